Background: an optimization exercise with open tools, aiming at small area, a short achievable clock period and few clock cycles. Do not read the settings as production practice.
At most, simulation tests tie the RTL to the original design; equivalence was not proved.
The runs stand in the order in which they began. Some may have run side by side, so a run need not build on the results above it, and the first need not be the original design.
The series may have gaps, and a smaller design here may also do less where the tests do not look.
No functional check of the RTL was part of runs 1 to 5 and 7.
Power is estimated from default activity; no workload was simulated.

==> design.v <==
`timescale 1ns / 1ps
package rmtp_pkg;
  localparam int MaxTasksDef = 16;
  localparam int CfgDataW = 5;
  localparam int CfgIdxW  = 1;
  localparam logic [CfgIdxW-1:0] REG_TASK_COUNT = 1'd0;
  localparam logic [CfgIdxW-1:0] REG_IDLE_TASK  = 1'd1;
  localparam logic [2:0] OP_LOAD     = 3'd0;
  localparam logic [2:0] OP_TICK     = 3'd1;
  localparam logic [2:0] OP_SET      = 3'd2;
  localparam logic [2:0] OP_WAKE_REQ = 3'd3;
  localparam logic [2:0] OP_WAIT_REQ = 3'd4;
  localparam logic [1:0] ST_OTHER   = 2'd0;
  localparam logic [1:0] ST_READY   = 2'd1;
  localparam logic [1:0] ST_RUNNING = 2'd2;
  localparam logic [1:0] ST_WAIT    = 2'd3;
  typedef struct packed {
    logic [2:0]  opcode;
    logic [3:0]  task_index;
    logic [15:0] period;
    logic [15:0] deadline;
    logic [1:0]  new_state;
    logic [15:0] wait_ticks;
    logic [3:0]  current_task;
    logic [31:0] now;
  } in_item_t;
  typedef struct packed {
    logic [3:0] chosen_idx;
    logic       is_idle;
  } out_item_t;
  typedef enum logic [2:0] {
    STEP_NONE,
    STEP_CHG_RD,
    STEP_CHG_WR,
    STEP_SCAN,
    STEP_POST
  } step_e;
  typedef struct packed {
    logic  take;
    step_e step;
  } cmd_t;
  typedef struct packed {
    logic scan_done;
    logic out_free;
  } status_t;
endpackage
`timescale 1ns / 1ps
module rmtp_ctrl (
  input  logic       clk_i,
  input  logic       rst_ni,
  input  logic       in_valid_i,
  input  logic [2:0] in_opcode_i,
  output logic       in_stall_o,
  output logic       take_o,
  input  logic       out_stall_i,
  output logic       out_valid_o
);
  logic out_vld_q;
  assign in_stall_o  = out_vld_q;
  assign take_o      = in_valid_i && !out_vld_q;
  assign out_valid_o = out_vld_q;
  always_ff @(posedge clk_i or negedge rst_ni) begin
    if (!rst_ni) begin
      out_vld_q <= 1'b0;
    end else if (take_o && in_opcode_i == rmtp_pkg::OP_TICK) begin
      out_vld_q <= 1'b1;
    end else if (!out_stall_i) begin
      out_vld_q <= 1'b0;
    end
  end
endmodule
`timescale 1ns / 1ps
module rmtp_dpath (
  input  logic                              clk_i,
  input  logic                              rst_ni,
  input  logic                              take_i,
  input  rmtp_pkg::in_item_t                in_data_i,
  output rmtp_pkg::out_item_t               out_data_o,
  input  logic                              cfg_we_i,
  input  logic [rmtp_pkg::CfgIdxW-1:0]      cfg_idx_i,
  input  logic [rmtp_pkg::CfgDataW-1:0]     cfg_wdata_i
);
  localparam int N = 16;
  logic [N-1:0][15:0] per_q, dl_q, qt_q, tmr_q;
  logic [N-1:0][31:0] rel_q;
  logic [N-1:0][1:0]  st_q;
  logic [N-1:0]       wake_q, wait_q;
  logic [N-1:0][N-1:0] le_q;
  logic [4:0]          task_count_q;
  logic [3:0]          idle_task_q;
  logic [31:0]         now_q;
  logic            is_load, is_tick, is_set, is_wake, is_wait;
  logic [N-1:0]    ksel, csel, act;
  logic [3:0]      cur;
  logic            chg_en, refill;
  logic [15:0]     q_cur, p_cur, q_dec;
  logic [31:0]     r_cur, r_sum;
  logic [N-1:0]    p_lt, p_eq;
  assign is_load = take_i && in_data_i.opcode == rmtp_pkg::OP_LOAD;
  assign is_tick = take_i && in_data_i.opcode == rmtp_pkg::OP_TICK;
  assign is_set  = take_i && in_data_i.opcode == rmtp_pkg::OP_SET;
  assign is_wake = take_i && in_data_i.opcode == rmtp_pkg::OP_WAKE_REQ;
  assign is_wait = take_i && in_data_i.opcode == rmtp_pkg::OP_WAIT_REQ;
  assign cur     = in_data_i.current_task;
  assign chg_en  = is_tick && cur != idle_task_q;
  assign q_cur  = qt_q[cur];
  assign p_cur  = per_q[cur];
  assign r_cur  = rel_q[cur];
  assign q_dec  = q_cur - 16'd1;
  assign refill = (q_cur == 16'd1) || wait_q[cur];
  assign r_sum  = r_cur + 32'(p_cur);
  always_comb begin
    for (int i = 0; i < N; i++) begin
      ksel[i] = in_data_i.task_index == 4'(i);
      csel[i] = cur == 4'(i);
      act[i]  = (task_count_q[4] || task_count_q[3:0] > 4'(i)) && idle_task_q != 4'(i);
      p_lt[i] = per_q[i] < in_data_i.period;
      p_eq[i] = per_q[i] == in_data_i.period;
    end
  end
  for (genvar i = 0; i < N; i++) begin : g_ent
    logic [1:0]  st_nx;
    logic [15:0] tmr_nx;
    logic        wk_hit, tm_dec;
    always_comb begin
      wk_hit = st_q[i] == rmtp_pkg::ST_WAIT && wake_q[i];
      tm_dec = st_q[i] == rmtp_pkg::ST_WAIT && !wake_q[i] && tmr_q[i] != 16'd0;
      st_nx  = st_q[i];
      tmr_nx = tmr_q[i];
      if (wk_hit || (tm_dec && tmr_q[i] == 16'd1)) begin
        st_nx = rmtp_pkg::ST_READY;
      end
      if (tm_dec) begin
        tmr_nx = tmr_q[i] - 16'd1;
      end
    end
    always_ff @(posedge clk_i) begin
      if (is_load && ksel[i]) begin
        per_q[i] <= in_data_i.period;
        dl_q[i]  <= in_data_i.deadline;
      end
      if (is_load && ksel[i]) begin
        qt_q[i] <= in_data_i.deadline;
      end else if (chg_en && csel[i]) begin
        qt_q[i] <= refill ? dl_q[i] : q_dec;
      end
      if (is_load && ksel[i]) begin
        rel_q[i] <= 32'd1;
      end else if (chg_en && csel[i] && refill) begin
        rel_q[i] <= r_sum;
      end
      if (is_set && ksel[i]) begin
        tmr_q[i] <= in_data_i.wait_ticks;
      end else if (is_tick && act[i]) begin
        tmr_q[i] <= tmr_nx;
      end
    end
    always_ff @(posedge clk_i or negedge rst_ni) begin
      if (!rst_ni) begin
        st_q[i]   <= rmtp_pkg::ST_OTHER;
        wake_q[i] <= 1'b0;
        wait_q[i] <= 1'b0;
      end else begin
        if (is_set && ksel[i]) begin
          st_q[i] <= in_data_i.new_state;
        end else if (is_tick && act[i]) begin
          st_q[i] <= st_nx;
        end
        if (is_wake && ksel[i]) begin
          wake_q[i] <= 1'b1;
        end else if (is_tick && act[i] && wk_hit) begin
          wake_q[i] <= 1'b0;
        end
        if (is_wait && ksel[i]) begin
          wait_q[i] <= 1'b1;
        end else if (chg_en && csel[i] && refill) begin
          wait_q[i] <= 1'b0;
        end
      end
    end
    for (genvar j = i + 1; j < N; j++) begin : g_ord
      always_ff @(posedge clk_i) begin
        if (is_load && ksel[i]) begin
          le_q[i][j] <= !p_lt[j];
        end else if (is_load && ksel[j]) begin
          le_q[i][j] <= p_lt[i] || p_eq[i];
        end
      end
    end
  end
  always_ff @(posedge clk_i) begin
    if (is_tick) begin
      now_q <= in_data_i.now;
    end
  end
  always_ff @(posedge clk_i or negedge rst_ni) begin
    if (!rst_ni) begin
      task_count_q <= '0;
      idle_task_q  <= '0;
    end else if (cfg_we_i) begin
      if (cfg_idx_i == rmtp_pkg::REG_TASK_COUNT) begin
        task_count_q <= cfg_wdata_i;
      end else begin
        idle_task_q <= cfg_wdata_i[3:0];
      end
    end
  end
  logic [N-1:0] rdy, win;
  logic [3:0]   win_idx;
  always_comb begin
    for (int i = 0; i < N; i++) begin
      rdy[i] = act[i] && (st_q[i] == rmtp_pkg::ST_READY || st_q[i] == rmtp_pkg::ST_RUNNING) &&
               rel_q[i] <= now_q;
    end
    for (int i = 0; i < N; i++) begin
      win[i] = rdy[i];
      for (int j = 0; j < N; j++) begin
        if (j < i) begin
          win[i] = win[i] && (!rdy[j] || !le_q[j][i]);
        end else if (j > i) begin
          win[i] = win[i] && (!rdy[j] || le_q[i][j]);
        end
      end
    end
    win_idx = '0;
    for (int i = 0; i < N; i++) begin
      if (win[i]) begin
        win_idx = win_idx | 4'(i);
      end
    end
    out_data_o.chosen_idx = (|rdy) ? win_idx : idle_task_q;
    out_data_o.is_idle    = !(|rdy);
  end
endmodule
`timescale 1ns / 1ps
module rate_monotonic_task_picker #(
  parameter int MAX_TASKS = rmtp_pkg::MaxTasksDef
) (
  input  logic                          clk_i,
  input  logic                          rst_ni,
  input  logic                          in_valid_i,
  output logic                          in_stall_o,
  input  logic [92:0]                   in_data_i,
  output logic                          out_valid_o,
  input  logic                          out_stall_i,
  output logic [4:0]                    out_data_o,
  input  logic                          cfg_we_i,
  input  logic [0:0]                    cfg_idx_i,
  input  logic [4:0]                    cfg_wdata_i
);
  rmtp_pkg::in_item_t  in_item;
  rmtp_pkg::out_item_t out_item;
  logic                take;
  assign in_item    = rmtp_pkg::in_item_t'(in_data_i);
  assign out_data_o = out_item;
  rmtp_ctrl u_ctrl (
    .clk_i       (clk_i),
    .rst_ni      (rst_ni),
    .in_valid_i  (in_valid_i),
    .in_opcode_i (in_item.opcode),
    .in_stall_o  (in_stall_o),
    .take_o      (take),
    .out_stall_i (out_stall_i),
    .out_valid_o (out_valid_o)
  );
  rmtp_dpath u_dpath (
    .clk_i       (clk_i),
    .rst_ni      (rst_ni),
    .take_i      (take),
    .in_data_i   (in_item),
    .out_data_o  (out_item),
    .cfg_we_i    (cfg_we_i),
    .cfg_idx_i   (cfg_idx_i),
    .cfg_wdata_i (cfg_wdata_i)
  );
endmodule
==> run.sh <==
#!/bin/bash
# synth_recipe.tcl (not shown) runs the flow's synth.tcl, then flattens the netlist and writes it again
# the make line also repeats each setting of config.mk as NAME=value (left out here)
make -C /OpenROAD-flow-scripts/flow DESIGN_CONFIG=/design/flow/config.mk WORK_HOME=/design/flow/orfs CLKGATE_MAP_FILE= SYNTH_SCRIPT=/design/flow/synth_recipe.tcl finish
==> config.mk <==
export PLATFORM = sky130hd
export DESIGN_NAME = rate_monotonic_task_picker
export DESIGN_NICKNAME = rate_monotonic_task_picker
export VERILOG_FILES = /design/flow/design.v
export SDC_FILE = /design/flow/constraint.sdc
export NUM_CORES = 4
export LEC_CHECK = 0
export CAP_MARGIN = 20
export CORE_MARGIN = 2
export CORE_UTILIZATION = 40
export PLACE_DENSITY = 0.6
export SLEW_MARGIN = 20
==> constraint.sdc <==
create_clock -name core_clock -period 10.0 [get_ports {clk_i}]
set_input_delay 2.0000 -clock core_clock [delete_from_list [all_inputs] [get_ports {clk_i}]]
set_output_delay 2.0000 -clock core_clock [all_outputs]
set_load 0.01 [all_outputs]
==> metrics.md, run 1 <==
| Metric | Value |
|---|---|
| Grt ovf | `0` |
| Fin nets | `approximately 10000` |
| Cts hold-fix bufs | `0` |
| Fraction of registers with async set or reset after synthesis | `~4.2%` |
| Worst setup margin | `around 1.3 ns` |
| Fill cell count | `about 22000` |
| FF+latch count, synth | `between 1500 and 2000` |
| Net Sw Power | `approximately 0.0046 W` |
| Later-pin clock latency in the skew report | `0.91 ns` |
| Yosys warning count | `2` |
| Die width | `between 400 and 500 µm` |
| Fin Setup TNS | `0 ns` |
| Fraction of layout cells with a size suffix above 1 | `11.09%` |
| CP startpoint kind | `flip-flop` |
| Post-route clock period utilization | `about 87%` |
| Worst slew pin tran | `around 1.2 ns` |
| Clock-pin slew on the worst setup and hold paths | `roughly 0.060 ns` |
| Vias per inst | `around 6.1` |
| CP bufs+invs | `4` |
| Hold WC Path Type | `flip-flop to flip-flop` |
| WL per Instance | `about 27 µm` |
| Pleak | `about 40 nW` |
| Die area | `0.2451 mm²` |
| Top FF cell, synth | `edfxtp_1` |
| Post-CTS setup buffers | `0` |
| Rows | `180` |
| Detail Placement HPWL | `223.9 mm` |
| Number of max-cap violations | `0` |
| Total CTS buffers | `~200` |
| Port bufs | `110` |
| Max-slew violation count | `0` |
| H-tree depth | `4` |
| Largest net degree at the start of global routing | `roughly 180` |
| Cell internal pwr | `around 0.013 W` |
| Worst vdd ir | `0.1639 mV` |
| Total global routing track utilization | `26.36%` |
| Drt pass-1 iters | `8` |
| Slew margin rel. | `between 20% and 30%` |
| Worst setup EP type | `output pin` |
| Minimum clock period | `around 8.7 ns` |
| Global-route wire length before repair | `between 400 and 500 mm` |
| Fin. Hold Viols | `0` |
| Cell area after layout | `approximately 0.11 mm²` |
| Initial core utilization | `between 40% and 50%` |
| CTS Root Cell | `clkbuf_16` |
| WS Path Type | `flip-flop to output pin` |
| FMAX | `~0.12 GHz` |
| Routability-driven placement congestion ratio | `~1` |
| Post_cts resized | `0` |
| Dominant cell type by area after synthesis | `edfxtp_1` |
| Die Span Y | `~500 µm` |
| Synth area leaders | `edfxtp_1, ha_1, dfxtp_1` |
| CP peak stage delay | `0.83 ns` |
| Antenna violations before repair | `19` |
| Area growth syn-to-layout | `12.01%` |
| IO Count | `between 100 and 150` |
| Worst path slowest cell | `o211ai_1` |
| Clock power frac | `42.4%` |
| Post-Syn Nets | `roughly 10000` |
| Core area | `0.2401 mm²` |
| Family with the most delay on the worst path | `compound AO/OA/AOI/OAI gates` |
| Clock buffer depth | `3` |
| Pre-CTS setup slack | `approximately 1.4 ns` |
| Pwr per Cell Area | `between 150 and 200 mW/mm²` |
| Switching Fraction | `between 20% and 30%` |
| DRT Wirelength | `about 330 mm` |
| Mean Syn Cell Area | `about 11 µm²` |
| Logic gate share of total power | `11.1%` |
| Distinct cell type count after synthesis | `a little over 90` |
| Sequential share of power | `46.5%` |
| Clock sink count | `1762` |
| DRT iter0 DRCs | `around 8300` |
| CP Max Fanout | `11` |
| Post-DP Area | `a little over 0.1 mm²` |
| Number of global-route vias before repair | `between 70000 and 80000` |
| Via count | `between 70000 and 80000` |
| Unrepaired setup endpoints after global routing | `false` |
| Mapped Area | `0.09645 mm²` |
| Setup Skew | `about 0.079 ns` |
| EDFF count, synth | `1176` |
| Share of the synthesized area in the top cell type | `between 30% and 40%` |
| Antenna-violating nets left | `0` |
| Final setup vio count | `0` |
| Req. time, crit path | `about 8 ns` |
| Post-synthesis sequential area ratio | `49.16%` |
| Post-Syn Instances | `9103` |
| Critical path arrival | `between 6 and 7 ns` |
| CTS tree | `done` |
| Residual DRC count | `0` |
| Status | `complete, no violations` |
| Critical Path, Cell by Cell | `inv_1 > buf_4 > ha_1 > a21oi_1 > nor2_1 > a211oi_1 > a31oi_1 > o211ai_1 > nand2_1 > nand4_1 > nor3_1 > buf_4 > a21oi_1 > o41ai_1 > o41a_1 > clkdlybuf4s50_1` |
-- cell usage after synthesis, drive strengths merged, types with 15 or more instances --
| master | instances |
|---|---|
| nand2 | 1191 |
| edfxtp | 1176 |
| o21ai | 982 |
| a21oi | 951 |
| ha | 833 |
| nor2 | 691 |
| dfxtp | 512 |
| clkbuf | 417 |
| mux4 | 324 |
| inv | 207 |
| xnor2 | 187 |
| nand4 | 185 |
| buf | 133 |
| nor3 | 126 |
| nor4 | 105 |
| nand3 | 101 |
| nor2b | 95 |
| a31oi | 89 |
| dfrtp | 74 |
| a21o | 72 |
| o21a | 67 |
| a211oi | 63 |
| xor2 | 52 |
| o211ai | 46 |
| nand2b | 44 |
| or4 | 32 |
| o31ai | 25 |
| and4b | 16 |
| o22a | 16 |
| a2111oi | 15 |
| and4 | 15 |
| o22ai | 15 |
-- cells by family after synthesis --
family,Yosys count,share of synthesized area [%]
xor gates and xnor gates,239,2.170
DFF,1762,49.16
buffers and inverters,761,3.152
adders and majority gates,834,10.83
AOI/OAI and AO/OA,2509,14.67
muxes,335,7.693
and+or+nand+nor,2663,12.32
-- worst reg2reg max path, stage by stage, from the launching register on --
cell and delay (ns):
edfxtp_1 0.43, mux4_2 0.59, mux4_2 0.60, ha_1 0.30
a21o_1 0.20, a21oi_1 0.27, o211a_1 0.21, o311ai_0 0.17
o21ai_0 0.20, o21a_1 0.24, o21ai_0 0.17, nor2_1 0.48
buf_4 0.30, and4b_1 0.23, xnor2_1 0.60, buf_4 0.29
a21oi_1 0.07
-- sequential cells by signal (all words and copies together), names as in the netlist --
| name | count |
|---|---|
| u_ctrl.out_vld_q | 1 |
| u_dpath.dl_q | 256 |
| u_dpath.idle_task_q | 4 |
| u_dpath.le_q | 120 |
| u_dpath.now_q | 32 |
| u_dpath.per_q | 256 |
| u_dpath.qt_q | 256 |
| u_dpath.rel_q | 512 |
| u_dpath.st_q | 32 |
| u_dpath.task_count_q | 5 |
| u_dpath.tmr_q | 256 |
| u_dpath.wait_q | 16 |
| u_dpath.wake_q | 16 |
-- layer usage --
layer | routed length (µm) | global-route usage [%] | vias to the layer above
met1 | 135000 | 35.81 | 37419
met3 | 30160 | 4.421 | 691
met4 | 16950 | 12.52 | 4
met5 | 18 | 0 | -
li1 | - | - | 33959
met2 | 148300 | 41.01 | 3728
-- final cells by class --
cell class	instances	area (µm²)	share of cell area, %
tap	3185	3985	3.689
clock buffer	270	5572	5.158
multi-input combinational	6580	46500	43.04
antenna	12	30.03	0.02780
inverter	211	832.0	0.7702
clock inverter	100	928.4	0.8594
timing repair buffer	328	2766	2.561
sequential	1762	47420	43.89
-- power groups by stage --
| stage | logic (W) | registers, W | clock network, W |
|---|---|---|---|
| floorplan | 0.00115 | 0.00812 | 0 |
| finish | 0.00191 | 0.00803 | 0.00731 |
| detailed placement | 0.00187 | 0.00818 | 0 |
| global placement | 0.00183 | 0.00817 | 0 |
| CTS | 0.00188 | 0.00802 | 0.00740 |
| global route | 0.00205 | 0.00803 | 0.00769 |
-- stage by stage --
step	hold WS, ns	utilization, %	instances	power [W]
after floorplan	0.4446	-	9103	0.009271
after global placement	0.4612	42.25	12060	0.01000
after detailed placement	0.4686	42.27	12062	0.01004
after CTS	0.4770	44.97	12432	0.01730
after global routing	0.4970	44.99	12441	0.01777
final	0.4816	45.00	12448	0.01725
-- cell usage in the layout (no fill, tap or decap), drive strengths merged, types with 78 or more instances in the layout --
cell type         n
a21oi           951
nor2b            95
nand4           185
a31oi            89
mux4            324
clkbuf          270
nand2          1191
nor3            126
nand3           101
clkdlybuf4s50    87
inv             223
dfxtp           512
edfxtp         1176
o21ai           982
clkinv           78
xnor2           187
nor4            105
nor2            691
buf             241
ha              833
-- worst paths after layout --
kind	cells past startpoint	from	slack [ns]	endpoint
hold / removal	2	u_dpath.rel_q[259]	0.48	u_dpath.rel_q[259]
hold reg to reg	2	u_dpath.rel_q[259]	0.48	u_dpath.rel_q[259]
min in group asynchronous	1	rst_ni	1.22	u_dpath.st_q[2]
setup / recovery	16	u_dpath.now_q[13]	1.31	out_data_o[2]
max in group asynchronous	1	rst_ni	8.26	u_dpath.wait_q[5]
setup reg to reg	16	u_dpath.per_q[48]	4.52	u_dpath.rel_q[343]
==> run 2, diff against run 1 <==
--- a/design.v
+++ b/design.v
@@ -72,2 +72,31 @@
 `timescale 1ns / 1ps
+module rmtp_pick (
+  input  logic [15:0]        rdy_i,
+  input  logic [15:0][15:0]  le_i,
+  input  logic [3:0]         idle_i,
+  output rmtp_pkg::out_item_t pick_o
+);
+  logic [15:0] win;
+  logic [3:0]  idx;
+  always_comb begin
+    for (int i = 0; i < 16; i++) begin
+      win[i] = rdy_i[i];
+      for (int j = 0; j < 16; j++) begin
+        if (j < i) begin
+          win[i] = win[i] && (!rdy_i[j] || !le_i[j][i]);
+        end else if (j > i) begin
+          win[i] = win[i] && (!rdy_i[j] || le_i[i][j]);
+        end
+      end
+    end
+    idx = '0;
+    for (int i = 0; i < 16; i++) begin
+      if (win[i]) begin
+        idx = idx | 4'(i);
+      end
+    end
+    pick_o.chosen_idx = (|rdy_i) ? idx : idle_i;
+    pick_o.is_idle    = !(|rdy_i);
+  end
+endmodule
 module rmtp_dpath (
@@ -90,7 +119,7 @@
   logic [3:0]          idle_task_q;
-  logic [31:0]         now_q;
+  rmtp_pkg::out_item_t out_q;
   logic            is_load, is_tick, is_set, is_wake, is_wait;
-  logic [N-1:0]    ksel, csel, act;
+  logic [N-1:0]    ksel, csel, act, run_ok, base;
   logic [3:0]      cur;
-  logic            chg_en, refill;
+  logic            chg_en, refill, sum_le, cur_ok;
   logic [15:0]     q_cur, p_cur, q_dec;
@@ -98,2 +127,3 @@
   logic [N-1:0]    p_lt, p_eq;
+  rmtp_pkg::out_item_t pick_wo, pick_w;
   assign is_load = take_i && in_data_i.opcode == rmtp_pkg::OP_LOAD;
@@ -111,2 +141,3 @@
   assign r_sum  = r_cur + 32'(p_cur);
+  assign sum_le = r_sum <= in_data_i.now;
   always_comb begin
@@ -136,2 +167,4 @@
     end
+    assign run_ok[i] = act[i] && (st_nx == rmtp_pkg::ST_READY || st_nx == rmtp_pkg::ST_RUNNING);
+    assign base[i]   = run_ok[i] && rel_q[i] <= in_data_i.now;
     always_ff @(posedge clk_i) begin
@@ -190,5 +223,18 @@
   end
+  assign cur_ok = (chg_en && refill) ? (|(run_ok & csel) && sum_le) : |(base & csel);
+  rmtp_pick u_pick_wo (
+    .rdy_i  (base & ~csel),
+    .le_i   (le_q),
+    .idle_i (idle_task_q),
+    .pick_o (pick_wo)
+  );
+  rmtp_pick u_pick_w (
+    .rdy_i  (base | csel),
+    .le_i   (le_q),
+    .idle_i (idle_task_q),
+    .pick_o (pick_w)
+  );
   always_ff @(posedge clk_i) begin
     if (is_tick) begin
-      now_q <= in_data_i.now;
+      out_q <= cur_ok ? pick_w : pick_wo;
     end
@@ -207,28 +253,3 @@
   end
-  logic [N-1:0] rdy, win;
-  logic [3:0]   win_idx;
-  always_comb begin
-    for (int i = 0; i < N; i++) begin
-      rdy[i] = act[i] && (st_q[i] == rmtp_pkg::ST_READY || st_q[i] == rmtp_pkg::ST_RUNNING) &&
-               rel_q[i] <= now_q;
-    end
-    for (int i = 0; i < N; i++) begin
-      win[i] = rdy[i];
-      for (int j = 0; j < N; j++) begin
-        if (j < i) begin
-          win[i] = win[i] && (!rdy[j] || !le_q[j][i]);
-        end else if (j > i) begin
-          win[i] = win[i] && (!rdy[j] || le_q[i][j]);
-        end
-      end
-    end
-    win_idx = '0;
-    for (int i = 0; i < N; i++) begin
-      if (win[i]) begin
-        win_idx = win_idx | 4'(i);
-      end
-    end
-    out_data_o.chosen_idx = (|rdy) ? win_idx : idle_task_q;
-    out_data_o.is_idle    = !(|rdy);
-  end
+  assign out_data_o = out_q;
 endmodule
==> run 2 against run 1 <==
Still clean. Sequential power decreased by 2%. Combinational power increased by 16%. Clock-buffer cell count decreased by 27. Sequential share of layout area decreased by 1.6 points. First-iteration DRC count increased by 34%. Total power increased by 0.75%. Via count increased by 8.1%. Die area increased by 1.8%. Clock power decreased by 0.5%. Critical path depth increased by 10. Flip-flop and latch count decreased by 27. Final cell count increased by 3.7%. Largest power group unchanged.
==> metrics.md, run 2 <==
| Metric | Value |
|---|---|
| EDFF count, synth | `1149 (was 1176)` |
| Fraction of layout cells with a size suffix above 1 | `11.37% (was 11.09%)` |
| Later-pin clock latency in the skew report | `0.91 ns (about the same)` |
| Vias per inst | `6.347 (was 6.089)` |
| Residual DRC count | `0 (unchanged)` |
| Mux cell area share after synthesis | `7.566% (was 7.693%)` |
| DRT iter0 DRCs | `11175 (was 8328)` |
| Slew margin rel. | `6.917% (was 20.30%)` |
| Mapped Area | `0.09820 mm² (was 0.09645 mm²)` |
| Main combinational cell family by area after synthesis | `compound AO/OA/AOI/OAI gates (unchanged)` |
| Distinct cell type count after synthesis | `89 (was 91)` |
| Worst path slowest cell | `mux4_2 (was o211ai_1)` |
| FMAX | `0.1097 GHz (was 0.1151 GHz)` |
| Max reg flops | `512 (unchanged)` |
| Post-Syn Nets | `10452 (was 10041)` |
| WL per Instance | `30.34 µm (was 26.55 µm)` |
| Clock buffer depth | `3 (unchanged)` |
| Cts hold-fix bufs | `0 (unchanged)` |
| Worst slew pin tran | `1.383 ns (was 1.190 ns)` |
| Unrepaired setup endpoints after global routing | `false (unchanged)` |
| Antenna violations before repair | `19 (unchanged)` |
| Req. time, crit path | `10.60 ns (was 8.00 ns)` |
| Global-route wire length before repair | `557.9 mm (was 482.4 mm)` |
| Final setup vio count | `0 (unchanged)` |
| Number of cells on the worst reg-to-reg path | `29 (was 16)` |
| Status | `complete, no violations (unchanged)` |
| Crit path capture | `u_dpath.out_q[4] (was out_data_o[2])` |
| Die Span Y | `499.5 µm (was 495.0 µm)` |
| Complex-gate fraction of the synthesized area | `15.25% (was 14.67%)` |
| Routability-driven placement congestion ratio | `1.033 (was 0.9826)` |
| CP Max Fanout | `33 (was 11)` |
| FF+latch count, synth | `1735 (was 1762)` |
| Initial core utilization | `40.30% (was 40.17%)` |
| Worst Setup SP | `in_data_i[32] (was u_dpath.now_q[13])` |
| Post-synth top cells | `nand2_1, edfxtp_1, a21oi_1, ha_1, o21ai_0 (was nand2_1, edfxtp_1, a21oi_1, o21ai_0, ha_1)` |
| Post-synthesis simple-gate area fraction | `13.59% (was 12.32%)` |
| Mean Syn Cell Area | `10.34 µm² (was 10.59 µm²)` |
| CP startpoint kind | `input pin (was flip-flop)` |
| Clock-pin slew on the worst setup and hold paths | `0.06 ns (about the same)` |
| Post-Syn Instances | `9498 (was 9103)` |
| Pleak | `40.65 nW (was 40.10 nW)` |
| Commonest non-fill, non-tap cell in the layout | `nand2_1 (was edfxtp_1)` |
| DRT Wirelength | `391.6 mm (was 330.5 mm)` |
| Die width | `499.5 µm (was 495.0 µm)` |
| Rows | `181 (was 180)` |
| CTS Root Cell | `clkbuf_16 (unchanged)` |
| Total power | `0.01738 W (was 0.01725 W)` |
| CP dominant cell by count | `o21ai_0` |
| Max-slew violation count | `0 (unchanged)` |
| Area growth syn-to-layout | `12.27% (was 12.01%)` |
| Dominant cell type by area after synthesis | `edfxtp_1 (unchanged)` |
| CP peak stage delay | `0.61 ns (was 0.83 ns)` |
| Fraction of registers with async set or reset after synthesis | `4.265% (was 4.200%)` |
| Core area | `0.2437 mm² (was 0.2401 mm²)` |
| Number of global-route vias before repair | `77144 (was 72616)` |
| Most flops, register | `u_dpath.rel_q (unchanged)` |
| Critical path arrival | `9.72 ns (was 6.69 ns)` |
| Top FF cell, synth | `edfxtp_1 (unchanged)` |
| Largest net degree at the start of global routing | `150 (was 175)` |
| Setup Skew | `0.05354 ns (was 0.07910 ns)` |
| Post-synthesis xor/xnor area fraction | `2.158% (was 2.170%)` |
| Yosys warning count | `3 (was 2)` |
| Post-route clock period utilization | `91.15% (was 86.90%)` |
| Clock sink count | `1735 (was 1762)` |
| IO Count | `111 (unchanged)` |
| Worst r2r src | `u_dpath.per_q[160] (was u_dpath.per_q[48])` |
| H-tree depth | `4 (unchanged)` |
| WS Path Type | `input pin to flip-flop (was flip-flop to output pin)` |
| Port bufs | `110 (unchanged)` |
| Die area | `0.2495 mm² (was 0.2451 mm²)` |
| Synth area leaders | `edfxtp_1, ha_1, dfxtp_1 (unchanged)` |
| Number of max-cap violations | `0 (unchanged)` |
| Hold WC Path Type | `flip-flop to flip-flop (unchanged)` |
| Most common cell in the netlist | `nand2_1 (unchanged)` |
| Post-synthesis sequential area ratio | `47.46% (was 49.16%)` |
| Worst setup EP type | `flip-flop (was output pin)` |
| CTS tree | `done (unchanged)` |
| Minimum clock period | `9.115 ns (was 8.690 ns)` |
| Grt ovf | `0 (unchanged)` |
| Total CTS buffers | `195 (was 197)` |
| Fin Setup TNS | `0 ns (unchanged)` |
| Detail Placement HPWL | `270.5 mm (was 223.9 mm)` |
| Pwr per Cell Area | `157.7 mW/mm² (was 159.7 mW/mm²)` |
| Antenna-violating nets left | `0 (unchanged)` |
| Total global routing track utilization | `30.59% (was 26.36%)` |
| Via count | `81909 (was 75801)` |
| Worst vdd ir | `0.1995 mV (was 0.1639 mV)` |
| RR Endpoint | `u_dpath.out_q[4] (was u_dpath.rel_q[343])` |
| Most frequent cells in the layout | `nand2_1, edfxtp_1, a21oi_1 (was edfxtp_1, nand2_1, a21oi_1)` |
| Post-CTS setup buffers | `0 (unchanged)` |
| R2R Setup Slk | `2.08 ns (was 4.52 ns)` |
| Adder-cell share of the synthesized area | `10.84% (was 10.83%)` |
| Drt pass-1 iters | `6 (was 8)` |
| Fin. Hold Viols | `0 (unchanged)` |
| Share of the synthesized area in the top cell type | `35.14% (was 36.62%)` |
| Fin nets | `10483 (was 10018)` |
| Post_cts resized | `0 (unchanged)` |
-- run 2: cell types whose count changed after synthesis, sizes merged, moves of 30 or more --
cell | before | now
a31oi | 89 | 152
a211oi | 63 | 149
nor2 | 691 | 763
a21oi | 951 | 867
nand3 | 101 | 155
o21ai | 982 | 853
nand2 | 1191 | 1347
o22ai | 15 | 45
-- run 2: power breakdown --
| group | switching (W) | total [W] | internal (W) |
|---|---|---|---|
| clock | 0.00321 | 0.00727 | 0.00406 |
| combinational | 0.00148 | 0.00221 | 0.000730 |
| sequential | 0.000120 | 0.00790 | 0.00778 |
-- run 2: worst min path at each step --
stage                  startpoint            endpoint  cells past startpoint
6_report       u_dpath.rel_q[166]  u_dpath.rel_q[166]                      2
5_1_grt        u_dpath.rel_q[486]  u_dpath.rel_q[486]                      2
4_1_cts        u_dpath.rel_q[166]  u_dpath.rel_q[166]                      2
3_5_place_dp   u_dpath.rel_q[486]  u_dpath.rel_q[486]                      2
3_3_place_gp    u_dpath.wait_q[7]   u_dpath.wait_q[7]                      2
2_1_floorplan  u_dpath.wait_q[10]  u_dpath.wait_q[10]                      2
-- run 2: cell type report --
class                   count  area [µm²]
multi-input cells        6985       49090
diodes                      6       15.01
clock buffers             243        5248
clock inverters           123        1172
repair buffers            396        3264
fillers                 22515      133400
well taps                3202        4006
inverters                 216       850.8
flip-flops and latches   1735       46600
-- run 2: logic make-up (layout without fill, tap and decap cells) --
| family | count (synthesis) | after routing |
|---|---|---|
| multiplexers | 335 | 335 |
| flip-flops | 1735 | 1735 |
| other | 0 | 6 |
| AO/OA/AOI/OAI | 2559 | 2559 |
| buffers and inverters | 778 | 978 |
| AND/OR/NAND/NOR | 2999 | 2999 |
| adder cells (fa/ha/maj) | 850 | 850 |
| XOR/XNOR | 242 | 242 |
-- run 2: layer usage --
metal | wire, µm | global-route usage (%) | part of all wire (%) | up-vias
met1 | 163000 | 43.12 | 42 | 40552
met5 | 82 | 0 | 0.021 | -
met3 | 40970 | 6.269 | 10 | 875
met2 | 168400 | 45.42 | 43 | 4746
met4 | 19100 | 13.27 | 4.9 | 10
li1 | - | - | - | 35726
-- run 2: critical path, delay by kind of cell --
kind / cells / cell delay (ns)
compound gates: 14 / 4.06
mux: 2 / 1.16
simple gates: 4 / 0.73
buf+inv: 3 / 0.68
fa+ha+maj: 2 / 0.68
xor+xnor: 1 / 0.21
-- run 2: metrics by stage --
| step | area [µm²] | hold slack, ns | util [%] | setup WS (ns) | std cells |
|---|---|---|---|---|---|
| floorplan | 98230 | 0.4446 | - | 0.03001 | 9498 |
| CTS | 110200 | 0.4735 | 45.24 | 1.205 | 12898 |
| global route | 110200 | 0.4986 | 45.24 | 0.7047 | 12903 |
| finish | 110200 | 0.4746 | 45.24 | 0.8853 | 12906 |
| detailed placement | 103800 | 0.4688 | 42.61 | 0.3228 | 12532 |
| global placement | 103800 | 0.4644 | 42.60 | 0.3342 | 12532 |
==> run 3, diff against run 2 <==
--- a/config.mk
+++ b/config.mk
@@ -7,2 +7,3 @@
 export LEC_CHECK = 0
+export ABC_CLOCK_PERIOD_IN_PS = 5000
 export CAP_MARGIN = 20
@@ -11,2 +12,3 @@
 export PLACE_DENSITY = 0.6
+export SETUP_SLACK_MARGIN = 4.5
 export SLEW_MARGIN = 20
==> run 3 against run 2 <==
Synthesized cell count unchanged. Die area unchanged. Maximum frequency up 22%. Synthesized area unchanged. Still clean on timing, DRC and antenna. Register-to-register slack better by 1.4 ns. Highest routed layer unchanged. Clock skew up 0.035 ns. Total power up 2.3%. Core utilization up 2.0 points.
==> metrics.md, run 3 <==
| Metric | Value |
|---|---|
| Detail Placement HPWL | `265.5 mm (was 270.5 mm)` |
| Fraction of registers with async set or reset after synthesis | `4.265% (unchanged)` |
| Via count | `84066 (was 81909)` |
| Fin nets | `10727 (was 10483)` |
| Family with the most delay on the worst path | `compound AO/OA/AOI/OAI gates (unchanged)` |
| Logic gate share of total power | `13.6% (was 12.7%)` |
| Number of max-cap violations | `0 (unchanged)` |
| Mapped Area | `0.09820 mm² (unchanged)` |
| Antenna violations before repair | `23 (was 19)` |
| CP startpoint kind | `input pin (unchanged)` |
| Fraction of layout cells with a size suffix above 1 | `14.94% (was 11.37%)` |
| Rows | `181 (unchanged)` |
| Post-Syn Instances | `9498 (unchanged)` |
| Yosys warning count | `3 (unchanged)` |
| Post-synth top cells | `nand2_1, edfxtp_1, a21oi_1, ha_1, o21ai_0 (unchanged)` |
| CP peak stage delay | `1.08 ns (was 0.61 ns)` |
| Clock power frac | `42.0% (was 41.8%)` |
| Area growth syn-to-layout | `17.12% (was 12.27%)` |
| Commonest non-fill, non-tap cell in the layout | `nand2_1 (unchanged)` |
| Number of global-route vias before repair | `78872 (was 77144)` |
| Clock-pin slew on the worst setup and hold paths | `0.06 ns (about the same)` |
| Hold WC Path Type | `flip-flop to flip-flop (unchanged)` |
| Die Span Y | `499.5 µm (unchanged)` |
| EDFF count, synth | `1149 (unchanged)` |
| CP Max Fanout | `11 (was 33)` |
| WL per Instance | `30.98 µm (was 30.34 µm)` |
| Critical Path, Cell by Cell | `clkdlybuf4s50_1 > inv_1 > buf_4 > ha_1 > nand4_1 > or4_1 > o211ai_1 > a41oi_1 > buf_4 > or3_1 > nand2_1 > o2111ai_1 > a2111oi_1 > a22oi_1 > o211ai_1 > o31ai_1 > o21ai_1` |
| Worst setup EP type | `flip-flop (unchanged)` |
| Post-Syn Nets | `10452 (unchanged)` |
| Grt ovf | `0 (unchanged)` |
| Pwr per Cell Area | `154.6 mW/mm² (was 157.7 mW/mm²)` |
| Critical path arrival | `8.13 ns (was 9.72 ns)` |
| Pleak | `42.51 nW (was 40.65 nW)` |
| Worst vdd ir | `0.1948 mV (was 0.1995 mV)` |
| Top FF cell, synth | `edfxtp_1 (unchanged)` |
| Synth area leaders | `edfxtp_1, ha_1, dfxtp_1 (unchanged)` |
| Most flops, register | `u_dpath.rel_q (unchanged)` |
| Req. time, crit path | `10.68 ns (was 10.60 ns)` |
| Post-route clock period utilization | `74.44% (was 91.15%)` |
| Total global routing track utilization | `31.27% (was 30.59%)` |
| Initial core utilization | `40.30% (unchanged)` |
| Vias per inst | `6.396 (was 6.347)` |
| CTS tree | `done (unchanged)` |
| Most frequent cells in the layout | `nand2_1, edfxtp_1, ha_1 (was nand2_1, edfxtp_1, a21oi_1)` |
| DRT Wirelength | `407.2 mm (was 391.6 mm)` |
| Largest net degree at the start of global routing | `91 (was 150)` |
| Mean Syn Cell Area | `10.34 µm² (unchanged)` |
| Worst path slowest cell | `a2111oi_1 (was mux4_2)` |
| Distinct cell type count after synthesis | `89 (unchanged)` |
| Die area | `0.2495 mm² (unchanged)` |
| Share of the synthesized area in the top cell type | `35.14% (unchanged)` |
| Max reg flops | `512 (unchanged)` |
| Status | `complete, no violations (unchanged)` |
| Clock sink count | `1735 (unchanged)` |
| Cts hold-fix bufs | `0 (unchanged)` |
| Most common cell in the netlist | `nand2_1 (unchanged)` |
| Final setup vio count | `0 (unchanged)` |
| Minimum clock period | `7.444 ns (was 9.115 ns)` |
| Post-synthesis sequential area ratio | `47.46% (unchanged)` |
| Antenna-violating nets left | `0 (unchanged)` |
| Slew margin rel. | `11.63% (was 6.917%)` |
| CP bufs+invs | `4 (was 3)` |
| Total CTS buffers | `196 (was 195)` |
| Worst slew pin tran | `1.307 ns (was 1.383 ns)` |
| Core area | `0.2437 mm² (unchanged)` |
| Unrepaired setup endpoints after global routing | `true (was false)` |
| Setup Skew | `0.08886 ns (was 0.05354 ns)` |
| DRT iter0 DRCs | `12204 (was 11175)` |
| Fin Setup TNS | `0 ns (unchanged)` |
| Die width | `499.5 µm (unchanged)` |
| Sequential share of power | `44.4% (was 45.5%)` |
| Cell internal pwr | `0.01284 W (was 0.01258 W)` |
| FF+latch count, synth | `1735 (unchanged)` |
| Later-pin clock latency in the skew report | `0.92 ns (was 0.91 ns)` |
| Global-route wire length before repair | `569.8 mm (was 557.9 mm)` |
| WS Path Type | `input pin to flip-flop (unchanged)` |
| FMAX | `0.1343 GHz (was 0.1097 GHz)` |
| CTS Root Cell | `clkbuf_16 (unchanged)` |
| Drt pass-1 iters | `7 (was 6)` |
| Fin. Hold Viols | `0 (unchanged)` |
| Residual DRC count | `0 (unchanged)` |
| Dominant cell type by area after synthesis | `edfxtp_1 (unchanged)` |
| Max-slew violation count | `0 (unchanged)` |
| Routability-driven placement congestion ratio | `1.050 (was 1.033)` |
| Clock buffer depth | `3 (unchanged)` |
| Switching Fraction | `27.76% (was 27.65%)` |
| H-tree depth | `4 (unchanged)` |
| Total power | `0.01778 W (was 0.01738 W)` |
| Port bufs | `110 (unchanged)` |
| IO Count | `111 (unchanged)` |
| Net Sw Power | `0.004934 W (was 0.004807 W)` |
==> run 3: changes by cell type in the layout (fill, tap and decap cells not counted), sizes merged <==
cell,change
inv,-4
dlymetal6s2s,+2
diode,+3
clkbuf,+37
clkinv,-33
nor2,+15
clkinvlp,+5
bufbuf,+6
buf,+206
a31o,+1
clkdlybuf4s50,-1
nand2b,+1
==> run 3: what timing repair did <==
item / CTS / global route
pin swaps: 41 / 59
setup endpoints to repair: 814 / 664
resized for setup: 108 / 239
setup buffers: 83 / 131
gates cloned: 25 / 16
==> run 3: power by group through the flow <==
stage,clock [W],sequential (W),combinational [W]
2_1_floorplan,0,0.00799,0.00132
3_3_place_gp,0,0.00804,0.00211
3_5_place_dp,0,0.00804,0.00214
4_1_cts,0.00751,0.00789,0.00224
5_1_grt,0.00779,0.00790,0.00255
6_report,0.00747,0.00790,0.00241
==> run 3: per-stage QoR <==
| stage | instances | worst slack [ns] | utilization (%) | hold WS, ns | cell area (µm²) |
|---|---|---|---|---|---|
| after floorplan | 9498 | 1.503 | - | 0.4446 | 98770 |
| after global placement | 12517 | 0.6349 | 42.64 | 0.4604 | 103900 |
| after detailed placement | 12518 | 0.6420 | 42.65 | 0.4661 | 103900 |
| after CTS | 12984 | 2.913 | 46.09 | 0.4745 | 112300 |
| after global routing | 13137 | 2.667 | 47.19 | 0.5067 | 115000 |
| final | 13144 | 2.556 | 47.20 | 0.4790 | 115000 |
==> run 3: logic make-up (layout without fill, tap and decap cells) <==
kind of cell	Yosys count	in the layout	share of synthesized area (%)
xor gates and xnor gates	242	242	2.158
and+or+nand+nor	2999	3015	13.59
adders and majority gates	850	850	10.84
other	0	9	0
buffers and inverters	778	1196	3.145
AOI/OAI and AO/OA	2559	2560	15.25
muxes	335	335	7.566
DFF	1735	1735	47.46
==> run 3: worst register-to-register path: cells and delay by family, from the launching register on <==
family	cells	cell delay [ns]
buffers and inverters	4	0.47
DFF	1	0.50
adders and majority gates	3	0.89
AOI/OAI and AO/OA	15	2.42
xor gates and xnor gates	1	0.13
muxes	2	1.12
and+or+nand+nor	5	0.66
==> run 3: per-layer routing <==
metal | vias to the layer above | global-route usage, % | share of wire, %
met4 | 4 | 14.22 | 5.4
li1 | 36206 | - | -
met1 | 41482 | 42.61 | 40
met2 | 5333 | 47.00 | 43
met5 | - | 0 | 0.0059
met3 | 1041 | 7.545 | 11
==> run 3: path summary, 6_finish.rpt <==
kind / from / end / slack [ns] / depth (start not counted)
worst min register to register: u_dpath.rel_q[76] / u_dpath.rel_q[76] / 0.48 / 2
min in group asynchronous: rst_ni / u_dpath.wake_q[13] / 1.17 / 1
worst max-delay path: in_data_i[13] / u_dpath.out_q[1] / 2.56 / 17
worst max register to register: u_dpath.per_q[176] / u_dpath.out_q[1] / 3.48 / 30
max in group asynchronous: rst_ni / u_dpath.wake_q[0] / 8.29 / 1
worst min-delay path: u_dpath.rel_q[76] / u_dpath.rel_q[76] / 0.48 / 2
==> run 3: layout make-up <==
| type | instances | area, µm² |
|---|---|---|
| Antenna cell | 9 | 22.52 |
| Clock buffer | 267 | 5514 |
| Clock inverter | 91 | 1077 |
| Fill cell | 22007 | 128700 |
| Inverter | 216 | 888.4 |
| Multi-Input combinational cell | 7002 | 50280 |
| Sequential cell | 1735 | 46600 |
| Tap cell | 3202 | 4006 |
| Timing Repair Buffer | 622 | 6618 |
==> run 4, diff against run 3 <==
--- a/config.mk
+++ b/config.mk
@@ -12,3 +12,2 @@
 export PLACE_DENSITY = 0.6
-export SETUP_SLACK_MARGIN = 4.5
 export SLEW_MARGIN = 20
==> run 4 against run 3 <==
Still clean on timing, DRC and antenna. First-iteration DRC count fell by 8.4%. Sequential share of layout area up 1.7 points. Hold slack got worse by 0.0044 ns. Design area fell by 4.1%. Clock power fell by 3%.
==> metrics.md, run 4 <==
| Metric | Value |
|---|---|
| Status | `complete, no violations (unchanged)` |
| Clock buffer depth | `3 (unchanged)` |
| Met2 Routed Length | `168.4 mm (was 175.3 mm)` |
| Die area | `0.2495 mm² (unchanged)` |
| DRT Wirelength | `391.6 mm (was 407.2 mm)` |
| CTS Root Cell | `clkbuf_16 (unchanged)` |
| Final Core Density | `45.24% (was 47.20%)` |
| Worst slew pin tran | `1.383 ns (was 1.307 ns)` |
| Antenna violations before repair | `19 (was 23)` |
| Pwr per Cell Area | `157.7 mW/mm² (was 154.6 mW/mm²)` |
| Mapped Area | `0.09820 mm² (unchanged)` |
| Routability-driven placement congestion ratio | `1.033 (was 1.050)` |
| CP peak stage delay | `0.61 ns (was 1.08 ns)` |
| Later-pin clock latency in the skew report | `0.91 ns (was 0.92 ns)` |
| CP startpoint kind | `input pin (unchanged)` |
| IO Count | `111 (unchanged)` |
| Grt ovf | `0 (unchanged)` |
| CP Max Fanout | `33 (was 11)` |
| Via count | `81909 (was 84066)` |
| Drt pass-1 iters | `6 (was 7)` |
| Sequential share of power | `45.5% (was 44.4%)` |
| Antenna-violating nets left | `0 (unchanged)` |
| Fill cell count | `22515 (was 22007)` |
| WL per Instance | `30.34 µm (was 30.98 µm)` |
| Post-synthesis sequential area ratio | `47.46% (unchanged)` |
| Yosys warning count | `3 (unchanged)` |
| Post_cts resized | `0 (was 108)` |
| Fraction of layout cells with a size suffix above 1 | `11.37% (was 14.94%)` |
| Slew margin rel. | `6.917% (was 11.63%)` |
| Post-Syn Instances | `9498 (unchanged)` |
| Clock sink count | `1735 (unchanged)` |
| Total power | `0.01738 W (was 0.01778 W)` |
| Cell internal pwr | `0.01258 W (was 0.01284 W)` |
| CTS tree | `done (unchanged)` |
| Global-route wire length before repair | `557.9 mm (was 569.8 mm)` |
| Req. time, crit path | `10.60 ns (was 10.68 ns)` |
| Fin Setup TNS | `0 ns (unchanged)` |
| Number of global-route vias before repair | `77144 (was 78872)` |
| Most flops, register | `u_dpath.rel_q (unchanged)` |
| Vias per inst | `6.347 (was 6.396)` |
| Clock-pin slew on the worst setup and hold paths | `0.06 ns (about the same)` |
| Switching Fraction | `27.65% (was 27.76%)` |
| Pleak | `40.65 nW (was 42.51 nW)` |
| Port bufs | `110 (unchanged)` |
| Cts hold-fix bufs | `0 (unchanged)` |
| Met1 WL | `163.0 mm (was 163.4 mm)` |
| Top sig layer | `met5 (unchanged)` |
| Residual DRC count | `0 (unchanged)` |
| Critical path arrival | `9.72 ns (was 8.13 ns)` |
| Family with the most delay on the worst path | `compound AO/OA/AOI/OAI gates (unchanged)` |
| Worst path slowest cell | `mux4_2 (was a2111oi_1)` |
| Routed length on met3 | `40.97 mm (was 46.49 mm)` |
| Post-route clock period utilization | `91.15% (was 74.44%)` |
| Cell area after layout | `0.1102 mm² (was 0.1150 mm²)` |
| H-tree depth | `4 (unchanged)` |
| Max-slew violation count | `0 (unchanged)` |
| Synth area leaders | `edfxtp_1, ha_1, dfxtp_1 (unchanged)` |
| Setup Skew | `0.05354 ns (was 0.08886 ns)` |
| Die width | `499.5 µm (unchanged)` |
| Post-CTS setup buffers | `0 (was 83)` |
| CP bufs+invs | `3 (was 4)` |
| Worst vdd ir | `0.1995 mV (was 0.1948 mV)` |
| Post-Syn Nets | `10452 (unchanged)` |
| Total global routing track utilization | `30.59% (was 31.27%)` |
| Die Span Y | `499.5 µm (unchanged)` |
| Worst setup EP type | `flip-flop (unchanged)` |
| Logic gate share of total power | `12.7% (was 13.6%)` |
| Minimum clock period | `9.115 ns (was 7.444 ns)` |
| Distinct cell type count after synthesis | `89 (unchanged)` |
| FMAX | `0.1097 GHz (was 0.1343 GHz)` |
| FF+latch count, synth | `1735 (unchanged)` |
| Core area | `0.2437 mm² (unchanged)` |
| Clock power frac | `41.8% (was 42.0%)` |
| Post-DP Area | `0.1038 mm² (was 0.1039 mm²)` |
| Net Sw Power | `0.004807 W (was 0.004934 W)` |
| Top FF cell, synth | `edfxtp_1 (unchanged)` |
| WS Path Type | `input pin to flip-flop (unchanged)` |
| Most frequent cells in the layout | `nand2_1, edfxtp_1, a21oi_1 (was nand2_1, edfxtp_1, ha_1)` |
| Hold WC Path Type | `flip-flop to flip-flop (unchanged)` |
| CP dominant cell by count | `o21ai_0` |
| Post-synth top cells | `nand2_1, edfxtp_1, a21oi_1, ha_1, o21ai_0 (unchanged)` |
| Max reg flops | `512 (unchanged)` |
| DRT iter0 DRCs | `11175 (was 12204)` |
| Fin nets | `10483 (was 10727)` |
| Share of the synthesized area in the top cell type | `35.14% (unchanged)` |
| Rows | `181 (unchanged)` |
| Detail Placement HPWL | `270.5 mm (was 265.5 mm)` |
| Most common cell in the netlist | `nand2_1 (unchanged)` |
| EDFF count, synth | `1149 (unchanged)` |
| Initial core utilization | `40.30% (unchanged)` |
| Dominant cell type by area after synthesis | `edfxtp_1 (unchanged)` |
| Fin. Hold Viols | `0 (unchanged)` |
| Unrepaired setup endpoints after global routing | `false (was true)` |
| Commonest non-fill, non-tap cell in the layout | `nand2_1 (unchanged)` |
| Largest net degree at the start of global routing | `150 (was 91)` |
| Final setup vio count | `0 (unchanged)` |
| Area growth syn-to-layout | `12.27% (was 17.12%)` |
| Mean Syn Cell Area | `10.34 µm² (unchanged)` |
| Total CTS buffers | `195 (was 196)` |
| Number of max-cap violations | `0 (unchanged)` |
| Fraction of registers with async set or reset after synthesis | `4.265% (unchanged)` |
-- run 4: per-stage QoR --
stage | cells | hold slack [ns] | setup WS [ns]
3_5_place_dp | 12532 | 0.4688 | 0.3228
4_1_cts | 12898 | 0.4735 | 1.205
6_report | 12906 | 0.4746 | 0.8853
5_1_grt | 12903 | 0.4986 | 0.7047
2_1_floorplan | 9498 | 0.4446 | 0.03001
3_3_place_gp | 12532 | 0.4644 | 0.3342
-- run 4: worst reg2reg max path, delay by kind of cell (launching register included) --
family,cells,cell delay (ns)
compound gates,15,3.60
mux,2,1.07
fa+ha+maj,3,0.99
simple gates,5,0.76
buf+inv,3,0.57
flops,1,0.50
xor+xnor,1,0.13
-- run 4: kinds of logic after synthesis --
family / after synthesis / synth area share [%]
AND/OR/NAND/NOR: 2999 / 13.59
flip-flops: 1735 / 47.46
adder cells (fa/ha/maj): 850 / 10.84
multiplexers: 335 / 7.566
XOR/XNOR: 242 / 2.158
AO/OA/AOI/OAI: 2559 / 15.25
buffers and inverters: 778 / 3.145
-- run 4: path summary, 6_finish.rpt --
check / cells after the start / slack, ns / from / end
max in group asynchronous: 2 / 7.84 / rst_ni / u_dpath.st_q[23]
min in group asynchronous: 1 / 0.91 / rst_ni / u_dpath.st_q[7]
min: 2 / 0.47 / u_dpath.rel_q[166] / u_dpath.rel_q[166]
max reg2reg: 29 / 2.08 / u_dpath.per_q[160] / u_dpath.out_q[4]
max: 26 / 0.89 / in_data_i[32] / u_dpath.out_q[4]
min reg2reg: 2 / 0.47 / u_dpath.rel_q[166] / u_dpath.rel_q[166]
-- run 4: layout make-up --
type	count	area [µm²]	area share [%]
Inverter	216	850.8	0.7717
Timing Repair Buffer	396	3264	2.961
Sequential cell	1735	46600	42.27
Tap cell	3202	4006	3.634
Antenna cell	6	15.01	0.01362
Clock buffer	243	5248	4.760
Clock inverter	123	1172	1.063
Multi-Input combinational cell	6985	49090	44.52
-- run 4: power by group through the flow --
stage          registers, W  logic, W  clock network, W
2_1_floorplan       0.00799   0.00130                 0
3_3_place_gp        0.00804   0.00211                 0
3_5_place_dp        0.00805   0.00214                 0
4_1_cts             0.00789   0.00215           0.00735
5_1_grt             0.00790   0.00235           0.00762
6_report            0.00790   0.00221           0.00727
-- run 4: routing by layer --
layer | global-route usage, % | up-vias
li1 | - | 35726
met1 | 43.12 | 40552
met2 | 45.42 | 4746
met3 | 6.269 | 875
met4 | 13.27 | 10
met5 | 0 | -
==> run 5, diff against run 4 <==
--- a/design.v
+++ b/design.v
@@ -123,3 +123,3 @@
   logic [3:0]      cur;
-  logic            chg_en, refill, sum_le, cur_ok;
+  logic            chg_en, refill, sum_le;
   logic [15:0]     q_cur, p_cur, q_dec;
@@ -135,9 +135,32 @@
   assign chg_en  = is_tick && cur != idle_task_q;
-  assign q_cur  = qt_q[cur];
-  assign p_cur  = per_q[cur];
-  assign r_cur  = rel_q[cur];
+  logic        w_cur;
+  always_comb begin
+    q_cur = '0;
+    p_cur = '0;
+    r_cur = '0;
+    w_cur = 1'b0;
+    for (int i = 0; i < N; i++) begin
+      q_cur = q_cur | (qt_q[i] & {16{csel[i]}});
+      p_cur = p_cur | (per_q[i] & {16{csel[i]}});
+      r_cur = r_cur | (rel_q[i] & {32{csel[i]}});
+      w_cur = w_cur | (wait_q[i] & csel[i]);
+    end
+  end
   assign q_dec  = q_cur - 16'd1;
-  assign refill = (q_cur == 16'd1) || wait_q[cur];
+  assign refill = (q_cur == 16'd1) || w_cur;
   assign r_sum  = r_cur + 32'(p_cur);
-  assign sum_le = r_sum <= in_data_i.now;
+  logic [33:0] cs_a, cs_b, cs_c, cs_s, cs_y, cs_x;
+  logic [34:0] cs_t;
+  logic        r_cy;
+  always_comb begin
+    cs_a   = {2'b00, in_data_i.now};
+    cs_b   = ~{2'b00, r_cur};
+    cs_c   = ~{18'd0, p_cur};
+    cs_s   = cs_a ^ cs_b ^ cs_c;
+    cs_y   = {(cs_a[32:0] & cs_b[32:0]) | (cs_a[32:0] & cs_c[32:0]) | (cs_b[32:0] & cs_c[32:0]), 1'b1};
+    cs_t   = {cs_s, 1'b1} + {cs_y, 1'b1};
+    cs_x   = cs_t[34:1];
+    r_cy   = 1'((({1'b0, r_cur} + 33'(p_cur)) >> 32));
+    sum_le = r_cy ? !(cs_x[33] && !cs_x[32]) : !cs_x[33];
+  end
   always_comb begin
@@ -223,3 +246,5 @@
   end
-  assign cur_ok = (chg_en && refill) ? (|(run_ok & csel) && sum_le) : |(base & csel);
+  logic ok_le1, ok_le0;
+  assign ok_le1 = (chg_en && refill) ? |(run_ok & csel) : |(base & csel);
+  assign ok_le0 = (chg_en && refill) ? 1'b0 : |(base & csel);
   rmtp_pick u_pick_wo (
@@ -238,3 +263,7 @@
     if (is_tick) begin
-      out_q <= cur_ok ? pick_w : pick_wo;
+      if (sum_le) begin
+        out_q <= ok_le1 ? pick_w : pick_wo;
+      end else begin
+        out_q <= ok_le0 ? pick_w : pick_wo;
+      end
     end
--- a/config.mk
+++ b/config.mk
@@ -7,3 +7,2 @@
 export LEC_CHECK = 0
-export ABC_CLOCK_PERIOD_IN_PS = 5000
 export CAP_MARGIN = 20
@@ -12,2 +11,4 @@
 export PLACE_DENSITY = 0.6
+export SETUP_SLACK_MARGIN = 4.5
 export SLEW_MARGIN = 20
+export TNS_END_PERCENT = 0
==> run 5 against run 4 <==
First-iteration DRC count up 24%. Synthesized cell count rose by 8.5%. Core utilization up 2.1 points. Via count increased by 14%. Total power grew 4.0%. Global-route usage increased by 9.8 points. Design area increased by 5.6%. Worst setup slack gained 2.1 ns. Critical path type unchanged. Critical endpoint is now u_dpath.le_q[15]. Largest power group unchanged.
==> metrics.md, run 5 <==
| Metric | Value |
|---|---|
| Status | `complete, no violations (unchanged)` |
| EDFF count, synth | `1149 (unchanged)` |
| Area growth syn-to-layout | `17.52% (was 12.27%)` |
| CP bufs+invs | `2 (was 3)` |
| Fin nets | `11571 (was 10483)` |
| WS Path Type | `input pin to flip-flop (unchanged)` |
| Most flops, register | `u_dpath.rel_q (unchanged)` |
| Most frequent cells in the layout | `nand2_1, edfxtp_1, a21oi_1 (unchanged)` |
| Pwr per Cell Area | `155.3 mW/mm² (was 157.7 mW/mm²)` |
| Clock sink count | `1735 (unchanged)` |
| Yosys warning count | `3 (unchanged)` |
| Post-route clock period utilization | `70.32% (was 91.15%)` |
| DRT Wirelength | `525.7 mm (was 391.6 mm)` |
| Dpl cells | `13396 (was 12532)` |
| Worst r2r src | `u_dpath.rel_q[446] (was u_dpath.per_q[160])` |
| Mapped Area | `0.09902 mm² (was 0.09820 mm²)` |
| Post-Syn Nets | `11292 (was 10452)` |
| Clock buffer depth | `3 (unchanged)` |
| Minimum clock period | `7.032 ns (was 9.115 ns)` |
| Grt ovf | `0 (unchanged)` |
| GR Util met3 | `11.15% (was 6.269%)` |
| WL per Instance | `37.56 µm (was 30.34 µm)` |
| Total CTS buffers | `202 (was 195)` |
| Max-slew violation count | `0 (unchanged)` |
| Most common cell in the netlist | `nand2_1 (unchanged)` |
| Final setup vio count | `0 (unchanged)` |
| Clock power frac | `42.8% (was 41.8%)` |
| Worst Setup SP | `in_data_i[84] (was in_data_i[32])` |
| CP Depth | `8 (was 26)` |
| Clock-pin slew on the worst setup and hold paths | `0.06 ns (about the same)` |
| Slew margin rel. | `6.595% (was 6.917%)` |
| Number of global-route vias before repair | `86708 (was 77144)` |
| FF+latch count, synth | `1735 (unchanged)` |
| Antenna-violating nets left | `0 (unchanged)` |
| Vias per inst | `6.643 (was 6.347)` |
| Critical Path, Cell by Cell | `clkdlybuf4s50_1 > inv_1 > ha_1 > nand4_1 > or2_2 > o41ai_2 > nand2_1 > o21ai_0` |
| Logic gate share of total power | `13.8% (was 12.7%)` |
| Post-Syn Instances | `10308 (was 9498)` |
| Core area | `0.2459 mm² (was 0.2437 mm²)` |
| Crit path capture | `u_dpath.le_q[15] (was u_dpath.out_q[4])` |
| Worst slew pin tran | `1.390 ns (was 1.383 ns)` |
| H-tree depth | `4 (unchanged)` |
| Number of max-cap violations | `0 (unchanged)` |
| Fraction of layout cells with a size suffix above 1 | `12.73% (was 11.37%)` |
| Detail Placement HPWL | `359.1 mm (was 270.5 mm)` |
| Residual DRC count | `0 (unchanged)` |
| Final std cells w/o fill | `13997 (was 12906)` |
| Die area | `0.2516 mm² (was 0.2495 mm²)` |
| Req. time, crit path | `10.64 ns (was 10.60 ns)` |
| Via count | `92988 (was 81909)` |
| Port bufs | `110 (unchanged)` |
| Switching Fraction | `28.75% (was 27.65%)` |
| CP Max Fanout | `17 (was 33)` |
| Met1 Use GR | `50.70% (was 43.12%)` |
| CTS tree | `done (unchanged)` |
| Cell internal pwr | `0.01288 W (was 0.01258 W)` |
| Synth area leaders | `edfxtp_1, ha_1, dfxtp_1 (unchanged)` |
| RR Endpoint | `u_dpath.out_q[3] (was u_dpath.out_q[4])` |
| Distinct cell type count after synthesis | `103 (was 89)` |
| IO Count | `111 (unchanged)` |
| Antenna violations before repair | `40 (was 19)` |
| Drt pass-1 iters | `9 (was 6)` |
| Worst vdd ir | `0.1941 mV (was 0.1995 mV)` |
| Share of the synthesized area in the top cell type | `34.84% (was 35.14%)` |
| Fin Setup TNS | `0 ns (unchanged)` |
| Initial core utilization | `40.26% (was 40.30%)` |
| Rows | `182 (was 181)` |
| Multi-input logic area | `0.05102 mm² (was 0.04909 mm²)` |
| Total power | `0.01808 W (was 0.01738 W)` |
| Reg area | `0.04660 mm² (unchanged)` |
| Number of cells on the worst reg-to-reg path | `19 (was 29)` |
| Sequential share of power | `43.4% (was 45.5%)` |
| Routability-driven placement congestion ratio | `1.052 (was 1.033)` |
| Critical path arrival | `7.67 ns (was 9.72 ns)` |
| Hold WC Path Type | `flip-flop to flip-flop (unchanged)` |
| Fraction of registers with async set or reset after synthesis | `4.265% (unchanged)` |
| Dominant cell type by area after synthesis | `edfxtp_1 (unchanged)` |
| Die Span Y | `501.6 µm (was 499.5 µm)` |
| Largest net degree at the start of global routing | `158 (was 150)` |
| Total global routing track utilization | `40.43% (was 30.59%)` |
| CTS Root Cell | `clkbuf_16 (unchanged)` |
| FMAX | `0.1422 GHz (was 0.1097 GHz)` |
| Worst setup EP type | `flip-flop (unchanged)` |
| Worst path slowest cell | `o41ai_2 (was mux4_2)` |
| Top FF cell, synth | `edfxtp_1 (unchanged)` |
| Setup Skew | `0.1360 ns (was 0.05354 ns)` |
| Post-synthesis sequential area ratio | `47.06% (was 47.46%)` |
| R2R Setup Slk | `4.48 ns (was 2.08 ns)` |
| Fill cell count | `22735 (was 22515)` |
| Met2 Track Usage GR | `61.35% (was 45.42%)` |
| DRT iter0 DRCs | `13880 (was 11175)` |
| Unrepaired setup endpoints after global routing | `true (was false)` |
| Later-pin clock latency in the skew report | `0.96 ns (was 0.91 ns)` |
| Grt peak-use layer | `met2 (unchanged)` |
| Post-synth top cells | `nand2_1, edfxtp_1, a21oi_1, o21ai_0, ha_1 (was nand2_1, edfxtp_1, a21oi_1, ha_1, o21ai_0)` |
| Net Sw Power | `0.005197 W (was 0.004807 W)` |
| Global-route wire length before repair | `710.0 mm (was 557.9 mm)` |
| Family with the most delay on the worst path | `buffers and inverters (was compound AO/OA/AOI/OAI gates)` |
| CP startpoint kind | `input pin (unchanged)` |
| Commonest non-fill, non-tap cell in the layout | `nand2_1 (unchanged)` |
| Max reg flops | `512 (unchanged)` |
| CP peak stage delay | `1.21 ns (was 0.61 ns)` |
| Fin. Hold Viols | `0 (unchanged)` |
| Die width | `501.6 µm (was 499.5 µm)` |
| Mean Syn Cell Area | `9.606 µm² (was 10.34 µm²)` |
| Cts hold-fix bufs | `0 (unchanged)` |
| Pleak | `42.98 nW (was 40.65 nW)` |
[run 5: what timing repair did]
| item | 4_1_cts | 5_1_grt |
|---|---|---|
| endpoints found under the setup margin | 958 | 990 |
| pin swaps | 45 | 51 |
| cloned | 17 | 3 |
| resized for setup | 168 | 116 |
| setup buffers | 101 | 84 |
[run 5: logic make-up after synthesis]
group / after synthesis / synth area share [%]
simple gates: 3333 / 15.30
flops: 1735 / 47.06
compound gates: 3108 / 19.49
mux: 103 / 1.164
fa+ha+maj: 881 / 11.25
buf+inv: 902 / 3.561
xor+xnor: 246 / 2.176
[run 5: worst min-delay path by stage]
stage / startpoint / slack [ns] / cells after the start / to
2_1_floorplan: u_dpath.wait_q[3] / 0.44 / 2 / u_dpath.wait_q[3]
3_3_place_gp: u_dpath.rel_q[471] / 0.46 / 2 / u_dpath.rel_q[471]
3_5_place_dp: u_dpath.rel_q[51] / 0.47 / 2 / u_dpath.rel_q[51]
4_1_cts: u_dpath.rel_q[358] / 0.47 / 2 / u_dpath.rel_q[358]
5_1_grt: u_dpath.rel_q[51] / 0.49 / 2 / u_dpath.rel_q[51]
6_report: u_dpath.rel_q[177] / 0.47 / 2 / u_dpath.rel_q[177]
[run 5: power by group through the flow]
| stage | sequential [W] | combinational [W] | clock, W |
|---|---|---|---|
| 2_1_floorplan | 0.00793 | 0.00121 | 0 |
| 3_3_place_gp | 0.00798 | 0.00220 | 0 |
| 3_5_place_dp | 0.00798 | 0.00222 | 0 |
| 4_1_cts | 0.00783 | 0.00234 | 0.00776 |
| 5_1_grt | 0.00784 | 0.00260 | 0.00804 |
| 6_report | 0.00784 | 0.00250 | 0.00774 |
[run 5: layer usage]
layer	routed length (µm)	up-vias
li1	-	39093
met1	197200	45761
met2	226700	6450
met3	60520	1664
met4	41090	20
met5	138	-
[run 5: area by class of cell]
type                       count  area share (%)
antenna                       14         0.03011
multi-input combinational   7675           43.84
timing repair buffer         709           5.837
tap                         3220           3.462
inverter                     264          0.9429
sequential                  1735           40.05
clock inverter               112           1.185
clock buffer                 268           4.652
[run 5: stage by stage]
step / util [%] / instance area [µm²] / hold slack, ns / worst slack, ns
after detailed placement: 43.12 / 106100 / 0.4655 / 0.4015
final: 47.32 / 116400 / 0.4729 / 2.968
after floorplan: - / 99490 / 0.4444 / 3.154
after CTS: 46.75 / 115000 / 0.4743 / 3.233
after global routing: 47.31 / 116300 / 0.4907 / 3.165
after global placement: 43.08 / 105900 / 0.4605 / 0.1899
[run 5: worst min-delay path, stage by stage (launching register included)]
cell and delay [ns]:
dfxtp_1 0.32, nand2_1 0.05, a21oi_1 0.05
==> run 6, diff against run 5 <==
--- a/design.v
+++ b/design.v
@@ -123,3 +123,3 @@
   logic [3:0]      cur;
-  logic            chg_en, refill, sum_le;
+  logic            chg_en, refill, sum_le, cur_ok;
   logic [15:0]     q_cur, p_cur, q_dec;
@@ -135,20 +135,9 @@
   assign chg_en  = is_tick && cur != idle_task_q;
-  logic        w_cur;
-  always_comb begin
-    q_cur = '0;
-    p_cur = '0;
-    r_cur = '0;
-    w_cur = 1'b0;
-    for (int i = 0; i < N; i++) begin
-      q_cur = q_cur | (qt_q[i] & {16{csel[i]}});
-      p_cur = p_cur | (per_q[i] & {16{csel[i]}});
-      r_cur = r_cur | (rel_q[i] & {32{csel[i]}});
-      w_cur = w_cur | (wait_q[i] & csel[i]);
-    end
-  end
+  assign q_cur  = qt_q[cur];
+  assign p_cur  = per_q[cur];
+  assign r_cur  = rel_q[cur];
   assign q_dec  = q_cur - 16'd1;
-  assign refill = (q_cur == 16'd1) || w_cur;
+  assign refill = (q_cur == 16'd1) || wait_q[cur];
   assign r_sum  = r_cur + 32'(p_cur);
   logic [33:0] cs_a, cs_b, cs_c, cs_s, cs_y, cs_x;
-  logic [34:0] cs_t;
   logic        r_cy;
@@ -159,5 +148,4 @@
     cs_s   = cs_a ^ cs_b ^ cs_c;
-    cs_y   = {(cs_a[32:0] & cs_b[32:0]) | (cs_a[32:0] & cs_c[32:0]) | (cs_b[32:0] & cs_c[32:0]), 1'b1};
-    cs_t   = {cs_s, 1'b1} + {cs_y, 1'b1};
-    cs_x   = cs_t[34:1];
+    cs_y   = {(cs_a[32:0] & cs_b[32:0]) | (cs_a[32:0] & cs_c[32:0]) | (cs_b[32:0] & cs_c[32:0]), 1'b0};
+    cs_x   = cs_s + cs_y + 34'd2;
     r_cy   = 1'((({1'b0, r_cur} + 33'(p_cur)) >> 32));
@@ -246,5 +234,3 @@
   end
-  logic ok_le1, ok_le0;
-  assign ok_le1 = (chg_en && refill) ? |(run_ok & csel) : |(base & csel);
-  assign ok_le0 = (chg_en && refill) ? 1'b0 : |(base & csel);
+  assign cur_ok = (chg_en && refill) ? (|(run_ok & csel) && sum_le) : |(base & csel);
   rmtp_pick u_pick_wo (
@@ -263,7 +249,3 @@
     if (is_tick) begin
-      if (sum_le) begin
-        out_q <= ok_le1 ? pick_w : pick_wo;
-      end else begin
-        out_q <= ok_le0 ? pick_w : pick_wo;
-      end
+      out_q <= cur_ok ? pick_w : pick_wo;
     end
--- a/config.mk
+++ b/config.mk
@@ -13,2 +13 @@
 export SLEW_MARGIN = 20
-export TNS_END_PERCENT = 0
==> run 6 against run 5 <==
Via count is 8.1% lower. Largest power group unchanged. Wire length down 22%. Clock power shrank 3.0%. Design area grew 1.8%.
==> metrics.md, run 6 <==
| Metric | Value |
|---|---|
| Status | `complete, no violations (unchanged)` |
| Clock-pin slew on the worst setup and hold paths | `0.06 ns (about the same)` |
| Critical path arrival | `7.37 ns (was 7.67 ns)` |
| Routability-driven placement congestion ratio | `1.051 (was 1.052)` |
| Synth area leaders | `edfxtp_1, ha_1, dfxtp_1 (unchanged)` |
| Setup Skew | `0.1126 ns (was 0.1360 ns)` |
| Hold Slack | `0.4770 ns (was 0.4729 ns)` |
| Area growth syn-to-layout | `18.00% (was 17.52%)` |
| R2R Setup Slk | `4.37 ns (was 4.48 ns)` |
| Vias per inst | `6.346 (was 6.643)` |
| Grt ovf | `0 (unchanged)` |
| Total CTS buffers | `196 (was 202)` |
| Total power | `0.01805 W (was 0.01808 W)` |
| Worst setup margin | `3.334 ns (was 2.968 ns)` |
| FMAX | `0.1500 GHz (was 0.1422 GHz)` |
| Commonest non-fill, non-tap cell in the layout | `nand2_1 (unchanged)` |
| Antenna-violating nets left | `0 (unchanged)` |
| Share of the synthesized area in the top cell type | `34.36% (was 34.84%)` |
| EDFF count, synth | `1149 (unchanged)` |
| Distinct cell type count after synthesis | `101 (was 103)` |
| Fin nets | `10991 (was 11571)` |
| Number of global-route vias before repair | `81423 (was 86708)` |
| Total global routing track utilization | `31.08% (was 40.43%)` |
| Mean Syn Cell Area | `10.36 µm² (was 9.606 µm²)` |
| Later-pin clock latency in the skew report | `0.93 ns (was 0.96 ns)` |
| IO Count | `111 (unchanged)` |
| Rows | `183 (was 182)` |
| Via count | `85480 (was 92988)` |
| Max reg flops | `512 (unchanged)` |
| Fraction of registers with async set or reset after synthesis | `4.265% (unchanged)` |
| Reg area | `0.04660 mm² (unchanged)` |
| Fraction of layout cells with a size suffix above 1 | `17.21% (was 12.73%)` |
| Cts hold-fix bufs | `0 (unchanged)` |
| Worst slew pin tran | `1.288 ns (was 1.390 ns)` |
| Final setup vio count | `0 (unchanged)` |
| Most frequent cells in the layout | `nand2_1, edfxtp_1, ha_1 (was nand2_1, edfxtp_1, a21oi_1)` |
| Hold WC Path Type | `flip-flop to flip-flop (unchanged)` |
| Fin Setup TNS | `0 ns (unchanged)` |
| Multi-input logic area | `0.05329 mm² (was 0.05102 mm²)` |
| H-tree depth | `4 (unchanged)` |
| Post-synth top cells | `nand2_1, edfxtp_1, ha_1, a21oi_1, nor2_1 (was nand2_1, edfxtp_1, a21oi_1, o21ai_0, ha_1)` |
| Most common cell in the netlist | `nand2_1 (unchanged)` |
| Number of max-cap violations | `0 (unchanged)` |
| Residual DRC count | `0 (unchanged)` |
| CTS Root Cell | `clkbuf_16 (unchanged)` |
| Port bufs | `110 (unchanged)` |
| Pre-CTS setup slack | `1.445 ns (was 0.4015 ns)` |
| Die Span Y | `505.0 µm (was 501.6 µm)` |
| Detail Placement HPWL | `270.2 mm (was 359.1 mm)` |
| Minimum clock period | `6.666 ns (was 7.032 ns)` |
| Cell area after layout | `0.1185 mm² (was 0.1164 mm²)` |
| Post-Syn Instances | `9690 (was 10308)` |
| Yosys warning count | `3 (unchanged)` |
| Req. time, crit path | `10.70 ns (was 10.64 ns)` |
| Post-route clock period utilization | `66.66% (was 70.32%)` |
| Clock buffer depth | `3 (unchanged)` |
| DRT iter0 DRCs | `11649 (was 13880)` |
| Most flops, register | `u_dpath.rel_q (unchanged)` |
| Mapped Area | `0.1004 mm² (was 0.09902 mm²)` |
| Dominant cell type by area after synthesis | `edfxtp_1 (unchanged)` |
| CTS tree | `done (unchanged)` |
| Pleak | `43.90 nW (was 42.98 nW)` |
| Slew margin rel. | `13.90% (was 6.595%)` |
| Largest net degree at the start of global routing | `88 (was 158)` |
| Unrepaired setup endpoints after global routing | `true (unchanged)` |
| Global-route wire length before repair | `581.7 mm (was 710.0 mm)` |
| Max-slew violation count | `0 (unchanged)` |
| WL per Instance | `30.55 µm (was 37.56 µm)` |
| Fin. Hold Viols | `0 (unchanged)` |
| CP Max Fanout | `9 (was 17)` |
| Clock sink count | `1735 (unchanged)` |
| Pwr per Cell Area | `152.4 mW/mm² (was 155.3 mW/mm²)` |
| CP startpoint kind | `input pin (unchanged)` |
| FF+latch count, synth | `1735 (unchanged)` |
| Antenna violations before repair | `26 (was 40)` |
| Drt pass-1 iters | `9 (unchanged)` |
| WS Path Type | `input pin to flip-flop (unchanged)` |
| Initial core utilization | `40.31% (was 40.26%)` |
| Fill cell count | `22513 (was 22735)` |
| Post-synthesis sequential area ratio | `46.42% (was 47.06%)` |
| Post-DP Area | `0.1065 mm² (was 0.1061 mm²)` |
| Die area | `0.2550 mm² (was 0.2516 mm²)` |
| Die width | `505.0 µm (was 501.6 µm)` |
| Post-Syn Nets | `10719 (was 11292)` |
| Worst vdd ir | `0.1933 mV (was 0.1941 mV)` |
| Top FF cell, synth | `edfxtp_1 (unchanged)` |
| Worst setup EP type | `flip-flop (unchanged)` |
| Core area | `0.2491 mm² (was 0.2459 mm²)` |
| DRT Wirelength | `411.5 mm (was 525.7 mm)` |
run 6: changes by cell type in the layout (fill, tap and decap cells not counted), sizes merged, moves of 162 or more:
| cell | previous run | this run |
|---|---|---|
| a211oi | 83 | 245 |
| a21oi | 991 | 829 |
| a22oi | 258 | 31 |
| mux4 | 4 | 325 |
| nand2 | 1839 | 1360 |
| nor2 | 394 | 851 |
| o21ai | 914 | 693 |
run 6: worst max-delay path, cell delays in order:
cell and delay [ns]:
clkdlybuf4s50_1 0.65, inv_1 0.31, buf_4 0.28, ha_1 0.32, nand4_1 0.38, or3_1 0.51, a21oi_1 0.38, nor4b_1 0.11
buf_4 0.19, o211a_1 0.42, and2_2 0.42, a222oi_1 0.42, o221ai_1 0.22, nor2_1 0.36, o41a_1 0.23, mux2_4 0.14
run 6: timing repair:
item,CTS,global route
setup buffers,169,67
cloned,40,9
endpoints found under the setup margin,859,802
gates resized for setup,280,193
pin swaps,50,42
run 6: report_power, final:
| part | switching [W] | internal [W] |
|---|---|---|
| clock | 0.00323 | 0.00428 |
| sequential | 0.000118 | 0.00778 |
| combinational | 0.00168 | 0.000962 |
run 6: kinds of logic (layout without fill, tap and decap cells):
family / Yosys count / count (layout) / synth area share (%)
compound gates: 2491 / 2491 / 14.97
xor+xnor: 248 / 249 / 2.171
fa+ha+maj: 925 / 925 / 11.65
buf+inv: 867 / 1277 / 3.548
flops: 1735 / 1735 / 46.42
mux: 341 / 341 / 7.466
other cells: 0 / 17 / 0
simple gates: 3083 / 3105 / 13.79
run 6: routing by layer:
| layer | GRT usage (%) | vias up | wire [µm] |
|---|---|---|---|
| met5 | 0 | - | 74 |
| met4 | 16.98 | 12 | 25280 |
| li1 | - | 36832 | - |
| met2 | 46.40 | 5195 | 177100 |
| met3 | 6.976 | 1115 | 45280 |
| met1 | 41.81 | 42326 | 163800 |
run 6: final timing paths:
kind                                          from                  to  depth (start not counted)
min in group asynchronous                   rst_ni   u_dpath.wake_q[2]                          1
worst min-delay path            u_dpath.rel_q[482]  u_dpath.rel_q[482]                          2
worst min register to register  u_dpath.rel_q[482]  u_dpath.rel_q[482]                          2
max in group asynchronous                   rst_ni   u_dpath.wait_q[8]                          2
worst max register to register   u_dpath.tmr_q[32]    u_dpath.out_q[2]                         14
worst max-delay path                 in_data_i[14]    u_dpath.out_q[3]                         16
run 6: area by class of cell:
type	instances	share of cell area, %
clock inverters	108	1.066
clock buffers	251	4.535
repair buffers	632	5.527
multi-input cells	7111	44.98
diodes	17	0.03590
flip-flops and latches	1735	39.33
well taps	3330	3.517
inverters	286	1.007
run 6: through the flow:
stage	util (%)	std cells
floorplan	-	9690
global placement	42.67	12797
detailed placement	42.75	12807
CTS	46.85	13375
global route	47.55	13456
finish	47.56	13470
Testbench counts for the RTL of run 6, summed over its fixed seeds: cycles 8,596.
==> run 7, diff against run 6 <==
--- a/design.v
+++ b/design.v
@@ -119,3 +119,2 @@
   logic [3:0]          idle_task_q;
-  rmtp_pkg::out_item_t out_q;
   logic            is_load, is_tick, is_set, is_wake, is_wait;
@@ -123,3 +122,3 @@
   logic [3:0]      cur;
-  logic            chg_en, refill, sum_le, cur_ok;
+  logic            chg_en, refill, sum_le;
   logic [15:0]     q_cur, p_cur, q_dec;
@@ -135,9 +134,20 @@
   assign chg_en  = is_tick && cur != idle_task_q;
-  assign q_cur  = qt_q[cur];
-  assign p_cur  = per_q[cur];
-  assign r_cur  = rel_q[cur];
+  logic        w_cur;
+  always_comb begin
+    q_cur = '0;
+    p_cur = '0;
+    r_cur = '0;
+    w_cur = 1'b0;
+    for (int i = 0; i < N; i++) begin
+      q_cur = q_cur | (qt_q[i] & {16{csel[i]}});
+      p_cur = p_cur | (per_q[i] & {16{csel[i]}});
+      r_cur = r_cur | (rel_q[i] & {32{csel[i]}});
+      w_cur = w_cur | (wait_q[i] & csel[i]);
+    end
+  end
   assign q_dec  = q_cur - 16'd1;
-  assign refill = (q_cur == 16'd1) || wait_q[cur];
+  assign refill = (q_cur == 16'd1) || w_cur;
   assign r_sum  = r_cur + 32'(p_cur);
   logic [33:0] cs_a, cs_b, cs_c, cs_s, cs_y, cs_x;
+  logic [34:0] cs_t;
   logic        r_cy;
@@ -148,4 +158,5 @@
     cs_s   = cs_a ^ cs_b ^ cs_c;
-    cs_y   = {(cs_a[32:0] & cs_b[32:0]) | (cs_a[32:0] & cs_c[32:0]) | (cs_b[32:0] & cs_c[32:0]), 1'b0};
-    cs_x   = cs_s + cs_y + 34'd2;
+    cs_y   = {(cs_a[32:0] & cs_b[32:0]) | (cs_a[32:0] & cs_c[32:0]) | (cs_b[32:0] & cs_c[32:0]), 1'b1};
+    cs_t   = {cs_s, 1'b1} + {cs_y, 1'b1};
+    cs_x   = cs_t[34:1];
     r_cy   = 1'((({1'b0, r_cur} + 33'(p_cur)) >> 32));
@@ -192,4 +203,4 @@
         rel_q[i] <= 32'd1;
-      end else if (chg_en && csel[i] && refill) begin
-        rel_q[i] <= r_sum;
+      end else if (rwr_en_q && rwr_idx_q == 4'(i)) begin
+        rel_q[i] <= r_sum_q;
       end
@@ -234,3 +245,5 @@
   end
-  assign cur_ok = (chg_en && refill) ? (|(run_ok & csel) && sum_le) : |(base & csel);
+  logic ok_le1, ok_le0;
+  assign ok_le1 = (chg_en && refill) ? |(run_ok & csel) : |(base & csel);
+  assign ok_le0 = (chg_en && refill) ? 1'b0 : |(base & csel);
   rmtp_pick u_pick_wo (
@@ -247,5 +260,25 @@
   );
+  logic [31:0] r_sum_q;
+  logic [3:0]  rwr_idx_q;
+  logic        rwr_en_q;
+  always_ff @(posedge clk_i) begin
+    r_sum_q   <= r_sum;
+    rwr_idx_q <= cur;
+  end
+  always_ff @(posedge clk_i or negedge rst_ni) begin
+    if (!rst_ni) begin
+      rwr_en_q <= 1'b0;
+    end else begin
+      rwr_en_q <= chg_en && refill;
+    end
+  end
+  rmtp_pkg::out_item_t pick_w_q, pick_wo_q;
+  logic                ok_le1_q, ok_le0_q, sum_le_q;
   always_ff @(posedge clk_i) begin
     if (is_tick) begin
-      out_q <= cur_ok ? pick_w : pick_wo;
+      pick_w_q  <= pick_w;
+      pick_wo_q <= pick_wo;
+      ok_le1_q  <= ok_le1;
+      ok_le0_q  <= ok_le0;
+      sum_le_q  <= sum_le;
     end
@@ -264,3 +297,3 @@
   end
-  assign out_data_o = out_q;
+  assign out_data_o = (sum_le_q ? ok_le1_q : ok_le0_q) ? pick_w_q : pick_wo_q;
 endmodule
--- a/config.mk
+++ b/config.mk
@@ -9,5 +9,8 @@
 export CORE_MARGIN = 2
-export CORE_UTILIZATION = 40
-export PLACE_DENSITY = 0.6
+export CORE_UTILIZATION = 50
+export CTS_CLUSTER_DIAMETER = 80
+export CTS_CLUSTER_SIZE = 30
+export PLACE_DENSITY = 0.65
 export SETUP_SLACK_MARGIN = 4.5
 export SLEW_MARGIN = 20
+export TNS_END_PERCENT = 10
==> run 7 against run 6 <==
Sequential power up 16%. Die area down 20%. Worst setup slack better by 0.68 ns. Hold slack about the same. Synthesized area down 0.45%. Largest cell class unchanged.
==> metrics.md, run 7 <==
| Metric | Value |
|---|---|
| Mapped Area | `0.09995 mm² (was 0.1004 mm²)` |
| Die Span Y | `451.1 µm (was 505.0 µm)` |
| Dpl cells | `12808 (was 12807)` |
| Post-synthesis sequential area ratio | `47.61% (was 46.42%)` |
| Initial core utilization | `50.16% (was 40.31%)` |
| CP startpoint kind | `input pin (unchanged)` |
| Pwr per Cell Area | `164.4 mW/mm² (was 152.4 mW/mm²)` |
| Clock power frac | `29.9% (was 41.6%)` |
| Yosys warning count | `3 (unchanged)` |
| Clock sink count | `1780 (was 1735)` |
| CP peak stage delay | `0.52 ns (was 0.65 ns)` |
| Cell internal pwr | `0.01233 W (was 0.01302 W)` |
| Net Sw Power | `0.006477 W (was 0.005033 W)` |
| Max-slew violation count | `0 (unchanged)` |
| Global-route wire length before repair | `654.9 mm (was 581.7 mm)` |
| Most frequent cells in the layout | `nand2_1, edfxtp_1, a21oi_1 (was nand2_1, edfxtp_1, ha_1)` |
| Status | `complete, no violations (unchanged)` |
| Port bufs | `110 (unchanged)` |
| Vias per inst | `6.924 (was 6.346)` |
| Reg area | `0.04759 mm² (was 0.04660 mm²)` |
| Dominant cell type by area after synthesis | `edfxtp_1 (unchanged)` |
| Antenna violations before repair | `33 (was 26)` |
| Post-Syn Instances | `10455 (was 9690)` |
| Fin. Hold Viols | `0 (unchanged)` |
| Worst vdd ir | `0.1706 mV (was 0.1933 mV)` |
| Detail Placement HPWL | `308.7 mm (was 270.2 mm)` |
| Sequential share of power | `48.6% (was 43.8%)` |
| EDFF count, synth | `1157 (was 1149)` |
| Multi-input logic area | `0.05107 mm² (was 0.05329 mm²)` |
| WL per Instance | `35.43 µm (was 30.55 µm)` |
| Fraction of layout cells with a size suffix above 1 | `12.86% (was 17.21%)` |
| Post-route clock period utilization | `59.87% (was 66.66%)` |
| Total global routing track utilization | `45.09% (was 31.08%)` |
| Clock buffer depth | `3 (unchanged)` |
| Top FF cell, synth | `edfxtp_1 (unchanged)` |
| Logic gate share of total power | `21.5% (was 14.6%)` |
| Worst setup EP type | `flip-flop (unchanged)` |
| Drt pass-1 iters | `9 (unchanged)` |
| Req. time, crit path | `10.58 ns (was 10.70 ns)` |
| Switching Fraction | `34.44% (was 27.88%)` |
| Total CTS buffers | `115 (was 196)` |
| Fill cell count | `17048 (was 22513)` |
| CP Max Fanout | `9 (unchanged)` |
| Antenna-violating nets left | `0 (unchanged)` |
| CTS Root Cell | `clkbuf_16 (unchanged)` |
| FF+latch count, synth | `1780 (was 1735)` |
| Rows | `164 (was 183)` |
| IO Count | `111 (unchanged)` |
| Number of global-route vias before repair | `85733 (was 81423)` |
| H-tree depth | `3 (was 4)` |
| Fraction of registers with async set or reset after synthesis | `4.213% (was 4.265%)` |
| DRT Wirelength | `474.1 mm (was 411.5 mm)` |
| Critical path arrival | `6.57 ns (was 7.37 ns)` |
| WS Path Type | `input pin to flip-flop (unchanged)` |
| Setup Skew | `0.06326 ns (was 0.1126 ns)` |
| Grt ovf | `0 (unchanged)` |
| Slew margin rel. | `17.28% (was 13.90%)` |
| Cts hold-fix bufs | `0 (unchanged)` |
| Residual DRC count | `0 (unchanged)` |
| Pre-CTS setup slack | `1.236 ns (was 1.445 ns)` |
| Share of the synthesized area in the top cell type | `34.76% (was 34.36%)` |
| Most flops, register | `u_dpath.rel_q (unchanged)` |
| Via count | `92660 (was 85480)` |
| FMAX | `0.1670 GHz (was 0.1500 GHz)` |
| Unrepaired setup endpoints after global routing | `true (unchanged)` |
| Distinct cell type count after synthesis | `108 (was 101)` |
| Clock-pin slew on the worst setup and hold paths | `0.08 ns (was 0.06 ns)` |
| DRT iter0 DRCs | `14441 (was 11649)` |
| Cell area after layout | `0.1144 mm² (was 0.1185 mm²)` |
| Final std cells w/o fill | `13382 (was 13470)` |
| Die area | `0.2035 mm² (was 0.2550 mm²)` |
| Worst slew pin tran | `1.241 ns (was 1.288 ns)` |
| Final setup vio count | `0 (unchanged)` |
| Max reg flops | `512 (unchanged)` |
| Critical Path, Cell by Cell | `buf_12 > buf_16 > nor4bb_4 > buf_6 > buf_16 > a22oi_2 > nand2_1 > or4_4 > inv_1 > fa_1 > ha_1 > a21o_1 > a21oi_4 > nand4_1 > nand4_1 > a2111oi_4 > buf_4 > nor3_4 > o31ai_2 > maj3_2 (was clkdlybuf4s50_1 > inv_1 > buf_4 > ha_1 > nand4_1 > or3_1 > a21oi_1 > nor4b_1 > buf_4 > o211a_1 > and2_2 > a222oi_1 > o221ai_1 > nor2_1 > o41a_1 > mux2_4)` |
| Mean Syn Cell Area | `9.560 µm² (was 10.36 µm²)` |
| Synth area leaders | `edfxtp_1, dfxtp_1, ha_1 (was edfxtp_1, ha_1, dfxtp_1)` |
| Fin Setup TNS | `0 ns (unchanged)` |
| Post-DP Area | `0.1041 mm² (was 0.1065 mm²)` |
| Pleak | `44.10 nW (was 43.90 nW)` |
| Most common cell in the netlist | `nand2_1 (unchanged)` |
| Post-Syn Nets | `11446 (was 10719)` |
| Worst path slowest cell | `or4_4 (was clkdlybuf4s50_1)` |
| CTS tree | `done (unchanged)` |
| Later-pin clock latency in the skew report | `0.86 ns (was 0.93 ns)` |
| Number of max-cap violations | `0 (unchanged)` |
| Routability-driven placement congestion ratio | `1.085 (was 1.051)` |
| Commonest non-fill, non-tap cell in the layout | `nand2_1 (unchanged)` |
| Worst setup margin | `4.013 ns (was 3.334 ns)` |
| Minimum clock period | `5.987 ns (was 6.666 ns)` |
| Hold WC Path Type | `flip-flop to flip-flop (unchanged)` |
| Post-synth top cells | `nand2_1, edfxtp_1, a21oi_1, ha_1, o21ai_0 (was nand2_1, edfxtp_1, ha_1, a21oi_1, nor2_1)` |
| Area growth syn-to-layout | `14.46% (was 18.00%)` |
| Core area | `0.1992 mm² (was 0.2491 mm²)` |
| Final Core Density | `57.42% (was 47.56%)` |
| Fin nets | `11603 (was 10991)` |
| Die width | `451.1 µm (was 505.0 µm)` |
| Largest net degree at the start of global routing | `72 (was 88)` |
[run 7: changes by cell type after synthesis, moves of 43 or more]
cell | before | now
o21ai_1 | 31 | 185
a221oi_1 | 24 | 88
nand3_1 | 122 | 175
mux4_2 | 325 | 5
buf_2 | 105 | 52
a31oi_1 | 170 | 71
clkbuf_1 | 394 | 471
a22oi_1 | 31 | 414
a21oi_1 | 829 | 1046
nand2_1 | 1358 | 2039
buf_1 | 52 | 95
nor2_1 | 812 | 407
a211oi_1 | 245 | 44
a22o_1 | 3 | 68
[run 7: critical path, delay by kind of cell]
kind	cells	cell delay, ns
AOI/OAI and AO/OA	5	0.88
adders and majority gates	3	1.06
buffers and inverters	6	0.94
and+or+nand+nor	6	1.65
[run 7: cell families after synthesis]
family / synth area share (%)
muxes: 0.5120
other: 0.003752
xor gates and xnor gates: 2.147
DFF: 47.61
AOI/OAI and AO/OA: 18.88
buffers and inverters: 3.956
and+or+nand+nor: 15.65
adders and majority gates: 11.23
[run 7: final timing paths]
path | end | from | slack, ns | cells past startpoint
worst max-delay path | u_dpath.sum_le_q | in_data_i[33] | 4.01 | 20
min in group asynchronous | u_dpath.wake_q[10] | rst_ni | 0.96 | 1
worst min-delay path | u_dpath.rel_q[392] | u_dpath.rel_q[392] | 0.48 | 2
worst min register to register | u_dpath.rel_q[392] | u_dpath.rel_q[392] | 0.48 | 2
worst max register to register | u_dpath.sum_le_q | u_dpath.per_q[64] | 5.24 | 19
max in group asynchronous | u_dpath.wake_q[9] | rst_ni | 8.01 | 2
[run 7: layer usage]
layer  up-vias  GRT usage, %  part of all wire, %
li1      38901             -                    -
met1     45013         58.37                   37
met2      6925         65.98                   42
met3      1797         12.85                   13
met4        24         29.13                  8.0
met5         -             0                0.056
[run 7: through the flow]
| stage | hold WS [ns] | power (W) |
|---|---|---|
| finish | 0.4765 | 0.01880 |
| global route | 0.5021 | 0.01930 |
| CTS | 0.4762 | 0.01842 |
| detailed placement | 0.4657 | 0.01264 |
| global placement | 0.4636 | 0.01256 |
| floorplan | 0.4486 | 0.01107 |
[run 7: final cells by class]
class / count / area share, %
multi-input cells: 7728 / 44.64
flip-flops and latches: 1780 / 41.60
repair buffers: 700 / 6.005
well taps: 2656 / 2.905
clock buffers: 124 / 2.647
inverters: 286 / 1.107
clock inverters: 90 / 1.057
diodes: 17 / 0.03719
repair inverters: 1 / 0.004375
[run 7: timing repair]
item,4_1_cts,5_1_grt
setup buffers,178,134
setup endpoints to repair,466,429
gates resized for setup,379,261
endpoints found under the hold margin,0,0
pin swaps,100,117
gates cloned,24,3
[run 7: power groups by stage]
stage,logic [W],clock network (W),registers (W)
2_1_floorplan,0.00239,0,0.00868
3_3_place_gp,0.00334,0,0.00922
3_5_place_dp,0.00342,0,0.00922
4_1_cts,0.00374,0.00562,0.00906
5_1_grt,0.00431,0.00586,0.00913
6_report,0.00404,0.00562,0.00914
==> run 8, diff against run 7 <==
--- a/design.v
+++ b/design.v
@@ -75,15 +75,12 @@
   input  logic [15:0][15:0]  le_i,
-  input  logic [3:0]         idle_i,
-  output rmtp_pkg::out_item_t pick_o
+  output logic [15:0]        win_o
 );
-  logic [15:0] win;
-  logic [3:0]  idx;
   always_comb begin
     for (int i = 0; i < 16; i++) begin
-      win[i] = rdy_i[i];
+      win_o[i] = rdy_i[i];
       for (int j = 0; j < 16; j++) begin
         if (j < i) begin
-          win[i] = win[i] && (!rdy_i[j] || !le_i[j][i]);
+          win_o[i] = win_o[i] && (!rdy_i[j] || !le_i[j][i]);
         end else if (j > i) begin
-          win[i] = win[i] && (!rdy_i[j] || le_i[i][j]);
+          win_o[i] = win_o[i] && (!rdy_i[j] || le_i[i][j]);
         end
@@ -91,5 +88,14 @@
     end
+  end
+endmodule
+module rmtp_enc (
+  input  logic [15:0]         win_i,
+  input  logic [3:0]          idle_i,
+  output rmtp_pkg::out_item_t pick_o
+);
+  logic [3:0] idx;
+  always_comb begin
     idx = '0;
     for (int i = 0; i < 16; i++) begin
-      if (win[i]) begin
+      if (win_i[i]) begin
         idx = idx | 4'(i);
@@ -97,4 +103,4 @@
     end
-    pick_o.chosen_idx = (|rdy_i) ? idx : idle_i;
-    pick_o.is_idle    = !(|rdy_i);
+    pick_o.chosen_idx = (|win_i) ? idx : idle_i;
+    pick_o.is_idle    = !(|win_i);
   end
@@ -112,2 +118,6 @@
   localparam int N = 16;
+  logic [31:0] r_cur_q;
+  logic [15:0] p_cur_q, qt_new_q;
+  logic [3:0]  cwr_idx_q;
+  logic        cwr_en_q, rwr_en_q;
   logic [N-1:0][15:0] per_q, dl_q, qt_q, tmr_q;
@@ -124,4 +134,5 @@
   logic [15:0]     q_cur, p_cur, q_dec;
-  logic [31:0]     r_cur, r_sum;
+  logic [31:0]     r_cur;
   logic [N-1:0]    p_lt, p_eq;
+  logic [N-1:0]        win_wo, win_w;
   rmtp_pkg::out_item_t pick_wo, pick_w;
@@ -148,4 +159,13 @@
   assign q_dec  = q_cur - 16'd1;
+  logic [15:0] d_cur, qt_d;
+  logic [31:0] rel_d;
+  always_comb begin
+    d_cur = '0;
+    for (int i = 0; i < N; i++) begin
+      d_cur = d_cur | (dl_q[i] & {16{csel[i]}});
+    end
+  end
+  assign qt_d  = cwr_en_q ? qt_new_q : in_data_i.deadline;
+  assign rel_d = rwr_en_q ? r_cur_q + 32'(p_cur_q) : 32'd1;
   assign refill = (q_cur == 16'd1) || w_cur;
-  assign r_sum  = r_cur + 32'(p_cur);
   logic [33:0] cs_a, cs_b, cs_c, cs_s, cs_y, cs_x;
@@ -196,11 +216,7 @@
       end
-      if (is_load && ksel[i]) begin
-        qt_q[i] <= in_data_i.deadline;
-      end else if (chg_en && csel[i]) begin
-        qt_q[i] <= refill ? dl_q[i] : q_dec;
+      if ((is_load && ksel[i]) || (cwr_en_q && cwr_idx_q == 4'(i))) begin
+        qt_q[i] <= qt_d;
       end
-      if (is_load && ksel[i]) begin
-        rel_q[i] <= 32'd1;
-      end else if (rwr_en_q && rwr_idx_q == 4'(i)) begin
-        rel_q[i] <= r_sum_q;
+      if ((is_load && ksel[i]) || (rwr_en_q && cwr_idx_q == 4'(i))) begin
+        rel_q[i] <= rel_d;
       end
@@ -251,4 +267,3 @@
     .le_i   (le_q),
-    .idle_i (idle_task_q),
-    .pick_o (pick_wo)
+    .win_o  (win_wo)
   );
@@ -257,11 +272,9 @@
     .le_i   (le_q),
-    .idle_i (idle_task_q),
-    .pick_o (pick_w)
+    .win_o  (win_w)
   );
-  logic [31:0] r_sum_q;
-  logic [3:0]  rwr_idx_q;
-  logic        rwr_en_q;
   always_ff @(posedge clk_i) begin
-    r_sum_q   <= r_sum;
-    rwr_idx_q <= cur;
+    r_cur_q   <= r_cur;
+    p_cur_q   <= p_cur;
+    qt_new_q  <= refill ? d_cur : q_dec;
+    cwr_idx_q <= cur;
   end
@@ -269,4 +282,6 @@
     if (!rst_ni) begin
+      cwr_en_q <= 1'b0;
       rwr_en_q <= 1'b0;
     end else begin
+      cwr_en_q <= chg_en;
       rwr_en_q <= chg_en && refill;
@@ -274,3 +289,3 @@
   end
-  rmtp_pkg::out_item_t pick_w_q, pick_wo_q;
+  logic [N-1:0]        win_w_q, win_wo_q;
   logic                ok_le1_q, ok_le0_q, sum_le_q;
@@ -278,4 +293,4 @@
     if (is_tick) begin
-      pick_w_q  <= pick_w;
-      pick_wo_q <= pick_wo;
+      win_w_q   <= win_w;
+      win_wo_q  <= win_wo;
       ok_le1_q  <= ok_le1;
@@ -297,3 +312,13 @@
   end
-  assign out_data_o = (sum_le_q ? ok_le1_q : ok_le0_q) ? pick_w_q : pick_wo_q;
+  rmtp_enc u_enc_w (
+    .win_i  (win_w_q),
+    .idle_i (idle_task_q),
+    .pick_o (pick_w)
+  );
+  rmtp_enc u_enc_wo (
+    .win_i  (win_wo_q),
+    .idle_i (idle_task_q),
+    .pick_o (pick_wo)
+  );
+  assign out_data_o = (sum_le_q ? ok_le1_q : ok_le0_q) ? pick_w : pick_wo;
 endmodule
--- a/config.mk
+++ b/config.mk
@@ -9,6 +9,6 @@
 export CORE_MARGIN = 2
-export CORE_UTILIZATION = 50
+export CORE_UTILIZATION = 45
 export CTS_CLUSTER_DIAMETER = 80
 export CTS_CLUSTER_SIZE = 30
-export PLACE_DENSITY = 0.65
+export PLACE_DENSITY = 0.62
 export SETUP_SLACK_MARGIN = 4.5
==> run 8 against run 7 <==
Design area decreased by 1.8%. Via count shrank 13%. Global-route usage down 6.4 points. Hold slack improved by 0.046 ns. Clock power increased by 4.1%. Total power fell by 12%. Flip-flop and latch count is 55 higher. Worst setup slack worse by 0.035 ns.
==> metrics.md, run 8 <==
| Metric | Value |
|---|---|
| Max-slew violation count | `0 (unchanged)` |
| H-tree depth | `3 (unchanged)` |
| Via count | `80199 (was 92660)` |
| Fin nets | `9551 (was 11603)` |
| Worst Setup SP | `in_data_i[35] (was in_data_i[33])` |
| Post-DP Area | `0.1037 mm² (was 0.1041 mm²)` |
| Top FF cell, synth | `edfxtp_1 (unchanged)` |
| Drt pass-1 iters | `10 (was 9)` |
| Clock power frac | `35.2% (was 29.9%)` |
| Cts hold-fix bufs | `0 (unchanged)` |
| Pwr per Cell Area | `147.6 mW/mm² (was 164.4 mW/mm²)` |
| Setup Skew | `0.07125 ns (was 0.06326 ns)` |
| Worst vdd ir | `0.1940 mV (was 0.1706 mV)` |
| Post-synthesis sequential area ratio | `55.46% (was 47.61%)` |
| Die area | `0.2203 mm² (was 0.2035 mm²)` |
| Switching Fraction | `29.92% (was 34.44%)` |
| Post-route clock period utilization | `60.22% (was 59.87%)` |
| Fraction of layout cells with a size suffix above 1 | `13.72% (was 12.86%)` |
| Fill cell count | `18418 (was 17048)` |
| Synth area leaders | `edfxtp_1, ha_1, o21ai_0 (was edfxtp_1, dfxtp_1, ha_1)` |
| Clock-pin slew on the worst setup and hold paths | `0.12 ns (was 0.08 ns)` |
| Req. time, crit path | `10.62 ns (was 10.58 ns)` |
| DRT iter0 DRCs | `12950 (was 14441)` |
| Number of cells on the worst reg-to-reg path | `12 (was 19)` |
| Number of max-cap violations | `0 (unchanged)` |
| Worst setup EP type | `flip-flop (unchanged)` |
| Mapped Area | `0.09744 mm² (was 0.09995 mm²)` |
| FMAX | `0.1661 GHz (was 0.1670 GHz)` |
| Yosys warning count | `4 (was 3)` |
| WS Path Type | `input pin to flip-flop (unchanged)` |
| Antenna-violating nets left | `0 (unchanged)` |
| Fraction of registers with async set or reset after synthesis | `4.142% (was 4.213%)` |
| Later-pin clock latency in the skew report | `0.87 ns (was 0.86 ns)` |
| Detail Placement HPWL | `295.4 mm (was 308.7 mm)` |
| Logic gate share of total power | `13.5% (was 21.5%)` |
| Crit path capture | `u_dpath.sum_le_q (unchanged)` |
| Post-synth top cells | `edfxtp_1, ha_1, nand2_1, o21ai_0, nor2_1 (was nand2_1, edfxtp_1, a21oi_1, ha_1, o21ai_0)` |
| Routability-driven placement congestion ratio | `1.072 (was 1.085)` |
| Mean Syn Cell Area | `11.93 µm² (was 9.560 µm²)` |
| Vias per inst | `6.957 (was 6.924)` |
| Net Sw Power | `0.004964 W (was 0.006477 W)` |
| IO Count | `111 (unchanged)` |
| Largest net degree at the start of global routing | `57 (was 72)` |
| CP startpoint kind | `input pin (unchanged)` |
| FF+latch count, synth | `1835 (was 1780)` |
| Cell area after layout | `0.1124 mm² (was 0.1144 mm²)` |
| Share of the synthesized area in the top cell type | `52.11% (was 34.76%)` |
| Dominant cell type by area after synthesis | `edfxtp_1 (unchanged)` |
| Total CTS buffers | `117 (was 115)` |
| DRT Wirelength | `440.8 mm (was 474.1 mm)` |
| Residual DRC count | `0 (unchanged)` |
| Core area | `0.2148 mm² (was 0.1992 mm²)` |
| Global-route wire length before repair | `600.7 mm (was 654.9 mm)` |
| Slew margin rel. | `12.49% (was 17.28%)` |
| Unrepaired setup endpoints after global routing | `true (unchanged)` |
| Clock sink count | `1835 (was 1780)` |
| Status | `complete, no violations (unchanged)` |
| Fin. Hold Viols | `0 (unchanged)` |
| Worst r2r src | `u_dpath.p_cur_q[0] (was u_dpath.per_q[64])` |
| Commonest non-fill, non-tap cell in the layout | `edfxtp_1 (was nand2_1)` |
| Hold WC Path Type | `flip-flop to flip-flop (unchanged)` |
| Antenna violations before repair | `55 (was 33)` |
| Die Span Y | `469.3 µm (was 451.1 µm)` |
| Minimum clock period | `6.022 ns (was 5.987 ns)` |
| Most flops, register | `u_dpath.rel_q (unchanged)` |
| Post-Syn Instances | `8168 (was 10455)` |
| Fin Setup TNS | `0 ns (unchanged)` |
| Distinct cell type count after synthesis | `93 (was 108)` |
| CTS tree | `done (unchanged)` |
| Final setup vio count | `0 (unchanged)` |
| Critical path arrival | `6.64 ns (was 6.57 ns)` |
| Pleak | `40.31 nW (was 44.10 nW)` |
| Sequential share of power | `51.2% (was 48.6%)` |
| Port bufs | `110 (unchanged)` |
| Post-Syn Nets | `9161 (was 11446)` |
| Cell internal pwr | `0.01163 W (was 0.01233 W)` |
| Total power | `0.01659 W (was 0.01880 W)` |
| Initial core utilization | `45.35% (was 50.16%)` |
| CP Max Fanout | `19 (was 9)` |
| R2R Setup Slk | `4.72 ns (was 5.24 ns)` |
| EDFF count, synth | `1691 (was 1157)` |
| Worst slew pin tran | `1.303 ns (was 1.241 ns)` |
| Area growth syn-to-layout | `15.34% (was 14.46%)` |
| Most common cell in the netlist | `edfxtp_1 (was nand2_1)` |
| Rows | `170 (was 164)` |
| Die width | `469.3 µm (was 451.1 µm)` |
| RR Endpoint | `u_dpath.rel_q[276] (was u_dpath.sum_le_q)` |
| Grt ovf | `0 (unchanged)` |
| Number of global-route vias before repair | `74646 (was 85733)` |
| Max reg flops | `512 (unchanged)` |
| CTS Root Cell | `clkbuf_16 (unchanged)` |
| Most frequent cells in the layout | `edfxtp_1, ha_1, nand2_1 (was nand2_1, edfxtp_1, a21oi_1)` |
| WL per Instance | `38.24 µm (was 35.43 µm)` |
| Hold Slack | `0.5221 ns (was 0.4765 ns)` |
| Clock buffer depth | `3 (unchanged)` |
| Total global routing track utilization | `38.72% (was 45.09%)` |
[run 8: changes by cell type in the layout (fill, tap and decap cells not counted), moves of 55 or more]
| cell | change |
|---|---|
| o21ai_0 | +55 |
| a22oi_1 | -64 |
| nand2_1 | -1305 |
| o21ai_1 | -180 |
| edfxtp_1 | +534 |
| dfxtp_1 | -480 |
| a21oi_1 | -754 |
[run 8: critical path: stages]
cell       delay [ns]
buf_12           0.19
buf_16           0.19
nor2b_4          0.55
nand2_1          0.55
o21ai_0          0.39
a221oi_1         0.09
nand4_1          0.33
ha_1             0.31
inv_1            0.06
ha_1             0.24
nand4_1          0.20
nor4_4           0.10
o21ai_2          0.10
nand2_1          0.12
o41ai_4          0.58
o2111ai_2        0.20
maj3_2           0.37
[run 8: through the flow]
stage | setup slack, ns | instances | util, %
after CTS | 4.248 | 11447 | 51.92
after floorplan | 3.983 | 8168 | -
after detailed placement | 1.219 | 11028 | 48.25
final | 3.978 | 11527 | 52.31
after global routing | 4.097 | 11502 | 52.28
after global placement | 1.271 | 11025 | 48.22
[run 8: per-layer routing]
| layer | global-route usage [%] | wire length, µm | up-vias |
|---|---|---|---|
| li1 | - | - | 32897 |
| met1 | 51.66 | 168400 | 39857 |
| met2 | 56.14 | 183300 | 6070 |
| met3 | 11.74 | 59150 | 1333 |
| met4 | 21.48 | 29530 | 42 |
| met5 | 0.1730 | 375 | - |
[run 8: cell families (layout without fill, tap and decap cells)]
group	Yosys count	after routing	share of synthesized area, %
compound gates	2290	2290	15.90
simple gates	2156	2162	10.92
flops	1835	1835	55.46
fa+ha+maj	892	892	11.50
buf+inv	616	1104	2.457
xor+xnor	255	255	2.292
mux	124	124	1.466
other cells	0	27	0
[run 8: how the worst min path moves through the flow]
| stage | slack [ns] | cells past startpoint | endpoint | from |
|---|---|---|---|---|
| after CTS | 0.52 | 2 | u_dpath.wait_q[10] | u_dpath.wait_q[10] |
| after global placement | 0.49 | 2 | u_dpath.wait_q[10] | u_dpath.wait_q[10] |
| after detailed placement | 0.50 | 2 | u_dpath.wait_q[10] | u_dpath.wait_q[10] |
| final | 0.52 | 2 | u_dpath.wait_q[10] | u_dpath.wait_q[10] |
| after floorplan | 0.45 | 2 | u_dpath.wait_q[2] | u_dpath.wait_q[2] |
| after global routing | 0.54 | 2 | u_dpath.wait_q[10] | u_dpath.wait_q[10] |
[run 8: final cells by class]
| type | count | area (µm²) | area share, % |
|---|---|---|---|
| antenna | 27 | 67.56 | 0.06012 |
| clock buffer | 123 | 2950 | 2.625 |
| clock inverter | 100 | 1521 | 1.354 |
| inverter | 256 | 1089 | 0.9686 |
| multi-input combinational | 5723 | 42940 | 38.21 |
| sequential | 1835 | 54040 | 48.09 |
| tap | 2838 | 3551 | 3.160 |
| timing repair buffer | 625 | 6221 | 5.535 |
[run 8: what timing repair did]
action / 4_1_cts / 5_1_grt
endpoints found under the setup margin: 190 / 158
endpoints found under the hold margin: 0 / 0
pin swaps: 66 / 15
resized for setup: 313 / 64
gates cloned: 23 / 2
setup buffers: 173 / 51
[run 8: power by group through the flow]
stage / logic, W / registers, W / clock network, W
finish: 0.00224 / 0.00850 / 0.00585
global route: 0.00232 / 0.00851 / 0.00611
CTS: 0.00211 / 0.00850 / 0.00586
detailed placement: 0.00192 / 0.00867 / 0
global placement: 0.00190 / 0.00867 / 0
floorplan: 0.00104 / 0.00863 / 0
Testbench counts for the RTL of run 8, summed over its fixed seeds: cycles 8,596.
==> run 9, diff against run 8 <==
==> flow/run.sh (new file) <==
#!/bin/bash
# The standard layout (standard.sh), with two changes to how it is made:
# timing repair may resize a cell to one of another footprint, and the port
# buffers are buf_4 cells.
set -euo pipefail
bash standard.sh MATCH_CELL_FOOTPRINT=0 "BUFFER_PORTS_ARGS=-buffer_cell sky130_fd_sc_hd__buf_4" finish > standard.log 2>&1
==> standard.sh (new file) <==
#!/bin/bash
# synth_recipe.tcl (not shown) runs the flow's synth.tcl, then flattens the netlist and writes it again
# the make line also repeats each setting of config.mk as NAME=value (left out here)
make -C /OpenROAD-flow-scripts/flow DESIGN_CONFIG=/design/flow/config.mk WORK_HOME=/design/flow/orfs CLKGATE_MAP_FILE= SYNTH_SCRIPT=/design/flow/synth_recipe.tcl "${@:-finish}"
--- a/config.mk
+++ b/config.mk
@@ -8,6 +8,8 @@
 export CAP_MARGIN = 20
+export CELL_PAD_IN_SITES_DETAIL_PLACEMENT = 1
+export CELL_PAD_IN_SITES_GLOBAL_PLACEMENT = 1
 export CORE_MARGIN = 2
 export CORE_UTILIZATION = 45
-export CTS_CLUSTER_DIAMETER = 80
-export CTS_CLUSTER_SIZE = 30
+export CTS_CLUSTER_DIAMETER = 60
+export CTS_CLUSTER_SIZE = 20
 export PLACE_DENSITY = 0.62
removed: run.sh
==> run 9 against run 8 <==
Final cell count barely moved. Worst setup slack improved by 0.10 ns. Flip-flop and latch count stayed put. Design area increased by 0.12%. Clock power increased by 23%. Maximum frequency increased by 1.7%. Sequential power is essentially flat. Clock skew fell by 0.032 ns. Hold slack improved by 0.0029 ns.
==> metrics.md, run 9 <==
| Metric | Value |
|---|---|
| Pleak | `40.46 nW (was 40.31 nW)` |
| Worst slew pin tran | `1.305 ns (was 1.303 ns)` |
| Unrepaired setup endpoints after global routing | `true (unchanged)` |
| Hold Path Depth | `2 (unchanged)` |
| CP peak stage delay | `0.44 ns (was 0.58 ns)` |
| Cell area after layout | `0.1125 mm² (was 0.1124 mm²)` |
| CP bufs+invs | `4 (was 3)` |
| Minimum clock period | `5.920 ns (was 6.022 ns)` |
| Worst setup margin | `4.080 ns (was 3.978 ns)` |
| Detail Placement HPWL | `320.1 mm (was 295.4 mm)` |
| CP dominant cell by count | `ha_1` |
| WHS Endpoint | `u_dpath.wake_q[6] (was u_dpath.wait_q[10])` |
| Post-DP Area | `0.1035 mm² (was 0.1037 mm²)` |
| Grt ovf | `0 (unchanged)` |
| Post-Syn Instances | `8168 (unchanged)` |
| CTS tree | `done (unchanged)` |
| Min-delay src | `u_dpath.wake_q[6] (was u_dpath.wait_q[10])` |
| Final setup vio count | `0 (unchanged)` |
| Synth area leaders | `edfxtp_1, ha_1, o21ai_0 (unchanged)` |
| Mean Syn Cell Area | `11.93 µm² (unchanged)` |
| CTS Root Cell | `clkbuf_16 (unchanged)` |
| Die area | `0.2203 mm² (unchanged)` |
| Clock buffer depth | `3 (unchanged)` |
| Fin nets | `9508 (was 9551)` |
| Fraction of layout cells with a size suffix above 1 | `14.13% (was 13.72%)` |
| Core area | `0.2148 mm² (unchanged)` |
| Share of the synthesized area in the top cell type | `52.11% (unchanged)` |
| Total power | `0.01790 W (was 0.01659 W)` |
| Worst path slowest cell | `ha_1 (was o41ai_4)` |
| Most common cell in the netlist | `edfxtp_1 (unchanged)` |
| Most frequent cells in the layout | `edfxtp_1, ha_1, nand2_1 (unchanged)` |
| Worst vdd ir | `0.1746 mV (was 0.1940 mV)` |
| Post-synthesis sequential area ratio | `55.46% (unchanged)` |
| Residual DRC count | `0 (unchanged)` |
| Initial core utilization | `45.35% (unchanged)` |
| Hold WC Path Type | `flip-flop to flip-flop (unchanged)` |
| Die width | `469.3 µm (unchanged)` |
| Post-synth top cells | `edfxtp_1, ha_1, nand2_1, o21ai_0, nor2_1 (unchanged)` |
| Max reg flops | `512 (unchanged)` |
| WL per Instance | `40.19 µm (was 38.24 µm)` |
| Later-pin clock latency in the skew report | `0.87 ns (about the same)` |
| Family with the most delay on the worst path | `compound AO/OA/AOI/OAI gates (was simple AND/OR/NAND/NOR gates)` |
| Via count | `80037 (was 80199)` |
| Setup Skew | `0.03968 ns (was 0.07125 ns)` |
| Slew margin rel. | `12.79% (was 12.49%)` |
| Clock-pin slew on the worst setup and hold paths | `0.08 ns (was 0.12 ns)` |
| Top FF cell, synth | `edfxtp_1 (unchanged)` |
| Die Span Y | `469.3 µm (unchanged)` |
| Clock sink count | `1835 (unchanged)` |
| Antenna violations before repair | `34 (was 55)` |
| R2R Setup Slk | `4.63 ns (was 4.72 ns)` |
| Worst r2r src | `u_dpath.idle_task_q[2] (was u_dpath.p_cur_q[0])` |
| Drt pass-1 iters | `9 (was 10)` |
| Area growth syn-to-layout | `15.48% (was 15.34%)` |
| Post-Syn Nets | `9161 (unchanged)` |
| Number of cells on the worst reg-to-reg path | `9 (was 12)` |
| Dominant cell type by area after synthesis | `edfxtp_1 (unchanged)` |
| Antenna-violating nets left | `0 (unchanged)` |
| EDFF count, synth | `1691 (unchanged)` |
| Distinct cell type count after synthesis | `93 (unchanged)` |
| Most flops, register | `u_dpath.rel_q (unchanged)` |
| Yosys warning count | `4 (unchanged)` |
| Number of global-route vias before repair | `79035 (was 74646)` |
| Critical path arrival | `6.66 ns (was 6.64 ns)` |
| Pwr per Cell Area | `159.1 mW/mm² (was 147.6 mW/mm²)` |
| IO Count | `111 (unchanged)` |
| WS Path Type | `input pin to flip-flop (unchanged)` |
| Total global routing track utilization | `41.09% (was 38.72%)` |
| Fin Setup TNS | `0 ns (unchanged)` |
| Number of max-cap violations | `0 (unchanged)` |
| Fin. Hold Viols | `0 (unchanged)` |
| Critical Path, Cell by Cell | `clkbuf_16 > clkinvlp_4 > buf_4 > nor2_1 > a22oi_2 > o221ai_1 > a211oi_1 > o21ai_0 > ha_1 > inv_1 > ha_1 > nand4_1 > nor2_2 > nand3_1 > a311o_1 > o2111ai_2 > maj3_2 (was buf_12 > buf_16 > nor2b_4 > nand2_1 > o21ai_0 > a221oi_1 > nand4_1 > ha_1 > inv_1 > ha_1 > nand4_1 > nor4_4 > o21ai_2 > nand2_1 > o41ai_4 > o2111ai_2 > maj3_2)` |
| Global-route wire length before repair | `637.4 mm (was 600.7 mm)` |
| DRT iter0 DRCs | `11258 (was 12950)` |
| Rows | `170 (unchanged)` |
| Req. time, crit path | `10.74 ns (was 10.62 ns)` |
| RR Endpoint | `u_dpath.win_wo_q[10] (was u_dpath.rel_q[276])` |
| DRT Wirelength | `463.3 mm (was 440.8 mm)` |
| CP startpoint kind | `input pin (unchanged)` |
| Port bufs | `110 (unchanged)` |
| Pre-CTS setup slack | `1.396 ns (was 1.219 ns)` |
| Fraction of registers with async set or reset after synthesis | `4.142% (unchanged)` |
| FMAX | `0.1689 GHz (was 0.1661 GHz)` |
| Total CTS buffers | `174 (was 117)` |
| FF+latch count, synth | `1835 (unchanged)` |
| Cts hold-fix bufs | `0 (unchanged)` |
| Routability-driven placement congestion ratio | `1.031 (was 1.072)` |
| Final Core Density | `52.38% (was 52.31%)` |
| Commonest non-fill, non-tap cell in the layout | `edfxtp_1 (unchanged)` |
| Largest net degree at the start of global routing | `64 (was 57)` |
| Worst setup EP type | `flip-flop (unchanged)` |
| CP Max Fanout | `16 (was 19)` |
| Vias per inst | `6.944 (was 6.957)` |
| Max-slew violation count | `0 (unchanged)` |
| Mapped Area | `0.09744 mm² (unchanged)` |
| Post-route clock period utilization | `59.20% (was 60.22%)` |
| Status | `complete, no violations (unchanged)` |
| H-tree depth | `4 (was 3)` |
[run 9: cell types whose count changed in the layout (fill, tap and decap cells not counted), moves of 13 or more]
cell / change
clkdlybuf4s50_1: -78
bufbuf_16: -16
inv_1: +21
inv_6: +22
clkinv_4: +16
inv_12: -14
clkbuf_16: +80
inv_16: -13
[run 9: how the worst max path moves through the flow]
stage | slack, ns | end | cells after the start | from
finish | 4.08 | u_dpath.sum_le_q | 17 | in_data_i[34]
global route | 4.11 | u_dpath.sum_le_q | 20 | in_data_i[33]
CTS | 4.22 | u_dpath.sum_le_q | 19 | in_data_i[32]
detailed placement | 1.40 | u_dpath.sum_le_q | 18 | in_data_i[34]
global placement | 1.45 | u_dpath.sum_le_q | 18 | in_data_i[34]
floorplan | 4.03 | u_dpath.sum_le_q | 21 | in_data_i[35]
[run 9: cells by family (layout without fill, tap and decap cells)]
logic type	after synthesis	in the layout	share of synthesized area, %
adders and majority gates	892	892	11.50
muxes	124	124	1.466
other	0	23	0
xor gates and xnor gates	255	255	2.292
AOI/OAI and AO/OA	2290	2290	15.90
and+or+nand+nor	2156	2158	10.92
buffers and inverters	616	1111	2.457
DFF	1835	1835	55.46
[run 9: worst min-delay path, stage by stage (launching register included)]
cell and delay (ns):
dfrtp_1 0.38, nand2_1 0.05, o21ai_0 0.06
[run 9: timing repair]
action	4_1_cts	5_1_grt
gates cloned	24	0
setup buffers	92	26
resized for setup	210	61
endpoints found under the setup margin	73	40
pin swaps	44	19
endpoints found under the hold margin	0	0
[run 9: power by group]
part	internal (W)	switching, W	total, W
clock network	0.00374	0.00349	0.00722
registers	0.00842	0.0000855	0.00851
logic	0.000715	0.00145	0.00217
total	0.0129	0.00503	0.0179
[run 9: area by class of cell]
cell class / count / area, µm²
timing repair buffer: 529 / 5051
sequential: 1835 / 54040
multi-input combinational: 5719 / 42720
tap: 2838 / 3551
clock inverter: 129 / 1539
clock buffer: 197 / 4536
antenna: 23 / 57.56
fill: 21807 / 102300
inverter: 256 / 1025
[run 9: per-stage QoR]
step                      cells  hold slack, ns
after detailed placement  11035          0.4919
after global routing      11506          0.5504
after global placement    11032          0.4739
final                     11526          0.5250
after floorplan            8168          0.4487
after CTS                 11477          0.5135
[run 9: metal layers]
| layer | vias to the layer above | part of all wire, % | track usage (%) |
|---|---|---|---|
| li1 | 32812 | - | - |
| met1 | 41047 | 39 | 54.17 |
| met2 | 4932 | 43 | 61.59 |
| met3 | 1226 | 11 | 10.36 |
| met4 | 20 | 6.8 | 23.55 |
| met5 | - | 0.076 | 0 |
==> run 10, diff against run 9 <==
--- a/config.mk
+++ b/config.mk
@@ -8,8 +8,6 @@
 export CAP_MARGIN = 20
-export CELL_PAD_IN_SITES_DETAIL_PLACEMENT = 1
-export CELL_PAD_IN_SITES_GLOBAL_PLACEMENT = 1
 export CORE_MARGIN = 2
 export CORE_UTILIZATION = 45
-export CTS_CLUSTER_DIAMETER = 60
-export CTS_CLUSTER_SIZE = 20
+export CTS_CLUSTER_DIAMETER = 80
+export CTS_CLUSTER_SIZE = 30
 export PLACE_DENSITY = 0.62
==> run 10 against run 9 <==
Still clean on timing, DRC and antenna. First-iteration DRC count increased by 24%. Non-clock buffer count increased by 10. Register-to-register slack improved by 0.19 ns. Combinational power about the same. Largest power group unchanged.
==> metrics.md, run 10 <==
| Metric | Value |
|---|---|
| DRT iter0 DRCs | `13969 (was 11258)` |
| RR Endpoint | `u_dpath.rel_q[55] (was u_dpath.win_wo_q[10])` |
| Most common cell in the netlist | `edfxtp_1 (unchanged)` |
| Hold Slack | `0.5319 ns (was 0.5250 ns)` |
| WS Path Type | `input pin to flip-flop (unchanged)` |
| Worst path slowest cell | `nand2_1 (was ha_1)` |
| Complex-gate fraction of the synthesized area | `15.90% (unchanged)` |
| Antenna-violating nets left | `0 (unchanged)` |
| Post-Syn Nets | `9161 (unchanged)` |
| FF+latch count, synth | `1835 (unchanged)` |
| Adder-cell share of the synthesized area | `11.50% (unchanged)` |
| Unrepaired setup endpoints after global routing | `true (unchanged)` |
| Max reg flops | `512 (unchanged)` |
| Post-synthesis simple-gate area fraction | `10.92% (unchanged)` |
| Minimum clock period | `5.826 ns (was 5.920 ns)` |
| Via count | `79491 (was 80037)` |
| Yosys warning count | `4 (unchanged)` |
| Final setup vio count | `0 (unchanged)` |
| Post-route clock period utilization | `58.26% (was 59.20%)` |
| Critical Path, Cell by Cell | `buf_16 > clkinvlp_4 > nand2_1 > o21ai_0 > a2111oi_2 > o21ai_2 > ha_1 > inv_1 > ha_1 > a21o_1 > a21oi_1 > nor2_1 > o41ai_4 > o2111ai_1 > maj3_2 (was clkbuf_16 > clkinvlp_4 > buf_4 > nor2_1 > a22oi_2 > o221ai_1 > a211oi_1 > o21ai_0 > ha_1 > inv_1 > ha_1 > nand4_1 > nor2_2 > nand3_1 > a311o_1 > o2111ai_2 > maj3_2)` |
| Mean Syn Cell Area | `11.93 µm² (unchanged)` |
| Pwr per Cell Area | `148.6 mW/mm² (was 159.1 mW/mm²)` |
| Drt pass-1 iters | `12 (was 9)` |
| Detail Placement HPWL | `295.7 mm (was 320.1 mm)` |
| Post-synthesis xor/xnor area fraction | `2.292% (unchanged)` |
| Switching Fraction | `29.50% (was 28.08%)` |
| Distinct cell type count after synthesis | `93 (unchanged)` |
| Residual DRC count | `0 (unchanged)` |
| Main combinational cell family by area after synthesis | `compound AO/OA/AOI/OAI gates (unchanged)` |
| Total power | `0.01650 W (was 0.01790 W)` |
| Req. time, crit path | `10.60 ns (was 10.74 ns)` |
| Slew margin rel. | `17.84% (was 12.79%)` |
| Area growth syn-to-layout | `13.95% (was 15.48%)` |
| Synth area leaders | `edfxtp_1, ha_1, o21ai_0 (unchanged)` |
| Global-route wire length before repair | `589.4 mm (was 637.4 mm)` |
| Pleak | `39.72 nW (was 40.46 nW)` |
| CP dominant cell by count | `ha_1 (unchanged)` |
| Mapped Area | `0.09744 mm² (unchanged)` |
| CP peak stage delay | `0.70 ns (was 0.44 ns)` |
| Clock sink count | `1835 (unchanged)` |
| Critical path arrival | `6.43 ns (was 6.66 ns)` |
| Fin nets | `9462 (was 9508)` |
| Initial core utilization | `45.35% (unchanged)` |
| Mux cell area share after synthesis | `1.466% (unchanged)` |
| Sequential share of power | `51.5% (was 47.5%)` |
| CP bufs+invs | `3 (was 4)` |
| DRT Wirelength | `435.9 mm (was 463.3 mm)` |
| Worst slew pin tran | `1.225 ns (was 1.305 ns)` |
| Hold WC Path Type | `flip-flop to flip-flop (unchanged)` |
| Net Sw Power | `0.004867 W (was 0.005026 W)` |
| Number of max-cap violations | `0 (unchanged)` |
| Fraction of layout cells with a size suffix above 1 | `13.35% (was 14.13%)` |
| WL per Instance | `38.15 µm (was 40.19 µm)` |
| Family with the most delay on the worst path | `compound AO/OA/AOI/OAI gates (unchanged)` |
| Clock buffer depth | `3 (unchanged)` |
| R2R Setup Slk | `4.82 ns (was 4.63 ns)` |
| Grt ovf | `0 (unchanged)` |
| CP startpoint kind | `input pin (unchanged)` |
| Clock-pin slew on the worst setup and hold paths | `0.10 ns (was 0.08 ns)` |
| Cell internal pwr | `0.01163 W (was 0.01288 W)` |
| Fin Setup TNS | `0 ns (unchanged)` |
| Core area | `0.2148 mm² (unchanged)` |
| Port bufs | `110 (unchanged)` |
| Total CTS buffers | `117 (was 174)` |
| Clock power frac | `35.4% (was 40.4%)` |
| Routability-driven placement congestion ratio | `1.083 (was 1.031)` |
| Total global routing track utilization | `37.88% (was 41.09%)` |
| Worst setup EP type | `flip-flop (unchanged)` |
| Share of the synthesized area in the top cell type | `52.11% (unchanged)` |
| EDFF count, synth | `1691 (unchanged)` |
| Post-synthesis sequential area ratio | `55.46% (unchanged)` |
| Worst vdd ir | `0.1643 mV (was 0.1746 mV)` |
| Die Span Y | `469.3 µm (unchanged)` |
| Largest net degree at the start of global routing | `58 (was 64)` |
| Fin. Hold Viols | `0 (unchanged)` |
| Number of cells on the worst reg-to-reg path | `11 (was 9)` |
| Logic gate share of total power | `13.0% (was 12.1%)` |
| Setup Skew | `0.05748 ns (was 0.03968 ns)` |
| CTS Root Cell | `clkbuf_16 (unchanged)` |
| Max-slew violation count | `0 (unchanged)` |
| IO Count | `111 (unchanged)` |
| WHS Endpoint | `u_dpath.wait_q[6] (was u_dpath.wake_q[6])` |
| CTS tree | `done (unchanged)` |
| Post-Syn Instances | `8168 (unchanged)` |
| Die area | `0.2203 mm² (unchanged)` |
| Most frequent cells in the layout | `edfxtp_1, ha_1, nand2_1 (unchanged)` |
| Number of global-route vias before repair | `73387 (was 79035)` |
| Top FF cell, synth | `edfxtp_1 (unchanged)` |
| Dominant cell type by area after synthesis | `edfxtp_1 (unchanged)` |
| Worst r2r src | `u_dpath.p_cur_q[1] (was u_dpath.idle_task_q[2])` |
| Commonest non-fill, non-tap cell in the layout | `edfxtp_1 (unchanged)` |
| Dpl cells | `11009 (was 11035)` |
| Hold Path Depth | `2 (unchanged)` |
| Cts hold-fix bufs | `0 (unchanged)` |
| Post-synth top cells | `edfxtp_1, ha_1, nand2_1, o21ai_0, nor2_1 (unchanged)` |
| H-tree depth | `3 (was 4)` |
| FMAX | `0.1716 GHz (was 0.1689 GHz)` |
| Rows | `170 (unchanged)` |
| Min-delay src | `u_dpath.wait_q[6] (was u_dpath.wake_q[6])` |
| Most flops, register | `u_dpath.rel_q (unchanged)` |
| Status | `complete, no violations (unchanged)` |
| Fraction of registers with async set or reset after synthesis | `4.142% (unchanged)` |
| Final std cells w/o fill | `11426 (was 11526)` |
| Later-pin clock latency in the skew report | `0.86 ns (was 0.87 ns)` |
| Antenna violations before repair | `38 (was 34)` |
| CP Max Fanout | `15 (was 16)` |
| Final Core Density | `51.68% (was 52.38%)` |
| Vias per inst | `6.957 (was 6.944)` |
| Die width | `469.3 µm (unchanged)` |
==> run 10: power by group through the flow <==
| stage | Combinational, W | Sequential (W) | Clock [W] |
|---|---|---|---|
| floorplan | 0.00104 | 0.00863 | 0 |
| global placement | 0.00185 | 0.00867 | 0 |
| detailed placement | 0.00187 | 0.00867 | 0 |
| CTS | 0.00199 | 0.00850 | 0.00586 |
| global route | 0.00223 | 0.00851 | 0.00615 |
| finish | 0.00215 | 0.00850 | 0.00585 |
==> run 10: layout make-up <==
| type | count | area, µm² |
|---|---|---|
| Inverter | 256 | 1027 |
| Tap cell | 2838 | 3551 |
| Antenna cell | 14 | 35.03 |
| Clock buffer | 124 | 2997 |
| Fill cell | 18484 | 103800 |
| Clock inverter | 100 | 1534 |
| Sequential cell | 1835 | 54040 |
| Timing Repair Buffer | 539 | 5160 |
| Multi-Input combinational cell | 5720 | 42680 |
==> run 10: metal layers <==
metal	up-vias	global-route usage, %	share of wire [%]
li1	32686	-	-
met4	32	22.84	7.5
met5	-	0.6273	0.093
met2	6168	54.86	42
met3	1406	11.06	14
met1	39199	50.10	37
==> run 10: worst min-delay path, cell delays in order (launching register included) <==
cell,delay [ns]
dfrtp_1,0.36
o21ai_0,0.07
o21ai_0,0.07
==> run 10: how the worst max path moves through the flow <==
stage                     cells past startpoint               end  slack (ns)          start
after detailed placement                     19  u_dpath.sum_le_q        1.84  in_data_i[35]
final                                        15  u_dpath.sum_le_q        4.17  in_data_i[34]
after CTS                                    19  u_dpath.sum_le_q        4.33  in_data_i[33]
after global routing                         18  u_dpath.sum_le_q        4.25  in_data_i[33]
after global placement                       19  u_dpath.sum_le_q        1.86  in_data_i[35]
after floorplan                              21  u_dpath.sum_le_q        4.03  in_data_i[35]
==> run 10: what timing repair did <==
| action | CTS | global route |
|---|---|---|
| gates resized for setup | 204 | 98 |
| pin swaps | 24 | 33 |
| cloned | 18 | 11 |
| setup endpoints to repair | 73 | 42 |
| setup buffers | 92 | 57 |
==> run 10: cells by family after synthesis <==
kind of cell | Yosys count
AO/OA/AOI/OAI | 2290
AND/OR/NAND/NOR | 2156
flip-flops | 1835
adder cells (fa/ha/maj) | 892
buffers and inverters | 616
XOR/XNOR | 255
multiplexers | 124
==> run 10: metrics by stage <==
step                area (µm²)  setup WS (ns)
floorplan                98090          4.033
detailed placement      103300          1.837
global placement        103200          1.859
CTS                     109800          4.332
global route            111000          4.246
finish                  111000          4.174
==> run 11, diff against run 10 <==
--- a/config.mk
+++ b/config.mk
@@ -10,7 +10,7 @@
 export CORE_UTILIZATION = 45
-export CTS_CLUSTER_DIAMETER = 80
-export CTS_CLUSTER_SIZE = 30
+export CTS_CLUSTER_DIAMETER = 70
+export CTS_CLUSTER_SIZE = 25
 export PLACE_DENSITY = 0.62
-export SETUP_SLACK_MARGIN = 4.5
+export SETUP_SLACK_MARGIN = 5
 export SLEW_MARGIN = 20
-export TNS_END_PERCENT = 10
+export TNS_END_PERCENT = 5
==> run 11 against run 10 <==
Still clean on timing, DRC and antenna. Total power increased by 3.6%. Via count rose by 0.80%. Critical path depth is 2 higher. Die area unchanged. Hold slack got worse by 0.012 ns. Non-clock buffer count up 66. Design area grew 1.4%. Clock-buffer cell count is 43 higher. Clock power rose by 9.1%. Synthesized area did not move. Critical endpoint unchanged. Highest routed layer unchanged.
==> metrics.md, run 11 <==
| Metric | Value |
|---|---|
| Status | `complete, no violations (unchanged)` |
| Critical Path, Cell by Cell | `buf_16 > buf_4 > nor2b_2 > buf_4 > a22o_1 > a222oi_1 > and3_1 > o221ai_1 > ha_1 > inv_1 > ha_1 > nand4_1 > nor2_4 > nand3_1 > a311o_1 > o2111ai_2 > maj3_2 (was buf_16 > clkinvlp_4 > nand2_1 > o21ai_0 > a2111oi_2 > o21ai_2 > ha_1 > inv_1 > ha_1 > a21o_1 > a21oi_1 > nor2_1 > o41ai_4 > o2111ai_1 > maj3_2)` |
| Fin. Hold Viols | `0 (unchanged)` |
| Final setup vio count | `0 (unchanged)` |
| Worst Setup SP | `in_data_i[35] (was in_data_i[34])` |
| Mapped Area | `0.09744 mm² (unchanged)` |
| Post-synthesis sequential area ratio | `55.46% (unchanged)` |
| Post-route clock period utilization | `57.88% (was 58.26%)` |
| Critical path arrival | `6.52 ns (was 6.43 ns)` |
| CP Max Fanout | `10 (was 15)` |
| Share of the synthesized area in the top cell type | `52.11% (unchanged)` |
| Min-delay src | `u_dpath.wake_q[6] (was u_dpath.wait_q[6])` |
| Later-pin clock latency in the skew report | `0.88 ns (was 0.86 ns)` |
| Cell area after layout | `0.1125 mm² (was 0.1110 mm²)` |
| DRT iter0 DRCs | `13360 (was 13969)` |
| Hold Slack | `0.5198 ns (was 0.5319 ns)` |
| Port bufs | `110 (unchanged)` |
| EDFF count, synth | `1691 (unchanged)` |
| Most frequent cells in the layout | `edfxtp_1, ha_1, nand2_1 (unchanged)` |
| Area growth syn-to-layout | `15.49% (was 13.95%)` |
| Hold Path Depth | `2 (unchanged)` |
| Distinct cell type count after synthesis | `93 (unchanged)` |
| Largest net degree at the start of global routing | `61 (was 58)` |
| WS Path Type | `input pin to flip-flop (unchanged)` |
| Pwr per Cell Area | `151.9 mW/mm² (was 148.6 mW/mm²)` |
| Final std cells w/o fill | `11531 (was 11426)` |
| Detail Placement HPWL | `303.7 mm (was 295.7 mm)` |
| Hold WC Path Type | `flip-flop to flip-flop (unchanged)` |
| Core area | `0.2148 mm² (unchanged)` |
| Number of global-route vias before repair | `74854 (was 73387)` |
| DRT Wirelength | `442.5 mm (was 435.9 mm)` |
| Fraction of registers with async set or reset after synthesis | `4.142% (unchanged)` |
| Unrepaired setup endpoints after global routing | `true (unchanged)` |
| Fin nets | `9555 (was 9462)` |
| Top FF cell, synth | `edfxtp_1 (unchanged)` |
| Family with the most delay on the worst path | `simple AND/OR/NAND/NOR gates (was compound AO/OA/AOI/OAI gates)` |
| Max-slew violation count | `0 (unchanged)` |
| Residual DRC count | `0 (unchanged)` |
| WHS Endpoint | `u_dpath.wake_q[6] (was u_dpath.wait_q[6])` |
| Post-Syn Instances | `8168 (unchanged)` |
| Fill cell count | `18427 (was 18484)` |
| Worst slew pin tran | `1.330 ns (was 1.225 ns)` |
| FF+latch count, synth | `1835 (unchanged)` |
| Worst path slowest cell | `nor2b_2 (was nand2_1)` |
| Initial core utilization | `45.35% (unchanged)` |
| Req. time, crit path | `10.73 ns (was 10.60 ns)` |
| Worst setup EP type | `flip-flop (unchanged)` |
| Worst vdd ir | `0.2231 mV (was 0.1643 mV)` |
| CP peak stage delay | `0.63 ns (was 0.70 ns)` |
| Dpl cells | `11015 (was 11009)` |
| Total global routing track utilization | `38.79% (was 37.88%)` |
| Yosys warning count | `4 (unchanged)` |
| R2R Setup Slk | `5.03 ns (was 4.82 ns)` |
| CTS Root Cell | `clkbuf_16 (unchanged)` |
| Pleak | `40.41 nW (was 39.72 nW)` |
| Mean Syn Cell Area | `11.93 µm² (unchanged)` |
| Routability-driven placement congestion ratio | `1.056 (was 1.083)` |
| Vias per inst | `6.949 (was 6.957)` |
| Antenna violations before repair | `36 (was 38)` |
| H-tree depth | `4 (was 3)` |
| Grt ovf | `0 (unchanged)` |
| Global-route wire length before repair | `601.1 mm (was 589.4 mm)` |
| Clock-pin slew on the worst setup and hold paths | `0.08 ns (was 0.10 ns)` |
| Post-DP Area | `0.1033 mm² (about the same)` |
| Minimum clock period | `5.788 ns (was 5.826 ns)` |
| Die Span Y | `469.3 µm (unchanged)` |
| Die area | `0.2203 mm² (unchanged)` |
| WL per Instance | `38.37 µm (was 38.15 µm)` |
| Clock buffer depth | `3 (unchanged)` |
| Max reg flops | `512 (unchanged)` |
| Clock sink count | `1835 (unchanged)` |
| Via count | `80128 (was 79491)` |
| Total power | `0.01710 W (was 0.01650 W)` |
| Slew margin rel. | `10.53% (was 17.84%)` |
| Fraction of layout cells with a size suffix above 1 | `15.02% (was 13.35%)` |
| Post-Syn Nets | `9161 (unchanged)` |
| Number of max-cap violations | `0 (unchanged)` |
| Die width | `469.3 µm (unchanged)` |
| IO Count | `111 (unchanged)` |
| Antenna-violating nets left | `0 (unchanged)` |
| Synth area leaders | `edfxtp_1, ha_1, o21ai_0 (unchanged)` |
| Setup Skew | `0.06417 ns (was 0.05748 ns)` |
| Post-synth top cells | `edfxtp_1, ha_1, nand2_1, o21ai_0, nor2_1 (unchanged)` |
| Total CTS buffers | `142 (was 117)` |
| CP startpoint kind | `input pin (unchanged)` |
| Fin Setup TNS | `0 ns (unchanged)` |
| Most flops, register | `u_dpath.rel_q (unchanged)` |
| Number of cells on the worst reg-to-reg path | `13 (was 11)` |
| FMAX | `0.1728 GHz (was 0.1716 GHz)` |
| CP bufs+invs | `4 (was 3)` |
| Commonest non-fill, non-tap cell in the layout | `edfxtp_1 (unchanged)` |
| Drt pass-1 iters | `9 (was 12)` |
| RR Endpoint | `u_dpath.rel_q[180] (was u_dpath.rel_q[55])` |
| Worst r2r src | `u_dpath.p_cur_q[0] (was u_dpath.p_cur_q[1])` |
| CTS tree | `done (unchanged)` |
| Dominant cell type by area after synthesis | `edfxtp_1 (unchanged)` |
| Rows | `170 (unchanged)` |
| Most common cell in the netlist | `edfxtp_1 (unchanged)` |
run 11: worst max path at each step:
stage / cells after the start / slack (ns) / end
floorplan: 21 / 4.03 / u_dpath.sum_le_q
CTS: 17 / 4.43 / u_dpath.sum_le_q
global route: 18 / 4.21 / u_dpath.sum_le_q
detailed placement: 20 / 1.69 / u_dpath.sum_le_q
finish: 17 / 4.21 / u_dpath.sum_le_q
global placement: 20 / 1.85 / u_dpath.sum_le_q
run 11: logic make-up (layout without fill, tap and decap cells):
family,count (synthesis),after routing,synth area share (%)
simple gates,2156,2161,10.92
mux,124,124,1.466
fa+ha+maj,892,892,11.50
compound gates,2290,2290,15.90
xor+xnor,255,255,2.292
flops,1835,1835,55.46
other cells,0,11,0
buf+inv,616,1125,2.457
run 11: cell type report:
type / count / area (µm²) / share of cell area [%]
Antenna cell: 11 / 27.53 / 0.02446
Clock buffer: 167 / 3899 / 3.465
Clock inverter: 97 / 1209 / 1.074
Inverter: 256 / 1060 / 0.9418
Multi-Input combinational cell: 5722 / 43150 / 38.35
Sequential cell: 1835 / 54040 / 48.03
Tap cell: 2838 / 3551 / 3.156
Timing Repair Buffer: 605 / 5589 / 4.967
run 11: timing repair:
item | CTS | global route
pin swaps | 59 | 56
gates resized for setup | 235 | 148
setup buffers | 142 | 75
setup endpoints to repair | 93 | 144
cloned | 19 | 3
hold buffers | 0 | 0
run 11: power by group:
part,total (W),switching (W),internal (W)
clock,0.00638,0.00331,0.00307
combinational,0.00221,0.00146,0.000747
sequential,0.00851,0.0000872,0.00842
run 11: per-stage QoR:
step / setup WS (ns) / utilization [%]
global route: 4.210 / 52.37
CTS: 4.433 / 51.69
floorplan: 4.033 / -
global placement: 1.855 / 48.04
finish: 4.212 / 52.38
detailed placement: 1.688 / 48.07
run 11: tightest hold or removal path: stages (launching register included):
cell     delay [ns]
dfrtp_1        0.38
nand2_1        0.05
o21ai_0        0.06
run 11: layer usage:
| layer | up-vias | global-route usage [%] | routed length, µm |
|---|---|---|---|
| li1 | 32867 | - | - |
| met1 | 39738 | 51.05 | 167000 |
| met2 | 6111 | 56.63 | 185500 |
| met3 | 1377 | 11.77 | 58200 |
| met4 | 35 | 22.19 | 31150 |
| met5 | - | 1.233 | 612 |
==> run 12, diff against run 11 <==
--- a/config.mk
+++ b/config.mk
@@ -9,6 +9,6 @@
 export CORE_MARGIN = 2
-export CORE_UTILIZATION = 45
+export CORE_UTILIZATION = 40
 export CTS_CLUSTER_DIAMETER = 70
 export CTS_CLUSTER_SIZE = 25
-export PLACE_DENSITY = 0.62
+export PLACE_DENSITY = 0.6
 export SETUP_SLACK_MARGIN = 5
==> run 12 against run 11 <==
Via count grew 0.19%. Global-route usage shrank 3.5 points. Core utilization shrank 5.7 points. Worst setup slack gained 0.21 ns. Critical path type unchanged. Wire length grew 2.1%.
==> metrics.md, run 12 <==
| Metric | Value |
|---|---|
| Status | `complete, no violations (unchanged)` |
| R2R Setup Slk | `4.75 ns (was 5.03 ns)` |
| Antenna violations before repair | `43 (was 36)` |
| Die area | `0.2476 mm² (was 0.2203 mm²)` |
| Final setup vio count | `0 (unchanged)` |
| Slew margin rel. | `13.12% (was 10.53%)` |
| CP Max Fanout | `17 (was 10)` |
| DRT Wirelength | `451.7 mm (was 442.5 mm)` |
| Drt pass-1 iters | `9 (unchanged)` |
| Distinct cell type count after synthesis | `93 (unchanged)` |
| Via count | `80281 (was 80128)` |
| Global-route wire length before repair | `613.3 mm (was 601.1 mm)` |
| CTS tree | `done (unchanged)` |
| WL per Instance | `38.00 µm (was 38.37 µm)` |
| Die width | `497.6 µm (was 469.3 µm)` |
| Most common cell in the netlist | `edfxtp_1 (unchanged)` |
| CP peak stage delay | `0.95 ns (was 0.63 ns)` |
| Final Core Density | `46.72% (was 52.38%)` |
| Most frequent cells in the layout | `edfxtp_1, ha_1, nand2_1 (unchanged)` |
| Mapped Area | `0.09744 mm² (unchanged)` |
| H-tree depth | `4 (unchanged)` |
| Fin Setup TNS | `0 ns (unchanged)` |
| Fin. Hold Viols | `0 (unchanged)` |
| Worst setup margin | `4.426 ns (was 4.212 ns)` |
| CTS Root Cell | `clkbuf_16 (unchanged)` |
| Most flops, register | `u_dpath.rel_q (unchanged)` |
| Worst slew pin tran | `1.297 ns (was 1.330 ns)` |
| Number of global-route vias before repair | `74313 (was 74854)` |
| Pleak | `40.51 nW (was 40.41 nW)` |
| Residual DRC count | `0 (unchanged)` |
| Post-Syn Nets | `9161 (unchanged)` |
| Total CTS buffers | `137 (was 142)` |
| Worst setup EP type | `flip-flop (unchanged)` |
| Dominant cell type by area after synthesis | `edfxtp_1 (unchanged)` |
| FF+latch count, synth | `1835 (unchanged)` |
| Area growth syn-to-layout | `16.41% (was 15.49%)` |
| Mean Syn Cell Area | `11.93 µm² (unchanged)` |
| Later-pin clock latency in the skew report | `0.89 ns (was 0.88 ns)` |
| Max-slew violation count | `0 (unchanged)` |
| Total global routing track utilization | `35.29% (was 38.79%)` |
| Req. time, crit path | `10.72 ns (was 10.73 ns)` |
| Synth area leaders | `edfxtp_1, ha_1, o21ai_0 (unchanged)` |
| Worst path slowest cell | `a2111oi_0 (was nor2b_2)` |
| Family with the most delay on the worst path | `compound AO/OA/AOI/OAI gates (was simple AND/OR/NAND/NOR gates)` |
| Clock-pin slew on the worst setup and hold paths | `0.08 ns (about the same)` |
| WS Path Type | `input pin to flip-flop (unchanged)` |
| Max reg flops | `512 (unchanged)` |
| Post-route clock period utilization | `55.74% (was 57.88%)` |
| Grt ovf | `0 (unchanged)` |
| CP bufs+invs | `3 (was 4)` |
| Critical path arrival | `6.29 ns (was 6.52 ns)` |
| Unrepaired setup endpoints after global routing | `true (unchanged)` |
| Rows | `181 (was 170)` |
| Commonest non-fill, non-tap cell in the layout | `edfxtp_1 (unchanged)` |
| Pwr per Cell Area | `150.5 mW/mm² (was 151.9 mW/mm²)` |
| Post-synth top cells | `edfxtp_1, ha_1, nand2_1, o21ai_0, nor2_1 (unchanged)` |
| Yosys warning count | `4 (unchanged)` |
| Number of max-cap violations | `0 (unchanged)` |
| Vias per inst | `6.753 (was 6.949)` |
| Fraction of layout cells with a size suffix above 1 | `15.36% (was 15.02%)` |
| Post-synthesis sequential area ratio | `55.46% (unchanged)` |
| Detail Placement HPWL | `309.4 mm (was 303.7 mm)` |
| Pre-CTS setup slack | `2.093 ns (was 1.688 ns)` |
| Fraction of registers with async set or reset after synthesis | `4.142% (unchanged)` |
| DRT iter0 DRCs | `13778 (was 13360)` |
| Post-Syn Instances | `8168 (unchanged)` |
| Die Span Y | `497.6 µm (was 469.3 µm)` |
| Core area | `0.2428 mm² (was 0.2148 mm²)` |
| IO Count | `111 (unchanged)` |
| Port bufs | `110 (unchanged)` |
| Worst vdd ir | `0.1381 mV (was 0.2231 mV)` |
| Setup Skew | `0.06658 ns (was 0.06417 ns)` |
| Fill cell count | `21653 (was 18427)` |
| Share of the synthesized area in the top cell type | `52.11% (unchanged)` |
| Fin nets | `9550 (was 9555)` |
| Largest net degree at the start of global routing | `73 (was 61)` |
| Clock buffer depth | `3 (unchanged)` |
| Critical Path, Cell by Cell | `buf_4 > inv_1 > ha_1 > a21o_1 > a21o_1 > a21o_1 > a21o_1 > a21o_1 > a2111oi_0 > o31ai_1 > o21ai_0 > o21ai_0 > buf_4 > o21ai_0 (was buf_16 > buf_4 > nor2b_2 > buf_4 > a22o_1 > a222oi_1 > and3_1 > o221ai_1 > ha_1 > inv_1 > ha_1 > nand4_1 > nor2_4 > nand3_1 > a311o_1 > o2111ai_2 > maj3_2)` |
| CP dominant cell by count | `a21o_1` |
| Top FF cell, synth | `edfxtp_1 (unchanged)` |
| FMAX | `0.1794 GHz (was 0.1728 GHz)` |
| CP startpoint kind | `input pin (unchanged)` |
| Minimum clock period | `5.574 ns (was 5.788 ns)` |
| Antenna-violating nets left | `0 (unchanged)` |
| Initial core utilization | `40.13% (was 45.35%)` |
| Hold WC Path Type | `flip-flop to flip-flop (unchanged)` |
| EDFF count, synth | `1691 (unchanged)` |
| Clock sink count | `1835 (unchanged)` |
| Routability-driven placement congestion ratio | `1.055 (was 1.056)` |
## run 12: cell counts after synthesis
No cell type changed its count.
## run 12: tightest hold or removal path, cell delays in order (launching register included)
cell     delay [ns]
dfrtp_1        0.37
nand2_1        0.06
o21ai_0        0.06
## run 12: final timing paths
check	startpoint	endpoint	depth (start not counted)
hold / removal	u_dpath.wake_q[15]	u_dpath.wake_q[15]	2
max in group asynchronous	rst_ni	u_dpath.st_q[31]	2
min in group asynchronous	rst_ni	u_ctrl.out_vld_q	1
hold reg to reg	u_dpath.wake_q[15]	u_dpath.wake_q[15]	2
setup reg to reg	u_dpath.p_cur_q[0]	u_dpath.rel_q[86]	13
setup / recovery	in_data_i[79]	u_dpath.le_q[23]	14
## run 12: routing by layer
layer	wire length [µm]	track usage [%]
met5	152	0
met4	30520	19.87
met3	57470	10.74
met2	188500	50.90
met1	175000	47.05
## run 12: cells by family after synthesis
kind of cell    count (synthesis)  synth area share (%)
xor+xnor                      255                 2.292
mux                           124                 1.466
flops                        1835                 55.46
fa+ha+maj                     892                 11.50
simple gates                 2156                 10.92
buf+inv                       616                 2.457
compound gates               2290                 15.90
## run 12: metrics by stage
step	instance area (µm²)	std cells	hold WS [ns]	total power, W
4_1_cts	112200	11823	0.5212	0.01695
6_report	113400	11888	0.5235	0.01707
2_1_floorplan	98090	8168	0.4487	0.009665
3_3_place_gp	103800	11381	0.4879	0.01055
5_1_grt	113400	11871	0.5380	0.01744
3_5_place_dp	103800	11383	0.5041	0.01057
## run 12: final cells by class
cell class | instances | area (µm²) | share of cell area [%]
Antenna cell | 20 | 50.05 | 0.04412
Multi-Input combinational cell | 5722 | 43470 | 38.32
Tap cell | 3202 | 4006 | 3.532
Sequential cell | 1835 | 54040 | 47.64
Inverter | 256 | 1051 | 0.9266
Timing Repair Buffer | 605 | 5838 | 5.147
Clock buffer | 158 | 3727 | 3.286
Clock inverter | 90 | 1245 | 1.098
## run 12: report_power, final
| group | internal [W] | total [W] | switching [W] |
|---|---|---|---|
| sequential | 0.00842 | 0.00851 | 0.0000887 |
| clock | 0.00303 | 0.00632 | 0.00329 |
| combinational | 0.000756 | 0.00224 | 0.00148 |
## run 12: what timing repair did
item	4_1_cts	5_1_grt
pin swaps	76	57
setup endpoints to repair	176	191
cloned	24	2
hold endpoints to repair	0	0
setup buffers	168	43
hold buffers	0	0
gates resized for setup	342	148
==> run 13, diff against run 12 <==
--- a/config.mk
+++ b/config.mk
@@ -8,9 +8,11 @@
 export CAP_MARGIN = 20
+export CELL_PAD_IN_SITES_DETAIL_PLACEMENT = 1
+export CELL_PAD_IN_SITES_GLOBAL_PLACEMENT = 1
 export CORE_MARGIN = 2
-export CORE_UTILIZATION = 40
+export CORE_UTILIZATION = 45
 export CTS_CLUSTER_DIAMETER = 70
 export CTS_CLUSTER_SIZE = 25
-export PLACE_DENSITY = 0.6
+export PLACE_DENSITY = 0.62
 export SETUP_SLACK_MARGIN = 5
 export SLEW_MARGIN = 20
-export TNS_END_PERCENT = 5
+export TNS_END_PERCENT = 20
==> run 13 against run 12 <==
First-iteration DRC count is 12% lower. Register-to-register slack better by 0.13 ns. Total power is 0.27% higher. Design area hardly changed. Synthesized area stayed put. Worst setup slack worse by 0.18 ns. Via count is 1.1% higher. Sequential power hardly changed. Wire length is 4.3% higher. Flip-flop and latch count stayed put. Maximum frequency is 3.1% lower.
==> metrics.md, run 13 <==
| Metric | Value |
|---|---|
| Residual DRC count | `0 (unchanged)` |
| Yosys warning count | `4 (unchanged)` |
| Post-DP Area | `0.1035 mm² (was 0.1038 mm²)` |
| Post-synthesis sequential area ratio | `55.46% (unchanged)` |
| Port bufs | `110 (unchanged)` |
| Dominant cell type by area after synthesis | `edfxtp_1 (unchanged)` |
| Antenna violations before repair | `32 (was 43)` |
| Clock sink count | `1835 (unchanged)` |
| Rows | `170 (was 181)` |
| CTS tree | `done (unchanged)` |
| Met2 Routed Length | `201.6 mm (was 188.5 mm)` |
| Post-synth top cells | `edfxtp_1, ha_1, nand2_1, o21ai_0, nor2_1 (unchanged)` |
| Number of cells on the worst reg-to-reg path | `12 (was 13)` |
| Pwr per Cell Area | `150.8 mW/mm² (was 150.5 mW/mm²)` |
| Largest net degree at the start of global routing | `62 (was 73)` |
| Pleak | `40.78 nW (was 40.51 nW)` |
| Core area | `0.2148 mm² (was 0.2428 mm²)` |
| Initial core utilization | `45.35% (was 40.13%)` |
| Post-Syn Nets | `9161 (unchanged)` |
| CP startpoint kind | `input pin (unchanged)` |
| Most frequent cells in the layout | `edfxtp_1, ha_1, nand2_1 (unchanged)` |
| Pre-CTS setup slack | `1.693 ns (was 2.093 ns)` |
| IO Count | `111 (unchanged)` |
| Hold Path Depth | `2 (unchanged)` |
| Distinct cell type count after synthesis | `93 (unchanged)` |
| Post-Syn Instances | `8168 (unchanged)` |
| Total CTS buffers | `145 (was 137)` |
| R2R Setup Slk | `4.88 ns (was 4.75 ns)` |
| Slew margin rel. | `17.18% (was 13.12%)` |
| Share of the synthesized area in the top cell type | `52.11% (unchanged)` |
| Detail Placement HPWL | `322.4 mm (was 309.4 mm)` |
| Critical path arrival | `6.38 ns (was 6.29 ns)` |
| Fill cell count | `21942 (was 21653)` |
| CP peak stage delay | `0.50 ns (was 0.95 ns)` |
| Clock power frac | `37.0% (about the same)` |
| Fraction of layout cells with a size suffix above 1 | `16.25% (was 15.36%)` |
| Top FF cell, synth | `edfxtp_1 (unchanged)` |
| Number of max-cap violations | `0 (unchanged)` |
| Cts hold-fix bufs | `0 (unchanged)` |
| Worst slew pin tran | `1.235 ns (was 1.297 ns)` |
| Routability-driven placement congestion ratio | `1.048 (was 1.055)` |
| Req. time, crit path | `10.63 ns (was 10.72 ns)` |
| Final Core Density | `52.81% (was 46.72%)` |
| Adder-cell share of the synthesized area | `11.50% (unchanged)` |
| Cell area after layout | `0.1134 mm² (about the same)` |
| EDFF count, synth | `1691 (unchanged)` |
| Min-delay src | `u_dpath.wait_q[2] (was u_dpath.wake_q[15])` |
| Vias per inst | `7.009 (was 6.753)` |
| CP Max Fanout | `24 (was 17)` |
| Switching Fraction | `28.53% (was 28.46%)` |
| FMAX | `0.1738 GHz (was 0.1794 GHz)` |
| Number of global-route vias before repair | `79640 (was 74313)` |
| Area growth syn-to-layout | `16.43% (was 16.41%)` |
| RR Endpoint | `u_dpath.rel_q[346] (was u_dpath.rel_q[86])` |
| Clock buffer depth | `3 (unchanged)` |
| Net Sw Power | `0.004883 W (was 0.004857 W)` |
| Complex-gate fraction of the synthesized area | `15.90% (unchanged)` |
| WHS Endpoint | `u_dpath.wait_q[2] (was u_dpath.wake_q[15])` |
| Antenna-violating nets left | `0 (unchanged)` |
| Die Span Y | `469.3 µm (was 497.6 µm)` |
| Worst setup EP type | `flip-flop (unchanged)` |
| Fraction of registers with async set or reset after synthesis | `4.142% (unchanged)` |
| Post-route clock period utilization | `57.53% (was 55.74%)` |
| Worst r2r src | `u_dpath.p_cur_q[0] (unchanged)` |
| Top sig layer | `met5 (unchanged)` |
| Reg area | `0.05404 mm² (about the same)` |
| Sequential share of power | `49.7% (was 49.9%)` |
| DRT iter0 DRCs | `12117 (was 13778)` |
| WL per Instance | `40.68 µm (was 38.00 µm)` |
| Later-pin clock latency in the skew report | `0.88 ns (was 0.89 ns)` |
| CTS Root Cell | `clkbuf_16 (unchanged)` |
| FF+latch count, synth | `1835 (unchanged)` |
| CP bufs+invs | `4 (was 3)` |
| Total global routing track utilization | `41.74% (was 35.29%)` |
| Global-route wire length before repair | `646.0 mm (was 613.3 mm)` |
| Setup Skew | `0.06591 ns (was 0.06658 ns)` |
| Hold Slack | `0.5088 ns (was 0.5235 ns)` |
| Fin. Hold Viols | `0 (unchanged)` |
| Mean Syn Cell Area | `11.93 µm² (unchanged)` |
| WS Path Type | `input pin to flip-flop (unchanged)` |
| Minimum clock period | `5.753 ns (was 5.574 ns)` |
| Mapped Area | `0.09744 mm² (unchanged)` |
| H-tree depth | `4 (unchanged)` |
| Via count | `81191 (was 80281)` |
| Max reg flops | `512 (unchanged)` |
| Fin Setup TNS | `0 ns (unchanged)` |
| Most common cell in the netlist | `edfxtp_1 (unchanged)` |
| Commonest non-fill, non-tap cell in the layout | `edfxtp_1 (unchanged)` |
| Hold WC Path Type | `flip-flop to flip-flop (unchanged)` |
| Fin nets | `9610 (was 9550)` |
| Most flops, register | `u_dpath.rel_q (unchanged)` |
| Grt ovf | `0 (unchanged)` |
| Worst path slowest cell | `a222oi_1 (was a2111oi_0)` |
| Mux cell area share after synthesis | `1.466% (unchanged)` |
| Worst setup margin | `4.247 ns (was 4.426 ns)` |
| Multi-input logic area | `0.04354 mm² (was 0.04347 mm²)` |
| Critical Path, Cell by Cell | `buf_16 > buf_16 > nand2_8 > nor2_4 > buf_4 > a222oi_1 > o21ai_0 > or4_4 > ha_1 > inv_1 > ha_1 > nand4_1 > nor4_2 > o21ai_1 > nand2_1 > o41ai_4 > o2111ai_2 > maj3_2 (was buf_4 > inv_1 > ha_1 > a21o_1 > a21o_1 > a21o_1 > a21o_1 > a21o_1 > a2111oi_0 > o31ai_1 > o21ai_0 > o21ai_0 > buf_4 > o21ai_0)` |
| Worst vdd ir | `0.1949 mV (was 0.1381 mV)` |
| Final setup vio count | `0 (unchanged)` |
| Max-slew violation count | `0 (unchanged)` |
| Clock-pin slew on the worst setup and hold paths | `0.09 ns (was 0.08 ns)` |
| Die area | `0.2203 mm² (was 0.2476 mm²)` |
| Logic gate share of total power | `13.3% (was 13.1%)` |
| Post-synthesis simple-gate area fraction | `10.92% (unchanged)` |
| Routed length on met3 | `52.32 mm (was 57.47 mm)` |
| Main combinational cell family by area after synthesis | `compound AO/OA/AOI/OAI gates (unchanged)` |
| Synth area leaders | `edfxtp_1, ha_1, o21ai_0 (unchanged)` |
| Family with the most delay on the worst path | `compound AO/OA/AOI/OAI gates (unchanged)` |
| Post-synthesis xor/xnor area fraction | `2.292% (unchanged)` |
| Met1 WL | `183.4 mm (was 175.0 mm)` |
| Status | `complete, no violations (unchanged)` |
| DRT Wirelength | `471.2 mm (was 451.7 mm)` |
| Unrepaired setup endpoints after global routing | `true (unchanged)` |
| Drt pass-1 iters | `7 (was 9)` |
| Cell internal pwr | `0.01223 W (was 0.01221 W)` |
| Die width | `469.3 µm (was 497.6 µm)` |
-- run 13: kinds of logic (layout without fill, tap and decap cells) --
logic type | after synthesis | in the layout
simple gates | 2156 | 2159
buf+inv | 616 | 1181
xor+xnor | 255 | 255
compound gates | 2290 | 2290
fa+ha+maj | 892 | 892
other cells | 0 | 9
mux | 124 | 124
flops | 1835 | 1835
-- run 13: per-layer routing --
layer  track usage (%)  up-vias
met1             54.94    41601
met4             24.26       26
li1                  -    32967
met3             11.09     1321
met5                 0        -
met2             62.08     5276
-- run 13: how the worst max path moves through the flow --
stage	endpoint	from	depth (start not counted)
after floorplan	u_dpath.sum_le_q	in_data_i[35]	21
after detailed placement	u_dpath.sum_le_q	in_data_i[33]	16
after global routing	u_dpath.sum_le_q	in_data_i[34]	21
final	u_dpath.sum_le_q	in_data_i[32]	18
after CTS	u_dpath.sum_le_q	in_data_i[34]	17
after global placement	u_dpath.win_w_q[9]	in_data_i[31]	14
-- run 13: worst min-delay path, stage by stage, from the launching register on --
cell and delay [ns]:
dfrtp_1 0.35, nand2_1 0.05, o21ai_0 0.07
-- run 13: power by group through the flow --
stage	registers (W)	logic (W)	clock network (W)
global route	0.00852	0.00236	0.00658
floorplan	0.00863	0.00104	0
finish	0.00851	0.00228	0.00632
CTS	0.00850	0.00217	0.00635
detailed placement	0.00868	0.00192	0
global placement	0.00867	0.00188	0
-- run 13: what timing repair did --
item                                    in CTS  in global routing
cloned                                      27                  0
endpoints found under the setup margin     252                287
pin swaps                                  122                 16
resized for setup                          477                 36
setup buffers                              235                  7
-- run 13: cell type report --
cell class                 instances  share of cell area [%]
clock buffer                     166                   3.454
multi-input combinational       5720                   38.38
clock inverter                   100                  0.8922
tap                             2838                   3.130
sequential                      1835                   47.64
timing repair buffer             659                   5.539
inverter                         256                  0.9496
antenna                            9                 0.01985
-- run 13: stage by stage --
step | std cells | power (W)
after floorplan | 8168 | 0.009665
after global placement | 11031 | 0.01056
after detailed placement | 11038 | 0.01060
after CTS | 11566 | 0.01702
after global routing | 11575 | 0.01746
final | 11583 | 0.01711
==> run 14, diff against run 13 <==
--- a/design.v
+++ b/design.v
@@ -75,12 +75,15 @@
   input  logic [15:0][15:0]  le_i,
-  output logic [15:0]        win_o
+  input  logic [3:0]         idle_i,
+  output rmtp_pkg::out_item_t pick_o
 );
+  logic [15:0] win;
+  logic [3:0]  idx;
   always_comb begin
     for (int i = 0; i < 16; i++) begin
-      win_o[i] = rdy_i[i];
+      win[i] = rdy_i[i];
       for (int j = 0; j < 16; j++) begin
         if (j < i) begin
-          win_o[i] = win_o[i] && (!rdy_i[j] || !le_i[j][i]);
+          win[i] = win[i] && (!rdy_i[j] || !le_i[j][i]);
         end else if (j > i) begin
-          win_o[i] = win_o[i] && (!rdy_i[j] || le_i[i][j]);
+          win[i] = win[i] && (!rdy_i[j] || le_i[i][j]);
         end
@@ -88,14 +91,5 @@
     end
-  end
-endmodule
-module rmtp_enc (
-  input  logic [15:0]         win_i,
-  input  logic [3:0]          idle_i,
-  output rmtp_pkg::out_item_t pick_o
-);
-  logic [3:0] idx;
-  always_comb begin
     idx = '0;
     for (int i = 0; i < 16; i++) begin
-      if (win_i[i]) begin
+      if (win[i]) begin
         idx = idx | 4'(i);
@@ -103,4 +97,4 @@
     end
-    pick_o.chosen_idx = (|win_i) ? idx : idle_i;
-    pick_o.is_idle    = !(|win_i);
+    pick_o.chosen_idx = (|rdy_i) ? idx : idle_i;
+    pick_o.is_idle    = !(|rdy_i);
   end
@@ -136,3 +130,2 @@
   logic [N-1:0]    p_lt, p_eq;
-  logic [N-1:0]        win_wo, win_w;
   rmtp_pkg::out_item_t pick_wo, pick_w;
@@ -267,3 +260,4 @@
     .le_i   (le_q),
-    .win_o  (win_wo)
+    .idle_i (idle_task_q),
+    .pick_o (pick_wo)
   );
@@ -272,3 +266,4 @@
     .le_i   (le_q),
-    .win_o  (win_w)
+    .idle_i (idle_task_q),
+    .pick_o (pick_w)
   );
@@ -289,3 +284,3 @@
   end
-  logic [N-1:0]        win_w_q, win_wo_q;
+  rmtp_pkg::out_item_t pick_w_q, pick_wo_q;
   logic                ok_le1_q, ok_le0_q, sum_le_q;
@@ -293,4 +288,4 @@
     if (is_tick) begin
-      win_w_q   <= win_w;
-      win_wo_q  <= win_wo;
+      pick_w_q  <= pick_w;
+      pick_wo_q <= pick_wo;
       ok_le1_q  <= ok_le1;
@@ -312,13 +307,3 @@
   end
-  rmtp_enc u_enc_w (
-    .win_i  (win_w_q),
-    .idle_i (idle_task_q),
-    .pick_o (pick_w)
-  );
-  rmtp_enc u_enc_wo (
-    .win_i  (win_wo_q),
-    .idle_i (idle_task_q),
-    .pick_o (pick_wo)
-  );
-  assign out_data_o = (sum_le_q ? ok_le1_q : ok_le0_q) ? pick_w : pick_wo;
+  assign out_data_o = (sum_le_q ? ok_le1_q : ok_le0_q) ? pick_w_q : pick_wo_q;
 endmodule
--- a/config.mk
+++ b/config.mk
@@ -8,4 +8,2 @@
 export CAP_MARGIN = 20
-export CELL_PAD_IN_SITES_DETAIL_PLACEMENT = 1
-export CELL_PAD_IN_SITES_GLOBAL_PLACEMENT = 1
 export CORE_MARGIN = 2
@@ -17,2 +15,2 @@
 export SLEW_MARGIN = 20
-export TNS_END_PERCENT = 20
+export TNS_END_PERCENT = 5
==> run 14 against run 13 <==
Global-route usage fell by 6.4 points. Synthesized area shrank 1.3%. Core utilization decreased by 0.11 points. Highest routed layer unchanged. Final cell count shrank 1.4%. Maximum frequency increased by 3.6%. Combinational power barely moved.
==> metrics.md, run 14 <==
| Metric | Value |
|---|---|
| Unrepaired setup endpoints after global routing | `true (unchanged)` |
| Setup Skew | `0.05146 ns (was 0.06591 ns)` |
| Post-synthesis simple-gate area fraction | `11.02% (was 10.92%)` |
| Via count | `77526 (was 81191)` |
| Area growth syn-to-layout | `16.36% (was 16.43%)` |
| Hold WC Path Type | `flip-flop to flip-flop (unchanged)` |
| Die Span Y | `466.3 µm (was 469.3 µm)` |
| Global-route wire length before repair | `550.0 mm (was 646.0 mm)` |
| Fin Setup TNS | `0 ns (unchanged)` |
| Fraction of layout cells with a size suffix above 1 | `15.84% (was 16.25%)` |
| Mux cell area share after synthesis | `0.8145% (was 1.466%)` |
| Final Core Density | `52.70% (was 52.81%)` |
| Fraction of registers with async set or reset after synthesis | `4.192% (was 4.142%)` |
| Drt pass-1 iters | `8 (was 7)` |
| Share of the synthesized area in the top cell type | `52.12% (was 52.11%)` |
| Post-synth top cells | `edfxtp_1, ha_1, nand2_1, o21ai_0, a22oi_1 (was edfxtp_1, ha_1, nand2_1, o21ai_0, nor2_1)` |
| CTS Root Cell | `clkbuf_16 (unchanged)` |
| Post-synthesis xor/xnor area fraction | `2.195% (was 2.292%)` |
| Total CTS buffers | `131 (was 145)` |
| Detail Placement HPWL | `258.4 mm (was 322.4 mm)` |
| CP Max Fanout | `7 (was 24)` |
| Die width | `466.3 µm (was 469.3 µm)` |
| Top FF cell, synth | `edfxtp_1 (unchanged)` |
| Total global routing track utilization | `35.35% (was 41.74%)` |
| Main combinational cell family by area after synthesis | `compound AO/OA/AOI/OAI gates (unchanged)` |
| Clock buffer depth | `3 (unchanged)` |
| Fin. Hold Viols | `0 (unchanged)` |
| Status | `complete, no violations (unchanged)` |
| Mapped Area | `0.09616 mm² (was 0.09744 mm²)` |
| Synth area leaders | `edfxtp_1, ha_1, o21ai_0 (unchanged)` |
| Slew margin rel. | `17.57% (was 17.18%)` |
| Rows | `169 (was 170)` |
| Initial core utilization | `45.29% (was 45.35%)` |
| Die area | `0.2174 mm² (was 0.2203 mm²)` |
| FF+latch count, synth | `1813 (was 1835)` |
| Dominant cell type by area after synthesis | `edfxtp_1 (unchanged)` |
| Most flops, register | `u_dpath.rel_q (unchanged)` |
| Port bufs | `110 (unchanged)` |
| Core area | `0.2123 mm² (was 0.2148 mm²)` |
| Worst path slowest cell | `or4_4 (was a222oi_1)` |
| CP peak stage delay | `0.54 ns (was 0.50 ns)` |
| Final setup vio count | `0 (unchanged)` |
| Later-pin clock latency in the skew report | `0.86 ns (was 0.88 ns)` |
| Clock-pin slew on the worst setup and hold paths | `0.07 ns (was 0.09 ns)` |
| Post-route clock period utilization | `55.55% (was 57.53%)` |
| Worst setup EP type | `flip-flop (unchanged)` |
| Yosys warning count | `3 (was 4)` |
| Fin nets | `9493 (was 9610)` |
| Worst slew pin tran | `1.225 ns (was 1.235 ns)` |
| IO Count | `111 (unchanged)` |
| Max-slew violation count | `0 (unchanged)` |
| Commonest non-fill, non-tap cell in the layout | `edfxtp_1 (unchanged)` |
| FMAX | `0.1800 GHz (was 0.1738 GHz)` |
| Worst vdd ir | `0.1986 mV (was 0.1949 mV)` |
| Pleak | `39.66 nW (was 40.78 nW)` |
| CP dominant cell by count | `a21oi_2` |
| Antenna violations before repair | `17 (was 32)` |
| Post-synthesis sequential area ratio | `55.51% (was 55.46%)` |
| Most frequent cells in the layout | `edfxtp_1, ha_1, nand2_1 (unchanged)` |
| DRT iter0 DRCs | `12179 (was 12117)` |
| Post-Syn Instances | `8048 (was 8168)` |
| EDFF count, synth | `1669 (was 1691)` |
| WS Path Type | `input pin to flip-flop (unchanged)` |
| Clock sink count | `1813 (was 1835)` |
| DRT Wirelength | `397.7 mm (was 471.2 mm)` |
| Req. time, crit path | `10.58 ns (was 10.63 ns)` |
| Number of max-cap violations | `0 (unchanged)` |
| Complex-gate fraction of the synthesized area | `15.98% (was 15.90%)` |
| CP startpoint kind | `input pin (unchanged)` |
| Distinct cell type count after synthesis | `101 (was 93)` |
| Pwr per Cell Area | `149.1 mW/mm² (was 150.8 mW/mm²)` |
| Number of global-route vias before repair | `73257 (was 79640)` |
| Mean Syn Cell Area | `11.95 µm² (was 11.93 µm²)` |
| CTS tree | `done (unchanged)` |
| Max reg flops | `512 (unchanged)` |
| Critical path arrival | `6.13 ns (was 6.38 ns)` |
| WL per Instance | `34.81 µm (was 40.68 µm)` |
| Cts hold-fix bufs | `0 (unchanged)` |
| Largest net degree at the start of global routing | `74 (was 62)` |
| Residual DRC count | `0 (unchanged)` |
| Most common cell in the netlist | `edfxtp_1 (unchanged)` |
| H-tree depth | `4 (unchanged)` |
| Vias per inst | `6.785 (was 7.009)` |
| Grt ovf | `0 (unchanged)` |
| Critical Path, Cell by Cell | `buf_16 > and4bb_4 > buf_8 > buf_12 > buf_6 > a22o_1 > a221o_1 > or4_4 > inv_2 > fa_1 > ha_4 > a21o_1 > a21oi_2 > nor2b_2 > o41ai_4 > a21oi_2 > a211oi_4 > o21ai_1 > maj3_2 (was buf_16 > buf_16 > nand2_8 > nor2_4 > buf_4 > a222oi_1 > o21ai_0 > or4_4 > ha_1 > inv_1 > ha_1 > nand4_1 > nor4_2 > o21ai_1 > nand2_1 > o41ai_4 > o2111ai_2 > maj3_2)` |
| Adder-cell share of the synthesized area | `11.87% (was 11.50%)` |
| Post-Syn Nets | `9053 (was 9161)` |
| Minimum clock period | `5.555 ns (was 5.753 ns)` |
| Antenna-violating nets left | `0 (unchanged)` |
| Routability-driven placement congestion ratio | `1.061 (was 1.048)` |
run 14: cell count changes after synthesis, sizes merged, moves of 48 or more:
cell and change:
a22oi +49, nor2 -51, o21ai -70, clkbuf -56, a22o +51, a21oi +86
buf +48
run 14: worst max-delay path, delay by kind of cell:
kind / cells / cell delay [ns]
buffers and inverters: 5 / 0.60
AND/OR/NAND/NOR: 3 / 0.86
AO/OA/AOI/OAI: 8 / 1.63
adder cells (fa/ha/maj): 3 / 1.03
run 14: what timing repair did:
item	in CTS	in global routing
resized for setup	282	197
endpoints found under the hold margin	0	0
pin swaps	92	96
setup buffers	235	93
endpoints found under the setup margin	76	142
gates cloned	24	10
run 14: layout make-up:
cell class,instances,area (µm²)
Antenna cell,9,22.52
Timing Repair Buffer,649,6116
Multi-Input combinational cell,5614,42950
Tap cell,2821,3530
Inverter,279,1159
Sequential cell,1813,53380
Fill cell,18047,100400
Clock inverter,92,1275
Clock buffer,149,3451
run 14: metal layers:
| metal | up-vias | global-route usage [%] | share of wire [%] |
|---|---|---|---|
| li1 | 32457 | - | - |
| met1 | 38447 | 48.27 | 39 |
| met2 | 5449 | 52.57 | 43 |
| met3 | 1157 | 9.118 | 12 |
| met4 | 16 | 16.65 | 5.6 |
| met5 | - | 0 | 0.029 |
run 14: logic make-up (layout without fill, tap and decap cells):
kind of cell	after synthesis	in the layout
flops	1813	1813
other cells	1	10
compound gates	2274	2274
simple gates	2115	2125
xor+xnor	241	241
buf+inv	631	1169
mux	70	70
fa+ha+maj	903	903
run 14: final timing paths:
path                                     from            endpoint  slack, ns  cells after the start
min reg2reg                u_dpath.wait_q[10]  u_dpath.wait_q[10]       0.50                      2
max in group asynchronous              rst_ni   u_dpath.wait_q[0]       7.79                      2
max reg2reg                u_dpath.p_cur_q[0]  u_dpath.rel_q[244]       4.80                     12
min                        u_dpath.wait_q[10]  u_dpath.wait_q[10]       0.50                      2
min in group asynchronous              rst_ni    u_ctrl.out_vld_q       1.10                      1
max                             in_data_i[33]    u_dpath.sum_le_q       4.45                     19
run 14: through the flow:
stage	power, W	hold slack [ns]	setup slack [ns]	instances	cell area [µm²]
after CTS	0.01652	0.5004	4.458	11313	110000
after detailed placement	0.01041	0.4848	1.639	10813	101300
final	0.01668	0.5001	4.445	11426	111900
after global placement	0.01038	0.4833	1.676	10812	101300
after global routing	0.01709	0.5385	4.420	11418	111900
after floorplan	0.009594	0.4611	3.661	8048	96560
run 14: power breakdown:
group	internal, W	switching, W	total [W]
clock network	0.00291	0.00313	0.00604
registers	0.00832	0.0000794	0.00840
logic	0.000817	0.00143	0.00225
total	0.0120	0.00464	0.0167
Testbench counts for the RTL of run 14, summed over its fixed seeds: cycles 8,596.
==> run 15, diff against run 14 <==
--- a/config.mk
+++ b/config.mk
@@ -9,6 +9,6 @@
 export CORE_MARGIN = 2
-export CORE_UTILIZATION = 45
+export CORE_UTILIZATION = 40
 export CTS_CLUSTER_DIAMETER = 70
 export CTS_CLUSTER_SIZE = 25
-export PLACE_DENSITY = 0.62
+export PLACE_DENSITY = 0.6
 export SETUP_SLACK_MARGIN = 5
==> run 15 against run 14 <==
Still clean on timing, DRC and antenna. Synthesized area unchanged. Register-to-register slack better by 0.06 ns. First-iteration DRC count down 6.0%. Sequential power about the same. Global-route usage down 3.2 points. Clock power up 1%. Critical path depth down 5. Synthesized cell count unchanged. Clock-buffer cell count up 3. Die area up 12%. Combinational power about the same.
==> metrics.md, run 15 <==
| Metric | Value |
|---|---|
| Status | `complete, no violations (unchanged)` |
| Core area | `0.2385 mm² (was 0.2123 mm²)` |
| Worst setup EP type | `flip-flop (unchanged)` |
| WL per Instance | `34.57 µm (was 34.81 µm)` |
| Met1 Use GR | `43.73% (was 48.27%)` |
| Setup Skew | `0.06530 ns (was 0.05146 ns)` |
| Top FF cell, synth | `edfxtp_1 (unchanged)` |
| EDFF count, synth | `1669 (unchanged)` |
| Req. time, crit path | `10.60 ns (was 10.58 ns)` |
| Clock sink count | `1813 (unchanged)` |
| Fraction of layout cells with a size suffix above 1 | `16.79% (was 15.84%)` |
| Detail Placement HPWL | `271.9 mm (was 258.4 mm)` |
| Dominant cell type by area after synthesis | `edfxtp_1 (unchanged)` |
| CP Max Fanout | `33 (was 7)` |
| Critical path arrival | `6.49 ns (was 6.13 ns)` |
| CTS Root Cell | `clkbuf_16 (unchanged)` |
| CP startpoint kind | `input pin (unchanged)` |
| Area growth syn-to-layout | `17.61% (was 16.36%)` |
| Share of the synthesized area in the top cell type | `52.12% (unchanged)` |
| WS Path Type | `input pin to flip-flop (unchanged)` |
| Die Span Y | `494.3 µm (was 466.3 µm)` |
| Rows | `179 (was 169)` |
| Fin nets | `9534 (was 9493)` |
| Routability-driven placement congestion ratio | `1.020 (was 1.061)` |
| Number of global-route vias before repair | `73446 (was 73257)` |
| Worst vdd ir | `0.1938 mV (was 0.1986 mV)` |
| Mean Syn Cell Area | `11.95 µm² (unchanged)` |
| Drt pass-1 iters | `10 (was 8)` |
| Fin Setup TNS | `0 ns (unchanged)` |
| Antenna violations before repair | `19 (was 17)` |
| CTS tree | `done (unchanged)` |
| Later-pin clock latency in the skew report | `0.86 ns (about the same)` |
| Fraction of registers with async set or reset after synthesis | `4.192% (unchanged)` |
| Final Core Density | `47.41% (was 52.70%)` |
| H-tree depth | `4 (unchanged)` |
| DRT iter0 DRCs | `11452 (was 12179)` |
| Cts hold-fix bufs | `0 (unchanged)` |
| Worst slew pin tran | `1.220 ns (was 1.225 ns)` |
| Via count | `77588 (was 77526)` |
| Number of max-cap violations | `0 (unchanged)` |
| Pwr per Cell Area | `148.4 mW/mm² (was 149.1 mW/mm²)` |
| Max-slew violation count | `0 (unchanged)` |
| Vias per inst | `6.567 (was 6.785)` |
| Met2 Track Usage GR | `48.24% (was 52.57%)` |
| Grt peak-use layer | `met2 (unchanged)` |
| Post-synthesis sequential area ratio | `55.51% (unchanged)` |
| Clock-pin slew on the worst setup and hold paths | `0.08 ns (was 0.07 ns)` |
| Post-route clock period utilization | `58.91% (was 55.55%)` |
| Mapped Area | `0.09616 mm² (unchanged)` |
| Clock buffer depth | `3 (unchanged)` |
| Die width | `494.3 µm (was 466.3 µm)` |
| Most common cell in the netlist | `edfxtp_1 (unchanged)` |
| Total CTS buffers | `131 (unchanged)` |
| GR Util met3 | `8.653% (was 9.118%)` |
| Residual DRC count | `0 (unchanged)` |
| Post-Syn Instances | `8048 (unchanged)` |
| IO Count | `111 (unchanged)` |
| Post-Syn Nets | `9053 (unchanged)` |
| Antenna-violating nets left | `0 (unchanged)` |
| Synth area leaders | `edfxtp_1, ha_1, o21ai_0 (unchanged)` |
| Most flops, register | `u_dpath.rel_q (unchanged)` |
| Max reg flops | `512 (unchanged)` |
| Slew margin rel. | `18.29% (was 17.57%)` |
| Grt ovf | `0 (unchanged)` |
| Port bufs | `110 (unchanged)` |
| Yosys warning count | `3 (unchanged)` |
| Hold WC Path Type | `flip-flop to flip-flop (unchanged)` |
| Largest net degree at the start of global routing | `61 (was 74)` |
| Final setup vio count | `0 (unchanged)` |
| Unrepaired setup endpoints after global routing | `true (unchanged)` |
| FMAX | `0.1698 GHz (was 0.1800 GHz)` |
| Fin. Hold Viols | `0 (unchanged)` |
| FF+latch count, synth | `1813 (unchanged)` |
| Most frequent cells in the layout | `edfxtp_1, ha_1, nand2_1 (unchanged)` |
| Commonest non-fill, non-tap cell in the layout | `edfxtp_1 (unchanged)` |
| Total global routing track utilization | `32.19% (was 35.35%)` |
| Pleak | `39.94 nW (was 39.66 nW)` |
| DRT Wirelength | `408.4 mm (was 397.7 mm)` |
| Post-synth top cells | `edfxtp_1, ha_1, nand2_1, o21ai_0, a22oi_1 (unchanged)` |
| Minimum clock period | `5.891 ns (was 5.555 ns)` |
| Initial core utilization | `40.31% (was 45.29%)` |
| Global-route wire length before repair | `561.3 mm (was 550.0 mm)` |
| Die area | `0.2443 mm² (was 0.2174 mm²)` |
| Distinct cell type count after synthesis | `101 (unchanged)` |
| Total power | `0.01678 W (was 0.01668 W)` |
## run 15: metrics by stage
stage	cells	setup WS, ns	hold WS (ns)	area, µm²
floorplan	8048	3.661	0.4611	96560
global placement	11173	1.891	0.4866	101800
detailed placement	11176	1.901	0.4995	101900
CTS	11633	4.350	0.5191	109900
global route	11808	4.212	0.5568	113100
finish	11815	4.109	0.5205	113100
## run 15: power by group
part | total, W | switching, W | internal, W
logic | 0.00228 | 0.00145 | 0.000831
clock network | 0.00610 | 0.00319 | 0.00291
registers | 0.00840 | 0.0000803 | 0.00832
## run 15: layer usage
| layer | wire [µm] | vias up |
|---|---|---|
| met2 | 176100 | 5103 |
| met3 | 48020 | 1064 |
| met5 | 141 | - |
| met1 | 162700 | 38898 |
| met4 | 21430 | 16 |
| li1 | - | 32507 |
## run 15: layout make-up
| type | count | area (µm²) |
|---|---|---|
| Sequential cell | 1813 | 53380 |
| Antenna cell | 8 | 20.02 |
| Inverter | 279 | 1154 |
| Clock buffer | 152 | 3428 |
| Multi-Input combinational cell | 5612 | 43390 |
| Timing Repair Buffer | 691 | 6390 |
| Clock inverter | 92 | 1359 |
| Tap cell | 3167 | 3963 |
| Timing Repair inverter | 1 | 5.005 |
| Fill cell | 21245 | 125400 |
## run 15: kinds of logic (layout without fill, tap and decap cells)
kind of cell / count (synthesis) / after routing / synth area share (%)
buffers and inverters: 631 / 1215 / 2.606
flip-flops: 1813 / 1813 / 55.51
AO/OA/AOI/OAI: 2274 / 2274 / 15.98
adder cells (fa/ha/maj): 903 / 903 / 11.87
other: 1 / 9 / 0.003900
multiplexers: 70 / 70 / 0.8145
AND/OR/NAND/NOR: 2115 / 2123 / 11.02
XOR/XNOR: 241 / 241 / 2.195
## run 15: worst paths after layout
| kind | startpoint | to | slack [ns] | cells past startpoint |
|---|---|---|---|---|
| setup / recovery | in_data_i[34] | u_dpath.sum_le_q | 4.11 | 14 |
| hold / removal | u_dpath.wake_q[2] | u_dpath.wake_q[2] | 0.52 | 2 |
| setup reg to reg | u_dpath.p_cur_q[0] | u_dpath.rel_q[22] | 4.86 | 14 |
| hold reg to reg | u_dpath.wake_q[2] | u_dpath.wake_q[2] | 0.52 | 2 |
| max in group asynchronous | rst_ni | u_dpath.wait_q[13] | 7.70 | 2 |
| min in group asynchronous | rst_ni | u_dpath.st_q[2] | 1.05 | 1 |
## run 15: worst max-delay path, cell delays in order
cell and delay (ns):
buf_12 0.22, and4bb_4 0.35, buf_4 0.20, buf_4 0.21
a22o_1 0.24, a221o_1 0.26, or4_1 0.70, ha_1 0.40
a21o_1 0.19, a21o_1 0.18, a21oi_1 0.41, nand4_1 0.36
and3_1 0.39, maj3_2 0.34
## run 15: timing repair
action,in CTS,in global routing
pin swaps,67,153
resized for setup,258,293
setup endpoints to repair,96,267
setup buffers,199,166
cloned,14,6
==> run 16, diff against run 15 <==
--- a/config.mk
+++ b/config.mk
@@ -9,6 +9,6 @@
 export CORE_MARGIN = 2
-export CORE_UTILIZATION = 40
+export CORE_UTILIZATION = 50
 export CTS_CLUSTER_DIAMETER = 70
 export CTS_CLUSTER_SIZE = 25
-export PLACE_DENSITY = 0.6
+export PLACE_DENSITY = 0.65
 export SETUP_SLACK_MARGIN = 5
==> run 16 against run 15 <==
Flip-flop and latch count did not move. Non-clock buffer count decreased by 98. Total power is 1.0% lower. Maximum frequency rose by 2.8%. Synthesized area unchanged. Still clean on timing, DRC and antenna. Sequential share of layout area up 1.1 points. Critical path type unchanged.
==> metrics.md, run 16 <==
| Metric | Value |
|---|---|
| Minimum clock period | `5.730 ns (was 5.891 ns)` |
| Area growth syn-to-layout | `14.83% (was 17.61%)` |
| Setup Skew | `0.04605 ns (was 0.06530 ns)` |
| WHS Endpoint | `u_dpath.wait_q[10] (was u_dpath.wake_q[2])` |
| WS Path Type | `input pin to flip-flop (unchanged)` |
| Die area | `0.1958 mm² (was 0.2443 mm²)` |
| Post-synthesis simple-gate area fraction | `11.02% (unchanged)` |
| Most frequent cells in the layout | `edfxtp_1, ha_1, nand2_1 (unchanged)` |
| Min-delay src | `u_dpath.wait_q[10] (was u_dpath.wake_q[2])` |
| Dominant cell type by area after synthesis | `edfxtp_1 (unchanged)` |
| Number of max-cap violations | `0 (unchanged)` |
| Worst r2r src | `u_dpath.p_cur_q[0] (unchanged)` |
| Total global routing track utilization | `39.77% (was 32.19%)` |
| Die Span Y | `442.5 µm (was 494.3 µm)` |
| CP startpoint kind | `input pin (unchanged)` |
| WL per Instance | `36.13 µm (was 34.57 µm)` |
| Die width | `442.5 µm (was 494.3 µm)` |
| Worst slew pin tran | `1.245 ns (was 1.220 ns)` |
| Pleak | `39.17 nW (was 39.94 nW)` |
| Yosys warning count | `3 (unchanged)` |
| Max-slew violation count | `0 (unchanged)` |
| Grt ovf | `0 (unchanged)` |
| CP Max Fanout | `38 (was 33)` |
| Synth area leaders | `edfxtp_1, ha_1, o21ai_0 (unchanged)` |
| Number of global-route vias before repair | `72916 (was 73446)` |
| Hold WC Path Type | `flip-flop to flip-flop (unchanged)` |
| Worst vdd ir | `0.1702 mV (was 0.1938 mV)` |
| Critical path arrival | `6.33 ns (was 6.49 ns)` |
| Later-pin clock latency in the skew report | `0.87 ns (was 0.86 ns)` |
| Final setup vio count | `0 (unchanged)` |
| Largest net degree at the start of global routing | `54 (was 61)` |
| Antenna-violating nets left | `0 (unchanged)` |
| Total CTS buffers | `133 (was 131)` |
| Status | `complete, no violations (unchanged)` |
| CTS Root Cell | `clkbuf_16 (unchanged)` |
| Via count | `77528 (was 77588)` |
| Mux cell area share after synthesis | `0.8145% (unchanged)` |
| IO Count | `111 (unchanged)` |
| Routability-driven placement congestion ratio | `1.083 (was 1.020)` |
| Post-route clock period utilization | `57.30% (was 58.91%)` |
| FF+latch count, synth | `1813 (unchanged)` |
| Max reg flops | `512 (unchanged)` |
| Share of the synthesized area in the top cell type | `52.12% (unchanged)` |
| Commonest non-fill, non-tap cell in the layout | `edfxtp_1 (unchanged)` |
| Antenna violations before repair | `23 (was 19)` |
| Adder-cell share of the synthesized area | `11.87% (unchanged)` |
| Distinct cell type count after synthesis | `101 (unchanged)` |
| Initial core utilization | `50.46% (was 40.31%)` |
| EDFF count, synth | `1669 (unchanged)` |
| Residual DRC count | `0 (unchanged)` |
| Most common cell in the netlist | `edfxtp_1 (unchanged)` |
| Clock-pin slew on the worst setup and hold paths | `0.08 ns (about the same)` |
| Most flops, register | `u_dpath.rel_q (unchanged)` |
| Post-synth top cells | `edfxtp_1, ha_1, nand2_1, o21ai_0, a22oi_1 (unchanged)` |
| Mapped Area | `0.09616 mm² (unchanged)` |
| Fin nets | `9437 (was 9534)` |
| Vias per inst | `7.010 (was 6.567)` |
| Post-synthesis xor/xnor area fraction | `2.195% (unchanged)` |
| Post-synthesis sequential area ratio | `55.51% (unchanged)` |
| R2R Setup Slk | `4.97 ns (was 4.86 ns)` |
| Slew margin rel. | `16.84% (was 18.29%)` |
| Post-Syn Instances | `8048 (unchanged)` |
| Rows | `160 (was 179)` |
| Global-route wire length before repair | `555.8 mm (was 561.3 mm)` |
| Hold Path Depth | `2 (unchanged)` |
| H-tree depth | `4 (unchanged)` |
| Core area | `0.1906 mm² (was 0.2385 mm²)` |
| Drt pass-1 iters | `8 (was 10)` |
| Fraction of registers with async set or reset after synthesis | `4.192% (unchanged)` |
| Fin Setup TNS | `0 ns (unchanged)` |
| Main combinational cell family by area after synthesis | `compound AO/OA/AOI/OAI gates (unchanged)` |
| Total power | `0.01661 W (was 0.01678 W)` |
| Fraction of layout cells with a size suffix above 1 | `14.79% (was 16.79%)` |
| Detail Placement HPWL | `263.3 mm (was 271.9 mm)` |
| Fin. Hold Viols | `0 (unchanged)` |
| Worst setup EP type | `flip-flop (unchanged)` |
| Req. time, crit path | `10.60 ns (about the same)` |
| DRT iter0 DRCs | `12326 (was 11452)` |
| Port bufs | `110 (unchanged)` |
| DRT Wirelength | `399.6 mm (was 408.4 mm)` |
| FMAX | `0.1745 GHz (was 0.1698 GHz)` |
| CTS tree | `done (unchanged)` |
| Mean Syn Cell Area | `11.95 µm² (unchanged)` |
| Clock sink count | `1813 (unchanged)` |
| Clock buffer depth | `3 (unchanged)` |
| Pwr per Cell Area | `150.4 mW/mm² (was 148.4 mW/mm²)` |
| RR Endpoint | `u_dpath.rel_q[310] (was u_dpath.rel_q[22])` |
| Top FF cell, synth | `edfxtp_1 (unchanged)` |
| Complex-gate fraction of the synthesized area | `15.98% (unchanged)` |
| Number of cells on the worst reg-to-reg path | `13 (was 14)` |
| Post-Syn Nets | `9053 (unchanged)` |
| Unrepaired setup endpoints after global routing | `true (unchanged)` |
-- run 16: cell type report --
| cell class | count | area (µm²) |
|---|---|---|
| Fill cell | 15533 | 80170 |
| Multi-Input combinational cell | 5612 | 42490 |
| Tap cell | 2511 | 3142 |
| Timing Repair Buffer | 593 | 5545 |
| Clock inverter | 97 | 1215 |
| Inverter | 279 | 1139 |
| Antenna cell | 8 | 20.02 |
| Clock buffer | 146 | 3483 |
| Sequential cell | 1813 | 53380 |
-- run 16: metal layers --
| layer | GRT usage [%] | part of all wire [%] | vias to the layer above |
|---|---|---|---|
| li1 | - | - | 32334 |
| met1 | 55.26 | 39 | 38442 |
| met2 | 57.37 | 42 | 5661 |
| met3 | 10.64 | 13 | 1073 |
| met4 | 19.96 | 6.1 | 18 |
| met5 | 0 | 0.031 | - |
-- run 16: worst max-delay path by stage --
| stage | from | endpoint | slack, ns | depth (start not counted) |
|---|---|---|---|---|
| 2_1_floorplan | in_data_i[35] | u_dpath.sum_le_q | 3.66 | 23 |
| 3_3_place_gp | in_data_i[35] | u_dpath.sum_le_q | 2.00 | 17 |
| 3_5_place_dp | in_data_i[33] | u_dpath.sum_le_q | 1.98 | 15 |
| 4_1_cts | in_data_i[35] | u_dpath.sum_le_q | 4.17 | 19 |
| 5_1_grt | in_data_i[32] | u_dpath.sum_le_q | 4.24 | 19 |
| 6_report | in_data_i[35] | u_dpath.sum_le_q | 4.27 | 18 |
-- run 16: report_power, final --
group	internal, W	total (W)	switching, W
logic	0.000772	0.00218	0.00141
registers	0.00832	0.00840	0.0000813
clock network	0.00290	0.00603	0.00312
total	0.0120	0.0166	0.00461
-- run 16: per-stage QoR --
stage	setup slack (ns)	hold WS, ns	area [µm²]	utilization, %	instances
after floorplan	3.661	0.4611	96560	-	8048
after detailed placement	1.976	0.4911	101000	53.02	10510
final	4.270	0.5119	110400	57.94	11059
after global placement	1.999	0.4819	100900	52.96	10504
after CTS	4.168	0.5111	109900	57.67	11038
after global routing	4.241	0.5460	110400	57.93	11055
-- run 16: what timing repair did --
item	in CTS	in global routing
cloned	25	2
setup buffers	260	11
hold buffers	0	0
pin swaps	96	26
resized for setup	297	60
setup endpoints to repair	140	177
-- run 16: logic make-up (layout without fill, tap and decap cells) --
family          count (synthesis)  in the layout
compound gates               2274           2274
xor+xnor                      241            241
fa+ha+maj                     903            903
buf+inv                       631           1115
flops                        1813           1813
mux                            70             70
other cells                     1              9
simple gates                 2115           2123
-- run 16: critical path, cell delays in order --
cell and delay, ns:
buf_16 0.14, clkbuf_16 0.18, nor4b_4 0.47, buf_8 0.44, a22o_1 0.20, a221o_1 0.15
nor4_4 0.06, buf_4 0.17, fa_1 0.42, ha_1 0.32, a21o_1 0.18, a21oi_2 0.15
nor2b_2 0.08, o41ai_4 0.40, a21oi_2 0.12, a211oi_4 0.38, o21ai_2 0.09, maj3_2 0.30
==> run 17, diff against run 16 <==
--- a/design.v
+++ b/design.v
@@ -112,6 +112,5 @@
   localparam int N = 16;
-  logic [31:0] r_cur_q;
-  logic [15:0] p_cur_q, qt_new_q;
-  logic [3:0]  cwr_idx_q;
-  logic        cwr_en_q, rwr_en_q;
+  logic [31:0] r_sum_q;
+  logic [3:0]  rwr_idx_q;
+  logic        rwr_en_q;
   logic [N-1:0][15:0] per_q, dl_q, qt_q, tmr_q;
@@ -128,3 +127,3 @@
   logic [15:0]     q_cur, p_cur, q_dec;
-  logic [31:0]     r_cur;
+  logic [31:0]     r_cur, r_sum;
   logic [N-1:0]    p_lt, p_eq;
@@ -160,5 +159,6 @@
   end
-  assign qt_d  = cwr_en_q ? qt_new_q : in_data_i.deadline;
-  assign rel_d = rwr_en_q ? r_cur_q + 32'(p_cur_q) : 32'd1;
+  assign qt_d  = is_load ? in_data_i.deadline : (refill ? d_cur : q_dec);
+  assign rel_d = rwr_en_q ? r_sum_q : 32'd1;
   assign refill = (q_cur == 16'd1) || w_cur;
+  assign r_sum  = r_cur + 32'(p_cur);
   logic [33:0] cs_a, cs_b, cs_c, cs_s, cs_y, cs_x;
@@ -209,6 +209,6 @@
       end
-      if ((is_load && ksel[i]) || (cwr_en_q && cwr_idx_q == 4'(i))) begin
+      if ((is_load && ksel[i]) || (chg_en && csel[i])) begin
         qt_q[i] <= qt_d;
       end
-      if ((is_load && ksel[i]) || (rwr_en_q && cwr_idx_q == 4'(i))) begin
+      if ((is_load && ksel[i]) || (rwr_en_q && rwr_idx_q == 4'(i))) begin
         rel_q[i] <= rel_d;
@@ -270,6 +270,4 @@
   always_ff @(posedge clk_i) begin
-    r_cur_q   <= r_cur;
-    p_cur_q   <= p_cur;
-    qt_new_q  <= refill ? d_cur : q_dec;
-    cwr_idx_q <= cur;
+    r_sum_q   <= r_sum;
+    rwr_idx_q <= cur;
   end
@@ -277,6 +275,4 @@
     if (!rst_ni) begin
-      cwr_en_q <= 1'b0;
       rwr_en_q <= 1'b0;
     end else begin
-      cwr_en_q <= chg_en;
       rwr_en_q <= chg_en && refill;
--- a/config.mk
+++ b/config.mk
@@ -9,6 +9,6 @@
 export CORE_MARGIN = 2
-export CORE_UTILIZATION = 50
+export CORE_UTILIZATION = 45
 export CTS_CLUSTER_DIAMETER = 70
 export CTS_CLUSTER_SIZE = 25
-export PLACE_DENSITY = 0.65
+export PLACE_DENSITY = 0.62
 export SETUP_SLACK_MARGIN = 5
==> run 17 against run 16 <==
Worst setup slack improved by 0.19 ns. Final cell count increased by 3.8%. Register-to-register slack gained 0.12 ns. Flip-flop and latch count fell by 33. Maximum frequency grew 3.4%. Hold slack lost 0.0060 ns. Critical path depth up 2. Wire length up 3.6%. Synthesized area decreased by 0.37%.
==> metrics.md, run 17 <==
| Metric | Value |
|---|---|
| DRT iter0 DRCs | `12217 (was 12326)` |
| Area growth syn-to-layout | `17.23% (was 14.83%)` |
| WS Path Type | `input pin to flip-flop (unchanged)` |
| WL per Instance | `36.06 µm (was 36.13 µm)` |
| Pwr per Cell Area | `150.0 mW/mm² (was 150.4 mW/mm²)` |
| Via count | `78222 (was 77528)` |
| CP peak stage delay | `0.52 ns (was 0.47 ns)` |
| Reg area | `0.05272 mm² (was 0.05338 mm²)` |
| Mean Syn Cell Area | `11.82 µm² (was 11.95 µm²)` |
| Unrepaired setup endpoints after global routing | `true (unchanged)` |
| Cell area after layout | `0.1123 mm² (was 0.1104 mm²)` |
| Max reg flops | `512 (unchanged)` |
| Worst setup margin | `4.458 ns (was 4.270 ns)` |
| Residual DRC count | `0 (unchanged)` |
| Final std cells w/o fill | `11474 (was 11059)` |
| Initial core utilization | `45.22% (was 50.46%)` |
| Total power | `0.01685 W (was 0.01661 W)` |
| FMAX | `0.1804 GHz (was 0.1745 GHz)` |
| Dominant cell type by area after synthesis | `edfxtp_1 (unchanged)` |
| Clock power frac | `35.5% (was 36.3%)` |
| Synth area leaders | `edfxtp_1, ha_1, a22oi_1 (was edfxtp_1, ha_1, o21ai_0)` |
| Cell internal pwr | `0.01199 W (was 0.01200 W)` |
| Vias per inst | `6.817 (was 7.010)` |
| Most frequent cells in the layout | `edfxtp_1, ha_1, nand2_1 (unchanged)` |
| Critical Path, Cell by Cell | `buf_16 > buf_16 > and2_4 > a221oi_1 > nor2_1 > a2111oi_4 > inv_2 > ha_4 > fa_2 > a21o_1 > a21oi_2 > o21a_1 > nor3_2 > a41o_1 > o41ai_4 > o21ai_2 > o21ai_2 > nand2b_4 > and4_4 > maj3_2 (was buf_16 > clkbuf_16 > nor4b_4 > buf_8 > a22o_1 > a221o_1 > nor4_4 > buf_4 > fa_1 > ha_1 > a21o_1 > a21oi_2 > nor2b_2 > o41ai_4 > a21oi_2 > a211oi_4 > o21ai_2 > maj3_2)` |
| Detail Placement HPWL | `272.4 mm (was 263.3 mm)` |
| Total global routing track utilization | `36.85% (was 39.77%)` |
| Post-route clock period utilization | `55.42% (was 57.30%)` |
| R2R Setup Slk | `5.09 ns (was 4.97 ns)` |
| Hold WC Path Type | `flip-flop to flip-flop (unchanged)` |
| Worst setup EP type | `flip-flop (unchanged)` |
| Routability-driven placement congestion ratio | `1.060 (was 1.083)` |
| Top FF cell, synth | `edfxtp_1 (unchanged)` |
| Mapped Area | `0.09580 mm² (was 0.09616 mm²)` |
| CP Max Fanout | `12 (was 38)` |
| Family with the most delay on the worst path | `compound AO/OA/AOI/OAI gates (unchanged)` |
| Later-pin clock latency in the skew report | `0.85 ns (was 0.87 ns)` |
| Largest net degree at the start of global routing | `66 (was 54)` |
| Post-DP Area | `0.1012 mm² (was 0.1010 mm²)` |
| Status | `complete, no violations (unchanged)` |
| Slew margin rel. | `17.72% (was 16.84%)` |
| Rows | `169 (was 160)` |
| Number of global-route vias before repair | `73525 (was 72916)` |
| Setup Skew | `0.06053 ns (was 0.04605 ns)` |
| Post-Syn Nets | `9099 (was 9053)` |
| Fraction of layout cells with a size suffix above 1 | `16.90% (was 14.79%)` |
| Clock sink count | `1780 (was 1813)` |
| Commonest non-fill, non-tap cell in the layout | `edfxtp_1 (unchanged)` |
| Minimum clock period | `5.542 ns (was 5.730 ns)` |
| Multi-input logic area | `0.04377 mm² (was 0.04249 mm²)` |
| Antenna-violating nets left | `0 (unchanged)` |
| CTS Root Cell | `clkbuf_16 (unchanged)` |
| Grt ovf | `0 (unchanged)` |
| Fill cell count | `18178 (was 15533)` |
| Clock-pin slew on the worst setup and hold paths | `0.08 ns (about the same)` |
| Critical path arrival | `6.14 ns (was 6.33 ns)` |
| Fin nets | `9536 (was 9437)` |
| Req. time, crit path | `10.60 ns (about the same)` |
| CTS tree | `done (unchanged)` |
| Clock buffer depth | `3 (unchanged)` |
| Most flops, register | `u_dpath.rel_q (unchanged)` |
| Min-delay src | `u_dpath.wait_q[14] (was u_dpath.wait_q[10])` |
| Antenna violations before repair | `18 (was 23)` |
| Die width | `465.4 µm (was 442.5 µm)` |
| EDFF count, synth | `1669 (unchanged)` |
| Sequential share of power | `49.4% (was 50.6%)` |
| Total CTS buffers | `134 (was 133)` |
| DRT Wirelength | `413.8 mm (was 399.6 mm)` |
| IO Count | `111 (unchanged)` |
| H-tree depth | `4 (unchanged)` |
| Most common cell in the netlist | `edfxtp_1 (unchanged)` |
| Switching Fraction | `28.86% (was 27.77%)` |
| Logic gate share of total power | `15.1% (was 13.1%)` |
| Post-Syn Instances | `8108 (was 8048)` |
| Pleak | `39.76 nW (was 39.17 nW)` |
| Fraction of registers with async set or reset after synthesis | `4.213% (was 4.192%)` |
| Worst Setup SP | `in_data_i[32] (was in_data_i[35])` |
| CP bufs+invs | `3 (was 4)` |
| Worst slew pin tran | `1.233 ns (was 1.245 ns)` |
| CP startpoint kind | `input pin (unchanged)` |
| Core area | `0.2119 mm² (was 0.1906 mm²)` |
| FF+latch count, synth | `1780 (was 1813)` |
| Fin. Hold Viols | `0 (unchanged)` |
| Worst vdd ir | `0.2170 mV (was 0.1702 mV)` |
| Worst r2r src | `u_dpath.tmr_q[25] (was u_dpath.p_cur_q[0])` |
| Max-slew violation count | `0 (unchanged)` |
| Pre-CTS setup slack | `1.748 ns (was 1.976 ns)` |
| Share of the synthesized area in the top cell type | `52.31% (was 52.12%)` |
| Yosys warning count | `3 (unchanged)` |
| Net Sw Power | `0.004861 W (was 0.004612 W)` |
| Fin Setup TNS | `0 ns (unchanged)` |
| Die area | `0.2166 mm² (was 0.1958 mm²)` |
| Distinct cell type count after synthesis | `109 (was 101)` |
| Post-synthesis sequential area ratio | `55.02% (was 55.51%)` |
| Worst path slowest cell | `a2111oi_4 (was nor4b_4)` |
| Dpl cells | `10890 (was 10510)` |
| Die Span Y | `465.4 µm (was 442.5 µm)` |
| Global-route wire length before repair | `567.6 mm (was 555.8 mm)` |
| Final setup vio count | `0 (unchanged)` |
| Drt pass-1 iters | `9 (was 8)` |
| Number of max-cap violations | `0 (unchanged)` |
| Port bufs | `110 (unchanged)` |
| Post-synth top cells | `edfxtp_1, ha_1, nand2_1, o21ai_0, a22oi_1 (unchanged)` |
run 17: kinds of logic after synthesis:
family / synth area share, %
AOI/OAI and AO/OA: 16.01
and+or+nand+nor: 11.49
DFF: 55.02
adders and majority gates: 11.72
buffers and inverters: 2.728
xor gates and xnor gates: 2.212
muxes: 0.8110
other: 0.003914
run 17: worst min-delay path: stages (launching register included):
cell	delay (ns)
dfrtp_1	0.35
o21ai_1	0.06
o21ai_0	0.06
run 17: stage by stage:
step / utilization (%) / hold slack [ns]
floorplan: - / 0.4573
global placement: 47.69 / 0.4805
detailed placement: 47.75 / 0.4879
CTS: 51.39 / 0.5052
global route: 53.01 / 0.5411
finish: 53.01 / 0.5059
run 17: layout make-up:
type,instances,area share [%]
Inverter,278,0.9826
Sequential cell,1780,46.94
Multi-Input combinational cell,5686,38.97
Antenna cell,2,0.004456
Timing Repair Buffer,665,5.791
Clock buffer,148,3.127
Clock inverter,94,1.044
Tap cell,2821,3.143
run 17: routing by layer:
layer	wire (µm)	part of all wire, %	vias up	global-route usage (%)
met5	290	0.070	-	0
met4	31750	7.7	20	22.46
met1	153300	37	38578	48.07
met3	51160	12	1417	9.762
met2	177300	43	5592	54.83
li1	-	-	32615	-
run 17: final timing paths:
path | end | cells after the start
setup / recovery | u_dpath.sum_le_q | 20
hold / removal | u_dpath.wait_q[14] | 2
setup reg to reg | u_dpath.pick_wo_q[1] | 13
hold reg to reg | u_dpath.wait_q[14] | 2
max in group asynchronous | u_dpath.wake_q[6] | 2
min in group asynchronous | u_dpath.wake_q[14] | 1
run 17: power by group through the flow:
stage | registers [W] | logic (W) | clock network (W)
5_1_grt | 0.00833 | 0.00266 | 0.00626
4_1_cts | 0.00831 | 0.00224 | 0.00600
2_1_floorplan | 0.00844 | 0.00119 | 0
3_3_place_gp | 0.00848 | 0.00201 | 0
3_5_place_dp | 0.00848 | 0.00204 | 0
6_report | 0.00832 | 0.00254 | 0.00599
run 17: repair_timing:
action                                  CTS  global route
hold buffers                              0             0
resized for setup                       308           350
gates cloned                             26             8
endpoints found under the setup margin  353           345
setup buffers                           130           175
pin swaps                                69           144
Testbench counts for the RTL of run 17, summed over its fixed seeds: cycles 8,596.

## static timing again, ports no longer ideal
The flow's constraints put no driver on any port. The routed layouts listed below were extracted and timed again, unchanged, in two steps.
Step 1 (the two cells are an assumption about what drives the block):
set clk [get_ports {clk_i}]
set_driving_cell -lib_cell sky130_fd_sc_hd__clkbuf_16 $clk
set_driving_cell -lib_cell sky130_fd_sc_hd__buf_2 [delete_from_list [all_inputs] $clk]
Step 2, shift: input delay + t, output delay - t, t = (earliest + latest rising clock arrival at the registers) / 2. This alone moves slack from input paths to output paths.
Three values: ideal, step 1, step 2; two values: the first two.
| run | t (ns) | setup WS [ns] | hold slack, ns | clock arrival spread, ns | worst data-port slew with drivers (ns) |
|---|---|---|---|---|---|
| run 1 | 0.961 | 1.310 / 1.208 / 1.372 | 0.482 / 0.482 / 0.482 | 0.096 / 0.095 | 0.16 |
| run 2 | 0.984 | 0.885 / 0.928 / -0.056 | 0.475 / 0.475 / 0.475 | 0.055 / 0.054 | 0.15 |
| run 3 | 0.970 | 2.556 / 2.320 / 1.350 | 0.479 / 0.479 / 0.479 | 0.093 / 0.093 | 0.62 |
| run 4 | 0.984 | 0.885 / 0.928 / -0.056 | 0.475 / 0.475 / 0.475 | 0.055 / 0.054 | 0.15 |
| run 5 | 1.000 | 2.968 / 2.962 / 1.962 | 0.473 / 0.473 / 0.473 | 0.137 / 0.136 | 0.28 |
| run 6 | 0.974 | 3.334 / 3.073 / 2.099 | 0.477 / 0.477 / 0.477 | 0.113 / 0.113 | 0.50 |
| run 7 | 0.925 | 4.013 / 3.805 / 2.880 | 0.477 / 0.477 / 0.477 | 0.069 / 0.070 | 0.33 |
| run 8 | 0.929 | 3.978 / 3.842 / 2.913 | 0.522 / 0.522 / 0.522 | 0.074 / 0.074 | 0.29 |
| run 9 | 0.945 | 4.080 / 3.828 / 2.884 | 0.525 / 0.525 / 0.525 | 0.047 / 0.047 | 0.42 |
| run 10 | 0.930 | 4.174 / 3.940 / 3.009 | 0.532 / 0.532 / 0.532 | 0.064 / 0.063 | 0.36 |
| run 11 | 0.941 | 4.212 / 3.984 / 3.044 | 0.520 / 0.520 / 0.520 | 0.065 / 0.065 | 0.39 |
| run 12 | 0.954 | 4.426 / 4.165 / 3.212 | 0.523 / 0.523 / 0.523 | 0.078 / 0.077 | 0.47 |
| run 13 | 0.931 | 4.247 / 4.035 / 3.104 | 0.509 / 0.509 / 0.509 | 0.066 / 0.066 | 0.46 |
| run 14 | 0.928 | 4.445 / 4.224 / 3.296 | 0.500 / 0.500 / 0.500 | 0.052 / 0.052 | 0.35 |
| run 15 | 0.935 | 4.109 / 4.014 / 3.079 | 0.520 / 0.520 / 0.520 | 0.073 / 0.073 | 0.29 |
| run 16 | 0.926 | 4.270 / 4.206 / 3.280 | 0.512 / 0.512 / 0.512 | 0.052 / 0.053 | 0.18 |
| run 17 | 0.922 | 4.458 / 4.287 / 3.364 | 0.506 / 0.506 / 0.506 | 0.063 / 0.063 | 0.37 |
With both steps, setup timing fails in run 2 and run 4, where it was met with ideal ports. The setup slack of run 6, which loses most, moves by -0.261 ns with the drivers and by -1.235 ns with both steps.
